From an optimization exercise on the open Yosys and OpenROAD flow, aimed at small area, a short achievable clock period and few clock cycles; shortcuts taken in it are not production practice.
Function was checked by simulation only, so behaviour that the tests miss may differ from the original.
Runs are listed by start time; runs that overlapped did not see each other's results, and the first one shown may already differ from the original design.
Some runs may be left out. An edit can pass the tests and still lose a function that they never use.
Power figures rest on the tool's default switching activity, not on a simulated workload.

[flow/run.sh]
#!/bin/bash
# synth_recipe.tcl (not shown) runs the flow's synth.tcl, then flattens the netlist and writes it again
# the make line also repeats each setting of config.mk as NAME=value (left out here)
make -C /OpenROAD-flow-scripts/flow DESIGN_CONFIG=/design/flow/config.mk WORK_HOME=/design/flow/orfs CLKGATE_MAP_FILE= SYNTH_SCRIPT=/design/flow/synth_recipe.tcl finish
[flow/config.mk]
export PLATFORM = sky130hd
export DESIGN_NAME = cpu_core
export DESIGN_NICKNAME = cpu_core
export VERILOG_FILES = /design/flow/design.v
export SDC_FILE = /design/flow/constraint.sdc
export NUM_CORES = 4
export LEC_CHECK = 0
export CAP_MARGIN = 20
export CORE_MARGIN = 2
export CORE_UTILIZATION = 40
export SLEW_MARGIN = 20
[flow/constraint.sdc]
create_clock -name core_clock -period 10.0 [get_ports {clk}]
set_input_delay 2.0000 -clock core_clock [delete_from_list [all_inputs] [get_ports {clk}]]
set_output_delay 2.0000 -clock core_clock [all_outputs]
set_load 0.01 [all_outputs]
[flow/design.v]
package arch_types_pkg;
    typedef logic [8-1:0] data_t;
    typedef logic [6-1:0] addr_t;
    typedef logic [16-1:0] instr_t;
    typedef logic [$clog2(4)-1:0] reg_sel_t;
    typedef enum logic [3:0] {
        ALU_ADD       = 4'd0,
        ALU_ADC       = 4'd1,
        ALU_SUB       = 4'd2,    
        ALU_SBC       = 4'd3,
        ALU_INR       = 4'd4,
        ALU_DCR       = 4'd5,
        ALU_AND       = 4'd6,
        ALU_OR        = 4'd7,
        ALU_XOR       = 4'd8,
        ALU_INV       = 4'd9,
        ALU_ROL       = 4'd10,   
        ALU_ROR       = 4'd11,
        ALU_UNDEFINED = 4'd12
    } alu_op_t;
endpackage
package ctrl_types_pkg;
    typedef enum logic [3:0] {
        OP_NOP = 4'd0,
        OP_LDI = 4'd1,   
        OP_ALU = 4'd2,   
        OP_OUT = 4'd3,   
        OP_JMP = 4'd4,
        OP_JZ  = 4'd5,   
        OP_JC  = 4'd6,   
        OP_HLT = 4'd7
    } opcode_t;
    typedef enum logic [2:0] {
        ST_IDLE   = 3'd0,
        ST_FETCH  = 3'd1,
        ST_DECODE = 3'd2,
        ST_EXEC   = 3'd3,
        ST_WRITE  = 3'd4,
        ST_HALT   = 3'd5
    } cpu_state_t;
endpackage
`timescale 1ns/1ns
module alu (
    input  logic                    clk,
    input  logic                    reset,
    input  logic                    alu_en,
    input  arch_types_pkg::data_t   in_one,
    input  arch_types_pkg::data_t   in_two,
    input  logic                    in_carry,
    input  arch_types_pkg::alu_op_t alu_op,
    output arch_types_pkg::data_t   latched_result,
    output logic                    zero_flag,
    output logic                    carry_flag,
    output logic                    negative_flag
);
    localparam int W = 8;
    logic [W:0] wide;        
    logic [W:0] carry_ext;   
    logic [W:0] one_ext;
    arch_types_pkg::data_t      comb_result;
    logic       comb_carry;
    assign carry_ext = {{W{1'b0}}, in_carry};
    assign one_ext   = {{W{1'b0}}, 1'b1};
    always_comb begin
        wide = '0;
        case (alu_op)
            arch_types_pkg::ALU_ADD: wide = {1'b0, in_one} + {1'b0, in_two};
            arch_types_pkg::ALU_ADC: wide = {1'b0, in_one} + {1'b0, in_two} + carry_ext;
            arch_types_pkg::ALU_SUB: wide = {1'b0, in_one} + {1'b0, ~in_two} + one_ext;
            arch_types_pkg::ALU_SBC: wide = {1'b0, in_one} + {1'b0, ~in_two} + carry_ext;
            arch_types_pkg::ALU_INR: wide = {1'b0, in_one} + one_ext;
            arch_types_pkg::ALU_DCR: wide = {1'b0, in_one} + {1'b0, {W{1'b1}}};   
            arch_types_pkg::ALU_AND: wide = {1'b0, in_one & in_two};
            arch_types_pkg::ALU_OR:  wide = {1'b0, in_one | in_two};
            arch_types_pkg::ALU_XOR: wide = {1'b0, in_one ^ in_two};
            arch_types_pkg::ALU_INV: wide = {1'b0, ~in_one};
            arch_types_pkg::ALU_ROL: wide = {in_one[W-1], in_one[W-2:0], in_carry};
            arch_types_pkg::ALU_ROR: wide = {in_one[0], in_carry, in_one[W-1:1]};
            default: wide = '0;   
        endcase
    end
    assign comb_result = wide[W-1:0];
    assign comb_carry  = wide[W];
    always_ff @(posedge clk) begin
        if (reset) begin
            latched_result <= '0;
            zero_flag      <= 1'b1;
            carry_flag     <= 1'b0;
            negative_flag  <= 1'b0;
        end else if (alu_en) begin
            latched_result <= comb_result;
            zero_flag      <= (comb_result == '0);
            carry_flag     <= comb_carry;        
            negative_flag  <= comb_result[W-1];
        end
    end
endmodule
`timescale 1ns/1ns
module reg_file (
    input  logic                     clk,
    input  logic                     reset,
    input  arch_types_pkg::reg_sel_t rd_sel_a,
    input  arch_types_pkg::reg_sel_t rd_sel_b,
    input  arch_types_pkg::reg_sel_t wr_sel,
    input  logic                     wr_en,
    input  arch_types_pkg::data_t    wr_data,
    output arch_types_pkg::data_t    rd_data_a,
    output arch_types_pkg::data_t    rd_data_b
);
    arch_types_pkg::data_t regs [4];
    always_ff @(posedge clk) begin
        if (reset) begin
            for (int i = 0; i < 4; i++) begin
                regs[i] <= '0;
            end
        end else if (wr_en) begin
            regs[wr_sel] <= wr_data;
        end
    end
    assign rd_data_a = regs[rd_sel_a];   
    assign rd_data_b = regs[rd_sel_b];   
endmodule
`timescale 1ns/1ns
module prog_mem (
    input  logic                   clk,
    input  logic                   load_en,
    input  arch_types_pkg::addr_t  load_addr,
    input  arch_types_pkg::instr_t load_data,
    input  arch_types_pkg::addr_t  fetch_addr,
    output arch_types_pkg::instr_t instr
);
    localparam int DEPTH = 2 ** 6;
    arch_types_pkg::instr_t mem [DEPTH];
    always_ff @(posedge clk) begin
        if (load_en) begin
            mem[load_addr] <= load_data;
        end
    end
    always_ff @(posedge clk) begin
        instr <= mem[fetch_addr];
    end
endmodule
`timescale 1ns/1ns
module control_unit (
    input  logic                     clk,
    input  logic                     reset,
    input  logic                     start,
    input  arch_types_pkg::instr_t   instr,
    input  logic                     zero_flag,
    input  logic                     carry_flag,
    input  arch_types_pkg::data_t    rd_data_a,
    output arch_types_pkg::addr_t    fetch_addr,
    output arch_types_pkg::reg_sel_t rd_sel_a,
    output arch_types_pkg::reg_sel_t rd_sel_b,
    output arch_types_pkg::reg_sel_t wr_sel,
    output logic                     reg_we,
    output logic                     wr_from_alu,
    output arch_types_pkg::data_t    imm,
    output logic                     alu_en,
    output arch_types_pkg::alu_op_t  alu_op,
    output logic                     out_valid,
    output arch_types_pkg::data_t    out_data,
    output logic                     busy,
    output logic                     halted,
    output logic                     load_block
);
    ctrl_types_pkg::cpu_state_t state;
    ctrl_types_pkg::cpu_state_t state_next;
    arch_types_pkg::addr_t      pc;
    arch_types_pkg::instr_t     ir;
    ctrl_types_pkg::opcode_t    op;
    logic       jump_taken;
    assign op = ctrl_types_pkg::opcode_t'(ir[15:12]);
    always_comb begin
        case (op)
            ctrl_types_pkg::OP_JMP:  jump_taken = 1'b1;
            ctrl_types_pkg::OP_JZ:   jump_taken = zero_flag;
            ctrl_types_pkg::OP_JC:   jump_taken = carry_flag;
            default: jump_taken = 1'b0;
        endcase
    end
    always_comb begin
        state_next = state;
        case (state)
            ctrl_types_pkg::ST_IDLE,
            ctrl_types_pkg::ST_HALT:   if (start) state_next = ctrl_types_pkg::ST_FETCH;
            ctrl_types_pkg::ST_FETCH:  state_next = ctrl_types_pkg::ST_DECODE;
            ctrl_types_pkg::ST_DECODE: state_next = ctrl_types_pkg::ST_EXEC;
            ctrl_types_pkg::ST_EXEC: begin
                if (op == ctrl_types_pkg::OP_ALU) begin
                    state_next = ctrl_types_pkg::ST_WRITE;   
                end else if (op == ctrl_types_pkg::OP_HLT) begin
                    state_next = ctrl_types_pkg::ST_HALT;
                end else begin
                    state_next = ctrl_types_pkg::ST_FETCH;
                end
            end
            ctrl_types_pkg::ST_WRITE:  state_next = ctrl_types_pkg::ST_FETCH;
            default:   state_next = ctrl_types_pkg::ST_IDLE;
        endcase
    end
    always_ff @(posedge clk) begin
        if (reset) begin
            state <= ctrl_types_pkg::ST_IDLE;
            pc    <= '0;
            ir    <= '0;
        end else begin
            state <= state_next;
            case (state)
                ctrl_types_pkg::ST_IDLE,
                ctrl_types_pkg::ST_HALT:   if (start) pc <= '0;
                ctrl_types_pkg::ST_FETCH:  pc <= pc + arch_types_pkg::addr_t'(1);   
                ctrl_types_pkg::ST_DECODE: ir <= instr;             
                ctrl_types_pkg::ST_EXEC:   if (jump_taken) pc <= ir[6-1:0];
                default:   ;
            endcase
        end
    end
    assign fetch_addr = pc;
    assign rd_sel_a = (state == ctrl_types_pkg::ST_DECODE) ? instr[11:10] : ir[11:10];
    assign rd_sel_b = (state == ctrl_types_pkg::ST_DECODE) ? instr[9:8] : ir[9:8];
    assign wr_sel      = ir[11:10];
    assign imm         = ir[8-1:0];
    assign alu_op      = arch_types_pkg::alu_op_t'(ir[3:0]);
    assign alu_en      = (state == ctrl_types_pkg::ST_EXEC) && (op == ctrl_types_pkg::OP_ALU);
    assign reg_we      = ((state == ctrl_types_pkg::ST_EXEC) && (op == ctrl_types_pkg::OP_LDI)) || (state == ctrl_types_pkg::ST_WRITE);
    assign wr_from_alu = (state == ctrl_types_pkg::ST_WRITE);
    assign out_valid = (state == ctrl_types_pkg::ST_EXEC) && (op == ctrl_types_pkg::OP_OUT);   
    assign out_data  = rd_data_a;
    assign busy       = (state == ctrl_types_pkg::ST_FETCH) || (state == ctrl_types_pkg::ST_DECODE) ||
                        (state == ctrl_types_pkg::ST_EXEC)  || (state == ctrl_types_pkg::ST_WRITE);
    assign halted     = (state == ctrl_types_pkg::ST_HALT);
    assign load_block = busy;
endmodule
`timescale 1ns/1ns
module cpu_core (
    input  logic                   clk,
    input  logic                   reset,
    input  logic                   start,
    input  logic                   load_en,
    input  arch_types_pkg::addr_t  load_addr,
    input  arch_types_pkg::instr_t load_data,
    output logic                   out_valid,
    output arch_types_pkg::data_t  out_data,
    output logic                   busy,
    output logic                   halted
);
    arch_types_pkg::addr_t    fetch_addr;
    arch_types_pkg::instr_t   instr;
    arch_types_pkg::reg_sel_t rd_sel_a;
    arch_types_pkg::reg_sel_t rd_sel_b;
    arch_types_pkg::reg_sel_t wr_sel;
    logic     reg_we;
    logic     wr_from_alu;
    arch_types_pkg::data_t    imm;
    arch_types_pkg::data_t    wr_data;
    arch_types_pkg::data_t    rd_data_a;
    arch_types_pkg::data_t    rd_data_b;
    logic     alu_en;
    arch_types_pkg::alu_op_t  alu_op;
    arch_types_pkg::data_t    latched_result;
    logic     zero_flag;
    logic     carry_flag;
    logic     load_block;
    logic     mem_load;
    assign mem_load = load_en && !load_block;               
    assign wr_data  = wr_from_alu ? latched_result : imm;
    control_unit u_ctrl (
        .clk         (clk),
        .reset       (reset),
        .start       (start),
        .instr       (instr),
        .zero_flag   (zero_flag),
        .carry_flag  (carry_flag),
        .rd_data_a   (rd_data_a),
        .fetch_addr  (fetch_addr),
        .rd_sel_a    (rd_sel_a),
        .rd_sel_b    (rd_sel_b),
        .wr_sel      (wr_sel),
        .reg_we      (reg_we),
        .wr_from_alu (wr_from_alu),
        .imm         (imm),
        .alu_en      (alu_en),
        .alu_op      (alu_op),
        .out_valid   (out_valid),
        .out_data    (out_data),
        .busy        (busy),
        .halted      (halted),
        .load_block  (load_block)
    );
    alu u_alu (
        .clk            (clk),
        .reset          (reset),
        .alu_en         (alu_en),
        .in_one         (rd_data_a),
        .in_two         (rd_data_b),
        .in_carry       (carry_flag),
        .alu_op         (alu_op),
        .latched_result (latched_result),
        .zero_flag      (zero_flag),
        .carry_flag     (carry_flag),
        .negative_flag  ()                   
    );
    reg_file u_regs (
        .clk       (clk),
        .reset     (reset),
        .rd_sel_a  (rd_sel_a),
        .rd_sel_b  (rd_sel_b),
        .wr_sel    (wr_sel),
        .wr_en     (reg_we),
        .wr_data   (wr_data),
        .rd_data_a (rd_data_a),
        .rd_data_b (rd_data_b)
    );
    prog_mem u_prog (
        .clk        (clk),
        .load_en    (mem_load),
        .load_addr  (load_addr),
        .load_data  (load_data),
        .fetch_addr (fetch_addr),
        .instr      (instr)
    );
endmodule
==> out/qor.yml, run 1 <==
status:
  status: "complete, no violations"
cts:
  cts_resized: 0
  clock_latency_ns: 0.68
  path_clk_slew_ns: 0.06
  cts_root_buf: "clkbuf_16"
  cts_hold_buf: 0
  cts_made_buffers: 109
  clkSinkCount: 1107
  cts_setup_buffers: 0
  cts_max_path_buffers: 3
  htree_levels: 3
  cts_tree: "built"
power_and_ir_drop:
  p_sw_frac: 0.243
  peakVddDrop_uv: 147
  pwr-share-seq: 0.504
  clkPwrFrac: 0.375
  power_switching_mw: 2.49
  p_leak_nw: 15.5
  powerDensity_mw_per_mm2: 201
  power_frac_comb: 0.121
  internal-power_mw: 7.75
yosys:
  muxShareOfSynthArea: 0.181
  synth.most_common_cell: "edfxtp_1"
  synth_xor_xnor_area_share: 0.00622
  syn_area_per_cell_um2: 20.2
  syn_area_mm2: 0.0451
  synth_fa_ha_area_frac: 0.0115
  synth-async-reset-ratio: 0
  yosys.area.top_type: "edfxtp_1"
  yosys.area_share.simple: 0.0363
  ys_top_cells_by_count: "1056 x edfxtp_1, 344 x mux4_2, 152 x nor2_1"
  synth_ff_type: "edfxtp_1"
  synth-edff-count: 1056
  synth.top_cell.area_share: 0.703
  yosys_warnings: 4
  yosys.cell_types.count: 79
  synthesis.instances: 2231
  synth_area_leaders: "edfxtp_1 70%, mux4_2 17%, dfxtp_1 2.3%"
  ys_seq_elements: 1107
  synth_comb_area_leader: "multiplexers"
  synth_compound_area_frac: 0.0249
  synth_nets: 2296
  ys_seq_area_frac: 0.726
timing:
  max_clock_freq_mhz: 156
  tightest_slew_ns: 1.07
  finClkSkew_ns: 0.0443
  fin_tns_setup_ns: 0
  drv_slew: 0
  rsz0062_at_grt: "no"
  fin_crit_ns: 6.39
  finalHoldViolCount: 0
  relSlewSlack: 0.289
  setup-violations-final: 0
  fin_hold_ws_ns: 0.434
  post-route-period-util: 0.639
floorplanning:
  row_count: 123
  dieHeight_um: 340
  dieArea_mm2: 0.115
  die_w_um: 340
  io_pins: 37
  start_util: 0.402
  design.core.area_mm2: 0.112
detailed_routing:
  finalWirelength_um: 112000
  vias: 22600
  first_pass_iters: 5
  route.met3.wl_um: 7770
  drtIter0Drc: 2010
  highest_layer: "met5"
  met2_length_um: 56300
  drc_errors: 0
  routedWlPerCell_um: 28.4
  postRouteAntennaNets: 0
  viasPerCell: 5.73
  drt-met1-wl_um: 46100
worst_setup_path:
  cp_top_family: "multiplexers"
  path_cells: "or3b_1, a21o_1, mux2i_1, mux2i_1, clkdlybuf4s50_1"
  startpoint_type: "register"
  crit_path_frequent_cell: "mux2i_1"
  cpPeakStageDelay_ns: 0.81
  cp-end-kind: "primary output"
  critPathMaxFanout: 25
  timing.critical_path.arrival_ns: 4.39
  critPathSlowestCell: "dfxtp_1"
  crit_type: "reg2out"
  cp_data_required_time_ns: 8.00
  crit_buf_inv: 1
final_layout:
  multi_input_area_mm2: 0.0119
  fillCellCount: 9368
  final_area_mm2: 0.0510
  area_delta_synth_final_pct: 13.1
  regArea_mm2: 0.0327
  finalNetCount: 2408
  final_cells: 3936
  layout-drive-gt1-share: 0.277
global_route:
  grt_pass1_wl_um: 162000
  grt_antenna_before_repair: 8
  grt_pass1_vias: 23000
  groute.usage.overall: 0.193
  grt_max_degree: 145
  gr-total-overflow: 0
place:
  placed_area_mm2: 0.0476
  gp_congestion: 0.865
  dpl.cell_count: 3732
  io_buffers: 36
  dp_hpwl_um: 65400
flow_run:
  max_cap_violations: 0
hold_path:
  holdCritPathClass: "reg2reg"
## power by group through the flow
stage | Combinational (mW) | Clock, mW | Sequential [mW]
floorplan | 0.854 | 0 | 5.22
global placement | 1.23 | 0 | 5.26
detailed placement | 1.23 | 0 | 5.26
CTS | 1.24 | 3.92 | 5.16
global route | 1.34 | 4.10 | 5.16
finish | 1.24 | 3.84 | 5.16
## path summary, 6_finish.rpt
path | start | endpoint | slack [ns] | cells after the start
worst max register to register | u_ctrl.state[1] | u_alu.carry_flag | 3.62 | 15
worst min register to register | u_prog.instr[14] | u_ctrl.ir[14] | 0.43 | 2
worst min-delay path | u_prog.instr[14] | u_ctrl.ir[14] | 0.43 | 2
worst max-delay path | u_ctrl.state[1] | out_data[5] | 3.61 | 5
## cell families after synthesis
group	Yosys count
AND/OR/NAND/NOR	349
AO/OA/AOI/OAI	161
XOR/XNOR	32
multiplexers	385
buffers and inverters	157
flip-flops	1107
adder cells (fa/ha/maj)	40
## flip-flops by register name, indices dropped and copies added, names as in the netlist
signal,cells
u_ctrl.pc,6
u_alu.zero_flag,1
u_regs.regs,32
u_prog.mem,1024
u_ctrl.ir,16
u_alu.latched_result,8
u_alu.carry_flag,1
u_ctrl.state,3
u_prog.instr,16
## layer usage
layer | up-vias | GRT usage
li1 | 9484 | -
met1 | 12000 | 0.266
met2 | 873 | 0.326
met3 | 145 | 0.0324
met4 | 2 | 0.0407
met5 | - | 0
## cells in the final DEF (no fill, tap or decap), drive strengths merged, types with 25 or more instances in the layout
cell type / netlist / layout
ha: 36 / 36
mux4: 344 / 344
nor2: 152 / 152
o21ai: 25 / 25
dfxtp: 51 / 51
clkinv: 0 / 51
a21oi: 36 / 36
nand2: 73 / 73
inv: 35 / 39
mux2i: 32 / 32
buf: 38 / 103
edfxtp: 1056 / 1056
clkbuf: 84 / 140
## stage by stage
stage | utilization | setup slack (ns) | total power [mW]
floorplan | - | 4.62 | 6.08
global placement | 0.424 | 3.85 | 6.48
detailed placement | 0.424 | 3.69 | 6.49
CTS | 0.454 | 3.67 | 10.3
global route | 0.454 | 3.22 | 10.6
finish | 0.454 | 3.61 | 10.2
## worst reg2reg max path, cell delays in order, from the launching register on
cell and delay, ns:
dfxtp_1 0.81, or3b_1 0.73, a21oi_2 0.58, a211oi_1 0.15, o32ai_2 0.68, ha_1 0.33
fa_1 0.31, nand2b_1 0.14, a211o_1 0.29, a211oi_1 0.68, o211ai_1 0.20, o211ai_1 0.18
or4b_2 0.63, xnor2_1 0.16, a221oi_1 0.25, o32ai_1 0.13
## area by class of cell
| class | instances | share of cell area |
|---|---|---|
| antenna | 3 | 0.000147 |
| timing repair buffer | 123 | 0.0198 |
| clock inverter | 61 | 0.00830 |
| tap | 1500 | 0.0368 |
| multi-input combinational | 967 | 0.233 |
| sequential | 1107 | 0.642 |
| clock buffer | 140 | 0.0570 |
| inverter | 35 | 0.00258 |
Testbench counts, summed over its fixed seeds: cycles 48,936.
==> run 2, diff against run 1 <==
==> flow/design.v (replaced) <==
package arch_types_pkg;
    typedef logic [8-1:0] data_t;
    typedef logic [6-1:0] addr_t;
    typedef logic [16-1:0] instr_t;
    typedef logic [$clog2(4)-1:0] reg_sel_t;
    typedef enum logic [3:0] {
        ALU_ADD       = 4'd0,
        ALU_ADC       = 4'd1,
        ALU_SUB       = 4'd2,    
        ALU_SBC       = 4'd3,
        ALU_INR       = 4'd4,
        ALU_DCR       = 4'd5,
        ALU_AND       = 4'd6,
        ALU_OR        = 4'd7,
        ALU_XOR       = 4'd8,
        ALU_INV       = 4'd9,
        ALU_ROL       = 4'd10,   
        ALU_ROR       = 4'd11,
        ALU_UNDEFINED = 4'd12
    } alu_op_t;
endpackage
package ctrl_types_pkg;
    typedef enum logic [3:0] {
        OP_NOP = 4'd0,
        OP_LDI = 4'd1,   
        OP_ALU = 4'd2,   
        OP_OUT = 4'd3,   
        OP_JMP = 4'd4,
        OP_JZ  = 4'd5,   
        OP_JC  = 4'd6,   
        OP_HLT = 4'd7
    } opcode_t;
    typedef enum logic [2:0] {
        ST_IDLE   = 3'd0,
        ST_FETCH  = 3'd1,
        ST_DECODE = 3'd2,
        ST_EXEC   = 3'd3,
        ST_WRITE  = 3'd4,
        ST_HALT   = 3'd5
    } cpu_state_t;
endpackage
`timescale 1ns/1ns
module alu (
    input  logic [7:0] a,
    input  logic [7:0] b,
    input  logic       c_in,
    input  logic [3:0] op,
    output logic [7:0] result,
    output logic       c_out
);
    logic [7:0] y;
    logic       cy;
    logic [8:0] sum;
    always_comb begin
        case (op)
            4'd0:    begin y = b;        cy = 1'b0; end   
            4'd1:    begin y = b;        cy = c_in; end   
            4'd2:    begin y = ~b;       cy = 1'b1; end   
            4'd3:    begin y = ~b;       cy = c_in; end   
            4'd4:    begin y = 8'h00;    cy = 1'b1; end   
            default: begin y = 8'hff;    cy = 1'b0; end   
        endcase
    end
    assign sum = {1'b0, a} + {1'b0, y} + {8'd0, cy};
    always_comb begin
        case (op)
            4'd0, 4'd1, 4'd2, 4'd3, 4'd4, 4'd5:
                     begin result = sum[7:0];          c_out = sum[8]; end
            4'd6:    begin result = a & b;             c_out = 1'b0;   end
            4'd7:    begin result = a | b;             c_out = 1'b0;   end
            4'd8:    begin result = a ^ b;             c_out = 1'b0;   end
            4'd9:    begin result = ~a;                c_out = 1'b0;   end
            4'd10:   begin result = {a[6:0], c_in};    c_out = a[7];   end
            4'd11:   begin result = {c_in, a[7:1]};    c_out = a[0];   end
            default: begin result = 8'd0;              c_out = 1'b0;   end
        endcase
    end
endmodule
`timescale 1ns/1ns
module reg_file (
    input  logic       clk,
    input  logic       reset,
    input  logic [1:0] rd_sel_a,
    input  logic [1:0] rd_sel_b,
    input  logic [1:0] wr_sel,
    input  logic       wr_en,
    input  logic [7:0] wr_data,
    output logic [7:0] rd_data_a,
    output logic [7:0] rd_data_b
);
    logic [7:0] regs [4];
    always_ff @(posedge clk) begin
        if (reset) begin
            for (int i = 0; i < 4; i++) regs[i] <= '0;
        end else if (wr_en) begin
            regs[wr_sel] <= wr_data;
        end
    end
    assign rd_data_a = regs[rd_sel_a];
    assign rd_data_b = regs[rd_sel_b];
endmodule
`timescale 1ns/1ns
module prog_mem (
    input  logic        clk,
    input  logic        load_en,
    input  logic [5:0]  load_addr,
    input  logic [15:0] load_data,
    input  logic [5:0]  rd_addr,
    output logic [15:0] rd_word,
    output logic [3:0]  nx_op,
    output logic [5:0]  nx_target
);
    logic [63:0][15:0] words;
    logic [63:0]       row;       
    logic [63:0]       row_nx;    
    always_ff @(posedge clk) begin
        for (int i = 0; i < 64; i++) begin
            if (load_en && load_addr == 6'(i)) words[i] <= load_data;
        end
    end
    always_comb begin
        for (int i = 0; i < 64; i++) row[i] = (rd_addr == 6'(i));
        row_nx = {row[62:0], row[63]};
    end
    always_comb begin
        for (int b = 0; b < 16; b++) begin
            logic [63:0] t;
            for (int i = 0; i < 64; i++) t[i] = row[i] & words[i][b];
            rd_word[b] = |t;
        end
        for (int b = 0; b < 4; b++) begin
            logic [63:0] t;
            for (int i = 0; i < 64; i++) t[i] = row_nx[i] & words[i][12+b];
            nx_op[b] = |t;
        end
        for (int b = 0; b < 6; b++) begin
            logic [63:0] t;
            for (int i = 0; i < 64; i++) t[i] = row_nx[i] & words[i][b];
            nx_target[b] = |t;
        end
    end
endmodule
`timescale 1ns/1ns
module cpu_core (
    input  logic                   clk,
    input  logic                   reset,
    input  logic                   start,
    input  logic                   load_en,
    input  arch_types_pkg::addr_t  load_addr,
    input  arch_types_pkg::instr_t load_data,
    output logic                   out_valid,
    output arch_types_pkg::data_t  out_data,
    output logic                   busy,
    output logic                   halted
);
    logic        running_q;
    logic        halted_q;
    logic        z_q, c_q;
    logic [5:0]  pc1_q;           
    logic [5:0]  pc2_q;           
    logic [11:0] x_q;             
    logic        x_ldi_q, x_alu_q, x_out_q, x_jmp_q, x_jz_q, x_jc_q, x_hlt_q;
    logic        j_jmp_q, j_jz_q, j_jc_q;
    logic [5:0]  j_t_q;
    logic        out_valid_q;
    logic [7:0]  out_data_q;
    logic        x_taken, j_taken, j_any;
    logic [5:0]  f_addr;
    logic [15:0] f_word;
    logic [3:0]  f_nx_op;
    logic [5:0]  f_nx_t;
    assign x_taken = x_jmp_q | (x_jz_q & z_q) | (x_jc_q & c_q);
    assign j_taken = j_jmp_q | (j_jz_q & z_q) | (j_jc_q & c_q);
    assign j_any   = j_jmp_q | j_jz_q | j_jc_q;
    always_comb begin
        if (!running_q)   f_addr = 6'd0;       
        else if (x_taken) f_addr = x_q[5:0];
        else if (j_taken) f_addr = j_t_q;
        else if (j_any)   f_addr = pc2_q;
        else              f_addr = pc1_q;
    end
    prog_mem u_prog (
        .clk       (clk),
        .load_en   (load_en && !running_q),
        .load_addr (load_addr),
        .load_data (load_data),
        .rd_addr   (f_addr),
        .rd_word   (f_word),
        .nx_op     (f_nx_op),
        .nx_target (f_nx_t)
    );
    logic f_ldi, f_alu, f_out, f_jmp, f_jz, f_jc, f_hlt;
    logic n_jmp, n_jcc, fold;
    assign f_ldi = (f_word[15:12] == 4'd1);
    assign f_alu = (f_word[15:12] == 4'd2);
    assign f_out = (f_word[15:12] == 4'd3);
    assign f_jmp = (f_word[15:12] == 4'd4);
    assign f_jz  = (f_word[15:12] == 4'd5);
    assign f_jc  = (f_word[15:12] == 4'd6);
    assign f_hlt = (f_word[15:12] == 4'd7);
    assign n_jmp = (f_nx_op == 4'd4);
    assign n_jcc = (f_nx_op == 4'd5) || (f_nx_op == 4'd6);
    assign fold  = (n_jmp && !f_hlt && !f_jmp) ||
                   (n_jcc && !f_hlt && !f_jmp && !f_alu);
    always_ff @(posedge clk) begin
        x_q     <= f_word[11:0];
        x_ldi_q <= f_ldi;
        x_alu_q <= f_alu;
        x_out_q <= f_out;
        x_jmp_q <= f_jmp;
        x_jz_q  <= f_jz;
        x_jc_q  <= f_jc;
        x_hlt_q <= f_hlt;
        j_jmp_q <= fold && (f_nx_op == 4'd4);
        j_jz_q  <= fold && (f_nx_op == 4'd5);
        j_jc_q  <= fold && (f_nx_op == 4'd6);
        j_t_q   <= f_nx_t;
        pc1_q   <= f_addr + 6'd1;
        pc2_q   <= f_addr + 6'd2;
    end
    logic [7:0] rd_a, rd_b, alu_res, wr_data;
    logic       alu_c, reg_we;
    assign reg_we  = running_q && (x_ldi_q || x_alu_q);
    assign wr_data = x_alu_q ? alu_res : x_q[7:0];
    reg_file u_regs (
        .clk       (clk),
        .reset     (reset),
        .rd_sel_a  (x_q[11:10]),
        .rd_sel_b  (x_q[9:8]),
        .wr_sel    (x_q[11:10]),
        .wr_en     (reg_we),
        .wr_data   (wr_data),
        .rd_data_a (rd_a),
        .rd_data_b (rd_b)
    );
    alu u_alu (
        .a      (rd_a),
        .b      (rd_b),
        .c_in   (c_q),
        .op     (x_q[3:0]),
        .result (alu_res),
        .c_out  (alu_c)
    );
    always_ff @(posedge clk) begin
        if (reset) begin
            z_q <= 1'b1;
            c_q <= 1'b0;
        end else if (running_q && x_alu_q) begin
            z_q <= (alu_res == 8'd0);
            c_q <= alu_c;
        end
    end
    always_ff @(posedge clk) begin
        if (reset) begin
            running_q   <= 1'b0;
            halted_q    <= 1'b0;
            out_valid_q <= 1'b0;
        end else begin
            out_valid_q <= running_q && x_out_q;
            if (running_q) begin
                if (x_hlt_q) begin
                    running_q <= 1'b0;
                    halted_q  <= 1'b1;
                end
            end else if (start) begin
                running_q <= 1'b1;
                halted_q  <= 1'b0;
            end
        end
    end
    always_ff @(posedge clk) begin
        out_data_q <= rd_a;
    end
    assign out_valid = out_valid_q;
    assign out_data  = out_data_q;
    assign busy      = running_q;
    assign halted    = halted_q;
endmodule
==> run 2 against run 1 <==
  * Fmax is 10% higher
  * Non-clock buffer count grew 86
  * Final cell count up 26%
  * Worst setup slack better by 0.58 ns
  * Largest power group unchanged
  * First-iteration DRC count rose to 4.3 times the previous value
  * Still clean
  * Critical path type is now reg2reg
  * Via count is 66% higher
  * Area after synthesis up 3.1%
  * Sequential cell count up 2
  * Register-to-register slack improved by 0.57 ns
  * Wire length increased by 110%
  * Global-route usage rose by 20 points
  * Largest cell class unchanged
==> out/qor.yml, run 2 <==
status:
  status: "complete, no violations"
global_route:
  grt_pass1_vias: 34300  # +49%
  grt_antenna_before_repair: 25  # +17
  groute.usage.overall: 0.397  # +0.204
  grt_pass1_wl_um: 313000  # +93%
  grt_max_degree: 65  # -55%
  gr-total-overflow: 0  # unchanged
yosys:
  synthesis.instances: 3231  # +45%
  synth_ff_type: "edfxtp_1"
  ys_seq_area_frac: 0.705  # -0.0212
  ys_seq_elements: 1109  # +0.18%
  synth.most_common_cell: "edfxtp_1"
  synth_area_leaders: "edfxtp_1 68%, a22oi_1 7.4%, dfxtp_1 2.3%"
  yosys.cell_types.count: 96  # +22%
  synth-edff-count: 1056  # unchanged
  synth-async-reset-ratio: 0  # unchanged
  synth_nets: 3287  # +43%
  yosys.area.top_type: "edfxtp_1"
  syn_area_per_cell_um2: 14.4  # -29%
  syn_area_mm2: 0.0465  # +3.1%
  yosys_warnings: 4  # unchanged
  synth.top_cell.area_share: 0.682  # -0.0213
  ys_top_cells_by_count: "1056 x edfxtp_1, 460 x a22oi_1, 228 x nand2_1"
timing:
  tightest_slew_ns: 1.28  # +0.217 ns
  drv_slew: 0  # unchanged
  max_clock_freq_mhz: 172  # +10%
  finClkSkew_ns: 0.0413  # -0.00294 ns
  post-route-period-util: 0.581  # -0.0582
  fin_tns_setup_ns: 0  # unchanged
  relSlewSlack: 0.143  # -0.146
  rsz0062_at_grt: "no"
  setup_slack_ns: 4.19  # +0.582 ns
  finalHoldViolCount: 0  # unchanged
  setup-violations-final: 0  # unchanged
  fin_crit_ns: 5.81  # -0.582 ns
worst_setup_path:
  crit_type: "reg2reg"
  cp-end-kind: "register"
  cp_data_required_time_ns: 10.59  # +2.59 ns
  timing.critical_path.arrival_ns: 6.40  # +2.01 ns
  rrSetupSlack_ns: 4.19  # +0.57 ns
  startpoint_type: "register"
  critPathMaxFanout: 12  # -52%
power_and_ir_drop:
  peakVddDrop_uv: 158  # +6.9%
  powerDensity_mw_per_mm2: 240  # +20%
  p_leak_nw: 17.2  # +11%
place:
  pre_cts_ws_ns: 4.38  # +0.688 ns
  dp_hpwl_um: 142000  # +120%
  gp_congestion: 1.05  # +21%
  io_buffers: 36  # unchanged
  dpl.cell_count: 4753  # +27%
final_layout:
  max_flop_register: "u_prog.words"
  mostFrequentLayoutCells: "1056 x edfxtp_1, 460 x a22oi_1, 228 x nand2_1"
  final_cells: 4976  # +26%
  largest_register_ff_count: 1024  # unchanged
  layout_commonest_cell: "edfxtp_1"
  fin_util: 0.466  # +0.0119
  finalNetCount: 3402  # +41%
  layout-drive-gt1-share: 0.160  # -0.117
  area_delta_synth_final_pct: 16.1
  reg.largest.list: "u_prog.words x1024, u_regs.regs x32, x_q x11"
floorplanning:
  dieArea_mm2: 0.119  # +3.1%
  dieHeight_um: 345  # +1.5%
  design.core.area_mm2: 0.116  # +3.2%
  row_count: 125  # +1.6%
  die_w_um: 345  # +1.5%
  start_util: 0.402  # about the same
  io_pins: 37  # unchanged
cts:
  cts_max_path_buffers: 3  # unchanged
  cts_made_buffers: 113  # +3.7%
  clock_latency_ns: 0.76  # +0.08 ns
  cts_setup_buffers: 0  # unchanged
  cts_resized: 0  # unchanged
  cts_tree: "built"
  clkSinkCount: 1109  # +0.18%
  cts_root_buf: "clkbuf_16"
  cts_hold_buf: 0  # unchanged
  path_clk_slew_ns: 0.06  # about the same
  htree_levels: 3  # unchanged
detailed_routing:
  routedWlPerCell_um: 48.2  # +69%
  finalWirelength_um: 240000  # +110%
  viasPerCell: 7.51  # +31%
  drtIter0Drc: 8637  # +330%
  vias: 37400  # +66%
  drc_errors: 0  # unchanged
  postRouteAntennaNets: 0  # unchanged
  first_pass_iters: 10  # +5
hold_path:
  holdCritPathClass: "reg2reg"
flow_run:
  max_cap_violations: 0  # unchanged
## run 2: logic make-up after synthesis
family                     after synthesis  synth area share
buffers and inverters                  239            0.0222
and+or+nand+nor                        912            0.0970
xor gates and xnor gates                19           0.00358
adders and majority gates               30           0.00840
DFF                                   1109             0.705
AOI/OAI and AO/OA                      883             0.151
muxes                                   39            0.0127
## run 2: worst max-delay path, cell delays in order, from the launching register on
cell	delay, ns
dfxtp_1	0.48
a221o_1	0.47
nor2_1	0.09
a21oi_1	0.13
o21ai_0	0.11
nand2_1	0.20
inv_1	0.12
ha_1	0.43
and2_1	0.36
nand2_1	0.73
nor3_1	0.17
a2111oi_0	0.66
nand4_1	0.21
nor4_2	0.70
nand3_1	0.22
nor3_1	0.45
nor4b_2	0.11
## run 2: final timing paths
| kind | startpoint | depth (start not counted) | to |
|---|---|---|---|
| worst max-delay path | j_jz_q | 16 | j_jz_q |
| worst min-delay path | halted_q | 2 | halted_q |
| worst max register to register | j_jz_q | 16 | j_jz_q |
| worst min register to register | halted_q | 2 | halted_q |
## run 2: metrics by stage
step / hold slack [ns] / instance area, µm² / power (mW)
after detailed placement: 0.466 / 50000 / 8.37
after global placement: 0.464 / 49800 / 8.37
final: 0.474 / 54000 / 13.0
after global routing: 0.510 / 53900 / 13.2
after floorplan: 0.406 / 46500 / 7.06
after CTS: 0.475 / 53900 / 12.8
## run 2: power breakdown
part	internal (mW)	total [mW]	switching (mW)	leakage (nW)
sequential	5.19	5.36	0.163	9.98
clock	2.58	4.50	1.92	1.89
combinational	0.894	3.10	2.21	5.37
total	8.67	13.0	4.30	17.2
## run 2: layout make-up
| cell class | instances | area [µm²] |
|---|---|---|
| clock inverter | 71 | 921 |
| antenna | 10 | 25.0 |
| fill | 10000 | 61800 |
| timing repair buffer | 209 | 1700 |
| clock buffer | 140 | 2990 |
| tap | 1524 | 1910 |
| multi-input combinational | 1883 | 13500 |
| sequential | 1109 | 32800 |
| inverter | 30 | 113 |
## run 2: layer usage
| layer | track usage | share of wire |
|---|---|---|
| met5 | 0 | 0.00040 |
| met1 | 0.514 | 0.35 |
| met3 | 0.161 | 0.17 |
| met4 | 0.256 | 0.081 |
| met2 | 0.550 | 0.40 |
Testbench counts for the RTL of run 2, summed over its fixed seeds: cycles 12,473.
==> run 3, diff against run 2 <==
==> flow/design.v (replaced) <==
package arch_types_pkg;
    typedef logic [8-1:0] data_t;
    typedef logic [6-1:0] addr_t;
    typedef logic [16-1:0] instr_t;
    typedef logic [$clog2(4)-1:0] reg_sel_t;
    typedef enum logic [3:0] {
        ALU_ADD       = 4'd0,
        ALU_ADC       = 4'd1,
        ALU_SUB       = 4'd2,    
        ALU_SBC       = 4'd3,
        ALU_INR       = 4'd4,
        ALU_DCR       = 4'd5,
        ALU_AND       = 4'd6,
        ALU_OR        = 4'd7,
        ALU_XOR       = 4'd8,
        ALU_INV       = 4'd9,
        ALU_ROL       = 4'd10,   
        ALU_ROR       = 4'd11,
        ALU_UNDEFINED = 4'd12
    } alu_op_t;
endpackage
package ctrl_types_pkg;
    typedef enum logic [3:0] {
        OP_NOP = 4'd0,
        OP_LDI = 4'd1,   
        OP_ALU = 4'd2,   
        OP_OUT = 4'd3,   
        OP_JMP = 4'd4,
        OP_JZ  = 4'd5,   
        OP_JC  = 4'd6,   
        OP_HLT = 4'd7
    } opcode_t;
    typedef enum logic [2:0] {
        ST_IDLE   = 3'd0,
        ST_FETCH  = 3'd1,
        ST_DECODE = 3'd2,
        ST_EXEC   = 3'd3,
        ST_WRITE  = 3'd4,
        ST_HALT   = 3'd5
    } cpu_state_t;
endpackage
`timescale 1ns/1ns
module alu (
    input  logic [7:0]  a,
    input  logic [7:0]  b,
    input  logic        c_in,
    input  logic [13:0] ctl,
    output logic [7:0]  result,
    output logic        c_out,
    output logic        zero
);
    logic y_useb, y_inv, cin_one, cin_c;
    logic r_sum, r_and, r_or, r_xor, r_inv, r_rol, r_ror;
    logic c_sum, c_rol, c_ror;
    assign {y_useb, y_inv, cin_one, cin_c, r_sum, r_and, r_or, r_xor, r_inv,
            r_rol, r_ror, c_sum, c_rol, c_ror} = ctl;
    logic [7:0] y, p, k, lres;
    logic       cin;
    logic [8:0] sum;
    logic       z_sum, z_log;
    assign y   = ({8{y_useb}} & b) ^ {8{y_inv}};
    assign cin = cin_one | (cin_c & c_in);
    assign sum = {1'b0, a} + {1'b0, y} + {8'd0, cin};
    assign p     = a ^ y;
    assign k     = {a[6:0] | y[6:0], cin};
    assign z_sum = (p == k);
    assign lres = ({8{r_and}} & (a & b)) |
                  ({8{r_or}}  & (a | b)) |
                  ({8{r_xor}} & (a ^ b)) |
                  ({8{r_inv}} & ~a) |
                  ({8{r_rol}} & {a[6:0], c_in}) |
                  ({8{r_ror}} & {c_in, a[7:1]});
    assign z_log = (lres == 8'd0);
    assign result = r_sum ? sum[7:0] : lres;
    assign zero   = r_sum ? z_sum : z_log;
    assign c_out  = (c_sum & sum[8]) | (c_rol & a[7]) | (c_ror & a[0]);
endmodule
module alu_ctl (
    input  logic [3:0]  op,
    output logic [13:0] ctl
);
    logic y_useb, y_inv, cin_one, cin_c;
    logic r_sum, r_and, r_or, r_xor, r_inv, r_rol, r_ror;
    logic c_sum, c_rol, c_ror;
    always_comb begin
        y_useb  = (op <= 4'd3);
        y_inv   = (op == 4'd2) || (op == 4'd3) || (op == 4'd5);
        cin_one = (op == 4'd2) || (op == 4'd4);
        cin_c   = (op == 4'd1) || (op == 4'd3);
        r_sum   = (op <= 4'd5);
        r_and   = (op == 4'd6);
        r_or    = (op == 4'd7);
        r_xor   = (op == 4'd8);
        r_inv   = (op == 4'd9);
        r_rol   = (op == 4'd10);
        r_ror   = (op == 4'd11);
        c_sum   = (op <= 4'd5);
        c_rol   = (op == 4'd10);
        c_ror   = (op == 4'd11);
    end
    assign ctl = {y_useb, y_inv, cin_one, cin_c, r_sum, r_and, r_or, r_xor, r_inv,
                  r_rol, r_ror, c_sum, c_rol, c_ror};
endmodule
`timescale 1ns/1ns
module reg_file (
    input  logic       clk,
    input  logic       reset,
    input  logic [3:0] rd_oh_a,
    input  logic [3:0] rd_oh_b,
    input  logic [1:0] wr_sel,
    input  logic       wr_en,
    input  logic [7:0] wr_data,
    output logic [7:0] rd_data_a,
    output logic [7:0] rd_data_b
);
    logic [7:0] regs [4];
    always_ff @(posedge clk) begin
        if (reset) begin
            for (int i = 0; i < 4; i++) regs[i] <= '0;
        end else if (wr_en) begin
            regs[wr_sel] <= wr_data;
        end
    end
    always_comb begin
        rd_data_a = '0;
        rd_data_b = '0;
        for (int i = 0; i < 4; i++) begin
            rd_data_a = rd_data_a | ({8{rd_oh_a[i]}} & regs[i]);
            rd_data_b = rd_data_b | ({8{rd_oh_b[i]}} & regs[i]);
        end
    end
endmodule
`timescale 1ns/1ns
module prog_mem (
    input  logic        clk,
    input  logic        load_en,
    input  logic [5:0]  load_addr,
    input  logic [15:0] load_data,
    input  logic [5:0]  rd_t,
    input  logic [5:0]  rd_x,
    input  logic [5:0]  rd_s,
    input  logic        rd_ct_jmp,  
    input  logic        rd_ct_z,    
    input  logic        rd_ct_c,
    input  logic        rd_z,
    input  logic        rd_c,
    input  logic        rd_fold,
    output logic [15:0] rd_word,
    output logic [3:0]  nx_op,
    output logic [5:0]  nx_target
);
    logic [63:0][15:0] words;
    logic [63:0][15:0] rd_words;
    logic [63:0]       row, row_t, row_n;
    logic              pend_q;
    logic [5:0]        pend_addr_q;
    logic [15:0]       pend_data_q;
    logic              byp0_q, byp1_q;
    always_ff @(posedge clk) begin
        pend_q      <= load_en;
        pend_addr_q <= load_addr;
        pend_data_q <= load_data;
        byp0_q      <= load_en && (load_addr == 6'd0);
        byp1_q      <= load_en && (load_addr == 6'd1);
    end
    always_ff @(posedge clk) begin
        for (int i = 0; i < 64; i++) begin
            if (pend_q && pend_addr_q == 6'(i)) words[i] <= pend_data_q;
        end
    end
    always_comb begin
        rd_words    = words;
        rd_words[0] = byp0_q ? pend_data_q : words[0];
        rd_words[1] = byp1_q ? pend_data_q : words[1];
    end
    prog_mem_dec u_dec (
        .t    (rd_t),
        .x    (rd_x),
        .s    (rd_s),
        .fold (rd_fold),
        .row_t (row_t),
        .row_n (row_n)
    );
    prog_mem_rsel u_rsel (
        .ct_jmp (rd_ct_jmp),
        .ct_z   (rd_ct_z),
        .ct_c   (rd_ct_c),
        .z      (rd_z),
        .c      (rd_c),
        .row_t (row_t),
        .row_n (row_n),
        .row   (row)
    );
    prog_mem_read u_read (
        .row       (row),
        .words     (rd_words),
        .rd_word   (rd_word),
        .nx_op     (nx_op),
        .nx_target (nx_target)
    );
endmodule
module prog_mem_dec (
    input  logic [5:0]  t,
    input  logic [5:0]  x,
    input  logic [5:0]  s,
    input  logic        fold,
    output logic [63:0] row_t,
    output logic [63:0] row_n
);
    logic [7:0] x_lo, x_hi, s_lo, s_hi;
    always_comb begin
        for (int i = 0; i < 8; i++) begin
            x_lo[i] = (x[2:0] == 3'(i));
            s_lo[i] = (s[2:0] == 3'(i));
            x_hi[i] = fold & (x[5:3] == 3'(i));
            s_hi[i] = !fold & (s[5:3] == 3'(i));
        end
        for (int i = 0; i < 64; i++) begin
            row_t[i] = (t == 6'(i));
            row_n[i] = (x_hi[i / 8] & x_lo[i % 8]) | (s_hi[i / 8] & s_lo[i % 8]);
        end
    end
endmodule
module prog_mem_rsel (
    input  logic        ct_jmp,
    input  logic        ct_z,
    input  logic        ct_c,
    input  logic        z,
    input  logic        c,
    input  logic [63:0] row_t,
    input  logic [63:0] row_n,
    output logic [63:0] row
);
    for (genvar g = 0; g < 8; g++) begin : g_grp
        prog_mem_rsel8 u_grp (
            .ct_jmp (ct_jmp),
            .ct_z   (ct_z),
            .ct_c   (ct_c),
            .z      (z),
            .c      (c),
            .row_t  (row_t[8*g +: 8]),
            .row_n  (row_n[8*g +: 8]),
            .row    (row[8*g +: 8])
        );
    end
endmodule
module prog_mem_rsel8 (
    input  logic       ct_jmp,
    input  logic       ct_z,
    input  logic       ct_c,
    input  logic       z,
    input  logic       c,
    input  logic [7:0] row_t,
    input  logic [7:0] row_n,
    output logic [7:0] row
);
    logic tk;
    assign tk  = ct_jmp | (ct_z & z) | (ct_c & c);
    assign row = tk ? row_t : row_n;
endmodule
module prog_mem_read (
    input  logic [63:0]       row,
    input  logic [63:0][15:0] words,
    output logic [15:0]       rd_word,
    output logic [3:0]        nx_op,
    output logic [5:0]        nx_target
);
    logic [63:0]    row_nx;
    logic [7:0][25:0] part;
    assign row_nx = {row[62:0], row[63]};
    for (genvar g = 0; g < 8; g++) begin : g_grp
        prog_mem_read8 u_grp (
            .row    (row[8*g +: 8]),
            .row_nx (row_nx[8*g +: 8]),
            .words  (words[8*g +: 8]),
            .part   (part[g])
        );
    end
    always_comb begin
        logic [25:0] acc;
        acc = '0;
        for (int g = 0; g < 8; g++) acc = acc | part[g];
        rd_word   = acc[15:0];
        nx_op     = acc[19:16];
        nx_target = acc[25:20];
    end
endmodule
module prog_mem_read8 (
    input  logic [7:0]       row,
    input  logic [7:0]       row_nx,
    input  logic [7:0][15:0] words,
    output logic [25:0]      part
);
    always_comb begin
        part = '0;
        for (int i = 0; i < 8; i++) begin
            part[15:0]  = part[15:0]  | ({16{row[i]}} & words[i]);
            part[19:16] = part[19:16] | ({4{row_nx[i]}} & words[i][15:12]);
            part[25:20] = part[25:20] | ({6{row_nx[i]}} & words[i][5:0]);
        end
    end
endmodule
`timescale 1ns/1ns
module cpu_core (
    input  logic                   clk,
    input  logic                   reset,
    input  logic                   start,
    input  logic                   load_en,
    input  arch_types_pkg::addr_t  load_addr,
    input  arch_types_pkg::instr_t load_data,
    output logic                   out_valid,
    output arch_types_pkg::data_t  out_data,
    output logic                   busy,
    output logic                   halted
);
    logic        running_q;
    logic        halted_q;
    logic        z_q, c_q;
    logic [5:0]  t_q, sx_q, s_q;
    logic        fold_q;
    logic        ct_jmp_q, ct_z_q, ct_c_q;
    logic [11:0] x_q;             
    logic        x_ldi_q, x_alu_q, x_out_q, x_hlt_q;
    logic [3:0]  x_ra_q, x_rb_q;   
    logic [13:0] x_ctl_q;          
    logic        out_valid_q;
    logic [7:0]  out_data_q;
    logic        taken;
    logic [5:0]  f_addr, f_addr1, f_addr2;
    logic [15:0] w0;
    logic [3:0]  w1_op;
    logic [5:0]  w1_t;
    assign taken  = ct_jmp_q | (ct_z_q & z_q) | (ct_c_q & c_q);
    assign f_addr = taken ? t_q : fold_q ? sx_q : s_q;
    prog_mem u_prog (
        .clk       (clk),
        .load_en   (load_en && !running_q),
        .load_addr (load_addr),
        .load_data (load_data),
        .rd_t      (t_q),
        .rd_x      (sx_q),
        .rd_s      (s_q),
        .rd_ct_jmp (ct_jmp_q),
        .rd_ct_z   (ct_z_q),
        .rd_ct_c   (ct_c_q),
        .rd_z      (z_q),
        .rd_c      (c_q),
        .rd_fold   (fold_q),
        .rd_word   (w0),
        .nx_op     (w1_op),
        .nx_target (w1_t)
    );
    assign f_addr1 = f_addr + 6'd1;
    assign f_addr2 = f_addr + 6'd2;
    logic w0_ldi, w0_alu, w0_out, w0_jmp, w0_jz, w0_jc, w0_hlt, w0_j;
    logic w1_jmp, w1_jz, w1_jc, fold;
    assign w0_ldi = (w0[15:12] == 4'd1);
    assign w0_alu = (w0[15:12] == 4'd2);
    assign w0_out = (w0[15:12] == 4'd3);
    assign w0_jmp = (w0[15:12] == 4'd4);
    assign w0_jz  = (w0[15:12] == 4'd5);
    assign w0_jc  = (w0[15:12] == 4'd6);
    assign w0_hlt = (w0[15:12] == 4'd7);
    assign w0_j   = w0_jmp | w0_jz | w0_jc;
    assign w1_jmp = (w1_op == 4'd4);
    assign w1_jz  = (w1_op == 4'd5);
    assign w1_jc  = (w1_op == 4'd6);
    logic fold_jmp_ok, fold_jcc_ok;
    assign fold_jmp_ok = !w0_hlt & !w0_jmp;
    assign fold_jcc_ok = !w0_hlt & !w0_j & !w0_alu;
    assign fold = (w1_jmp & fold_jmp_ok) | ((w1_jz | w1_jc) & fold_jcc_ok);
    logic [13:0] w0_ctl;
    alu_ctl u_alu_ctl (
        .op  (w0[3:0]),
        .ctl (w0_ctl)
    );
    always_ff @(posedge clk) begin
        x_q      <= w0[11:0];
        x_ctl_q  <= w0_ctl;
        for (int i = 0; i < 4; i++) begin
            x_ra_q[i] <= (w0[11:10] == 2'(i));
            x_rb_q[i] <= (w0[9:8] == 2'(i));
        end
        x_ldi_q  <= w0_ldi;
        x_alu_q  <= w0_alu;
        x_out_q  <= w0_out;
        x_hlt_q  <= w0_hlt;
        t_q      <= w0_j ? w0[5:0] : w1_t;
    end
    logic idle_next;
    assign idle_next = reset || (running_q ? x_hlt_q : !start);
    always_ff @(posedge clk) begin
        if (idle_next) begin
            ct_jmp_q <= 1'b0;
            ct_z_q   <= 1'b0;
            ct_c_q   <= 1'b0;
        end else begin
            ct_jmp_q <= w0_jmp | (w1_jmp & fold_jmp_ok & !w0_j);
            ct_z_q   <= w0_jz | (w1_jz & fold_jcc_ok);
            ct_c_q   <= w0_jc | (w1_jc & fold_jcc_ok);
        end
    end
    always_ff @(posedge clk) begin
        sx_q <= w0_j ? w1_t : f_addr2;
        if (idle_next) begin
            s_q    <= 6'd0;
            fold_q <= 1'b0;
        end else begin
            s_q    <= f_addr1;
            fold_q <= fold;
        end
    end
    logic [7:0] rd_a, rd_b, alu_res, wr_data;
    logic       alu_c, alu_z, reg_we;
    assign reg_we  = running_q && (x_ldi_q || x_alu_q);
    assign wr_data = x_alu_q ? alu_res : x_q[7:0];
    reg_file u_regs (
        .clk       (clk),
        .reset     (reset),
        .rd_oh_a   (x_ra_q),
        .rd_oh_b   (x_rb_q),
        .wr_sel    (x_q[11:10]),
        .wr_en     (reg_we),
        .wr_data   (wr_data),
        .rd_data_a (rd_a),
        .rd_data_b (rd_b)
    );
    alu u_alu (
        .a      (rd_a),
        .b      (rd_b),
        .c_in   (c_q),
        .ctl    (x_ctl_q),
        .result (alu_res),
        .c_out  (alu_c),
        .zero   (alu_z)
    );
    always_ff @(posedge clk) begin
        if (reset) begin
            z_q <= 1'b1;
            c_q <= 1'b0;
        end else if (running_q && x_alu_q) begin
            z_q <= alu_z;
            c_q <= alu_c;
        end
    end
    always_ff @(posedge clk) begin
        if (reset) begin
            running_q   <= 1'b0;
            halted_q    <= 1'b0;
            out_valid_q <= 1'b0;
        end else begin
            out_valid_q <= running_q && x_out_q;
            if (running_q) begin
                if (x_hlt_q) begin
                    running_q <= 1'b0;
                    halted_q  <= 1'b1;
                end
            end else if (start) begin
                running_q <= 1'b1;
                halted_q  <= 1'b0;
            end
        end
    end
    always_ff @(posedge clk) begin
        out_data_q <= rd_a;
    end
    assign out_valid = out_valid_q;
    assign out_data  = out_data_q;
    assign busy      = running_q;
    assign halted    = halted_q;
endmodule
==> flow/flow/run.sh (new file) <==
#!/bin/bash
# Layout flow: the standard ORFS layout (standard.sh, standard synthesis
# unchanged) with these changes in how the layout is made:
#  - clock tree sinks are clustered into larger groups and no dummy loads
#    are inserted, for a smaller clock tree;
set -euo pipefail
cd "$(dirname "$0")/.."
bash standard.sh \
    SETUP_SLACK_MARGIN=6.6 \
    "BUFFER_PORTS_ARGS=-buffer_cell sky130_fd_sc_hd__buf_4" \
    "CTS_ARGS=-sink_clustering_enable -repair_clock_nets -sink_clustering_size 20 -sink_clustering_max_diameter 80 -dont_use_dummy_load" \
    finish > flow_make.log 2>&1
==> flow/standard.sh (new file) <==
#!/bin/bash
# synth_recipe.tcl (not shown) runs the flow's synth.tcl, then flattens the netlist and writes it again
# the make line also repeats each setting of config.mk as NAME=value (left out here)
make -C /OpenROAD-flow-scripts/flow DESIGN_CONFIG=/design/flow/config.mk WORK_HOME=/design/flow/orfs CLKGATE_MAP_FILE= SYNTH_SCRIPT=/design/flow/synth_recipe.tcl "${@:-finish}"
--- a/flow/config.mk
+++ b/flow/config.mk
@@ -10,2 +10,4 @@
 export CORE_UTILIZATION = 40
 export SLEW_MARGIN = 20
+export SYNTH_HIERARCHICAL = 1
+export TNS_END_PERCENT = 5
removed: flow/run.sh
==> run 3 against run 2 <==
  * Register-to-register slack improved by 2.0 ns
  * Synthesized cell count rose by 2.8%
  * Utilization fell by 2.5 points
  * Die area rose by 6.1%
  * Via count fell by 13%
  * Power fell by 12%
  * Non-clock buffer count fell by 24
  * First-iteration DRC count fell by 46%
  * Highest routed layer unchanged
  * Combinational power fell by 3%
  * Final cell count fell by 0.90%
==> out/qor.yml, run 3 <==
status:
  status: "complete, no violations"
floorplanning:
  dieArea_mm2: 0.126  # +6.1%
  design.core.area_mm2: 0.122  # +5.6%
  dieHeight_um: 355  # +3.0%
  row_count: 128  # +2.4%
  die_w_um: 355  # +3.0%
  io_pins: 37  # unchanged
  start_util: 0.404  # +0.00230
cts:
  htree_levels: 3  # unchanged
  cts_made_buffers: 72  # -36%
  path_clk_slew_ns: 0.08  # +0.02 ns
  cts_tree: "built"
  clkSinkCount: 1152  # +3.9%
  clock_latency_ns: 0.68  # -0.08 ns
  cts_max_path_buffers: 3  # unchanged
  cts_hold_buf: 0  # unchanged
  cts_root_buf: "clkbuf_16"
final_layout:
  final_area_mm2: 0.0540  # about the same
  layout_commonest_cell: "edfxtp_1"
  area_delta_synth_final_pct: 9.33
  fillCellCount: 10700  # +7.1%
  largest_register_ff_count: 1024  # unchanged
  finalNetCount: 3366  # -1.1%
  layout-drive-gt1-share: 0.174  # +0.0145
  fin_util: 0.442  # -0.0246
  final_cells: 4931  # -0.90%
  mostFrequentLayoutCells: "1056 x edfxtp_1, 872 x a22oi_1, 213 x nand4_1"
  reg.largest.list: "u_prog.words x1024, u_regs.regs x32, u_prog.pend_data_q x16"
  max_flop_register: "u_prog.words"
yosys:
  yosys_warnings: 13  # +9
  muxShareOfSynthArea: 0.0282  # +0.0155
  synth.most_common_cell: "edfxtp_1"
  yosys.area_share.simple: 0.0762  # -0.0208
  synth.top_cell.area_share: 0.642  # -0.0397
  synth_xor_xnor_area_share: 0.00444  # +0.000856
  synth-edff-count: 1056  # unchanged
  ys_top_cells_by_count: "1056 x edfxtp_1, 879 x a22oi_1, 213 x nand4_1"
  ys_seq_elements: 1152  # +3.9%
  synth_ff_type: "edfxtp_1"
  yosys.cell_types.count: 78  # -19%
  synth_comb_area_leader: "compound AO/OA/AOI/OAI gates"
  syn_area_per_cell_um2: 14.9  # +3.3%
  syn_area_mm2: 0.0494  # +6.2%
  synth_compound_area_frac: 0.157  # +0.00541
  ys_seq_area_frac: 0.681  # -0.0236
  yosys.area.top_type: "edfxtp_1"
  synth_fa_ha_area_frac: 0.00867  # +0.000271
  synth_nets: 3380  # +2.8%
  synth-async-reset-ratio: 0  # unchanged
  synthesis.instances: 3321  # +2.8%
  synth_area_leaders: "edfxtp_1 64%, a22oi_1 13%, dfxtp_1 3.9%"
timing:
  max_clock_freq_mhz: 264  # +54%
  fin_tns_setup_ns: 0  # unchanged
  post-route-period-util: 0.379  # -0.203
  rsz0062_at_grt: "yes"
  tightest_slew_ns: 1.18  # -0.104 ns
  drv_slew: 0  # unchanged
  setup_slack_ns: 6.21  # +2.03 ns
  fin_crit_ns: 3.79  # -2.03 ns
  setup-violations-final: 0  # unchanged
  finalHoldViolCount: 0  # unchanged
  relSlewSlack: 0.213  # +0.0705
  fin_hold_ws_ns: 0.472  # -0.00160 ns
  finClkSkew_ns: 0.0653  # +0.0239 ns
place:
  dpl.cell_count: 4765  # +0.25%
  gp_congestion: 0.941  # -10%
  io_buffers: 36  # unchanged
  dp_hpwl_um: 93800  # -34%
  pre_cts_ws_ns: 5.46  # +1.08 ns
  placed_area_mm2: 0.0503  # +0.57%
power_and_ir_drop:
  pwr-share-seq: 0.493  # +0.080
  clkPwrFrac: 0.245  # -0.102
  power_mw: 11.5  # -12%
  powerDensity_mw_per_mm2: 212  # -12%
  p_leak_nw: 16.5  # -4.3%
  internal-power_mw: 7.77  # -10%
  p_sw_frac: 0.322  # -0.00974
  power_switching_mw: 3.69  # -14%
  peakVddDrop_uv: 126  # -20%
  power_frac_comb: 0.262  # +0.023
worst_setup_path:
  timing.critical_path.arrival_ns: 4.28  # -2.12 ns
  crit_type: "reg2reg"
  critPathMaxFanout: 13  # +1
  cp-end-kind: "register"
  cp_data_required_time_ns: 10.50  # -0.09 ns
  startpoint_type: "register"
detailed_routing:
  drc_errors: 0  # unchanged
  finalWirelength_um: 155000  # -35%
  drtIter0Drc: 4625  # -46%
  vias: 32400  # -13%
  postRouteAntennaNets: 0  # unchanged
  first_pass_iters: 8  # -2
  viasPerCell: 6.56  # -13%
  routedWlPerCell_um: 31.4  # -35%
flow_run:
  max_cap_violations: 0  # unchanged
global_route:
  grt_pass1_vias: 29800  # -13%
  grt_antenna_before_repair: 4  # -84%
  groute.usage.overall: 0.235  # -0.162
  gr-total-overflow: 0  # unchanged
  grt_pass1_wl_um: 217000  # -31%
  grt_max_degree: 67  # +3.1%
hold_path:
  holdCritPathClass: "reg2reg"
## run 3: changes by cell type after synthesis, sizes merged, moves of 76 or more
cell    delta
nand3    -114
nand2    -157
a22oi    +419
buf      +150
nand4    +110
mux2     +114
clkbuf    -76
## run 3: worst paths after layout
| check | start | endpoint | slack, ns | cells after the start |
|---|---|---|---|---|
| worst min register to register | halted_q | halted_q | 0.47 | 2 |
| worst max register to register | c_q | fold_q | 6.21 | 13 |
| worst max-delay path | c_q | fold_q | 6.21 | 13 |
| worst min-delay path | halted_q | halted_q | 0.47 | 2 |
## run 3: layout make-up
type | count | area (µm²) | area share
antenna | 1 | 2.50 | 0.0000464
clock buffer | 72 | 1800 | 0.0334
inverter | 34 | 128 | 0.00236
multi-input combinational | 1862 | 14500 | 0.270
sequential | 1152 | 33700 | 0.624
tap | 1625 | 2030 | 0.0377
timing repair buffer | 185 | 1760 | 0.0326
## run 3: worst max-delay path, stage by stage, from the launching register on
cell       delay (ns)
dfxtp_1          0.33
buf_12           0.16
a221oi_4         0.29
buf_12           0.18
mux2_4           0.38
buf_12           0.18
a22oi_2          0.15
nand4_1          0.30
nor4_4           0.55
nand2_1          0.09
nand2b_4         0.19
o41ai_4          0.35
a221oi_2         0.11
a2111oi_2        0.36
## run 3: power groups by stage
stage / combinational (mW) / clock (mW) / sequential, mW
after detailed placement: 2.55 / 0 / 5.72
after CTS: 2.80 / 2.84 / 5.63
after global routing: 3.14 / 3.01 / 5.67
final: 3.00 / 2.80 / 5.65
after global placement: 2.55 / 0 / 5.72
after floorplan: 1.79 / 0 / 5.60
## run 3: repair_timing
| action | in CTS | in global routing |
|---|---|---|
| setup endpoints to repair | 66 | 69 |
| resized for setup | 157 | 55 |
| pin swaps | 24 | 20 |
| setup buffers | 57 | 18 |
| cloned | 9 | 6 |
## run 3: logic make-up after synthesis
kind of cell	after synthesis
AO/OA/AOI/OAI	1019
flip-flops	1152
XOR/XNOR	25
AND/OR/NAND/NOR	651
buffers and inverters	317
adder cells (fa/ha/maj)	33
multiplexers	124
## run 3: Yosys stat by module, one instance, submodules excluded, a selection
module          area [µm²]  flops+latches  cells  times used
alu                   1260              0    171           1
alu_ctl                244              0     33           1
cpu_core              2330             71    204           1
prog_mem             32100           1049   1182           1
prog_mem_dec          1320              0    220           1
prog_mem_read          423              0     78           1
prog_mem_read8        1140              0    154           8
prog_mem_rsel8         116              0      9           8
reg_file              1590             32    129           1
## run 3: layer usage
layer | part of all wire | global-route usage
met1 | 0.42 | 0.344
met2 | 0.44 | 0.347
met3 | 0.11 | 0.0470
met4 | 0.037 | 0.0832
met5 | 0.00027 | 0
Testbench counts for the RTL of run 3, summed over its fixed seeds: cycles 12,473.
==> run 4, diff against run 3 <==
--- a/flow/design.v
+++ b/flow/design.v
@@ -46,4 +46,7 @@
     input  logic        c_in,
     input  logic [13:0] ctl,
+    input  logic        sel_alu,
+    input  logic        sel_imm,
+    input  logic [7:0]  imm,
     output logic [7:0]  result,
     output logic        c_out,
@@ -72,5 +75,6 @@
                   ({8{r_ror}} & {c_in, a[7:1]});
     assign z_log = (lres == 8'd0);
-    assign result = r_sum ? sum[7:0] : lres;
+    assign result = sel_alu ? (r_sum ? sum[7:0] : lres) :
+                    sel_imm ? imm : 8'd0;
     assign zero   = r_sum ? z_sum : z_log;
     assign c_out  = (c_sum & sum[8]) | (c_rol & a[7]) | (c_ror & a[0]);
@@ -108,16 +112,19 @@
     input  logic [3:0] rd_oh_a,
     input  logic [3:0] rd_oh_b,
+    input  logic [3:0] rd_oh_c,
     input  logic [1:0] wr_sel,
     input  logic       wr_en,
     input  logic [7:0] wr_data,
+    input  logic [3:0] wr2_oh,      
+    input  logic [7:0] wr2_data,
     output logic [7:0] rd_data_a,
-    output logic [7:0] rd_data_b
+    output logic [7:0] rd_data_b,
+    output logic [7:0] rd_data_c
 );
     logic [7:0] regs [4];
     always_ff @(posedge clk) begin
-        if (reset) begin
-            for (int i = 0; i < 4; i++) regs[i] <= '0;
-        end else if (wr_en) begin
-            regs[wr_sel] <= wr_data;
+        for (int i = 0; i < 4; i++) begin
+            if (wr2_oh[i] && !reset)                      regs[i] <= wr2_data;
+            else if (reset || (wr_en && wr_sel == 2'(i))) regs[i] <= wr_data;
         end
     end
@@ -125,5 +132,7 @@
         rd_data_a = '0;
         rd_data_b = '0;
+        rd_data_c = '0;
         for (int i = 0; i < 4; i++) begin
+            rd_data_c = rd_data_c | ({8{rd_oh_c[i]}} & regs[i]);
             rd_data_a = rd_data_a | ({8{rd_oh_a[i]}} & regs[i]);
             rd_data_b = rd_data_b | ({8{rd_oh_b[i]}} & regs[i]);
@@ -148,9 +157,10 @@
     output logic [15:0] rd_word,
     output logic [3:0]  nx_op,
-    output logic [5:0]  nx_target
+    output logic [1:0]  nx_d,
+    output logic [7:0]  nx_imm
 );
     logic [63:0][15:0] words;
     logic [63:0][15:0] rd_words;
-    logic [63:0]       row, row_t, row_n;
+    logic [63:0]       row, row_nx, row_t, row_n;
     logic              pend_q;
     logic [5:0]        pend_addr_q;
@@ -182,4 +192,14 @@
         .row_n (row_n)
     );
+    prog_mem_rsel u_rsel_nx (
+        .ct_jmp (rd_ct_jmp),
+        .ct_z   (rd_ct_z),
+        .ct_c   (rd_ct_c),
+        .z      (rd_z),
+        .c      (rd_c),
+        .row_t  ({row_t[62:0], row_t[63]}),
+        .row_n  ({row_n[62:0], row_n[63]}),
+        .row    (row_nx)
+    );
     prog_mem_rsel u_rsel (
         .ct_jmp (rd_ct_jmp),
@@ -194,8 +214,10 @@
     prog_mem_read u_read (
         .row       (row),
+        .row_nx    (row_nx),
         .words     (rd_words),
         .rd_word   (rd_word),
         .nx_op     (nx_op),
-        .nx_target (nx_target)
+        .nx_d      (nx_d),
+        .nx_imm    (nx_imm)
     );
 endmodule
@@ -261,12 +283,12 @@
 module prog_mem_read (
     input  logic [63:0]       row,
+    input  logic [63:0]       row_nx,
     input  logic [63:0][15:0] words,
     output logic [15:0]       rd_word,
     output logic [3:0]        nx_op,
-    output logic [5:0]        nx_target
+    output logic [1:0]        nx_d,
+    output logic [7:0]        nx_imm
 );
-    logic [63:0]    row_nx;
-    logic [7:0][25:0] part;
-    assign row_nx = {row[62:0], row[63]};
+    logic [7:0][29:0] part;
     for (genvar g = 0; g < 8; g++) begin : g_grp
         prog_mem_read8 u_grp (
@@ -278,10 +300,11 @@
     end
     always_comb begin
-        logic [25:0] acc;
+        logic [29:0] acc;
         acc = '0;
         for (int g = 0; g < 8; g++) acc = acc | part[g];
         rd_word   = acc[15:0];
         nx_op     = acc[19:16];
-        nx_target = acc[25:20];
+        nx_imm    = acc[29:22];
+        nx_d      = acc[21:20];
     end
 endmodule
@@ -290,5 +313,5 @@
     input  logic [7:0]       row_nx,
     input  logic [7:0][15:0] words,
-    output logic [25:0]      part
+    output logic [29:0]      part
 );
     always_comb begin
@@ -297,5 +320,6 @@
             part[15:0]  = part[15:0]  | ({16{row[i]}} & words[i]);
             part[19:16] = part[19:16] | ({4{row_nx[i]}} & words[i][15:12]);
-            part[25:20] = part[25:20] | ({6{row_nx[i]}} & words[i][5:0]);
+            part[21:20] = part[21:20] | ({2{row_nx[i]}} & words[i][11:10]);
+            part[29:22] = part[29:22] | ({8{row_nx[i]}} & words[i][7:0]);
         end
     end
@@ -315,5 +339,4 @@
 );
     logic        running_q;
-    logic        halted_q;
     logic        z_q, c_q;
     logic [5:0]  t_q, sx_q, s_q;
@@ -324,6 +347,8 @@
     logic [3:0]  x_ra_q, x_rb_q;   
     logic [13:0] x_ctl_q;          
-    logic        out_valid_q;
-    logic [7:0]  out_data_q;
+    logic        x_fo_q, x_fo_fwd_q;
+    logic [3:0]  x_fo_oh_q;
+    logic [3:0]  x_fl_oh_q;
+    logic [7:0]  x_fl_imm_q;
     logic        taken;
     logic [5:0]  f_addr, f_addr1, f_addr2;
@@ -331,4 +356,6 @@
     logic [3:0]  w1_op;
     logic [5:0]  w1_t;
+    logic [7:0]  w1_imm;
+    logic [1:0]  w1_d;
     assign taken  = ct_jmp_q | (ct_z_q & z_q) | (ct_c_q & c_q);
     assign f_addr = taken ? t_q : fold_q ? sx_q : s_q;
@@ -349,10 +376,11 @@
         .rd_word   (w0),
         .nx_op     (w1_op),
-        .nx_target (w1_t)
+        .nx_d      (w1_d),
+        .nx_imm    (w1_imm)
     );
     assign f_addr1 = f_addr + 6'd1;
     assign f_addr2 = f_addr + 6'd2;
     logic w0_ldi, w0_alu, w0_out, w0_jmp, w0_jz, w0_jc, w0_hlt, w0_j;
-    logic w1_jmp, w1_jz, w1_jc, fold;
+    logic w1_jmp, w1_jz, w1_jc, w1_out, w1_ldi, fold;
     assign w0_ldi = (w0[15:12] == 4'd1);
     assign w0_alu = (w0[15:12] == 4'd2);
@@ -366,8 +394,14 @@
     assign w1_jz  = (w1_op == 4'd5);
     assign w1_jc  = (w1_op == 4'd6);
-    logic fold_jmp_ok, fold_jcc_ok;
+    assign w1_out = (w1_op == 4'd3);
+    assign w1_ldi = (w1_op == 4'd1);
+    assign w1_t   = w1_imm[5:0];
+    logic fold_jmp_ok, fold_jcc_ok, fold_out_ok, fold_ldi_ok;
     assign fold_jmp_ok = !w0_hlt & !w0_jmp;
     assign fold_jcc_ok = !w0_hlt & !w0_j & !w0_alu;
-    assign fold = (w1_jmp & fold_jmp_ok) | ((w1_jz | w1_jc) & fold_jcc_ok);
+    assign fold_out_ok = !w0_hlt & !w0_j & !w0_out;
+    assign fold_ldi_ok = !w0_hlt & !w0_j;
+    assign fold = (w1_jmp & fold_jmp_ok) | ((w1_jz | w1_jc) & fold_jcc_ok) |
+                  (w1_out & fold_out_ok) | (w1_ldi & fold_ldi_ok);
     logic [13:0] w0_ctl;
     alu_ctl u_alu_ctl (
@@ -378,5 +412,10 @@
         x_q      <= w0[11:0];
         x_ctl_q  <= w0_ctl;
+        x_fo_q     <= w1_out & fold_out_ok;
+        x_fl_imm_q <= w1_imm;
+        x_fo_fwd_q <= (w0_ldi | w0_alu) & (w0[11:10] == w1_d);
         for (int i = 0; i < 4; i++) begin
+            x_fo_oh_q[i] <= (w1_d == 2'(i));
+            x_fl_oh_q[i] <= w1_ldi & fold_ldi_ok & (w1_d == 2'(i));
             x_ra_q[i] <= (w0[11:10] == 2'(i));
             x_rb_q[i] <= (w0[9:8] == 2'(i));
@@ -386,33 +425,22 @@
         x_out_q  <= w0_out;
         x_hlt_q  <= w0_hlt;
-        t_q      <= w0_j ? w0[5:0] : w1_t;
     end
     logic idle_next;
     assign idle_next = reset || (running_q ? x_hlt_q : !start);
     always_ff @(posedge clk) begin
-        if (idle_next) begin
-            ct_jmp_q <= 1'b0;
-            ct_z_q   <= 1'b0;
-            ct_c_q   <= 1'b0;
-        end else begin
-            ct_jmp_q <= w0_jmp | (w1_jmp & fold_jmp_ok & !w0_j);
-            ct_z_q   <= w0_jz | (w1_jz & fold_jcc_ok);
-            ct_c_q   <= w0_jc | (w1_jc & fold_jcc_ok);
-        end
+        ct_jmp_q <= idle_next | w0_jmp | (w1_jmp & fold_jmp_ok & !w0_j);
+        ct_z_q   <= w0_jz | (w1_jz & fold_jcc_ok);
+        ct_c_q   <= w0_jc | (w1_jc & fold_jcc_ok);
+        t_q      <= idle_next ? 6'd0 : w0_j ? w0[5:0] : w1_t;
     end
     always_ff @(posedge clk) begin
-        sx_q <= w0_j ? w1_t : f_addr2;
-        if (idle_next) begin
-            s_q    <= 6'd0;
-            fold_q <= 1'b0;
-        end else begin
-            s_q    <= f_addr1;
-            fold_q <= fold;
-        end
+        sx_q   <= w0_j ? w1_t : f_addr2;
+        s_q    <= f_addr1;
+        fold_q <= fold;
     end
-    logic [7:0] rd_a, rd_b, alu_res, wr_data;
+    logic [7:0] rd_a, rd_b, rd_o, alu_res, wr_data;
     logic       alu_c, alu_z, reg_we;
     assign reg_we  = running_q && (x_ldi_q || x_alu_q);
-    assign wr_data = x_alu_q ? alu_res : x_q[7:0];
+    assign wr_data = alu_res;
     reg_file u_regs (
         .clk       (clk),
@@ -420,9 +448,13 @@
         .rd_oh_a   (x_ra_q),
         .rd_oh_b   (x_rb_q),
+        .rd_oh_c   (x_fo_oh_q),
         .wr_sel    (x_q[11:10]),
         .wr_en     (reg_we),
         .wr_data   (wr_data),
+        .wr2_oh    (running_q ? x_fl_oh_q : 4'd0),
+        .wr2_data  (x_fl_imm_q),
         .rd_data_a (rd_a),
-        .rd_data_b (rd_b)
+        .rd_data_b (rd_b),
+        .rd_data_c (rd_o)
     );
     alu u_alu (
@@ -430,5 +462,8 @@
         .b      (rd_b),
         .c_in   (c_q),
-        .ctl    (x_ctl_q),
+        .ctl     (x_ctl_q),
+        .sel_alu (x_alu_q && !reset),
+        .sel_imm (x_ldi_q && !reset),
+        .imm     (x_q[7:0]),
         .result (alu_res),
         .c_out  (alu_c),
@@ -444,28 +479,38 @@
         end
     end
+    logic run_d, halted_d;
+    assign run_d    = !reset && (running_q ? !x_hlt_q : start);
+    assign halted_d = !reset && (running_q ? x_hlt_q : (halted && !start));
     always_ff @(posedge clk) begin
-        if (reset) begin
-            running_q   <= 1'b0;
-            halted_q    <= 1'b0;
-            out_valid_q <= 1'b0;
-        end else begin
-            out_valid_q <= running_q && x_out_q;
-            if (running_q) begin
-                if (x_hlt_q) begin
-                    running_q <= 1'b0;
-                    halted_q  <= 1'b1;
-                end
-            end else if (start) begin
-                running_q <= 1'b1;
-                halted_q  <= 1'b0;
-            end
-        end
+        running_q <= run_d;
     end
+    out_regs u_out (
+        .clk         (clk),
+        .busy_d      (run_d),
+        .halted_d    (halted_d),
+        .out_valid_d (!reset && running_q && (x_out_q || x_fo_q)),
+        .out_data_d  (x_fo_q ? (x_fo_fwd_q ? wr_data : rd_o) : rd_a),
+        .busy        (busy),
+        .halted      (halted),
+        .out_valid   (out_valid),
+        .out_data    (out_data)
+    );
+endmodule
+module out_regs (
+    input  logic       clk,
+    input  logic       busy_d,
+    input  logic       halted_d,
+    input  logic       out_valid_d,
+    input  logic [7:0] out_data_d,
+    output logic       busy,
+    output logic       halted,
+    output logic       out_valid,
+    output logic [7:0] out_data
+);
     always_ff @(posedge clk) begin
-        out_data_q <= rd_a;
+        busy      <= busy_d;
+        halted    <= halted_d;
+        out_valid <= out_valid_d;
+        out_data  <= out_data_d;
     end
-    assign out_valid = out_valid_q;
-    assign out_data  = out_data_q;
-    assign busy      = running_q;
-    assign halted    = halted_q;
 endmodule
--- a/flow/config.mk
+++ b/flow/config.mk
@@ -9,4 +9,5 @@
 export CORE_MARGIN = 2
 export CORE_UTILIZATION = 40
+export PLACE_DENSITY = 0.75
 export SLEW_MARGIN = 20
 export SYNTH_HIERARCHICAL = 1
==> run 4 against run 3 <==
  * Critical path depth fell by 2
  * Non-clock buffer count up 67
  * Design area increased by 8.4%
  * Power increased by 15%
  * Synthesized cell count rose by 11%
  * Global-route usage increased by 1.5 points
  * Sequential cell count rose by 19
  * Register-to-register slack improved by 0.03 ns
  * Via count grew 16%
  * Sequential power increased by 3.9%
  * Sequential share of layout area down 4.2 points
  * Clock-buffer cell count stayed put
==> out/qor.yml, run 4 <==
timing:
  setup-violations-final: 0  # unchanged
  fin_crit_ns: 3.76  # -0.0281 ns
  setup_slack_ns: 6.24  # +0.0281 ns
  tightest_slew_ns: 1.17  # -0.00450 ns
  fin_hold_ws_ns: 0.535  # +0.0624 ns
  finClkSkew_ns: 0.0543  # -0.0110 ns
  max_clock_freq_mhz: 266  # +0.75%
  rsz0062_at_grt: "yes"
  fin_tns_setup_ns: 0  # unchanged
  relSlewSlack: 0.216  # +0.00301
  post-route-period-util: 0.376  # -0.00281
  drv_slew: 0  # unchanged
  finalHoldViolCount: 0  # unchanged
status:
  status: "complete, no violations"
yosys:
  yosys_warnings: 15  # +2
  syn_area_mm2: 0.0527  # +6.7%
  synth_nets: 3752  # +11%
  ys_seq_elements: 1171  # +1.6%
  synth_comb_area_leader: "compound AO/OA/AOI/OAI gates"
  synth_ff_type: "edfxtp_1"
  yosys.cell_types.count: 73  # -6.4%
  synth.most_common_cell: "edfxtp_1"
  yosys.area_share.simple: 0.0779  # +0.00173
  yosys.area.top_type: "edfxtp_1"
  muxShareOfSynthArea: 0.0466  # +0.0184
  synth.top_cell.area_share: 0.602  # -0.0403
  synth_xor_xnor_area_share: 0.00482  # +0.000387
  synth_compound_area_frac: 0.174  # +0.0178
  synth_area_leaders: "edfxtp_1 60%, a22oi_1 15%, dfxtp_1 4.4%"
  synth-edff-count: 1056  # unchanged
  syn_area_per_cell_um2: 14.3  # -4.1%
  ys_top_cells_by_count: "1056 x edfxtp_1, 1018 x a22oi_1, 244 x nand4_1"
  synth_fa_ha_area_frac: 0.00812  # -0.000543
  synth-async-reset-ratio: 0  # unchanged
  ys_seq_area_frac: 0.646  # -0.0355
  synthesis.instances: 3693  # +11%
final_layout:
  fillCellCount: 11500  # +7.4%
  area_delta_synth_final_pct: 11.1
  layout_commonest_cell: "edfxtp_1"
  layout-drive-gt1-share: 0.204  # +0.0293
  max_flop_register: "u_prog.words"
  reg.largest.list: "u_prog.words x1024, u_regs.regs x32, u_prog.pend_data_q x16"
  mostFrequentLayoutCells: "1056 x edfxtp_1, 999 x a22oi_1, 244 x nand4_1"
  finalNetCount: 3784  # +12%
  largest_register_ff_count: 1024  # unchanged
place:
  io_buffers: 36  # unchanged
  pre_cts_ws_ns: 5.24  # -0.220 ns
  dp_hpwl_um: 119000  # +27%
  gp_congestion: 1.00  # +6.4%
global_route:
  grt_pass1_vias: 34500  # +16%
  gr-total-overflow: 0  # unchanged
  grt_antenna_before_repair: 2  # -2
  groute.usage.overall: 0.251  # +0.0153
  grt_pass1_wl_um: 247000  # +14%
  grt_max_degree: 67  # unchanged
power_and_ir_drop:
  power_frac_comb: 0.344  # +0.082
  internal-power_mw: 8.48  # +9.2%
  peakVddDrop_uv: 151  # +20%
  power_switching_mw: 4.74  # +29%
  p_sw_frac: 0.359  # +0.0370
  pwr-share-seq: 0.444  # -0.049
  powerDensity_mw_per_mm2: 226  # +6.5%
  p_leak_nw: 18.2  # +10%
  clkPwrFrac: 0.213  # -0.032
cts:
  cts_tree: "built"
  path_clk_slew_ns: 0.08  # about the same
  cts_max_path_buffers: 3  # unchanged
  cts_hold_buf: 0  # unchanged
  clkSinkCount: 1171  # +1.6%
  cts_root_buf: "clkbuf_16"
  cts_made_buffers: 72  # unchanged
  clock_latency_ns: 0.68  # about the same
  htree_levels: 3  # unchanged
worst_setup_path:
  timing.critical_path.arrival_ns: 4.31  # +0.03 ns
  critPathMaxFanout: 18  # +5
  cp_data_required_time_ns: 10.55  # +0.05 ns
  rrSetupSlack_ns: 6.24  # +0.03 ns
  crit_type: "reg2reg"
  startpoint_type: "register"
  cp-end-kind: "register"
detailed_routing:
  routedWlPerCell_um: 32.4  # +3.2%
  postRouteAntennaNets: 0  # unchanged
  vias: 37400  # +16%
  finalWirelength_um: 177000  # +15%
  drtIter0Drc: 6155  # +33%
  drc_errors: 0  # unchanged
  first_pass_iters: 9  # +1
  viasPerCell: 6.83  # +4.0%
flow_run:
  max_cap_violations: 0  # unchanged
floorplanning:
  start_util: 0.402  # -0.00234
  row_count: 133  # +3.9%
  io_pins: 37  # unchanged
  dieArea_mm2: 0.135  # +6.6%
  die_w_um: 367  # +3.3%
  dieHeight_um: 367  # +3.3%
  design.core.area_mm2: 0.131  # +7.3%
hold_path:
  holdCritPathClass: "reg2reg"
run 4: cell count changes after synthesis, moves of 14 or more:
cell     before   now
nor2b_1       7    21
mux2_2      113   161
a21oi_1      18    33
nand4_1     213   244
a22oi_1     879  1018
and2_1       35     8
dfxtp_1      96   115
nand2_1      72   109
mux2_4        2    33
buf_2        93   113
run 4: power groups by stage:
stage / clock network (mW) / logic, mW / registers (mW)
after floorplan: 0 / 2.30 / 5.81
after global placement: 0 / 3.39 / 5.94
final: 2.81 / 4.54 / 5.87
after CTS: 2.83 / 4.05 / 5.85
after detailed placement: 0 / 3.40 / 5.95
after global routing: 3.00 / 4.69 / 5.89
run 4: timing repair:
item	in CTS	in global routing
setup buffers	58	77
pin swaps	68	50
resized for setup	235	116
gates cloned	0	5
endpoints found under the setup margin	85	80
run 4: worst max-delay path: stages, from the launching register on:
cell and delay, ns:
dfxtp_2 0.53, nand4bb_1 0.42, nor2_1 0.14, mux2_4 0.35, buf_4 0.17, buf_4 0.14
a22oi_1 0.23, nand4_1 0.35, nor4_2 0.71, nand2_1 0.37, nand2_1 0.14, a21oi_1 0.07
run 4: cell type report:
type                    instances  area, µm²  share of cell area
flip-flops and latches       1171      34100               0.582
diodes                          1       2.50           0.0000428
well taps                    1755       2200              0.0375
inverters                      31        116             0.00199
multi-input cells            2197      18100               0.310
repair buffers                252       2210              0.0377
clock buffers                  72       1800              0.0308
run 4: logic make-up (layout without fill, tap and decap cells):
group	count (synthesis)	in the layout
simple gates	727	728
fa+ha+maj	33	33
other cells	0	1
compound gates	1195	1195
buf+inv	330	355
flops	1171	1171
xor+xnor	29	29
mux	208	212
run 4: Yosys stat by module, one instance, submodules excluded, a selection:
| module | cell area, µm² | cells inside |
|---|---|---|
| prog_mem_rsel8 | 116 | 9 |
| prog_mem_dec | 1320 | 220 |
| prog_mem_read8 | 1280 | 174 |
| cpu_core | 2690 | 264 |
| alu_ctl | 244 | 33 |
| prog_mem | 32100 | 1182 |
| alu | 1390 | 195 |
| reg_file | 2060 | 162 |
| prog_mem_read | 488 | 90 |
| out_regs | 220 | 11 |
run 4: routing by layer:
metal | wire (µm) | vias to the layer above | global-route usage
met4 | 8430 | 4 | 0.0972
met2 | 79000 | 2792 | 0.384
li1 | - | 15300 | -
met3 | 23800 | 457 | 0.0670
met1 | 66200 | 18800 | 0.339
met5 | 25 | - | 0
run 4: path summary, 6_finish.rpt:
path / from / endpoint / depth (start not counted)
max: t_q[2] / t_q[4] / 11
min: x_out_q / u_out.out_valid / 2
max reg2reg: t_q[2] / t_q[4] / 11
min reg2reg: x_out_q / u_out.out_valid / 2
run 4: metrics by stage:
step / utilization / cells / total power [mW] / area, µm²
floorplan: - / 3693 / 8.11 / 52700
global placement: 0.409 / 5265 / 9.33 / 53700
detailed placement: 0.409 / 5265 / 9.35 / 53700
CTS: 0.437 / 5395 / 12.7 / 57300
global route: 0.446 / 5478 / 13.6 / 58500
finish: 0.446 / 5479 / 13.2 / 58500
Testbench counts for the RTL of run 4, summed over its fixed seeds: cycles 10,970.
==> run 5, diff against run 4 <==
--- a/flow/design.v
+++ b/flow/design.v
@@ -116,6 +116,4 @@
     input  logic       wr_en,
     input  logic [7:0] wr_data,
-    input  logic [3:0] wr2_oh,      
-    input  logic [7:0] wr2_data,
     output logic [7:0] rd_data_a,
     output logic [7:0] rd_data_b,
@@ -125,6 +123,5 @@
     always_ff @(posedge clk) begin
         for (int i = 0; i < 4; i++) begin
-            if (wr2_oh[i] && !reset)                      regs[i] <= wr2_data;
-            else if (reset || (wr_en && wr_sel == 2'(i))) regs[i] <= wr_data;
+            if (reset || (wr_en && wr_sel == 2'(i))) regs[i] <= wr_data;
         end
     end
@@ -158,5 +155,5 @@
     output logic [3:0]  nx_op,
     output logic [1:0]  nx_d,
-    output logic [7:0]  nx_imm
+    output logic [5:0]  nx_target
 );
     logic [63:0][15:0] words;
@@ -219,5 +216,5 @@
         .nx_op     (nx_op),
         .nx_d      (nx_d),
-        .nx_imm    (nx_imm)
+        .nx_target (nx_target)
     );
 endmodule
@@ -288,7 +285,7 @@
     output logic [3:0]        nx_op,
     output logic [1:0]        nx_d,
-    output logic [7:0]        nx_imm
+    output logic [5:0]        nx_target
 );
-    logic [7:0][29:0] part;
+    logic [7:0][27:0] part;
     for (genvar g = 0; g < 8; g++) begin : g_grp
         prog_mem_read8 u_grp (
@@ -300,11 +297,11 @@
     end
     always_comb begin
-        logic [29:0] acc;
+        logic [27:0] acc;
         acc = '0;
         for (int g = 0; g < 8; g++) acc = acc | part[g];
         rd_word   = acc[15:0];
         nx_op     = acc[19:16];
-        nx_imm    = acc[29:22];
-        nx_d      = acc[21:20];
+        nx_target = acc[25:20];
+        nx_d      = acc[27:26];
     end
 endmodule
@@ -313,5 +310,5 @@
     input  logic [7:0]       row_nx,
     input  logic [7:0][15:0] words,
-    output logic [29:0]      part
+    output logic [27:0]      part
 );
     always_comb begin
@@ -320,6 +317,6 @@
             part[15:0]  = part[15:0]  | ({16{row[i]}} & words[i]);
             part[19:16] = part[19:16] | ({4{row_nx[i]}} & words[i][15:12]);
-            part[21:20] = part[21:20] | ({2{row_nx[i]}} & words[i][11:10]);
-            part[29:22] = part[29:22] | ({8{row_nx[i]}} & words[i][7:0]);
+            part[25:20] = part[25:20] | ({6{row_nx[i]}} & words[i][5:0]);
+            part[27:26] = part[27:26] | ({2{row_nx[i]}} & words[i][11:10]);
         end
     end
@@ -349,6 +346,4 @@
     logic        x_fo_q, x_fo_fwd_q;
     logic [3:0]  x_fo_oh_q;
-    logic [3:0]  x_fl_oh_q;
-    logic [7:0]  x_fl_imm_q;
     logic        taken;
     logic [5:0]  f_addr, f_addr1, f_addr2;
@@ -356,5 +351,4 @@
     logic [3:0]  w1_op;
     logic [5:0]  w1_t;
-    logic [7:0]  w1_imm;
     logic [1:0]  w1_d;
     assign taken  = ct_jmp_q | (ct_z_q & z_q) | (ct_c_q & c_q);
@@ -377,10 +371,10 @@
         .nx_op     (w1_op),
         .nx_d      (w1_d),
-        .nx_imm    (w1_imm)
+        .nx_target (w1_t)
     );
     assign f_addr1 = f_addr + 6'd1;
     assign f_addr2 = f_addr + 6'd2;
     logic w0_ldi, w0_alu, w0_out, w0_jmp, w0_jz, w0_jc, w0_hlt, w0_j;
-    logic w1_jmp, w1_jz, w1_jc, w1_out, w1_ldi, fold;
+    logic w1_jmp, w1_jz, w1_jc, w1_out, fold;
     assign w0_ldi = (w0[15:12] == 4'd1);
     assign w0_alu = (w0[15:12] == 4'd2);
@@ -395,13 +389,10 @@
     assign w1_jc  = (w1_op == 4'd6);
     assign w1_out = (w1_op == 4'd3);
-    assign w1_ldi = (w1_op == 4'd1);
-    assign w1_t   = w1_imm[5:0];
-    logic fold_jmp_ok, fold_jcc_ok, fold_out_ok, fold_ldi_ok;
+    logic fold_jmp_ok, fold_jcc_ok, fold_out_ok;
     assign fold_jmp_ok = !w0_hlt & !w0_jmp;
     assign fold_jcc_ok = !w0_hlt & !w0_j & !w0_alu;
     assign fold_out_ok = !w0_hlt & !w0_j & !w0_out;
-    assign fold_ldi_ok = !w0_hlt & !w0_j;
     assign fold = (w1_jmp & fold_jmp_ok) | ((w1_jz | w1_jc) & fold_jcc_ok) |
-                  (w1_out & fold_out_ok) | (w1_ldi & fold_ldi_ok);
+                  (w1_out & fold_out_ok);
     logic [13:0] w0_ctl;
     alu_ctl u_alu_ctl (
@@ -413,9 +404,7 @@
         x_ctl_q  <= w0_ctl;
         x_fo_q     <= w1_out & fold_out_ok;
-        x_fl_imm_q <= w1_imm;
         x_fo_fwd_q <= (w0_ldi | w0_alu) & (w0[11:10] == w1_d);
         for (int i = 0; i < 4; i++) begin
             x_fo_oh_q[i] <= (w1_d == 2'(i));
-            x_fl_oh_q[i] <= w1_ldi & fold_ldi_ok & (w1_d == 2'(i));
             x_ra_q[i] <= (w0[11:10] == 2'(i));
             x_rb_q[i] <= (w0[9:8] == 2'(i));
@@ -452,6 +441,4 @@
         .wr_en     (reg_we),
         .wr_data   (wr_data),
-        .wr2_oh    (running_q ? x_fl_oh_q : 4'd0),
-        .wr2_data  (x_fl_imm_q),
         .rd_data_a (rd_a),
         .rd_data_b (rd_b),
==> run 5 against run 4 <==
  * Still clean on timing, DRC and antenna
  * Non-clock buffer count down 17
  * Clock power about the same
  * Worst setup slack better by 0.093 ns
  * Via count down 4.7%
  * First-iteration DRC count down 6.6%
  * Final cell count down 4.7%
  * Combinational power down 9.9%
  * Clock skew up 0.020 ns
  * Critical path type unchanged
  * Critical endpoint is now t_q[2]
  * Largest power group unchanged
==> out/qor.yml, run 5 <==
status:
  status: "complete, no violations"
worst_setup_path:
  critPathMaxFanout: 18  # unchanged
  reg2regPathDepth: 9  # -2
  crit_type: "reg2reg"
  cp-end-kind: "register"
  cp_data_required_time_ns: 10.53  # -0.02 ns
  startpoint_type: "register"
  timing.critical_path.arrival_ns: 4.19  # -0.12 ns
floorplanning:
  start_util: 0.402  # +0.000724
  dieArea_mm2: 0.131  # -2.7%
  die_w_um: 362  # -1.3%
  io_pins: 37  # unchanged
  design.core.area_mm2: 0.127  # -2.9%
  dieHeight_um: 362  # -1.3%
  row_count: 131  # -1.5%
detailed_routing:
  highest_layer: "met5"
  vias: 35600  # -4.7%
  drt-met1-wl_um: 64500  # -2.5%
  met2_length_um: 72500  # -8.3%
  first_pass_iters: 14  # +5
  route.met3.wl_um: 22100  # -6.9%
  drc_errors: 0  # unchanged
  routedWlPerCell_um: 31.9  # -1.6%
  viasPerCell: 6.82  # about the same
  postRouteAntennaNets: 0  # unchanged
  finalWirelength_um: 166000  # -6.2%
  drtIter0Drc: 5746  # -6.6%
cts:
  cts_tree: "built"
  cts_made_buffers: 72  # unchanged
  clock_latency_ns: 0.68  # about the same
  cts_max_path_buffers: 3  # unchanged
  htree_levels: 3  # unchanged
  clkSinkCount: 1159  # -1.0%
  cts_root_buf: "clkbuf_16"
  path_clk_slew_ns: 0.08  # about the same
  cts_hold_buf: 0  # unchanged
timing:
  rsz0062_at_grt: "yes"
  finClkSkew_ns: 0.0743  # +0.0201 ns
  drv_slew: 0  # unchanged
  fin_tns_setup_ns: 0  # unchanged
  fin_hold_ws_ns: 0.534  # -0.000421 ns
  post-route-period-util: 0.366  # -0.00926
  relSlewSlack: 0.341  # +0.125
  tightest_slew_ns: 0.986  # -0.189 ns
  setup-violations-final: 0  # unchanged
  max_clock_freq_mhz: 273  # +2.5%
  finalHoldViolCount: 0  # unchanged
  fin_crit_ns: 3.66  # -0.0926 ns
final_layout:
  reg.largest.list: "u_prog.words x1024, u_regs.regs x32, u_prog.pend_data_q x16"
  num_antenna_cells: 0  # -1
  largest_register_ff_count: 1024  # unchanged
  final_cells: 5223  # -4.7%
  area_delta_synth_final_pct: 10.3
  mostFrequentLayoutCells: "1056 x edfxtp_1, 941 x a22oi_1, 229 x nand4_1"
  max_flop_register: "u_prog.words"
  layout_commonest_cell: "edfxtp_1"
  fillCellCount: 11000  # -4.6%
  finalNetCount: 3622  # -4.3%
  layout-drive-gt1-share: 0.188  # -0.0160
  fin_util: 0.444  # -0.00230
yosys:
  yosys.cell_types.count: 69  # -5.5%
  ys_top_cells_by_count: "1056 x edfxtp_1, 954 x a22oi_1, 229 x nand4_1"
  yosys_warnings: 15  # unchanged
  synth.most_common_cell: "edfxtp_1"
  ys_seq_area_frac: 0.659  # +0.0133
  synth.top_cell.area_share: 0.619  # +0.0167
  synthesis.instances: 3542  # -4.1%
  synth_area_leaders: "edfxtp_1 62%, a22oi_1 14%, dfxtp_1 4.0%"
  syn_area_per_cell_um2: 14.5  # +1.4%
  synth_nets: 3601  # -4.0%
  yosys.area.top_type: "edfxtp_1"
  synth-async-reset-ratio: 0  # unchanged
  ys_seq_elements: 1159  # -1.0%
  syn_area_mm2: 0.0512  # -2.7%
  synth_ff_type: "edfxtp_1"
  synth-edff-count: 1056  # unchanged
power_and_ir_drop:
  p_leak_nw: 17.4  # -4.1%
  peakVddDrop_uv: 165  # +8.8%
  internal-power_mw: 8.26  # -2.6%
  power_frac_comb: 0.324  # -0.020
  powerDensity_mw_per_mm2: 224  # -1.1%
  power_switching_mw: 4.37  # -7.8%
  clkPwrFrac: 0.221  # +0.008
  p_sw_frac: 0.346  # -0.0127
  pwr-share-seq: 0.455  # +0.011
  power_mw: 12.6  # -4.5%
place:
  dp_hpwl_um: 110000  # -7.3%
  dpl.cell_count: 5030  # -4.5%
  io_buffers: 36  # unchanged
  gp_congestion: 1.06  # +5.9%
global_route:
  grt_antenna_before_repair: 1  # -1
  grt_max_degree: 67  # unchanged
  grt_pass1_vias: 33300  # -3.6%
  gr-total-overflow: 0  # unchanged
  groute.usage.overall: 0.245  # -0.00573
  grt_pass1_wl_um: 236000  # -4.6%
hold_path:
  hold_depth: 2  # unchanged
  holdCritPathClass: "reg2reg"
flow_run:
  max_cap_violations: 0  # unchanged
[run 5: Yosys stat by module (local to each module, per instance), excerpt]
module,cells,flip-flops and latches,copies in the design
prog_mem_read,84,0,1
alu,195,0,1
alu_ctl,33,0,1
prog_mem_rsel8,9,0,16
cpu_core,238,67,1
out_regs,11,11,1
prog_mem_dec,220,0,1
prog_mem,1182,1049,1
reg_file,123,32,1
prog_mem_read8,164,0,8
[run 5: worst max-delay path, stage by stage, from the launching register on]
cell and delay, ns:
dfxtp_2 0.55, nand4b_1 0.40, nor2_1 0.15, mux2_4 0.39, a22oi_1 0.32, nand4_1 0.48
nor4_1 0.71, nand2_1 0.31, nand2_1 0.14, a21oi_1 0.07
[run 5: routing by layer]
metal	vias up	GRT usage
met3	405	0.0605
li1	14600	-
met4	2	0.0821
met2	2671	0.366
met1	17900	0.348
met5	-	0.000740
[run 5: layout make-up]
| class | instances | area [µm²] | area share |
|---|---|---|---|
| Timing Repair Buffer | 235 | 2140 | 0.0379 |
| Sequential cell | 1159 | 33800 | 0.599 |
| Tap cell | 1662 | 2080 | 0.0368 |
| Clock buffer | 72 | 1800 | 0.0319 |
| Inverter | 29 | 109 | 0.00193 |
| Multi-Input combinational cell | 2066 | 16600 | 0.293 |
[run 5: metrics by stage]
step	worst slack, ns	instance area (µm²)
finish	6.34	56500
global route	6.40	56500
CTS	6.50	56000
detailed placement	5.34	52100
global placement	5.24	52100
floorplan	6.64	51200
[run 5: power by group through the flow]
| stage | Clock [mW] | Combinational (mW) | Sequential, mW |
|---|---|---|---|
| after CTS | 2.82 | 3.81 | 5.72 |
| after global routing | 2.99 | 4.23 | 5.76 |
| after floorplan | 0 | 2.16 | 5.71 |
| after detailed placement | 0 | 3.10 | 5.83 |
| after global placement | 0 | 3.10 | 5.82 |
| final | 2.80 | 4.09 | 5.75 |
[run 5: path summary, 6_finish.rpt]
kind	startpoint	endpoint	slack, ns
setup / recovery	t_q[1]	t_q[2]	6.34
hold / removal	x_alu_q	c_q	0.53
setup reg to reg	t_q[1]	t_q[2]	6.34
hold reg to reg	x_alu_q	c_q	0.53
[run 5: timing repair]
item | in CTS | in global routing
setup buffers | 91 | 24
resized for setup | 233 | 71
setup endpoints to repair | 60 | 66
gates cloned | 2 | 4
pin swaps | 47 | 39
[run 5: logic make-up (layout without fill, tap and decap cells)]
kind of cell / count (synthesis) / after routing / share of synthesized area
and+or+nand+nor: 695 / 696 / 0.0762
AOI/OAI and AO/OA: 1129 / 1129 / 0.169
buffers and inverters: 322 / 336 / 0.0442
muxes: 175 / 179 / 0.0381
xor gates and xnor gates: 29 / 29 / 0.00496
DFF: 1159 / 1159 / 0.659
adders and majority gates: 33 / 33 / 0.00835
Testbench counts for the RTL of run 5, summed over its fixed seeds: cycles 11,578.
==> run 6, diff against run 5 <==
--- a/flow/design.v
+++ b/flow/design.v
@@ -116,4 +116,6 @@
     input  logic       wr_en,
     input  logic [7:0] wr_data,
+    input  logic [3:0] wr2_oh,      
+    input  logic [7:0] wr2_data,
     output logic [7:0] rd_data_a,
     output logic [7:0] rd_data_b,
@@ -123,5 +125,6 @@
     always_ff @(posedge clk) begin
         for (int i = 0; i < 4; i++) begin
-            if (reset || (wr_en && wr_sel == 2'(i))) regs[i] <= wr_data;
+            if (wr2_oh[i] && !reset)                      regs[i] <= wr2_data;
+            else if (reset || (wr_en && wr_sel == 2'(i))) regs[i] <= wr_data;
         end
     end
@@ -155,5 +158,5 @@
     output logic [3:0]  nx_op,
     output logic [1:0]  nx_d,
-    output logic [5:0]  nx_target
+    output logic [7:0]  nx_imm
 );
     logic [63:0][15:0] words;
@@ -216,5 +219,5 @@
         .nx_op     (nx_op),
         .nx_d      (nx_d),
-        .nx_target (nx_target)
+        .nx_imm    (nx_imm)
     );
 endmodule
@@ -285,7 +288,7 @@
     output logic [3:0]        nx_op,
     output logic [1:0]        nx_d,
-    output logic [5:0]        nx_target
+    output logic [7:0]        nx_imm
 );
-    logic [7:0][27:0] part;
+    logic [7:0][29:0] part;
     for (genvar g = 0; g < 8; g++) begin : g_grp
         prog_mem_read8 u_grp (
@@ -297,11 +300,11 @@
     end
     always_comb begin
-        logic [27:0] acc;
+        logic [29:0] acc;
         acc = '0;
         for (int g = 0; g < 8; g++) acc = acc | part[g];
         rd_word   = acc[15:0];
         nx_op     = acc[19:16];
-        nx_target = acc[25:20];
-        nx_d      = acc[27:26];
+        nx_imm    = acc[29:22];
+        nx_d      = acc[21:20];
     end
 endmodule
@@ -310,5 +313,5 @@
     input  logic [7:0]       row_nx,
     input  logic [7:0][15:0] words,
-    output logic [27:0]      part
+    output logic [29:0]      part
 );
     always_comb begin
@@ -317,6 +320,6 @@
             part[15:0]  = part[15:0]  | ({16{row[i]}} & words[i]);
             part[19:16] = part[19:16] | ({4{row_nx[i]}} & words[i][15:12]);
-            part[25:20] = part[25:20] | ({6{row_nx[i]}} & words[i][5:0]);
-            part[27:26] = part[27:26] | ({2{row_nx[i]}} & words[i][11:10]);
+            part[21:20] = part[21:20] | ({2{row_nx[i]}} & words[i][11:10]);
+            part[29:22] = part[29:22] | ({8{row_nx[i]}} & words[i][7:0]);
         end
     end
@@ -341,9 +344,17 @@
     logic        ct_jmp_q, ct_z_q, ct_c_q;
     logic [11:0] x_q;             
-    logic        x_ldi_q, x_alu_q, x_out_q, x_hlt_q;
+    logic        x_ldi_q, x_alu_q, x_out_q, x_hlt_q, x_jmp_q;
     logic [3:0]  x_ra_q, x_rb_q;   
     logic [13:0] x_ctl_q;          
     logic        x_fo_q, x_fo_fwd_q;
     logic [3:0]  x_fo_oh_q;
+    logic [3:0]  x_fl_oh_q;
+    logic [7:0]  x_fl_imm_q;
+    logic        sp_z_q, sp_c_q;
+    logic        ks_z_q, ks_c_q, bub_q;
+    logic [5:0]  kt_q;
+    logic        jc_v_q;
+    logic [5:0]  jc_a_q, jc_t_q;
+    logic        ld_q;
     logic        taken;
     logic [5:0]  f_addr, f_addr1, f_addr2;
@@ -351,4 +362,5 @@
     logic [3:0]  w1_op;
     logic [5:0]  w1_t;
+    logic [7:0]  w1_imm;
     logic [1:0]  w1_d;
     assign taken  = ct_jmp_q | (ct_z_q & z_q) | (ct_c_q & c_q);
@@ -371,10 +383,10 @@
         .nx_op     (w1_op),
         .nx_d      (w1_d),
-        .nx_target (w1_t)
+        .nx_imm    (w1_imm)
     );
     assign f_addr1 = f_addr + 6'd1;
     assign f_addr2 = f_addr + 6'd2;
     logic w0_ldi, w0_alu, w0_out, w0_jmp, w0_jz, w0_jc, w0_hlt, w0_j;
-    logic w1_jmp, w1_jz, w1_jc, w1_out, fold;
+    logic w1_jmp, w1_jz, w1_jc, w1_out, w1_ldi, fold;
     assign w0_ldi = (w0[15:12] == 4'd1);
     assign w0_alu = (w0[15:12] == 4'd2);
@@ -389,10 +401,14 @@
     assign w1_jc  = (w1_op == 4'd6);
     assign w1_out = (w1_op == 4'd3);
-    logic fold_jmp_ok, fold_jcc_ok, fold_out_ok;
+    assign w1_ldi = (w1_op == 4'd1);
+    assign w1_t   = w1_imm[5:0];
+    logic fold_jmp_ok, fold_jcc_ok, fold_out_ok, fold_ldi_ok;
     assign fold_jmp_ok = !w0_hlt & !w0_jmp;
     assign fold_jcc_ok = !w0_hlt & !w0_j & !w0_alu;
     assign fold_out_ok = !w0_hlt & !w0_j & !w0_out;
+    assign fold_ldi_ok = !w0_hlt & !w0_j;
     assign fold = (w1_jmp & fold_jmp_ok) | ((w1_jz | w1_jc) & fold_jcc_ok) |
-                  (w1_out & fold_out_ok);
+                  (w1_out & fold_out_ok) | (w1_ldi & fold_ldi_ok) |
+                  ((w1_jz | w1_jc) & w0_alu);
     logic [13:0] w0_ctl;
     alu_ctl u_alu_ctl (
@@ -404,7 +420,9 @@
         x_ctl_q  <= w0_ctl;
         x_fo_q     <= w1_out & fold_out_ok;
+        x_fl_imm_q <= w1_imm;
         x_fo_fwd_q <= (w0_ldi | w0_alu) & (w0[11:10] == w1_d);
         for (int i = 0; i < 4; i++) begin
             x_fo_oh_q[i] <= (w1_d == 2'(i));
+            x_fl_oh_q[i] <= w1_ldi & fold_ldi_ok & (w1_d == 2'(i));
             x_ra_q[i] <= (w0[11:10] == 2'(i));
             x_rb_q[i] <= (w0[9:8] == 2'(i));
@@ -414,21 +432,45 @@
         x_out_q  <= w0_out;
         x_hlt_q  <= w0_hlt;
-    end
+        x_jmp_q  <= w0_jmp;
+        sp_z_q   <= w1_jz & w0_alu;
+        sp_c_q   <= w1_jc & w0_alu;
+    end
+    logic kill, ex_en;
+    assign kill  = (ks_z_q & z_q) | (ks_c_q & c_q);
+    assign ex_en = running_q & !bub_q & !kill;
     logic idle_next;
-    assign idle_next = reset || (running_q ? x_hlt_q : !start);
+    assign idle_next = reset || (running_q ? (x_hlt_q & ex_en) : !start);
+    always_ff @(posedge clk) begin
+        ks_z_q <= !reset & ex_en & sp_z_q;
+        ks_c_q <= !reset & ex_en & sp_c_q;
+        kt_q   <= t_q;
+        bub_q  <= !idle_next & kill;
+    end
     always_ff @(posedge clk) begin
-        ct_jmp_q <= idle_next | w0_jmp | (w1_jmp & fold_jmp_ok & !w0_j);
+        ct_jmp_q <= idle_next | kill | w0_jmp | (w1_jmp & fold_jmp_ok & !w0_j);
         ct_z_q   <= w0_jz | (w1_jz & fold_jcc_ok);
         ct_c_q   <= w0_jc | (w1_jc & fold_jcc_ok);
-        t_q      <= idle_next ? 6'd0 : w0_j ? w0[5:0] : w1_t;
+        t_q      <= idle_next ? 6'd0 : kill ? kt_q : w0_j ? w0[5:0] : w1_t;
     end
+    logic jc_hit;
+    assign jc_hit = jc_v_q & (f_addr2 == jc_a_q);
     always_ff @(posedge clk) begin
-        sx_q   <= w0_j ? w1_t : f_addr2;
+        sx_q   <= w0_j ? w1_t : jc_hit ? jc_t_q : f_addr2;
         s_q    <= f_addr1;
         fold_q <= fold;
     end
+    always_ff @(posedge clk) begin
+        ld_q <= load_en && !running_q;
+        if (reset || ld_q || (load_en && !running_q)) begin
+            jc_v_q <= 1'b0;
+        end else if (x_jmp_q) begin
+            jc_v_q <= 1'b1;
+            jc_a_q <= s_q - 6'd1;
+            jc_t_q <= x_q[5:0];
+        end
+    end
     logic [7:0] rd_a, rd_b, rd_o, alu_res, wr_data;
     logic       alu_c, alu_z, reg_we;
-    assign reg_we  = running_q && (x_ldi_q || x_alu_q);
+    assign reg_we  = ex_en && (x_ldi_q || x_alu_q);
     assign wr_data = alu_res;
     reg_file u_regs (
@@ -441,4 +483,6 @@
         .wr_en     (reg_we),
         .wr_data   (wr_data),
+        .wr2_oh    (ex_en ? x_fl_oh_q : 4'd0),
+        .wr2_data  (x_fl_imm_q),
         .rd_data_a (rd_a),
         .rd_data_b (rd_b),
@@ -461,5 +505,5 @@
             z_q <= 1'b1;
             c_q <= 1'b0;
-        end else if (running_q && x_alu_q) begin
+        end else if (ex_en && x_alu_q) begin
             z_q <= alu_z;
             c_q <= alu_c;
@@ -467,6 +511,6 @@
     end
     logic run_d, halted_d;
-    assign run_d    = !reset && (running_q ? !x_hlt_q : start);
-    assign halted_d = !reset && (running_q ? x_hlt_q : (halted && !start));
+    assign run_d    = !reset && (running_q ? !(x_hlt_q & ex_en) : start);
+    assign halted_d = !reset && (running_q ? (x_hlt_q & ex_en) : (halted && !start));
     always_ff @(posedge clk) begin
         running_q <= run_d;
@@ -476,5 +520,5 @@
         .busy_d      (run_d),
         .halted_d    (halted_d),
-        .out_valid_d (!reset && running_q && (x_out_q || x_fo_q)),
+        .out_valid_d (!reset && ex_en && (x_out_q || x_fo_q)),
         .out_data_d  (x_fo_q ? (x_fo_fwd_q ? wr_data : rd_o) : rd_a),
         .busy        (busy),
==> run 6 against run 5 <==
  * Global-route usage up 2.0 points
  * Area after synthesis rose by 5.2%
  * Sequential share of layout area fell by 2.7 points
  * Worst setup slack lost 0.36 ns
  * Utilization grew 1.1 points
  * Wire length increased by 13%
  * First-iteration DRC count increased by 30%
  * Clock-buffer cell count rose by 2
  * Register-to-register slack got worse by 0.36 ns
  * Highest routed layer unchanged
==> out/qor.yml, run 6 <==
place:
  dp_hpwl_um: 121000  # +10%
  gp_congestion: 1.05  # -0.56%
  io_buffers: 36  # unchanged
  pre_cts_ws_ns: 5.02  # -0.316 ns
  placed_area_mm2: 0.0550  # +5.6%
worst_setup_path:
  reg2regPathDepth: 9  # unchanged
  startpoint_type: "register"
  crit_path_frequent_cell: "buf_12"
  critPathMaxFanout: 14  # -4
  r2r_start: "ct_z_q"
  cp-end-kind: "register"
  cp_data_required_time_ns: 10.47  # -0.06 ns
  critPathSlowestCell: "nor4_1"
  cpPeakStageDelay_ns: 1.22  # +0.51 ns
  cp_top_family: "simple AND/OR/NAND/NOR gates"
  timing.critical_path.arrival_ns: 4.50  # +0.31 ns
  r2r_end: "x_fl_imm_q[7]"
  crit_type: "reg2reg"
  rrSetupSlack_ns: 5.97  # -0.36 ns
  crit_buf_inv: 3  # +3
  path_cells: "buf_12, buf_4, a221oi_4, buf_12, mux2_4, a22oi_1, nand4_1, nor4_1, nand2_1"
yosys:
  synth_xor_xnor_area_share: 0.00585  # +0.000894
  muxShareOfSynthArea: 0.0466  # +0.00853
  ys_seq_elements: 1197  # +3.3%
  yosys_warnings: 15  # unchanged
  syn_area_per_cell_um2: 14.2  # -2.1%
  yosys.area.top_type: "edfxtp_1"
  ys_seq_area_frac: 0.643  # -0.0160
  synth_compound_area_frac: 0.172  # +0.00303
  yosys.area_share.simple: 0.0821  # +0.00589
  synthesis.instances: 3803  # +7.4%
  synth-async-reset-ratio: 0  # unchanged
  yosys.cell_types.count: 81  # +17%
  synth_nets: 3864  # +7.3%
  synth_ff_type: "edfxtp_1"
  syn_area_mm2: 0.0539  # +5.2%
  synth_comb_area_leader: "compound AO/OA/AOI/OAI gates"
  synth.most_common_cell: "edfxtp_1"
  synth_fa_ha_area_frac: 0.00840  # +0.0000543
  ys_top_cells_by_count: "1068 x edfxtp_1, 1019 x a22oi_1, 246 x nand4_1"
  synth-edff-count: 1068  # +1.1%
  synth_area_leaders: "edfxtp_1 60%, a22oi_1 14%, dfxtp_1 4.8%"
  synth.top_cell.area_share: 0.595  # -0.0237
final_layout:
  finalNetCount: 4028  # +11%
  reg.largest.list: "u_prog.words x1024, u_regs.regs x32, u_prog.pend_data_q x16"
  max_flop_register: "u_prog.words"
  mostFrequentLayoutCells: "1068 x edfxtp_1, 1004 x a22oi_1, 329 x buf_4"
  layout_commonest_cell: "edfxtp_1"
  area_delta_synth_final_pct: 12.7
  final_area_mm2: 0.0607  # +7.4%
  largest_register_ff_count: 1024  # unchanged
  layout-drive-gt1-share: 0.217  # +0.0293
cts:
  cts_hold_buf: 0  # unchanged
  clock_latency_ns: 0.70  # +0.02 ns
  cts_max_path_buffers: 3  # unchanged
  path_clk_slew_ns: 0.08  # about the same
  cts_root_buf: "clkbuf_16"
  htree_levels: 3  # unchanged
  cts_made_buffers: 74  # +2.8%
  cts_tree: "built"
  clkSinkCount: 1197  # +3.3%
timing:
  fin_tns_setup_ns: 0  # unchanged
  drv_slew: 0  # unchanged
  max_clock_freq_mhz: 248  # -9.0%
  fin_crit_ns: 4.03  # +0.362 ns
  post-route-period-util: 0.403  # +0.0362
  finalHoldViolCount: 0  # unchanged
  setup-violations-final: 0  # unchanged
  fin_hold_ws_ns: 0.460  # -0.0744 ns
  rsz0062_at_grt: "yes"
  finClkSkew_ns: 0.104  # +0.0297 ns
  relSlewSlack: 0.0823  # -0.259
  tightest_slew_ns: 1.37  # +0.388 ns
  setup_slack_ns: 5.97  # -0.362 ns
floorplanning:
  io_pins: 37  # unchanged
  dieHeight_um: 371  # +2.5%
  dieArea_mm2: 0.138  # +5.1%
  start_util: 0.403  # +0.000925
  die_w_um: 371  # +2.5%
  design.core.area_mm2: 0.134  # +4.9%
  row_count: 134  # +2.3%
detailed_routing:
  postRouteAntennaNets: 0  # unchanged
  routedWlPerCell_um: 32.7  # +2.8%
  drc_errors: 0  # unchanged
  vias: 39300  # +10%
  finalWirelength_um: 188000  # +13%
  drtIter0Drc: 7470  # +30%
  first_pass_iters: 7  # -7
  viasPerCell: 6.86  # +0.48%
status:
  status: "complete, no violations"
hold_path:
  holdCritPathClass: "reg2reg"
  min_to: "jc_t_q[2]"
  hold_start: "x_q[2]"
  hold_depth: 0  # -2
flow_run:
  max_cap_violations: 0  # unchanged
power_and_ir_drop:
  powerDensity_mw_per_mm2: 225  # +0.54%
  peakVddDrop_uv: 167  # +1.5%
  power_mw: 13.6  # +8.0%
  p_leak_nw: 19.4  # +11%
global_route:
  grt_antenna_before_repair: 5  # +4
  grt_pass1_vias: 36500  # +9.5%
  gr-total-overflow: 0  # unchanged
  groute.usage.overall: 0.265  # +0.0199
  grt_max_degree: 67  # unchanged
  grt_pass1_wl_um: 264000  # +12%
## run 6: changes by cell type in the layout (fill, tap and decap cells not counted), moves of 9 or more
cell / change
nor4_1: +15
nand4_1: +17
nand2_1: +11
xor2_1: +10
edfxtp_1: +12
nor2_1: +9
dfxtp_1: +25
buf_4: +126
buf_6: +9
mux2_4: +44
buf_12: +9
a22oi_1: +63
## run 6: kinds of logic after synthesis
family,count (synthesis)
AOI/OAI and AO/OA,1204
DFF,1197
and+or+nand+nor,781
buffers and inverters,336
muxes,214
xor gates and xnor gates,36
adders and majority gates,35
## run 6: worst max-delay path by stage
stage,from,end,slack [ns],depth (start not counted)
after detailed placement,fold_q,sx_q[4],5.02,12
final,ct_z_q,x_fl_imm_q[7],5.97,9
after CTS,z_q,sx_q[4],6.41,15
after floorplan,sx_q[4],t_q[1],6.62,16
after global placement,fold_q,sx_q[1],4.98,12
after global routing,z_q,x_fl_oh_q[0],6.06,13
## run 6: repair_timing
action,in CTS,in global routing
pin swaps,57,26
gates resized for setup,279,26
setup buffers,208,46
cloned,4,3
endpoints found under the setup margin,88,97
hold endpoints to repair,0,0
## run 6: cell type report
| type | instances | area (µm²) |
|---|---|---|
| diodes | 2 | 5.00 |
| clock buffers | 74 | 1850 |
| fillers | 11500 | 72900 |
| inverters | 36 | 135 |
| multi-input cells | 2275 | 18300 |
| flip-flops and latches | 1197 | 34700 |
| well taps | 1768 | 2210 |
| repair buffers | 383 | 3470 |
## run 6: routing by layer
layer / up-vias / global-route usage / share of wire
met3: 563 / 0.0601 / 0.12
met1: 19500 / 0.352 / 0.37
met5: - / 0 / 0.00013
met2: 3295 / 0.400 / 0.43
met4: 4 / 0.148 / 0.070
li1: 16000 / - / -
## run 6: worst register-to-register path, cell delays in order, from the launching register on
cell and delay, ns:
dfxtp_4 0.37, buf_12 0.14, buf_4 0.14, a221oi_4 0.29, buf_12 0.18, mux2_4 0.41, a22oi_1 0.39, nand4_1 0.53
nor4_1 1.23, nand2_1 0.17
## run 6: power by group
part | internal (mW) | total, mW | switching (mW)
clock network | 1.32 | 2.88 | 1.57
registers | 5.67 | 6.02 | 0.343
logic | 1.75 | 4.75 | 3.00
## run 6: modules after synthesis, one instance, submodules excluded, a selection
module	flops+latches	cells	area, µm²
cpu_core	105	374	3920
alu_ctl	0	33	244
out_regs	11	11	220
prog_mem_read8	0	174	1280
prog_mem_rsel8	0	9	116
alu	0	195	1390
reg_file	32	162	2060
prog_mem_dec	0	220	1320
prog_mem_read	0	90	488
## run 6: through the flow
step / cells / util
finish: 5735 / 0.454
global placement: 5397 / 0.412
floorplan: 3803 / -
detailed placement: 5397 / 0.412
global route: 5733 / 0.454
CTS: 5683 / 0.450
Testbench counts for the RTL of run 6, summed over its fixed seeds: cycles 9,777.
==> run 7, diff against run 6 <==
--- a/flow/flow/run.sh
+++ b/flow/flow/run.sh
@@ -7,5 +7,5 @@
 cd "$(dirname "$0")/.."
 bash standard.sh \
-    SETUP_SLACK_MARGIN=6.6 \
+    SETUP_SLACK_MARGIN=6.3 \
     "BUFFER_PORTS_ARGS=-buffer_cell sky130_fd_sc_hd__buf_4" \
     "CTS_ARGS=-sink_clustering_enable -repair_clock_nets -sink_clustering_size 20 -sink_clustering_max_diameter 80 -dont_use_dummy_load" \
--- a/flow/config.mk
+++ b/flow/config.mk
@@ -12,3 +12,3 @@
 export SLEW_MARGIN = 20
 export SYNTH_HIERARCHICAL = 1
-export TNS_END_PERCENT = 5
+export TNS_END_PERCENT = 100
==> run 7 against run 6 <==
  * Combinational power decreased by 11%
  * Area after synthesis unchanged
  * Utilization decreased by 1.3 points
  * Synthesized cell count unchanged
  * Die area unchanged
  * Sequential cell count unchanged
  * Sequential power about the same
  * Largest cell class unchanged
  * Highest routed layer unchanged
==> out/qor.yml, run 7 <==
yosys:
  synth_area_leaders: "edfxtp_1 60%, a22oi_1 14%, dfxtp_1 4.8%"
  syn_area_mm2: 0.0539  # unchanged
  yosys.area.top_type: "edfxtp_1"
  synth-edff-count: 1068  # unchanged
  synth.most_common_cell: "edfxtp_1"
  synth_nets: 3864  # unchanged
  ys_seq_elements: 1197  # unchanged
  synth_ff_type: "edfxtp_1"
  synthesis.instances: 3803  # unchanged
  ys_seq_area_frac: 0.643  # unchanged
  yosys_warnings: 15  # unchanged
  synth-async-reset-ratio: 0  # unchanged
  syn_area_per_cell_um2: 14.2  # unchanged
  ys_top_cells_by_count: "1068 x edfxtp_1, 1019 x a22oi_1, 246 x nand4_1"
  yosys.cell_types.count: 81  # unchanged
  synth.top_cell.area_share: 0.595  # unchanged
timing:
  max_clock_freq_mhz: 262  # +5.4%
  finalHoldViolCount: 0  # unchanged
  tightest_slew_ns: 1.29  # -0.0852 ns
  rsz0062_at_grt: "yes"
  drv_slew: 0  # unchanged
  post-route-period-util: 0.382  # -0.0208
  fin_crit_ns: 3.82  # -0.208 ns
  relSlewSlack: 0.133  # +0.0508
  fin_tns_setup_ns: 0  # unchanged
  setup-violations-final: 0  # unchanged
  finClkSkew_ns: 0.0817  # -0.0223 ns
final_layout:
  layout_commonest_cell: "edfxtp_1"
  finalNetCount: 3879  # -3.7%
  reg.largest.list: "u_prog.words x1024, u_regs.regs x32, u_prog.pend_data_q x16"
  max_flop_register: "u_prog.words"
  largest_register_ff_count: 1024  # unchanged
  layout-drive-gt1-share: 0.179  # -0.0377
  area_delta_synth_final_pct: 9.51
  mostFrequentLayoutCells: "1068 x edfxtp_1, 1016 x a22oi_1, 246 x nand4_1"
  fin_util: 0.442  # -0.0128
flow_run:
  max_cap_violations: 0  # unchanged
place:
  io_buffers: 36  # unchanged
  dp_hpwl_um: 118000  # -2.6%
  gp_congestion: 1.07  # +1.5%
detailed_routing:
  first_pass_iters: 7  # unchanged
  drc_errors: 0  # unchanged
  routedWlPerCell_um: 32.1  # -2.0%
  postRouteAntennaNets: 0  # unchanged
  vias: 38300  # -2.5%
  viasPerCell: 6.86  # about the same
  finalWirelength_um: 179000  # -4.6%
  drtIter0Drc: 6506  # -13%
global_route:
  groute.usage.overall: 0.254  # -0.0104
  grt_pass1_vias: 36100  # -0.96%
  grt_pass1_wl_um: 255000  # -3.2%
  gr-total-overflow: 0  # unchanged
  grt_max_degree: 67  # unchanged
  grt_antenna_before_repair: 4  # -1
power_and_ir_drop:
  powerDensity_mw_per_mm2: 222  # -1.3%
  p_leak_nw: 18.4  # -4.9%
  peakVddDrop_uv: 180  # +7.7%
floorplanning:
  io_pins: 37  # unchanged
  design.core.area_mm2: 0.134  # unchanged
  start_util: 0.403  # unchanged
  dieHeight_um: 371  # unchanged
  dieArea_mm2: 0.138  # unchanged
  die_w_um: 371  # unchanged
  row_count: 134  # unchanged
cts:
  htree_levels: 3  # unchanged
  path_clk_slew_ns: 0.08  # about the same
  cts_hold_buf: 0  # unchanged
  cts_tree: "built"
  cts_max_path_buffers: 3  # unchanged
  clkSinkCount: 1197  # unchanged
  cts_root_buf: "clkbuf_16"
  cts_made_buffers: 74  # unchanged
  clock_latency_ns: 0.72  # +0.02 ns
worst_setup_path:
  cp-end-kind: "register"
  startpoint_type: "register"
  timing.critical_path.arrival_ns: 4.31  # -0.19 ns
  cp_data_required_time_ns: 10.49  # +0.02 ns
  crit_type: "reg2reg"
  critPathMaxFanout: 9  # -5
hold_path:
  holdCritPathClass: "reg2reg"
status:
  status: "complete, no violations"
run 7: cell families (layout without fill, tap and decap cells):
| logic type | after synthesis | count (layout) | synth area share |
|---|---|---|---|
| other | 0 | 2 | 0 |
| muxes | 214 | 214 | 0.0466 |
| xor gates and xnor gates | 36 | 36 | 0.00585 |
| DFF | 1197 | 1197 | 0.643 |
| buffers and inverters | 336 | 349 | 0.0419 |
| and+or+nand+nor | 781 | 781 | 0.0821 |
| AOI/OAI and AO/OA | 1204 | 1204 | 0.172 |
| adders and majority gates | 35 | 35 | 0.00841 |
run 7: power by group:
group	switching [mW]	leakage, nW	internal (mW)	total (mW)
Clock	1.56	0.912	1.31	2.88
Sequential	0.343	10.7	5.67	6.01
Combinational	2.69	6.78	1.52	4.21
Total	4.60	18.4	8.50	13.1
run 7: worst max-delay path, cell delays in order, from the launching register on:
cell	delay [ns]
dfxtp_4	0.41
buf_12	0.18
a221oi_4	0.33
buf_12	0.18
mux2_4	0.34
buf_4	0.16
buf_4	0.16
a22oi_1	0.24
nand4_1	0.29
nor4_1	1.02
nand2_1	0.30
run 7: repair_timing:
| item | in CTS | in global routing |
|---|---|---|
| gates resized for setup | 152 | 67 |
| setup endpoints to repair | 56 | 57 |
| pin swaps | 33 | 22 |
| setup buffers | 65 | 52 |
| endpoints found under the hold margin | 0 | 0 |
| cloned | 0 | 1 |
run 7: modules after synthesis, one instance, submodules excluded, a selection:
module,cells,cell area (µm²),times used
prog_mem_read,90,488,1
reg_file,162,2060,1
alu_ctl,33,244,1
alu,195,1390,1
cpu_core,374,3920,1
prog_mem,1182,32100,1
out_regs,11,220,1
prog_mem_rsel8,9,116,16
prog_mem_dec,220,1320,1
prog_mem_read8,174,1280,8
run 7: final timing paths:
kind | startpoint | slack, ns | cells past startpoint | to
worst max register to register | z_q | 6.18 | 10 | x_q[6]
worst min-delay path | sp_z_q | 0.43 | 1 | ks_z_q
worst min register to register | sp_z_q | 0.43 | 1 | ks_z_q
worst max-delay path | z_q | 6.18 | 10 | x_q[6]
run 7: final cells by class:
cell class,count,area [µm²]
Timing Repair Buffer,239,2120
Clock buffer,74,1850
Multi-Input combinational cell,2270,18000
Inverter,36,135
Antenna cell,2,5.00
Sequential cell,1197,34700
Tap cell,1768,2210
Fill cell,11600,74600
run 7: through the flow:
stage / cell area [µm²] / power [mW] / setup WS (ns) / hold WS (ns) / cells
6_report: 59000 / 13.1 / 6.18 / 0.429 / 5586
5_1_grt: 59000 / 13.5 / 6.25 / 0.450 / 5585
4_1_cts: 58200 / 12.7 / 6.30 / 0.428 / 5529
3_5_place_dp: 55000 / 9.51 / 5.17 / 0.410 / 5390
3_3_place_gp: 55000 / 9.45 / 5.35 / 0.411 / 5390
2_1_floorplan: 53900 / 8.23 / 6.49 / 0.396 / 3803
run 7: routing by layer:
metal  vias up  GRT usage  wire [µm]
met5         -          0         41
met4         6      0.150      13500
met3       626     0.0721      23700
met2      3026      0.377      77300
met1     19000      0.332      64700
li1      15700          -          -
==> run 8, diff against run 7 <==
==> flow/design.v: back to that of run 4 <==
==> run 8 against run 7 <==
  * Still clean on timing, DRC and antenna
  * Wire length grew 0.92%
  * First-iteration DRC count increased by 3.2%
  * Global-route usage increased by 0.23 points
  * Area after synthesis down 2.3%
  * Synthesized cell count down 2.9%
  * Via count fell by 2.8%
  * Sequential cell count fell by 26
  * Clock skew rose by 0.0089 ns
  * Design area down 2.5%
  * Combinational power shrank 2%
  * Utilization fell by 0.28 points
  * Worst hold slack better by 0.11 ns
  * Largest cell class unchanged
==> out/qor.yml, run 8 <==
status:
  status: "complete, no violations"
cts:
  cts_hold_buf: 0  # unchanged
  cts_made_buffers: 77  # +4.1%
  htree_levels: 3  # unchanged
  cts_root_buf: "clkbuf_16"
  cts_max_path_buffers: 3  # unchanged
  clkSinkCount: 1171  # -2.2%
  path_clk_slew_ns: 0.08  # about the same
  clock_latency_ns: 0.69  # -0.03 ns
  cts_tree: "built"
worst_setup_path:
  critPathSlowestCell: "nor4_1"
  crit_type: "reg2reg"
  timing.critical_path.arrival_ns: 4.36  # +0.05 ns
  cp_top_family: "simple AND/OR/NAND/NOR gates"
  startpoint_type: "register"
  cpPeakStageDelay_ns: 1.08  # +0.06 ns
  path_cells: "a221oi_4, mux2_2, a22oi_1, nand4_1, nor4_1, nand2_1"
  crit_buf_inv: 0  # -4
  cp_data_required_time_ns: 10.48  # about the same
  cp-end-kind: "register"
  critPathMaxFanout: 18  # +9
timing:
  max_clock_freq_mhz: 258  # -1.7%
  finClkSkew_ns: 0.0906  # +0.00892 ns
  tightest_slew_ns: 1.25  # -0.0407 ns
  relSlewSlack: 0.160  # +0.0274
  finalHoldViolCount: 0  # unchanged
  setup-violations-final: 0  # unchanged
  rsz0062_at_grt: "yes"
  post-route-period-util: 0.388  # +0.00643
  fin_tns_setup_ns: 0  # unchanged
  fin_crit_ns: 3.88  # +0.0643 ns
  fin_hold_ws_ns: 0.537  # +0.108 ns
  drv_slew: 0  # unchanged
yosys:
  ys_seq_area_frac: 0.646  # +0.00276
  ys_top_cells_by_count: "1056 x edfxtp_1, 1018 x a22oi_1, 244 x nand4_1"
  synthesis.instances: 3693  # -2.9%
  synth-edff-count: 1056  # -1.1%
  synth.top_cell.area_share: 0.602  # +0.00697
  synth-async-reset-ratio: 0  # unchanged
  yosys.cell_types.count: 73  # -9.9%
  synth_area_leaders: "edfxtp_1 60%, a22oi_1 15%, dfxtp_1 4.4%"
  synth_nets: 3752  # -2.9%
  synth.most_common_cell: "edfxtp_1"
  syn_area_mm2: 0.0527  # -2.3%
  synth_ff_type: "edfxtp_1"
  syn_area_per_cell_um2: 14.3  # +0.64%
  yosys_warnings: 15  # unchanged
  yosys.area.top_type: "edfxtp_1"
  ys_seq_elements: 1171  # -2.2%
hold_path:
  holdCritPathClass: "reg2reg"
global_route:
  grt_pass1_wl_um: 251000  # -1.4%
  grt_max_degree: 67  # unchanged
  grt_antenna_before_repair: 8  # +4
  groute.usage.overall: 0.257  # +0.00233
  gr-total-overflow: 0  # unchanged
  grt_pass1_vias: 34400  # -4.8%
final_layout:
  layout_commonest_cell: "edfxtp_1"
  finalNetCount: 3724  # -4.0%
  mostFrequentLayoutCells: "1056 x edfxtp_1, 1008 x a22oi_1, 244 x nand4_1"
  multi_input_area_mm2: 0.0175  # -2.6%
  fillCellCount: 11600  # -0.32%
  reg.largest.list: "u_prog.words x1024, u_regs.regs x32, u_prog.pend_data_q x16"
  regArea_mm2: 0.0341  # -1.8%
  max_flop_register: "u_prog.words"
  area_delta_synth_final_pct: 9.25
  largest_register_ff_count: 1024  # unchanged
  layout-drive-gt1-share: 0.177  # -0.00207
  final_area_mm2: 0.0575  # -2.5%
detailed_routing:
  postRouteAntennaNets: 0  # unchanged
  first_pass_iters: 7  # unchanged
  finalWirelength_um: 181000  # +0.92%
  drtIter0Drc: 6716  # +3.2%
  vias: 37300  # -2.8%
  drc_errors: 0  # unchanged
  viasPerCell: 6.87  # about the same
  routedWlPerCell_um: 33.3  # +3.9%
floorplanning:
  start_util: 0.402  # -0.00165
  design.core.area_mm2: 0.131  # -1.9%
  io_pins: 37  # unchanged
  row_count: 133  # -0.75%
  dieHeight_um: 367  # -1.1%
  die_w_um: 367  # -1.1%
  dieArea_mm2: 0.135  # -2.2%
power_and_ir_drop:
  power_frac_comb: 0.319  # -0.002
  powerDensity_mw_per_mm2: 225  # +1.2%
  internal-power_mw: 8.37  # -1.5%
  p_sw_frac: 0.352  # +0.00112
  pwr-share-seq: 0.454  # -0.005
  p_leak_nw: 17.7  # -4.1%
  peakVddDrop_uv: 160  # -11%
  clkPwrFrac: 0.227  # +0.007
  power_switching_mw: 4.55  # -1.1%
place:
  placed_area_mm2: 0.0537  # -2.3%
  dp_hpwl_um: 119000  # +0.52%
  io_buffers: 36  # unchanged
  gp_congestion: 1.07  # -0.23%
flow_run:
  max_cap_violations: 0  # unchanged
run 8: stage by stage:
stage | std cells | setup WS, ns | utilization | total power, mW
global placement | 5273 | 5.02 | 0.410 | 9.26
global route | 5419 | 6.17 | 0.439 | 13.2
floorplan | 3693 | 6.36 | - | 8.11
detailed placement | 5273 | 5.03 | 0.410 | 9.29
finish | 5425 | 6.12 | 0.439 | 12.9
CTS | 5382 | 6.27 | 0.432 | 12.5
run 8: path summary, 6_finish.rpt:
path	start	to	slack, ns	cells past startpoint
min reg2reg	x_hlt_q	u_out.halted	0.54	2
max	z_q	x_fl_imm_q[7]	6.12	6
max reg2reg	z_q	x_fl_imm_q[7]	6.12	6
min	x_hlt_q	u_out.halted	0.54	2
run 8: layer usage:
metal,vias to the layer above,track usage,part of all wire
met2,2799,0.380,0.44
met5,-,0,0.00011
met4,4,0.104,0.049
met3,474,0.0724,0.14
met1,18800,0.354,0.38
li1,15200,-,-
run 8: cells by family after synthesis:
kind of cell | after synthesis | share of synthesized area
fa+ha+maj | 33 | 0.00812
mux | 208 | 0.0466
buf+inv | 330 | 0.0424
compound gates | 1195 | 0.174
flops | 1171 | 0.646
xor+xnor | 29 | 0.00482
simple gates | 727 | 0.0779
run 8: repair_timing:
item                                    in CTS  in global routing
pin swaps                                   23                 32
setup buffers                               32                 35
gates resized for setup                    101                148
endpoints found under the setup margin      67                 53
endpoints found under the hold margin        0                  0
run 8: cell type report:
cell class | instances | share of cell area
diodes | 7 | 0.000304
clock buffers | 77 | 0.0335
inverters | 31 | 0.00202
multi-input cells | 2192 | 0.304
flip-flops and latches | 1171 | 0.592
well taps | 1755 | 0.0382
repair buffers | 192 | 0.0294
run 8: worst reg2reg max path: stages (launching register included):
cell      delay, ns
dfxtp_4        0.47
a221oi_4       0.57
mux2_2         0.57
a22oi_1        0.39
nand4_1        0.32
nor4_1         1.08
nand2_1        0.32
run 8: per-module statistics from Yosys (local to each module, per instance), excerpt:
module          cells  copies in the design  flops+latches  area, µm²
alu               195                     1              0       1390
prog_mem         1182                     1           1049      32100
out_regs           11                     1             11        220
prog_mem_read      90                     1              0        488
reg_file          162                     1             32       2060
prog_mem_dec      220                     1              0       1320
cpu_core          264                     1             79       2690
prog_mem_read8    174                     8              0       1280
alu_ctl            33                     1              0        244
prog_mem_rsel8      9                    16              0        116
run 8: power groups by stage:
stage	sequential [mW]	combinational, mW	clock (mW)
global route	5.89	4.23	3.12
detailed placement	5.95	3.34	0
global placement	5.94	3.32	0
CTS	5.85	3.68	2.96
floorplan	5.81	2.30	0
finish	5.87	4.12	2.93
Testbench counts for the RTL of run 8, summed over its fixed seeds: cycles 10,970.
==> run 9, diff against run 8 <==
--- a/flow/design.v
+++ b/flow/design.v
@@ -161,27 +161,10 @@
 );
     logic [63:0][15:0] words;
-    logic [63:0][15:0] rd_words;
     logic [63:0]       row, row_nx, row_t, row_n;
-    logic              pend_q;
-    logic [5:0]        pend_addr_q;
-    logic [15:0]       pend_data_q;
-    logic              byp0_q, byp1_q;
-    always_ff @(posedge clk) begin
-        pend_q      <= load_en;
-        pend_addr_q <= load_addr;
-        pend_data_q <= load_data;
-        byp0_q      <= load_en && (load_addr == 6'd0);
-        byp1_q      <= load_en && (load_addr == 6'd1);
-    end
     always_ff @(posedge clk) begin
         for (int i = 0; i < 64; i++) begin
-            if (pend_q && pend_addr_q == 6'(i)) words[i] <= pend_data_q;
+            if (load_en && load_addr == 6'(i)) words[i] <= load_data;
         end
     end
-    always_comb begin
-        rd_words    = words;
-        rd_words[0] = byp0_q ? pend_data_q : words[0];
-        rd_words[1] = byp1_q ? pend_data_q : words[1];
-    end
     prog_mem_dec u_dec (
         .t    (rd_t),
@@ -215,5 +198,5 @@
         .row       (row),
         .row_nx    (row_nx),
-        .words     (rd_words),
+        .words     (words),
         .rd_word   (rd_word),
         .nx_op     (nx_op),
@@ -344,5 +327,5 @@
     logic        ct_jmp_q, ct_z_q, ct_c_q;
     logic [11:0] x_q;             
-    logic        x_ldi_q, x_alu_q, x_out_q, x_hlt_q;
+    logic        x_ldi_q, x_alu_q, x_out_q, x_hlt_q, x_jmp_q;
     logic [3:0]  x_ra_q, x_rb_q;   
     logic [13:0] x_ctl_q;          
@@ -351,4 +334,10 @@
     logic [3:0]  x_fl_oh_q;
     logic [7:0]  x_fl_imm_q;
+    logic        sp_z_q, sp_c_q;
+    logic        ks_z_q, ks_c_q, bub_q;
+    logic [5:0]  kt_q;
+    logic        jc_v_q;
+    logic [5:0]  jc_a_q, jc_t_q;
+    logic        ld_q;
     logic        taken;
     logic [5:0]  f_addr, f_addr1, f_addr2;
@@ -403,5 +392,6 @@
     assign fold_ldi_ok = !w0_hlt & !w0_j;
     assign fold = (w1_jmp & fold_jmp_ok) | ((w1_jz | w1_jc) & fold_jcc_ok) |
-                  (w1_out & fold_out_ok) | (w1_ldi & fold_ldi_ok);
+                  (w1_out & fold_out_ok) | (w1_ldi & fold_ldi_ok) |
+                  ((w1_jz | w1_jc) & w0_alu);
     logic [13:0] w0_ctl;
     alu_ctl u_alu_ctl (
@@ -425,21 +415,45 @@
         x_out_q  <= w0_out;
         x_hlt_q  <= w0_hlt;
-    end
+        x_jmp_q  <= w0_jmp;
+        sp_z_q   <= w1_jz & w0_alu;
+        sp_c_q   <= w1_jc & w0_alu;
+    end
+    logic kill, ex_en;
+    assign kill  = (ks_z_q & z_q) | (ks_c_q & c_q);
+    assign ex_en = running_q & !bub_q & !kill;
     logic idle_next;
-    assign idle_next = reset || (running_q ? x_hlt_q : !start);
+    assign idle_next = reset || (running_q ? (x_hlt_q & ex_en) : !start);
     always_ff @(posedge clk) begin
-        ct_jmp_q <= idle_next | w0_jmp | (w1_jmp & fold_jmp_ok & !w0_j);
+        ks_z_q <= !reset & ex_en & sp_z_q;
+        ks_c_q <= !reset & ex_en & sp_c_q;
+        kt_q   <= t_q;
+        bub_q  <= !idle_next & kill;
+    end
+    always_ff @(posedge clk) begin
+        ct_jmp_q <= idle_next | kill | w0_jmp | (w1_jmp & fold_jmp_ok & !w0_j);
         ct_z_q   <= w0_jz | (w1_jz & fold_jcc_ok);
         ct_c_q   <= w0_jc | (w1_jc & fold_jcc_ok);
-        t_q      <= idle_next ? 6'd0 : w0_j ? w0[5:0] : w1_t;
+        t_q      <= idle_next ? 6'd0 : kill ? kt_q : w0_j ? w0[5:0] : w1_t;
     end
+    logic jc_hit;
+    assign jc_hit = jc_v_q & (f_addr2 == jc_a_q);
     always_ff @(posedge clk) begin
-        sx_q   <= w0_j ? w1_t : f_addr2;
+        sx_q   <= w0_j ? w1_t : jc_hit ? jc_t_q : f_addr2;
         s_q    <= f_addr1;
         fold_q <= fold;
     end
+    always_ff @(posedge clk) begin
+        ld_q <= load_en && !running_q;
+        if (reset || ld_q || (load_en && !running_q)) begin
+            jc_v_q <= 1'b0;
+        end else if (x_jmp_q) begin
+            jc_v_q <= 1'b1;
+            jc_a_q <= s_q - 6'd1;
+            jc_t_q <= x_q[5:0];
+        end
+    end
     logic [7:0] rd_a, rd_b, rd_o, alu_res, wr_data;
     logic       alu_c, alu_z, reg_we;
-    assign reg_we  = running_q && (x_ldi_q || x_alu_q);
+    assign reg_we  = ex_en && (x_ldi_q || x_alu_q);
     assign wr_data = alu_res;
     reg_file u_regs (
@@ -452,5 +466,5 @@
         .wr_en     (reg_we),
         .wr_data   (wr_data),
-        .wr2_oh    (running_q ? x_fl_oh_q : 4'd0),
+        .wr2_oh    (ex_en ? x_fl_oh_q : 4'd0),
         .wr2_data  (x_fl_imm_q),
         .rd_data_a (rd_a),
@@ -474,5 +488,5 @@
             z_q <= 1'b1;
             c_q <= 1'b0;
-        end else if (running_q && x_alu_q) begin
+        end else if (ex_en && x_alu_q) begin
             z_q <= alu_z;
             c_q <= alu_c;
@@ -480,6 +494,6 @@
     end
     logic run_d, halted_d;
-    assign run_d    = !reset && (running_q ? !x_hlt_q : start);
-    assign halted_d = !reset && (running_q ? x_hlt_q : (halted && !start));
+    assign run_d    = !reset && (running_q ? !(x_hlt_q & ex_en) : start);
+    assign halted_d = !reset && (running_q ? (x_hlt_q & ex_en) : (halted && !start));
     always_ff @(posedge clk) begin
         running_q <= run_d;
@@ -489,5 +503,5 @@
         .busy_d      (run_d),
         .halted_d    (halted_d),
-        .out_valid_d (!reset && running_q && (x_out_q || x_fo_q)),
+        .out_valid_d (!reset && ex_en && (x_out_q || x_fo_q)),
         .out_data_d  (x_fo_q ? (x_fo_fwd_q ? wr_data : rd_o) : rd_a),
         .busy        (busy),
==> run 9 against run 8 <==
  * Critical path depth is 6 higher
  * Clock-buffer cell count is 6 lower
  * Via count is 2.0% higher
  * Final cell count is 1.3% higher
  * Fmax is 3.5% lower
  * Worst setup slack worse by 0.14 ns
  * Design area is 1.2% higher
  * Combinational power is 8.0% higher
  * Sequential cell count is 1 higher
  * Sequential share of layout area is 0.51 points lower
  * Largest cell class unchanged
==> out/qor.yml, run 9 <==
flow_run:
  max_cap_violations: 0  # unchanged
worst_setup_path:
  startpoint_type: "register"
  crit_type: "reg2reg"
  r2r_end: "ct_jmp_q"
  r2r_start: "ct_z_q"
  cp_data_required_time_ns: 10.53  # +0.05 ns
  crit_buf_inv: 3  # +3
  critPathMaxFanout: 13  # -5
  timing.critical_path.arrival_ns: 4.55  # +0.19 ns
  cp-end-kind: "register"
  crit_path_frequent_cell: "nor2_1"
  rrSetupSlack_ns: 5.98  # -0.14 ns
  reg2regPathDepth: 12  # +6
  path_cells: "buf_6, a221oi_4, buf_12, mux2_4, buf_4, a22oi_1, nand4_1, nor4_4, nand2_2, nor2_1, nor2_1, or4b_2"
  cp_top_family: "simple AND/OR/NAND/NOR gates"
  critPathSlowestCell: "or4b_2"
  cpPeakStageDelay_ns: 0.61  # -0.47 ns
floorplanning:
  io_pins: 37  # unchanged
  dieHeight_um: 368  # +0.31%
  dieArea_mm2: 0.135  # +0.61%
  die_w_um: 368  # +0.31%
  start_util: 0.403  # +0.00147
  row_count: 133  # unchanged
  design.core.area_mm2: 0.131  # +0.25%
cts:
  clkSinkCount: 1172  # +0.085%
  cts_made_buffers: 71  # -7.8%
  cts_max_path_buffers: 3  # unchanged
  cts_root_buf: "clkbuf_16"
  cts_tree: "built"
  htree_levels: 3  # unchanged
  cts_hold_buf: 0  # unchanged
  clock_latency_ns: 0.68  # about the same
  path_clk_slew_ns: 0.09  # about the same
timing:
  setup-violations-final: 0  # unchanged
  rsz0062_at_grt: "yes"
  finalHoldViolCount: 0  # unchanged
  fin_tns_setup_ns: 0  # unchanged
  fin_crit_ns: 4.02  # +0.140 ns
  drv_slew: 0  # unchanged
  max_clock_freq_mhz: 249  # -3.5%
  tightest_slew_ns: 1.19  # -0.0551 ns
  relSlewSlack: 0.203  # +0.0422
  post-route-period-util: 0.402  # +0.0140
  finClkSkew_ns: 0.0737  # -0.0169 ns
  setup_slack_ns: 5.98  # -0.140 ns
yosys:
  synth_area_leaders: "edfxtp_1 61%, a22oi_1 14%, dfxtp_1 3.9%"
  synthesis.instances: 3746  # +1.4%
  ys_top_cells_by_count: "1068 x edfxtp_1, 1023 x a22oi_1, 246 x nand4_1"
  yosys_warnings: 15  # unchanged
  syn_area_mm2: 0.0530  # +0.62%
  synth_nets: 3807  # +1.5%
  syn_area_per_cell_um2: 14.1  # -0.80%
  ys_seq_elements: 1172  # +0.085%
  ys_seq_area_frac: 0.644  # -0.00134
  synth-async-reset-ratio: 0  # unchanged
  synth_ff_type: "edfxtp_1"
  yosys.area.top_type: "edfxtp_1"
  synth-edff-count: 1068  # +1.1%
  yosys.cell_types.count: 81  # +11%
  synth.most_common_cell: "edfxtp_1"
  synth.top_cell.area_share: 0.605  # +0.00309
global_route:
  grt_pass1_vias: 35100  # +2.2%
  grt_antenna_before_repair: 1  # -7
  gr-total-overflow: 0  # unchanged
  grt_pass1_wl_um: 251000  # -0.34%
  grt_max_degree: 65  # -3.0%
  groute.usage.overall: 0.251  # -0.00512
hold_path:
  holdCritPathClass: "reg2reg"
  hold_depth: 1  # -1
  hold_start: "x_jmp_q"
  min_to: "jc_v_q"
final_layout:
  layout-drive-gt1-share: 0.179  # +0.00197
  reg.largest.list: "u_prog.words x1024, u_regs.regs x32, x_ctl_q x14"
  layout_commonest_cell: "edfxtp_1"
  max_flop_register: "u_prog.words"
  area_delta_synth_final_pct: 9.93
  mostFrequentLayoutCells: "1068 x edfxtp_1, 1011 x a22oi_1, 246 x nand4_1"
  largest_register_ff_count: 1024  # unchanged
  final_cells: 5498  # +1.3%
  finalNetCount: 3803  # +2.1%
detailed_routing:
  routedWlPerCell_um: 32.6  # -2.4%
  route.met3.wl_um: 26100  # +4.6%
  finalWirelength_um: 179000  # -1.0%
  drt-met1-wl_um: 67000  # -1.8%
  drc_errors: 0  # unchanged
  first_pass_iters: 9  # +2
  viasPerCell: 6.91  # +0.64%
  met2_length_um: 77800  # -1.3%
  highest_layer: "met5"
  postRouteAntennaNets: 0  # unchanged
  drtIter0Drc: 6872  # +2.3%
  vias: 38000  # +2.0%
place:
  dpl.cell_count: 5280  # +0.13%
  gp_congestion: 1.00  # -5.8%
  pre_cts_ws_ns: 5.05  # +0.0237 ns
  dp_hpwl_um: 115000  # -3.2%
  io_buffers: 36  # unchanged
status:
  status: "complete, no violations"
power_and_ir_drop:
  power_frac_comb: 0.338  # +0.019
  pwr-share-seq: 0.450  # -0.004
  power_switching_mw: 4.74  # +4.1%
  peakVddDrop_uv: 166  # +3.7%
  p_leak_nw: 18.0  # +1.9%
  internal-power_mw: 8.41  # +0.52%
  power_mw: 13.1  # +1.8%
  clkPwrFrac: 0.212  # -0.015
  powerDensity_mw_per_mm2: 226  # +0.53%
  p_sw_frac: 0.360  # +0.00805
run 9: cell types whose count changed in the layout (fill, tap and decap cells not counted), moves of 10 or more:
cell / change
mux2_2: -37
nor2_4: +25
dfxtp_2: -17
buf_4: +16
edfxtp_1: +12
nand3_1: +11
nor2_1: -11
mux2_4: +10
run 9: area by class of cell:
class | instances | area, µm²
multi-input cells | 2241 | 17900
inverters | 36 | 135
well taps | 1755 | 2200
clock buffers | 71 | 1780
flip-flops and latches | 1172 | 34200
fillers | 11500 | 73200
repair buffers | 220 | 2030
diodes | 3 | 7.51
run 9: what timing repair did:
item	CTS	global route
setup endpoints to repair	703	280
cloned	0	4
setup buffers	68	72
gates resized for setup	176	109
pin swaps	36	34
run 9: modules after synthesis, one instance, submodules excluded, a selection:
module          copies in the design  cells inside  area (µm²)  flops+latches
alu                                1           196        1420              0
alu_ctl                            1            33         244              0
cpu_core                           1           381        3890            105
out_regs                           1            11         220             11
prog_mem                           1          1117       31200           1024
prog_mem_dec                       1           220        1320              0
prog_mem_read                      1            90         488              0
prog_mem_read8                     8           174        1280              0
prog_mem_rsel8                    16             9         116              0
reg_file                           1           162        2060             32
run 9: kinds of logic after synthesis:
family,Yosys count,synth area share
flops,1172,0.644
xor+xnor,38,0.00628
buf+inv,335,0.0424
compound gates,1208,0.176
simple gates,778,0.0824
mux,180,0.0402
fa+ha+maj,35,0.00855
run 9: through the flow:
step / cell area (µm²) / hold WS, ns / utilization
6_report: 58300 / 0.438 / 0.443
3_3_place_gp: 53800 / 0.409 / 0.409
3_5_place_dp: 53800 / 0.421 / 0.409
5_1_grt: 58300 / 0.455 / 0.443
2_1_floorplan: 53100 / 0.396 / -
4_1_cts: 57100 / 0.428 / 0.434
run 9: layer usage:
layer  global-route usage  vias up
li1                     -    15400
met1                0.343    19000
met2                0.375     3077
met3               0.0799      507
met4               0.0929        2
met5                    0        -
run 9: worst max-delay path by stage:
stage | slack, ns | cells past startpoint | endpoint | startpoint
3_3_place_gp | 5.07 | 4 | u_prog.words[641] | load_en
2_1_floorplan | 6.12 | 4 | u_prog.words[240] | load_en
5_1_grt | 5.98 | 12 | ct_jmp_q | ct_z_q
3_5_place_dp | 5.05 | 4 | u_prog.words[645] | load_en
6_report | 5.98 | 12 | ct_jmp_q | ct_z_q
4_1_cts | 6.09 | 4 | u_prog.words[132] | load_en
run 9: worst reg2reg max path: cells and delay by family, from the launching register on:
kind | cells | cell delay, ns
AND/OR/NAND/NOR | 6 | 2.05
flip-flops | 1 | 0.41
buffers and inverters | 3 | 0.54
AO/OA/AOI/OAI | 2 | 0.48
multiplexers | 1 | 0.42
run 9: power groups by stage:
stage / sequential (mW) / clock, mW / combinational [mW]
3_3_place_gp: 5.98 / 0 / 3.56
4_1_cts: 5.89 / 2.81 / 3.96
5_1_grt: 5.93 / 2.96 / 4.57
6_report: 5.92 / 2.79 / 4.45
3_5_place_dp: 6.00 / 0 / 3.59
2_1_floorplan: 5.81 / 0 / 2.35
Testbench counts for the RTL of run 9, summed over its fixed seeds: cycles 9,777.
==> run 10, diff against run 9 <==
--- a/flow/design.v
+++ b/flow/design.v
@@ -161,10 +161,27 @@
 );
     logic [63:0][15:0] words;
+    logic [63:0][15:0] rd_words;
     logic [63:0]       row, row_nx, row_t, row_n;
+    logic              pend_q;
+    logic [5:0]        pend_addr_q;
+    logic [15:0]       pend_data_q;
+    logic              byp0_q, byp1_q;
+    always_ff @(posedge clk) begin
+        pend_q      <= load_en;
+        pend_addr_q <= load_addr;
+        pend_data_q <= load_data;
+        byp0_q      <= load_en && (load_addr == 6'd0);
+        byp1_q      <= load_en && (load_addr == 6'd1);
+    end
     always_ff @(posedge clk) begin
         for (int i = 0; i < 64; i++) begin
-            if (load_en && load_addr == 6'(i)) words[i] <= load_data;
+            if (pend_q && pend_addr_q == 6'(i)) words[i] <= pend_data_q;
         end
     end
+    always_comb begin
+        rd_words    = words;
+        rd_words[0] = byp0_q ? pend_data_q : words[0];
+        rd_words[1] = byp1_q ? pend_data_q : words[1];
+    end
     prog_mem_dec u_dec (
         .t    (rd_t),
@@ -198,5 +215,5 @@
         .row       (row),
         .row_nx    (row_nx),
-        .words     (words),
+        .words     (rd_words),
         .rd_word   (rd_word),
         .nx_op     (nx_op),
--- a/flow/config.mk
+++ b/flow/config.mk
@@ -8,5 +8,5 @@
 export CAP_MARGIN = 20
 export CORE_MARGIN = 2
-export CORE_UTILIZATION = 40
+export CORE_UTILIZATION = 50
 export PLACE_DENSITY = 0.75
 export SLEW_MARGIN = 20
==> run 10 against run 9 <==
  * Combinational power is 4% lower
  * Critical path depth is 2 lower
  * Largest cell class unchanged
  * Register-to-register slack better by 0.02 ns
  * Critical endpoint unchanged
  * Clock skew is 0.011 ns higher
==> out/qor.yml, run 10 <==
status:
  status: "complete, no violations"
yosys:
  syn_area_per_cell_um2: 14.2  # +0.17%
  synth_nets: 3864  # +1.5%
  syn_area_mm2: 0.0539  # +1.7%
  synth_compound_area_frac: 0.172  # -0.00355
  ys_top_cells_by_count: "1068 x edfxtp_1, 1019 x a22oi_1, 246 x nand4_1"
  synth.most_common_cell: "edfxtp_1"
  synth_xor_xnor_area_share: 0.00585  # -0.000429
  synth.top_cell.area_share: 0.595  # -0.0101
  ys_seq_elements: 1197  # +2.1%
  synth-edff-count: 1068  # unchanged
  ys_seq_area_frac: 0.643  # -0.00143
  synth-async-reset-ratio: 0  # unchanged
  muxShareOfSynthArea: 0.0466  # +0.00641
  yosys.area_share.simple: 0.0821  # -0.000325
  yosys.cell_types.count: 81  # unchanged
  synthesis.instances: 3803  # +1.5%
  synth_fa_ha_area_frac: 0.00840  # -0.000142
  synth_area_leaders: "edfxtp_1 60%, a22oi_1 14%, dfxtp_1 4.8%"
  synth_comb_area_leader: "compound AO/OA/AOI/OAI gates"
  synth_ff_type: "edfxtp_1"
  yosys.area.top_type: "edfxtp_1"
  yosys_warnings: 15  # unchanged
timing:
  tightest_slew_ns: 1.21  # +0.0180 ns
  finalHoldViolCount: 0  # unchanged
  setup-violations-final: 0  # unchanged
  fin_crit_ns: 4.01  # -0.0182 ns
  fin_tns_setup_ns: 0  # unchanged
  drv_slew: 0  # unchanged
  finClkSkew_ns: 0.0848  # +0.0111 ns
  rsz0062_at_grt: "yes"
  post-route-period-util: 0.401  # -0.00182
  setup_slack_ns: 5.99  # +0.0182 ns
  fin_hold_ws_ns: 0.431  # -0.00706 ns
  max_clock_freq_mhz: 250  # +0.45%
  relSlewSlack: 0.192  # -0.0106
detailed_routing:
  finalWirelength_um: 180000  # +0.82%
  drc_errors: 0  # unchanged
  viasPerCell: 7.39  # +6.9%
  first_pass_iters: 7  # -2
  drtIter0Drc: 6832  # -0.58%
  routedWlPerCell_um: 34.3  # +5.5%
  vias: 38800  # +2.1%
  postRouteAntennaNets: 0  # unchanged
cts:
  clkSinkCount: 1197  # +2.1%
  path_clk_slew_ns: 0.08  # about the same
  cts_tree: "built"
  cts_max_path_buffers: 3  # unchanged
  cts_hold_buf: 0  # unchanged
  cts_made_buffers: 74  # +4.2%
  htree_levels: 3  # unchanged
  cts_root_buf: "clkbuf_16"
  clock_latency_ns: 0.69  # about the same
floorplanning:
  io_pins: 37  # unchanged
  start_util: 0.503  # +0.100
  die_w_um: 332  # -9.7%
  row_count: 120  # -9.8%
  dieHeight_um: 332  # -9.7%
  design.core.area_mm2: 0.107  # -19%
  dieArea_mm2: 0.110  # -18%
power_and_ir_drop:
  p_leak_nw: 18.6  # +3.2%
  powerDensity_mw_per_mm2: 223  # -1.2%
  power_mw: 13.1  # -0.15%
  p_sw_frac: 0.349  # -0.0110
  pwr-share-seq: 0.457  # +0.007
  power_switching_mw: 4.58  # -3.2%
  power_frac_comb: 0.324  # -0.014
  peakVddDrop_uv: 161  # -3.2%
  internal-power_mw: 8.54  # +1.6%
  clkPwrFrac: 0.219  # +0.007
worst_setup_path:
  path_cells: "nand4bb_1, nor2_1, mux2_2, a22oi_1, nand4_1, nor4_4, nand2_1, or3_1, nor2_1, or4b_2"
  cpPeakStageDelay_ns: 0.73  # +0.12 ns
  critPathSlowestCell: "nor2_1"
  startpoint_type: "register"
  cp_data_required_time_ns: 10.51  # -0.02 ns
  r2r_start: "t_q[2]"
  critPathMaxFanout: 20  # +7
  crit_path_frequent_cell: "nor2_1"
  cp-end-kind: "register"
  timing.critical_path.arrival_ns: 4.52  # -0.03 ns
  startpoint: "t_q[2]"
  crit_type: "reg2reg"
  reg2regPathDepth: 10  # -2
  r2r_end: "ct_jmp_q"
  rrSetupSlack_ns: 5.99  # +0.02 ns
final_layout:
  reg.largest.list: "u_prog.words x1024, u_regs.regs x32, u_prog.pend_data_q x16"
  final_cells: 5255  # -4.4%
  mostFrequentLayoutCells: "1068 x edfxtp_1, 1011 x a22oi_1, 246 x nand4_1"
  largest_register_ff_count: 1024  # unchanged
  final_area_mm2: 0.0589  # +1.1%
  layout-drive-gt1-share: 0.191  # +0.0119
  finalNetCount: 3911  # +2.8%
  max_flop_register: "u_prog.words"
  layout_commonest_cell: "edfxtp_1"
  fin_util: 0.550  # +0.107
  area_delta_synth_final_pct: 9.29
flow_run:
  max_cap_violations: 0  # unchanged
hold_path:
  hold_depth: 1  # unchanged
  min_to: "ks_z_q"
  holdCritPathClass: "reg2reg"
  hold_start: "sp_z_q"
global_route:
  grt_antenna_before_repair: 6  # +5
  gr-total-overflow: 0  # unchanged
  grt_max_degree: 67  # +3.1%
  grt_pass1_vias: 35200  # +0.27%
  grt_pass1_wl_um: 253000  # +0.83%
  groute.usage.overall: 0.313  # +0.0620
place:
  placed_area_mm2: 0.0546  # +1.4%
  pre_cts_ws_ns: 5.10  # +0.0446 ns
  dp_hpwl_um: 121000  # +4.8%
  gp_congestion: 0.995  # -1.0%
  io_buffers: 36  # unchanged
  dpl.cell_count: 5036  # -4.6%
run 10: worst max path at each step:
stage                     slack, ns       end  cells after the start
after global placement         5.08   sx_q[4]                     10
after floorplan                6.49    t_q[1]                     13
after CTS                      6.24  ct_jmp_q                     11
final                          5.99  ct_jmp_q                     10
after global routing           6.05  ct_jmp_q                     12
after detailed placement       5.10   sx_q[4]                     10
run 10: power by group through the flow:
| stage | logic, mW | registers [mW] | clock network, mW |
|---|---|---|---|
| 6_report | 4.25 | 6.00 | 2.87 |
| 3_3_place_gp | 3.34 | 6.08 | 0 |
| 4_1_cts | 3.80 | 5.98 | 2.88 |
| 2_1_floorplan | 2.28 | 5.95 | 0 |
| 3_5_place_dp | 3.35 | 6.10 | 0 |
| 5_1_grt | 4.37 | 6.02 | 3.04 |
run 10: critical path, delay by kind of cell (launching register included):
kind | cells | cell delay, ns
compound gates | 1 | 0.14
flops | 1 | 0.59
mux | 1 | 0.64
simple gates | 8 | 2.49
run 10: cell families after synthesis:
group                    count (synthesis)
multiplexers                           214
adder cells (fa/ha/maj)                 35
XOR/XNOR                                36
buffers and inverters                  336
AO/OA/AOI/OAI                         1204
flip-flops                            1197
AND/OR/NAND/NOR                        781
run 10: what timing repair did:
item                                    CTS  global route
setup buffers                            62            77
gates resized for setup                 171            80
cloned                                    0             2
pin swaps                                33            32
endpoints found under the setup margin   69            55
run 10: layout make-up:
type | count | area [µm²]
Clock buffer | 74 | 1850
Fill cell | 8444 | 48200
Multi-Input combinational cell | 2272 | 18100
Antenna cell | 4 | 10.0
Tap cell | 1403 | 1760
Inverter | 36 | 135
Timing Repair Buffer | 269 | 2330
Sequential cell | 1197 | 34700
run 10: metal layers:
metal	part of all wire	global-route usage
met1	0.36	0.426
met2	0.44	0.473
met3	0.14	0.0862
met4	0.060	0.138
met5	0.00074	0
run 10: per-module statistics from Yosys (local to each module, per instance), excerpt:
module          copies in the design  cells
prog_mem                           1   1182
cpu_core                           1    374
reg_file                           1    162
alu                                1    195
prog_mem_dec                       1    220
prog_mem_read8                     8    174
prog_mem_read                      1     90
alu_ctl                            1     33
out_regs                           1     11
prog_mem_rsel8                    16      9
Testbench counts for the RTL of run 10, summed over its fixed seeds: cycles 9,777.
==> run 11, diff against run 10 <==
--- a/flow/config.mk
+++ b/flow/config.mk
@@ -8,7 +8,7 @@
 export CAP_MARGIN = 20
 export CORE_MARGIN = 2
-export CORE_UTILIZATION = 50
+export CORE_UTILIZATION = 40
 export PLACE_DENSITY = 0.75
-export SLEW_MARGIN = 20
+export SLEW_MARGIN = 60
 export SYNTH_HIERARCHICAL = 1
 export TNS_END_PERCENT = 100
==> run 11 against run 10 <==
  * Synthesized cell count unchanged
  * First-iteration DRC count decreased by 8.1%
  * Worst hold slack about the same
  * Non-clock buffer count unchanged
  * Sequential power about the same
  * Sequential cell count unchanged
  * Worst setup slack improved by 0.26 ns
  * Critical path depth increased by 3
  * Clock-buffer cell count decreased by 1
  * Final cell count increased by 6.9%
  * Power about the same
  * Clock power about the same
==> out/qor.yml, run 11 <==
cts:
  cts_root_buf: "clkbuf_16"
  cts_made_buffers: 73  # -1.4%
  htree_levels: 3  # unchanged
  clock_latency_ns: 0.68  # about the same
  cts_tree: "built"
  clkSinkCount: 1197  # unchanged
  path_clk_slew_ns: 0.09  # about the same
  cts_max_path_buffers: 3  # unchanged
timing:
  post-route-period-util: 0.375  # -0.0258
  drv_slew: 0  # unchanged
  fin_crit_ns: 3.75  # -0.258 ns
  max_clock_freq_mhz: 267  # +6.9%
  tightest_slew_ns: 0.689  # -0.521 ns
  relSlewSlack: 0.537  # +0.345
  setup_slack_ns: 6.25  # +0.258 ns
  finClkSkew_ns: 0.0714  # -0.0134 ns
  setup-violations-final: 0  # unchanged
  rsz0062_at_grt: "yes"
  fin_tns_setup_ns: 0  # unchanged
  finalHoldViolCount: 0  # unchanged
yosys:
  yosys.area.top_type: "edfxtp_1"
  ys_top_cells_by_count: "1068 x edfxtp_1, 1019 x a22oi_1, 246 x nand4_1"
  synth-async-reset-ratio: 0  # unchanged
  synth.top_cell.area_share: 0.595  # unchanged
  synth_ff_type: "edfxtp_1"
  ys_seq_elements: 1197  # unchanged
  syn_area_per_cell_um2: 14.2  # unchanged
  syn_area_mm2: 0.0539  # unchanged
  synth-edff-count: 1068  # unchanged
  ys_seq_area_frac: 0.643  # unchanged
  synthesis.instances: 3803  # unchanged
  synth.most_common_cell: "edfxtp_1"
  synth_area_leaders: "edfxtp_1 60%, a22oi_1 14%, dfxtp_1 4.8%"
  yosys_warnings: 15  # unchanged
  synth_nets: 3864  # unchanged
  yosys.cell_types.count: 81  # unchanged
final_layout:
  mostFrequentLayoutCells: "1068 x edfxtp_1, 1006 x a22oi_1, 246 x nand4_1"
  reg.largest.list: "u_prog.words x1024, u_regs.regs x32, u_prog.pend_data_q x16"
  max_flop_register: "u_prog.words"
  regArea_mm2: 0.0347  # about the same
  final_area_mm2: 0.0597  # +1.3%
  area_delta_synth_final_pct: 10.7
  fillCellCount: 11600  # +37%
  layout_commonest_cell: "edfxtp_1"
  largest_register_ff_count: 1024  # unchanged
  fin_util: 0.447  # -0.104
  multi_input_area_mm2: 0.0182  # +0.70%
  finalNetCount: 3909  # -0.051%
  layout-drive-gt1-share: 0.196  # +0.00504
power_and_ir_drop:
  p_sw_frac: 0.351  # +0.00210
  internal-power_mw: 8.52  # -0.26%
  clkPwrFrac: 0.217  # -0.002
  peakVddDrop_uv: 146  # -9.6%
  power_switching_mw: 4.61  # +0.67%
  p_leak_nw: 18.7  # +0.40%
  power_frac_comb: 0.326  # +0.002
  power_mw: 13.1  # about the same
  powerDensity_mw_per_mm2: 220  # -1.2%
  pwr-share-seq: 0.457  # about the same
global_route:
  gr-total-overflow: 0  # unchanged
  grt_antenna_before_repair: 4  # -2
  grt_pass1_wl_um: 255000  # +0.93%
  grt_max_degree: 67  # unchanged
  groute.usage.overall: 0.253  # -0.0604
  grt_pass1_vias: 36000  # +2.2%
worst_setup_path:
  cp-end-kind: "register"
  startpoint_type: "register"
  reg2regPathDepth: 13  # +3
  timing.critical_path.arrival_ns: 4.28  # -0.24 ns
  crit_type: "reg2reg"
  r2r_end: "sx_q[2]"
  rrSetupSlack_ns: 6.25  # +0.26 ns
  r2r_start: "fold_q"
  critPathMaxFanout: 32  # +60%
  cp_data_required_time_ns: 10.54  # +0.03 ns
place:
  pre_cts_ws_ns: 5.55  # +0.448 ns
  dp_hpwl_um: 120000  # -0.26%
  gp_congestion: 1.07  # +7.5%
  placed_area_mm2: 0.0557  # +2.0%
  io_buffers: 36  # unchanged
detailed_routing:
  finalWirelength_um: 180000  # -0.35%
  viasPerCell: 6.91  # -6.4%
  drtIter0Drc: 6276  # -8.1%
  vias: 38800  # -0.015%
  drc_errors: 0  # unchanged
  first_pass_iters: 12  # +5
  routedWlPerCell_um: 32.0  # -6.8%
  postRouteAntennaNets: 0  # unchanged
hold_path:
  holdCritPathClass: "reg2reg"
  hold_start: "sp_z_q"
  min_to: "ks_z_q"
  hold_depth: 1  # unchanged
floorplanning:
  design.core.area_mm2: 0.134  # +25%
  start_util: 0.403  # -0.100
  io_pins: 37  # unchanged
  dieArea_mm2: 0.138  # +25%
  dieHeight_um: 371  # +12%
  die_w_um: 371  # +12%
  row_count: 134  # +12%
status:
  status: "complete, no violations"
flow_run:
  max_cap_violations: 0  # unchanged
## run 11: timing repair
item	in CTS	in global routing
setup buffers	34	76
endpoints found under the setup margin	43	43
gates resized for setup	112	111
pin swaps	29	42
gates cloned	0	3
hold buffers	0	0
## run 11: layout make-up
cell class,instances,share of cell area
sequential,1197,0.582
multi-input combinational,2271,0.305
timing repair buffer,269,0.0427
tap,1768,0.0371
clock buffer,73,0.0306
inverter,36,0.00226
antenna,2,0.0000839
## run 11: cell families after synthesis
| kind of cell | Yosys count | synth area share |
|---|---|---|
| flip-flops | 1197 | 0.643 |
| adder cells (fa/ha/maj) | 35 | 0.00841 |
| AND/OR/NAND/NOR | 781 | 0.0821 |
| XOR/XNOR | 36 | 0.00585 |
| buffers and inverters | 336 | 0.0419 |
| AO/OA/AOI/OAI | 1204 | 0.172 |
| multiplexers | 214 | 0.0466 |
## run 11: worst max-delay path, cell delays in order, from the launching register on
cell and delay [ns]:
dfxtp_1 0.33, buf_6 0.25, nand4b_1 0.18, buf_4 0.17
buf_4 0.12, o22ai_1 0.09, mux2_4 0.41, a22oi_1 0.18
nand4_1 0.51, nor4_4 0.49, nand2_4 0.18, nand2_4 0.14
nand2_4 0.12, a21oi_1 0.39
## run 11: power by group through the flow
| stage | combinational, mW | clock [mW] | sequential [mW] |
|---|---|---|---|
| CTS | 3.79 | 2.87 | 5.98 |
| floorplan | 2.28 | 0 | 5.95 |
| finish | 4.28 | 2.85 | 6.01 |
| global route | 4.42 | 3.04 | 6.03 |
| detailed placement | 3.52 | 0 | 6.09 |
| global placement | 3.38 | 0 | 6.08 |
## run 11: how the worst max path moves through the flow
stage / start / end / slack (ns) / depth (start not counted)
floorplan: ct_z_q / t_q[1] / 6.49 / 13
global placement: ct_z_q / t_q[2] / 5.35 / 10
finish: fold_q / sx_q[2] / 6.25 / 13
global route: fold_q / sx_q[5] / 6.22 / 16
CTS: z_q / ct_jmp_q / 6.24 / 11
detailed placement: z_q / ct_jmp_q / 5.55 / 10
## run 11: routing by layer
layer	track usage	vias to the layer above	wire length (µm)
met4	0.143	4	13500
li1	-	15700	-
met3	0.0656	669	23100
met1	0.334	19200	65500
met5	0	-	23
met2	0.378	3165	77700
## run 11: per-stage QoR
step | instances | hold WS, ns
floorplan | 3803 | 0.396
global placement | 5390 | 0.411
detailed placement | 5422 | 0.410
CTS | 5529 | 0.429
global route | 5615 | 0.444
finish | 5616 | 0.431
## run 11: modules after synthesis, one instance, submodules excluded, excerpt
| module | cells inside | times used |
|---|---|---|
| cpu_core | 374 | 1 |
| reg_file | 162 | 1 |
| out_regs | 11 | 1 |
| alu_ctl | 33 | 1 |
| alu | 195 | 1 |
| prog_mem | 1182 | 1 |
| prog_mem_dec | 220 | 1 |
==> run 12, diff against run 11 <==
--- a/flow/design.v
+++ b/flow/design.v
@@ -161,27 +161,10 @@
 );
     logic [63:0][15:0] words;
-    logic [63:0][15:0] rd_words;
     logic [63:0]       row, row_nx, row_t, row_n;
-    logic              pend_q;
-    logic [5:0]        pend_addr_q;
-    logic [15:0]       pend_data_q;
-    logic              byp0_q, byp1_q;
-    always_ff @(posedge clk) begin
-        pend_q      <= load_en;
-        pend_addr_q <= load_addr;
-        pend_data_q <= load_data;
-        byp0_q      <= load_en && (load_addr == 6'd0);
-        byp1_q      <= load_en && (load_addr == 6'd1);
-    end
     always_ff @(posedge clk) begin
         for (int i = 0; i < 64; i++) begin
-            if (pend_q && pend_addr_q == 6'(i)) words[i] <= pend_data_q;
+            if (load_en && load_addr == 6'(i)) words[i] <= load_data;
         end
     end
-    always_comb begin
-        rd_words    = words;
-        rd_words[0] = byp0_q ? pend_data_q : words[0];
-        rd_words[1] = byp1_q ? pend_data_q : words[1];
-    end
     prog_mem_dec u_dec (
         .t    (rd_t),
@@ -215,5 +198,5 @@
         .row       (row),
         .row_nx    (row_nx),
-        .words     (rd_words),
+        .words     (words),
         .rd_word   (rd_word),
         .nx_op     (nx_op),
==> run 12 against run 11 <==
  * Worst hold slack better by 0.0097 ns
  * Power up 3.0%
  * Final cell count down 0.21%
  * Via count about the same
  * Wire length up 1.4%
  * Clock-buffer cell count down 1
  * Design area up 0.49%
  * Critical path depth up 2
  * Fmax down 3.2%
  * First-iteration DRC count up 11%
  * Non-clock buffer count up 54
  * Die area down 1.6%
  * Critical path type unchanged
  * Highest routed layer unchanged
==> out/qor.yml, run 12 <==
status:
  status: "complete, no violations"
worst_setup_path:
  startpoint_type: "register"
  crit_type: "reg2reg"
  critPathMaxFanout: 8  # -75%
  cp-end-kind: "register"
  cp_data_required_time_ns: 10.58  # +0.04 ns
  timing.critical_path.arrival_ns: 4.45  # +0.17 ns
global_route:
  grt_antenna_before_repair: 2  # -2
  groute.usage.overall: 0.252  # -0.000690
  grt_pass1_wl_um: 252000  # -1.3%
  gr-total-overflow: 0  # unchanged
  grt_pass1_vias: 35300  # -1.8%
  grt_max_degree: 65  # -3.0%
floorplanning:
  dieHeight_um: 368  # -0.83%
  io_pins: 37  # unchanged
  dieArea_mm2: 0.135  # -1.6%
  design.core.area_mm2: 0.131  # -1.6%
  start_util: 0.403  # about the same
  die_w_um: 368  # -0.83%
  row_count: 133  # -0.75%
place:
  gp_congestion: 1.00  # -6.1%
  dp_hpwl_um: 117000  # -2.5%
  io_buffers: 36  # unchanged
  dpl.cell_count: 5320  # -1.9%
cts:
  cts_max_path_buffers: 3  # unchanged
  cts_tree: "built"
  cts_hold_buf: 0  # unchanged
  clock_latency_ns: 0.68  # about the same
  clkSinkCount: 1172  # -2.1%
  cts_made_buffers: 72  # -1.4%
  cts_root_buf: "clkbuf_16"
  path_clk_slew_ns: 0.08  # about the same
  htree_levels: 3  # unchanged
yosys:
  synth-edff-count: 1068  # unchanged
  syn_area_per_cell_um2: 14.1  # -0.17%
  yosys_warnings: 15  # unchanged
  syn_area_mm2: 0.0530  # -1.7%
  synth-async-reset-ratio: 0  # unchanged
  ys_top_cells_by_count: "1068 x edfxtp_1, 1023 x a22oi_1, 246 x nand4_1"
  synth_area_leaders: "edfxtp_1 61%, a22oi_1 14%, dfxtp_1 3.9%"
  synth.top_cell.area_share: 0.605  # +0.0101
  ys_seq_area_frac: 0.644  # +0.00143
  synth.most_common_cell: "edfxtp_1"
  yosys.cell_types.count: 81  # unchanged
  synth_nets: 3807  # -1.5%
  ys_seq_elements: 1172  # -2.1%
  yosys.area.top_type: "edfxtp_1"
  synthesis.instances: 3746  # -1.5%
  synth_ff_type: "edfxtp_1"
timing:
  finalHoldViolCount: 0  # unchanged
  max_clock_freq_mhz: 258  # -3.2%
  relSlewSlack: 0.561  # +0.0244
  setup-violations-final: 0  # unchanged
  fin_tns_setup_ns: 0  # unchanged
  drv_slew: 0  # unchanged
  tightest_slew_ns: 0.653  # -0.0368 ns
  rsz0062_at_grt: "yes"
  finClkSkew_ns: 0.0830  # +0.0116 ns
  post-route-period-util: 0.387  # +0.0123
  fin_crit_ns: 3.87  # +0.123 ns
final_layout:
  reg.largest.list: "u_prog.words x1024, u_regs.regs x32, x_ctl_q x14"
  layout_commonest_cell: "edfxtp_1"
  final_cells: 5604  # -0.21%
  layout-drive-gt1-share: 0.218  # +0.0215
  largest_register_ff_count: 1024  # unchanged
  finalNetCount: 3910  # +0.026%
  max_flop_register: "u_prog.words"
  mostFrequentLayoutCells: "1068 x edfxtp_1, 998 x a22oi_1, 246 x nand4_1"
  area_delta_synth_final_pct: 13.1
detailed_routing:
  finalWirelength_um: 182000  # +1.4%
  vias: 38800  # +0.054%
  postRouteAntennaNets: 0  # unchanged
  routedWlPerCell_um: 32.5  # +1.6%
  drtIter0Drc: 6972  # +11%
  first_pass_iters: 12  # unchanged
  drc_errors: 0  # unchanged
  viasPerCell: 6.93  # +0.27%
power_and_ir_drop:
  peakVddDrop_uv: 175  # +20%
  p_sw_frac: 0.361  # +0.00945
  clkPwrFrac: 0.208  # -0.009
  internal-power_mw: 8.65  # +1.5%
  p_leak_nw: 18.8  # +0.71%
  power_mw: 13.5  # +3.0%
  power_switching_mw: 4.88  # +5.8%
  pwr-share-seq: 0.437  # -0.020
  power_frac_comb: 0.355  # +0.029
  powerDensity_mw_per_mm2: 226  # +2.5%
flow_run:
  max_cap_violations: 0  # unchanged
hold_path:
  holdCritPathClass: "reg2reg"
run 12: cells by family after synthesis:
kind of cell,after synthesis,synth area share
AO/OA/AOI/OAI,1208,0.176
flip-flops,1172,0.644
AND/OR/NAND/NOR,778,0.0824
buffers and inverters,335,0.0424
multiplexers,180,0.0402
XOR/XNOR,38,0.00628
adder cells (fa/ha/maj),35,0.00855
run 12: layout make-up:
cell class	instances	area (µm²)
Fill cell	11300	71500
Sequential cell	1172	34200
Multi-Input combinational cell	2244	18300
Timing Repair Buffer	323	3260
Tap cell	1755	2200
Clock buffer	72	1800
Inverter	36	135
Antenna cell	2	5.00
run 12: worst paths after layout:
path | start | end | slack, ns | cells after the start
hold reg to reg | sp_z_q | ks_z_q | 0.44 | 1
setup reg to reg | c_q | ct_z_q | 6.13 | 15
setup / recovery | c_q | ct_z_q | 6.13 | 15
hold / removal | sp_z_q | ks_z_q | 0.44 | 1
run 12: per-stage QoR:
step | cell area [µm²] | setup WS [ns] | hold slack, ns | utilization
global placement | 53800 | 5.07 | 0.409 | 0.409
global route | 60000 | 6.14 | 0.456 | 0.456
floorplan | 53100 | 6.12 | 0.396 | -
detailed placement | 54700 | 5.64 | 0.423 | 0.416
finish | 60000 | 6.13 | 0.441 | 0.456
CTS | 57500 | 6.22 | 0.442 | 0.438
run 12: layer usage:
metal / part of all wire / up-vias / GRT usage
li1: - / 15700 / -
met1: 0.37 / 19300 / 0.347
met2: 0.44 / 3343 / 0.379
met3: 0.15 / 525 / 0.0743
met4: 0.043 / 12 / 0.0900
met5: 0.0020 / - / 0
run 12: critical path, cell delays in order (launching register included):
cell and delay (ns):
dfxtp_4 0.41, buf_12 0.17, a221oi_4 0.30, buf_12 0.15
buf_12 0.12, mux2_4 0.39, buf_12 0.16, a22oi_2 0.15
nand4_1 0.42, nor4_4 0.47, nand2_1 0.18, nand2b_4 0.19
or3b_4 0.43, o22ai_2 0.10, nand2_1 0.08, o21ai_2 0.07
run 12: Yosys stat by module (local to each module, per instance), a selection:
| module | flip-flops and latches | cell area [µm²] | copies in the design |
|---|---|---|---|
| prog_mem_read | 0 | 488 | 1 |
| reg_file | 32 | 2060 | 1 |
| alu | 0 | 1420 | 1 |
| out_regs | 11 | 220 | 1 |
| prog_mem_dec | 0 | 1320 | 1 |
| prog_mem | 1024 | 31200 | 1 |
| cpu_core | 105 | 3890 | 1 |
| alu_ctl | 0 | 244 | 1 |
| prog_mem_rsel8 | 0 | 116 | 16 |
| prog_mem_read8 | 0 | 1280 | 8 |
run 12: power by group through the flow:
stage | clock network (mW) | registers, mW | logic [mW]
finish | 2.82 | 5.91 | 4.80
global route | 2.97 | 5.93 | 4.93
CTS | 2.82 | 5.89 | 3.99
detailed placement | 0 | 6.00 | 3.70
global placement | 0 | 5.98 | 3.56
floorplan | 0 | 5.81 | 2.35
run 12: what timing repair did:
item | 4_1_cts | 5_1_grt
resized for setup | 113 | 171
gates cloned | 0 | 8
pin swaps | 35 | 74
setup endpoints to repair | 49 | 66
setup buffers | 42 | 150
hold endpoints to repair | 0 | 0
Testbench counts for the RTL of run 12, summed over its fixed seeds: cycles 9,777.
==> run 13, diff against run 12 <==
--- a/flow/design.v
+++ b/flow/design.v
@@ -161,10 +161,27 @@
 );
     logic [63:0][15:0] words;
+    logic [63:0][15:0] rd_words;
     logic [63:0]       row, row_nx, row_t, row_n;
+    logic              pend_q;
+    logic [5:0]        pend_addr_q;
+    logic [15:0]       pend_data_q;
+    logic              byp0_q, byp1_q;
+    always_ff @(posedge clk) begin
+        pend_q      <= load_en;
+        pend_addr_q <= load_addr;
+        pend_data_q <= load_data;
+        byp0_q      <= load_en && (load_addr == 6'd0);
+        byp1_q      <= load_en && (load_addr == 6'd1);
+    end
     always_ff @(posedge clk) begin
         for (int i = 0; i < 64; i++) begin
-            if (load_en && load_addr == 6'(i)) words[i] <= load_data;
+            if (pend_q && pend_addr_q == 6'(i)) words[i] <= pend_data_q;
         end
     end
+    always_comb begin
+        rd_words    = words;
+        rd_words[0] = byp0_q ? pend_data_q : words[0];
+        rd_words[1] = byp1_q ? pend_data_q : words[1];
+    end
     prog_mem_dec u_dec (
         .t    (rd_t),
@@ -175,14 +192,5 @@
         .row_n (row_n)
     );
-    prog_mem_rsel u_rsel_nx (
-        .ct_jmp (rd_ct_jmp),
-        .ct_z   (rd_ct_z),
-        .ct_c   (rd_ct_c),
-        .z      (rd_z),
-        .c      (rd_c),
-        .row_t  ({row_t[62:0], row_t[63]}),
-        .row_n  ({row_n[62:0], row_n[63]}),
-        .row    (row_nx)
-    );
+    assign row_nx = {row[62:0], row[63]};
     prog_mem_rsel u_rsel (
         .ct_jmp (rd_ct_jmp),
@@ -198,5 +206,5 @@
         .row       (row),
         .row_nx    (row_nx),
-        .words     (words),
+        .words     (rd_words),
         .rd_word   (rd_word),
         .nx_op     (nx_op),
--- a/flow/config.mk
+++ b/flow/config.mk
@@ -10,5 +10,5 @@
 export CORE_UTILIZATION = 40
 export PLACE_DENSITY = 0.75
-export SLEW_MARGIN = 60
+export SLEW_MARGIN = 20
 export SYNTH_HIERARCHICAL = 1
 export TNS_END_PERCENT = 100
==> run 13 against run 12 <==
  * Critical path depth stayed put
  * Die area hardly changed
  * Fmax is 3.4% lower
  * Via count is 3.9% higher
  * Sequential power is 2% higher
  * Clock-buffer cell count stayed put
  * Sequential share of layout area is 0.48 points higher
  * Still clean
  * Register-to-register slack worse by 0.14 ns
==> out/qor.yml, run 13 <==
yosys:
  synth.most_common_cell: "edfxtp_1"
  yosys.cell_types.count: 81  # unchanged
  synth-edff-count: 1068  # unchanged
  synth_ff_type: "edfxtp_1"
  synth_area_leaders: "edfxtp_1 61%, a22oi_1 14%, dfxtp_1 4.9%"
  syn_area_per_cell_um2: 14.2  # +0.34%
  ys_top_cells_by_count: "1068 x edfxtp_1, 1019 x a22oi_1, 246 x nand4_1"
  yosys_warnings: 15  # unchanged
  synthesis.instances: 3731  # -0.40%
  synth.top_cell.area_share: 0.606  # about the same
  synth-async-reset-ratio: 0  # unchanged
  ys_seq_area_frac: 0.654  # +0.00988
  syn_area_mm2: 0.0530  # about the same
  yosys.area.top_type: "edfxtp_1"
  ys_seq_elements: 1197  # +2.1%
  synth_nets: 3792  # -0.39%
place:
  dp_hpwl_um: 105000  # -11%
  io_buffers: 36  # unchanged
  gp_congestion: 0.992  # -1.3%
  pre_cts_ws_ns: 4.99  # -0.644 ns
power_and_ir_drop:
  internal-power_mw: 8.61  # -0.43%
  power_mw: 13.4  # -1.1%
  clkPwrFrac: 0.213  # +0.005
  peakVddDrop_uv: 178  # +1.6%
  pwr-share-seq: 0.448  # +0.011
  power_frac_comb: 0.339  # -0.016
  p_sw_frac: 0.356  # -0.00447
  power_switching_mw: 4.77  # -2.3%
  p_leak_nw: 18.9  # +0.80%
  powerDensity_mw_per_mm2: 222  # -1.8%
final_layout:
  mostFrequentLayoutCells: "1068 x edfxtp_1, 996 x a22oi_1, 268 x buf_4"
  largest_register_ff_count: 1024  # unchanged
  area_delta_synth_final_pct: 14.0
  fin_util: 0.459  # +0.00299
  fillCellCount: 11100  # -1.6%
  layout_commonest_cell: "edfxtp_1"
  max_flop_register: "u_prog.words"
  finalNetCount: 3951  # +1.0%
  reg.largest.list: "u_prog.words x1024, u_regs.regs x32, u_prog.pend_data_q x16"
  layout-drive-gt1-share: 0.221  # +0.00311
cts:
  clock_latency_ns: 0.68  # about the same
  cts_root_buf: "clkbuf_16"
  cts_max_path_buffers: 3  # unchanged
  htree_levels: 3  # unchanged
  cts_made_buffers: 72  # unchanged
  path_clk_slew_ns: 0.09  # about the same
  clkSinkCount: 1197  # +2.1%
  cts_tree: "built"
timing:
  finClkSkew_ns: 0.0874  # +0.00441 ns
  fin_hold_ws_ns: 0.434  # -0.00736 ns
  relSlewSlack: 0.191  # -0.370
  rsz0062_at_grt: "yes"
  finalHoldViolCount: 0  # unchanged
  tightest_slew_ns: 1.20  # +0.551 ns
  post-route-period-util: 0.401  # +0.0136
  setup-violations-final: 0  # unchanged
  fin_tns_setup_ns: 0  # unchanged
  drv_slew: 0  # unchanged
  max_clock_freq_mhz: 250  # -3.4%
  setup_slack_ns: 5.99  # -0.136 ns
  fin_crit_ns: 4.01  # +0.136 ns
worst_setup_path:
  crit_buf_inv: 3  # -1
  cp-end-kind: "register"
  timing.critical_path.arrival_ns: 4.55  # +0.10 ns
  path_cells: "buf_4, a221oi_4, buf_12, buf_12, mux2_4, a22oi_1, nand4_1, nor4_1, nand2_1, nand2b_1, nor2_1, nand2_1, o22ai_1, nand2_1, o21ai_0"
  cp_top_family: "simple AND/OR/NAND/NOR gates"
  critPathSlowestCell: "nor4_1"
  cpPeakStageDelay_ns: 0.61  # +0.14 ns
  cp_data_required_time_ns: 10.54  # -0.04 ns
  startpoint_type: "register"
  crit_path_frequent_cell: "nand2_1"
  crit_type: "reg2reg"
  critPathMaxFanout: 15  # +7
hold_path:
  holdCritPathClass: "reg2reg"
floorplanning:
  io_pins: 37  # unchanged
  dieHeight_um: 368  # about the same
  dieArea_mm2: 0.135  # about the same
  start_util: 0.403  # about the same
  die_w_um: 368  # about the same
  row_count: 133  # unchanged
  design.core.area_mm2: 0.131  # unchanged
status:
  status: "complete, no violations"
detailed_routing:
  route.met3.wl_um: 30900  # +13%
  met2_length_um: 77900  # -2.2%
  drt-met1-wl_um: 63600  # -5.5%
  viasPerCell: 7.14  # +3.0%
  drc_errors: 0  # unchanged
  drtIter0Drc: 7602  # +9.0%
  postRouteAntennaNets: 0  # unchanged
  routedWlPerCell_um: 33.5  # +2.8%
  highest_layer: "met5"
  vias: 40300  # +3.9%
  finalWirelength_um: 189000  # +3.7%
  first_pass_iters: 13  # +1
global_route:
  gr-total-overflow: 0  # unchanged
  grt_antenna_before_repair: 10  # +8
  grt_max_degree: 67  # +3.1%
  groute.usage.overall: 0.244  # -0.00831
  grt_pass1_wl_um: 246000  # -2.4%
  grt_pass1_vias: 35100  # -0.64%
flow_run:
  max_cap_violations: 0  # unchanged
==> run 13: cells by family (layout without fill, tap and decap cells) <==
| kind of cell | count (synthesis) | after routing | share of synthesized area |
|---|---|---|---|
| adder cells (fa/ha/maj) | 35 | 35 | 0.00855 |
| AND/OR/NAND/NOR | 781 | 781 | 0.0835 |
| flip-flops | 1197 | 1197 | 0.654 |
| buffers and inverters | 336 | 424 | 0.0426 |
| XOR/XNOR | 36 | 36 | 0.00595 |
| multiplexers | 150 | 219 | 0.0339 |
| AO/OA/AOI/OAI | 1196 | 1196 | 0.171 |
| other | 0 | 7 | 0 |
==> run 13: power by group through the flow <==
stage / Combinational (mW) / Clock, mW / Sequential (mW)
floorplan: 2.18 / 0 / 5.93
global placement: 3.10 / 0 / 6.05
detailed placement: 3.13 / 0 / 6.07
CTS: 3.55 / 2.85 / 5.96
global route: 4.62 / 3.00 / 6.02
finish: 4.54 / 2.85 / 6.00
==> run 13: metrics by stage <==
stage	std cells	cell area [µm²]
2_1_floorplan	3731	53000
3_3_place_gp	5304	54000
3_5_place_dp	5305	54000
4_1_cts	5470	57700
5_1_grt	5644	60300
6_report	5650	60400
==> run 13: what timing repair did <==
item                       4_1_cts  5_1_grt
pin swaps                       23       54
gates resized for setup        179      201
setup buffers                   63      130
setup endpoints to repair       71       57
hold buffers                     0        0
gates cloned                    30       43
==> run 13: area by class of cell <==
cell class	instances	area, µm²	area share
multi-input cells	2267	18600	0.308
inverters	36	135	0.00224
repair buffers	316	2890	0.0478
clock buffers	72	1800	0.0299
diodes	7	17.5	0.000290
flip-flops and latches	1197	34700	0.575
well taps	1755	2200	0.0364
==> run 13: metal layers <==
layer  GRT usage  vias to the layer above
li1            -                    15800
met1       0.321                    19700
met2       0.359                     3936
met3      0.0746                      940
met4       0.133                       24
met5     0.00463                        -
==> run 13: path summary, 6_finish.rpt <==
kind | start | to | slack [ns] | cells past startpoint
max | z_q | ct_z_q | 5.99 | 15
min | sp_c_q | ks_c_q | 0.43 | 1
max reg2reg | z_q | ct_z_q | 5.99 | 15
min reg2reg | sp_c_q | ks_c_q | 0.43 | 1
==> run 13: per-module statistics from Yosys, one instance, submodules excluded, a selection <==
module,flops+latches,cell area [µm²]
alu,0,1390
alu_ctl,0,244
cpu_core,105,3920
out_regs,11,220
prog_mem,1049,32100
prog_mem_dec,0,1320
prog_mem_read,0,488
prog_mem_read8,0,1280
prog_mem_rsel8,0,116
reg_file,32,2060
Testbench counts for the RTL of run 13, summed over its fixed seeds: cycles 9,777.
==> run 14, diff against run 13 <==
--- a/flow/config.mk
+++ b/flow/config.mk
@@ -10,5 +10,5 @@
 export CORE_UTILIZATION = 40
 export PLACE_DENSITY = 0.75
-export SLEW_MARGIN = 20
+export SLEW_MARGIN = 60
 export SYNTH_HIERARCHICAL = 1
 export TNS_END_PERCENT = 100
==> run 14 against run 13 <==
  * Still clean on timing, DRC and antenna
  * Clock-buffer cell count is 1 higher
  * Design area is 1.2% lower
  * Area after synthesis stayed put
  * Sequential share of layout area is 0.71 points higher
  * Critical endpoint is now fold_q
  * Largest power group unchanged
==> out/qor.yml, run 14 <==
floorplanning:
  io_pins: 37  # unchanged
  die_w_um: 368  # unchanged
  dieHeight_um: 368  # unchanged
  row_count: 133  # unchanged
  start_util: 0.403  # unchanged
  design.core.area_mm2: 0.131  # unchanged
  dieArea_mm2: 0.135  # unchanged
final_layout:
  fillCellCount: 11300  # +1.1%
  layout_commonest_cell: "edfxtp_1"
  final_area_mm2: 0.0596  # -1.2%
  area_delta_synth_final_pct: 12.6
  reg.largest.list: "u_prog.words x1024, u_regs.regs x32, u_prog.pend_data_q x16"
  max_flop_register: "u_prog.words"
  layout-drive-gt1-share: 0.208  # -0.0131
  mostFrequentLayoutCells: "1068 x edfxtp_1, 1016 x a22oi_1, 246 x nand4_1"
  finalNetCount: 3912  # -0.99%
  largest_register_ff_count: 1024  # unchanged
timing:
  post-route-period-util: 0.398  # -0.00261
  rsz0062_at_grt: "yes"
  drv_slew: 0  # unchanged
  setup-violations-final: 0  # unchanged
  fin_crit_ns: 3.98  # -0.0261 ns
  fin_tns_setup_ns: 0  # unchanged
  finalHoldViolCount: 0  # unchanged
  relSlewSlack: 0.397  # +0.206
  max_clock_freq_mhz: 251  # +0.65%
  tightest_slew_ns: 0.904  # -0.299 ns
  finClkSkew_ns: 0.0723  # -0.0151 ns
  fin_hold_ws_ns: 0.415  # -0.0186 ns
yosys:
  yosys.area.top_type: "edfxtp_1"
  syn_area_per_cell_um2: 14.2  # unchanged
  synth_nets: 3792  # unchanged
  synth-async-reset-ratio: 0  # unchanged
  synth_area_leaders: "edfxtp_1 61%, a22oi_1 14%, dfxtp_1 4.9%"
  synth.top_cell.area_share: 0.606  # unchanged
  syn_area_mm2: 0.0530  # unchanged
  synthesis.instances: 3731  # unchanged
  synth-edff-count: 1068  # unchanged
  yosys.cell_types.count: 81  # unchanged
  ys_top_cells_by_count: "1068 x edfxtp_1, 1019 x a22oi_1, 246 x nand4_1"
  ys_seq_elements: 1197  # unchanged
  ys_seq_area_frac: 0.654  # unchanged
  yosys_warnings: 15  # unchanged
  synth_ff_type: "edfxtp_1"
  synth.most_common_cell: "edfxtp_1"
cts:
  clock_latency_ns: 0.69  # about the same
  cts_root_buf: "clkbuf_16"
  cts_max_path_buffers: 3  # unchanged
  cts_hold_buf: 0  # unchanged
  cts_tree: "built"
  clkSinkCount: 1197  # unchanged
  cts_made_buffers: 73  # +1.4%
  htree_levels: 3  # unchanged
  path_clk_slew_ns: 0.09  # about the same
detailed_routing:
  drc_errors: 0  # unchanged
  first_pass_iters: 7  # -6
  postRouteAntennaNets: 0  # unchanged
  drtIter0Drc: 7252  # -4.6%
  viasPerCell: 7.02  # -1.7%
  vias: 39400  # -2.3%
  routedWlPerCell_um: 32.3  # -3.4%
  finalWirelength_um: 182000  # -4.0%
place:
  dp_hpwl_um: 107000  # +1.7%
  io_buffers: 36  # unchanged
  gp_congestion: 0.992  # unchanged
  placed_area_mm2: 0.0550  # +1.8%
worst_setup_path:
  startpoint_type: "register"
  critPathMaxFanout: 30  # +15
  cp_data_required_time_ns: 10.54  # about the same
  crit_type: "reg2reg"
  cp-end-kind: "register"
  timing.critical_path.arrival_ns: 4.52  # -0.03 ns
flow_run:
  max_cap_violations: 0  # unchanged
status:
  status: "complete, no violations"
global_route:
  grt_pass1_vias: 35700  # +1.6%
  grt_pass1_wl_um: 253000  # +2.9%
  gr-total-overflow: 0  # unchanged
  groute.usage.overall: 0.253  # +0.00852
  grt_max_degree: 67  # unchanged
  grt_antenna_before_repair: 8  # -2
hold_path:
  holdCritPathClass: "reg2reg"
power_and_ir_drop:
  peakVddDrop_uv: 180  # +1.3%
  p_leak_nw: 18.6  # -1.7%
  powerDensity_mw_per_mm2: 222  # +0.11%
## run 14: cell types whose count changed in the layout (fill, tap and decap cells not counted), sizes merged
cell	previous run	this run
buf	312	285
mux2	203	181
clkdlybuf4s15	0	5
clkbuf	76	80
diode	7	11
a21oi	30	31
## run 14: power by group
| part | leakage (nW) | switching, mW | internal [mW] |
|---|---|---|---|
| logic | 6.99 | 2.78 | 1.59 |
| registers | 10.7 | 0.325 | 5.67 |
| clock network | 0.900 | 1.57 | 1.30 |
| total | 18.6 | 4.68 | 8.56 |
## run 14: per-stage QoR
stage | std cells | utilization | setup slack, ns | power, mW
after floorplan | 3731 | - | 6.43 | 8.11
after global placement | 5304 | 0.411 | 5.03 | 9.16
after detailed placement | 5345 | 0.418 | 5.61 | 9.41
after CTS | 5525 | 0.445 | 6.29 | 12.6
after global routing | 5604 | 0.453 | 6.09 | 13.6
final | 5615 | 0.454 | 6.02 | 13.2
## run 14: per-module statistics from Yosys (local to each module, per instance), a selection
module,flops+latches,cells
prog_mem_rsel8,0,9
cpu_core,105,374
alu_ctl,0,33
prog_mem,1049,1182
prog_mem_dec,0,220
alu,0,195
prog_mem_read8,0,174
## run 14: metal layers
metal  global-route usage  part of all wire  vias to the layer above
met2                0.372              0.42                     3690
met5                    0           0.00084                        -
li1                     -                 -                    15700
met3               0.0809              0.16                      792
met4                0.141             0.078                       16
met1                0.329              0.34                    19200
## run 14: area by class of cell
class | count | area [µm²] | area share
inverters | 36 | 135 | 0.00227
flip-flops and latches | 1197 | 34700 | 0.583
clock buffers | 73 | 1830 | 0.0306
diodes | 11 | 27.5 | 0.000462
well taps | 1755 | 2200 | 0.0368
repair buffers | 297 | 2630 | 0.0441
multi-input cells | 2246 | 18100 | 0.303
## run 14: worst paths after layout
path	to	cells after the start	from	slack [ns]
setup / recovery	fold_q	11	sx_q[2]	6.02
hold / removal	jc_t_q[0]	0	x_q[0]	0.42
setup reg to reg	fold_q	11	sx_q[2]	6.02
hold reg to reg	jc_t_q[0]	0	x_q[0]	0.42
## run 14: cells by family after synthesis
kind of cell | synth area share
adders and majority gates | 0.00855
DFF | 0.654
and+or+nand+nor | 0.0835
AOI/OAI and AO/OA | 0.171
xor gates and xnor gates | 0.00595
muxes | 0.0339
buffers and inverters | 0.0426
## run 14: worst max-delay path: stages, from the launching register on
cell     delay, ns
dfxtp_1       0.59
or3b_4        0.36
o22ai_1       0.13
mux2_4        0.42
a22oi_1       0.27
nand4_1       0.34
nor4_4        0.59
nand2_2       0.25
buf_6         0.18
nor3_4        0.18
a21oi_1       0.13
or3_1         0.39
## run 14: repair_timing
action,in CTS,in global routing
pin swaps,23,44
cloned,40,9
resized for setup,119,92
endpoints found under the setup margin,45,43
setup buffers,67,64

[what the ideal ports hide]
The flow's constraints put no driver on any port. The routed layouts listed below were extracted and timed again, unchanged, in two steps. Step 1 assumes that a clkbuf_16 drives the clock port and a buf_2 every other input. Step 2 moves the port delays by t, midway between the first and last clock arrival at a register: inputs arrive t later, outputs are due t later. That takes back most of the time a late clock gives input paths. Slacks: ideal ports / drivers / drivers and shift; pairs: ideal ports / drivers.
| run | t (ns) | slack for setup (ns) | worst data-port slew with drivers (ns) |
|---|---|---|---|
| run 1 | 0.728 | 3.606 / 3.544 / 3.621 | 0.14 |
| run 2 | 0.811 | 4.188 / 4.188 / 4.188 | 0.14 |
| run 3 | 0.716 | 6.215 / 6.215 / 6.215 | 0.03 |
| run 4 | 0.725 | 6.243 / 6.243 / 6.007 | 0.04 |
| run 5 | 0.715 | 6.336 / 6.336 / 6.110 | 0.05 |
| run 6 | 0.737 | 5.974 / 5.974 / 5.735 | 0.04 |
| run 7 | 0.766 | 6.181 / 6.181 / 5.744 | 0.06 |
| run 8 | 0.717 | 6.117 / 6.117 / 5.822 | 0.12 |
| run 9 | 0.713 | 5.977 / 5.977 / 5.337 | 0.12 |
| run 10 | 0.721 | 5.995 / 5.995 / 5.953 | 0.08 |
| run 11 | 0.725 | 6.253 / 6.253 / 6.123 | 0.06 |
| run 12 | 0.721 | 6.131 / 6.131 / 5.817 | 0.12 |
| run 13 | 0.719 | 5.994 / 5.994 / 5.835 | 0.06 |
| run 14 | 0.738 | 6.021 / 6.021 / 6.021 | 0.06 |
After both steps every run listed still meets setup and hold. The setup slack of run 9, which loses most, moves by 0.000 ns with the drivers and by -0.640 ns with both steps.
